This design comes from an exercise in tuning for small area and a short achievable clock period on the open sky130 flow, not from production work.
RTL that was checked went through simulation tests only; none was proved equivalent to the original.
The runs stand in the order in which they began. Some may have run side by side, so a run need not build on the results above it, and the first need not be the original design.
The series may have gaps, and a smaller design here may also do less where the tests do not look.
Function not checked in runs 3 to 10: the RTL went through the layout flow alone.
Power figures rest on the tool's default switching activity, not on a simulated workload.

===== flow/config.mk =====
export PLATFORM = sky130hd
export DESIGN_NAME = rv_exec_top
export DESIGN_NICKNAME = rv_exec_top
export VERILOG_FILES = /design/flow/design.v
export SDC_FILE = /design/flow/constraint.sdc
export NUM_CORES = 4
export LEC_CHECK = 0
export CAP_MARGIN = 20
export CORE_MARGIN = 2
export CORE_UTILIZATION = 40
export SLEW_MARGIN = 20

===== flow/design.v =====
`default_nettype none
package rv_exec_pkg;
    typedef logic [31:0] word_t;
    typedef logic [4:0]  reg_idx_t;
    typedef logic [2:0]  funct3_t;
    typedef enum logic [6:0] {
        op_lui    = 7'b0110111,
        op_auipc  = 7'b0010111,
        op_jal    = 7'b1101111,
        op_jalr   = 7'b1100111,
        op_branch = 7'b1100011,
        op_load   = 7'b0000011,
        op_store  = 7'b0100011,
        op_arithi = 7'b0010011,
        op_arithr = 7'b0110011,
        op_fence  = 7'b0001111,
        op_system = 7'b1110011
    } opcode_e;
    localparam funct3_t f3_add  = 3'd0;      
    localparam funct3_t f3_sll  = 3'd1;
    localparam funct3_t f3_slt  = 3'd2;
    localparam funct3_t f3_sltu = 3'd3;
    localparam funct3_t f3_xor  = 3'd4;
    localparam funct3_t f3_sr   = 3'd5;      
    localparam funct3_t f3_or   = 3'd6;
    localparam funct3_t f3_and  = 3'd7;
    localparam funct3_t f3_beq  = 3'd0;
    localparam funct3_t f3_bne  = 3'd1;
    localparam funct3_t f3_blt  = 3'd4;
    localparam funct3_t f3_bge  = 3'd5;
    localparam funct3_t f3_bltu = 3'd6;
    localparam funct3_t f3_bgeu = 3'd7;
    typedef enum logic [2:0] {
        kind_alu,
        kind_lui,
        kind_auipc,
        kind_jal,
        kind_jalr,
        kind_branch,
        kind_illegal
    } exec_kind_e;
    localparam word_t pc_step = 32'd4;       
endpackage
`default_nettype wire
`default_nettype none
module rv_decode (
    input  logic                    clk,
    input  logic                    resetb,
    input  logic                    in_valid,
    input  rv_exec_pkg::word_t      in_insn,
    input  rv_exec_pkg::word_t      in_pc,
    input  rv_exec_pkg::word_t      in_rs1_data,
    input  rv_exec_pkg::word_t      in_rs2_data,
    output logic                    d_valid,
    output rv_exec_pkg::exec_kind_e d_kind,
    output rv_exec_pkg::funct3_t    d_funct3,
    output logic                    d_sub,
    output rv_exec_pkg::word_t      d_op1,
    output rv_exec_pkg::word_t      d_op2,
    output rv_exec_pkg::word_t      d_imm,
    output rv_exec_pkg::word_t      d_pc,
    output rv_exec_pkg::reg_idx_t   d_rd
);
    rv_exec_pkg::opcode_e    opcode;
    rv_exec_pkg::funct3_t    funct3;
    logic [6:0] funct7;
    rv_exec_pkg::word_t      imm;
    logic       imm_sel;
    logic       sub;
    rv_exec_pkg::exec_kind_e kind;
    assign opcode = rv_exec_pkg::opcode_e'(in_insn[6:0]);
    assign funct3 = in_insn[14:12];
    assign funct7 = in_insn[31:25];
    always_comb begin
        case (opcode)
            rv_exec_pkg::op_lui, rv_exec_pkg::op_auipc: imm = {in_insn[31:12], 12'h0};
            rv_exec_pkg::op_jal:    imm = {{12{in_insn[31]}}, in_insn[19:12], in_insn[20],
                              in_insn[30:21], 1'b0};
            rv_exec_pkg::op_jalr:   imm = {{20{in_insn[31]}}, in_insn[31:20]};
            rv_exec_pkg::op_branch: imm = {{20{in_insn[31]}}, in_insn[7], in_insn[30:25],
                              in_insn[11:8], 1'b0};
            rv_exec_pkg::op_arithi: imm = (funct3 == rv_exec_pkg::f3_sll || funct3 == rv_exec_pkg::f3_sr) ?
                             {27'h0, in_insn[24:20]} :            
                             {{20{in_insn[31]}}, in_insn[31:20]};
            default:   imm = '0;
        endcase
    end
    assign imm_sel = (opcode == rv_exec_pkg::op_arithi) || (opcode == rv_exec_pkg::op_jalr);
    assign sub = in_insn[30] &&
                 (((opcode == rv_exec_pkg::op_arithr) && (funct3 == rv_exec_pkg::f3_add || funct3 == rv_exec_pkg::f3_sr)) ||
                  ((opcode == rv_exec_pkg::op_arithi) && (funct3 == rv_exec_pkg::f3_sr)));
    always_comb begin
        case (opcode)
            rv_exec_pkg::op_lui:    kind = rv_exec_pkg::kind_lui;
            rv_exec_pkg::op_auipc:  kind = rv_exec_pkg::kind_auipc;
            rv_exec_pkg::op_jal:    kind = rv_exec_pkg::kind_jal;
            rv_exec_pkg::op_jalr:   kind = rv_exec_pkg::kind_jalr;
            rv_exec_pkg::op_branch: kind = rv_exec_pkg::kind_branch;
            rv_exec_pkg::op_arithi: kind = rv_exec_pkg::kind_alu;
            rv_exec_pkg::op_arithr: kind = (funct7 == 7'h00 || funct7 == 7'h20) ? rv_exec_pkg::kind_alu : rv_exec_pkg::kind_illegal;
            rv_exec_pkg::op_load, rv_exec_pkg::op_store, rv_exec_pkg::op_fence, rv_exec_pkg::op_system: kind = rv_exec_pkg::kind_illegal;   
            default:   kind = rv_exec_pkg::kind_illegal;
        endcase
    end
    always_ff @(posedge clk or negedge resetb) begin
        if (!resetb) begin
            d_valid <= 1'b0;
            d_kind  <= rv_exec_pkg::kind_illegal;
        end else begin
            d_valid <= in_valid;
            if (in_valid) begin
                d_kind <= kind;
            end
        end
    end
    always_ff @(posedge clk) begin
        if (in_valid) begin
            d_funct3 <= funct3;
            d_sub    <= sub;
            d_op1    <= in_rs1_data;
            d_op2    <= imm_sel ? imm : in_rs2_data;
            d_imm    <= imm;
            d_pc     <= in_pc;
            d_rd     <= in_insn[11:7];
        end
    end
endmodule
`default_nettype wire
`default_nettype none
module rv_alu (
    input  rv_exec_pkg::exec_kind_e d_kind,
    input  rv_exec_pkg::funct3_t    d_funct3,
    input  logic                    d_sub,
    input  rv_exec_pkg::word_t      d_op1,
    input  rv_exec_pkg::word_t      d_op2,
    input  rv_exec_pkg::word_t      d_imm,
    input  rv_exec_pkg::word_t      d_pc,
    output rv_exec_pkg::word_t      alu_result
);
    logic [32:0] diff_s;
    logic [32:0] diff_u;
    logic [4:0]  shamt;
    rv_exec_pkg::word_t       arith;
    assign diff_s = {d_op1[31], d_op1} - {d_op2[31], d_op2};
    assign diff_u = {1'b0, d_op1} - {1'b0, d_op2};
    assign shamt  = d_op2[4:0];
    always_comb begin
        case (d_funct3)
            rv_exec_pkg::f3_add:  arith = d_sub ? d_op1 - d_op2 : d_op1 + d_op2;
            rv_exec_pkg::f3_sll:  arith = d_op1 << shamt;
            rv_exec_pkg::f3_slt:  arith = {31'h0, diff_s[32]};
            rv_exec_pkg::f3_sltu: arith = {31'h0, diff_u[32]};
            rv_exec_pkg::f3_xor:  arith = d_op1 ^ d_op2;
            rv_exec_pkg::f3_sr: begin
                if (d_sub) begin
                    arith = rv_exec_pkg::word_t'($signed(d_op1) >>> shamt);     
                end else begin
                    arith = d_op1 >> shamt;
                end
            end
            rv_exec_pkg::f3_or:   arith = d_op1 | d_op2;
            rv_exec_pkg::f3_and:  arith = d_op1 & d_op2;
        endcase
    end
    always_comb begin
        case (d_kind)
            rv_exec_pkg::kind_alu:            alu_result = arith;
            rv_exec_pkg::kind_lui:            alu_result = d_imm;
            rv_exec_pkg::kind_auipc:          alu_result = d_pc + d_imm;
            rv_exec_pkg::kind_jal, rv_exec_pkg::kind_jalr: alu_result = d_pc + rv_exec_pkg::pc_step;    
            default:             alu_result = '0;
        endcase
    end
endmodule
`default_nettype wire
`default_nettype none
module rv_branch (
    input  rv_exec_pkg::exec_kind_e d_kind,
    input  rv_exec_pkg::funct3_t    d_funct3,
    input  rv_exec_pkg::word_t      d_op1,
    input  rv_exec_pkg::word_t      d_op2,
    input  rv_exec_pkg::word_t      d_imm,
    input  rv_exec_pkg::word_t      d_pc,
    output rv_exec_pkg::word_t      next_pc,
    output logic                    bad_funct3
);
    rv_exec_pkg::word_t taken_pc;
    rv_exec_pkg::word_t fall_pc;
    rv_exec_pkg::word_t jalr_sum;
    logic  cond;
    logic  cond_legal;
    assign taken_pc = d_pc + d_imm;
    assign fall_pc  = d_pc + rv_exec_pkg::pc_step;
    assign jalr_sum = d_op1 + d_imm;
    always_comb begin
        cond       = 1'b0;
        cond_legal = 1'b1;
        case (d_funct3)
            rv_exec_pkg::f3_beq:  cond = (d_op1 == d_op2);
            rv_exec_pkg::f3_bne:  cond = (d_op1 != d_op2);
            rv_exec_pkg::f3_blt:  cond = ($signed(d_op1) < $signed(d_op2));
            rv_exec_pkg::f3_bge:  cond = ($signed(d_op1) >= $signed(d_op2));
            rv_exec_pkg::f3_bltu: cond = (d_op1 < d_op2);
            rv_exec_pkg::f3_bgeu: cond = (d_op1 >= d_op2);
            default: cond_legal = 1'b0;      
        endcase
    end
    always_comb begin
        bad_funct3 = 1'b0;
        case (d_kind)
            rv_exec_pkg::kind_jal:    next_pc = taken_pc;
            rv_exec_pkg::kind_jalr:   next_pc = {jalr_sum[31:1], 1'b0};
            rv_exec_pkg::kind_branch: begin
                bad_funct3 = !cond_legal;
                next_pc    = cond ? taken_pc : fall_pc;
            end
            default:     next_pc = fall_pc;
        endcase
    end
endmodule
`default_nettype wire
`default_nettype none
module rv_retire (
    input  logic                    clk,
    input  logic                    resetb,
    input  logic                    d_valid,
    input  rv_exec_pkg::exec_kind_e d_kind,
    input  rv_exec_pkg::word_t      d_pc,
    input  rv_exec_pkg::reg_idx_t   d_rd,
    input  rv_exec_pkg::word_t      alu_result,
    input  rv_exec_pkg::word_t      next_pc,
    input  logic                    bad_funct3,
    output logic                    out_valid,
    output rv_exec_pkg::reg_idx_t   out_rd,
    output logic                    out_rd_we,
    output rv_exec_pkg::word_t      out_result,
    output rv_exec_pkg::word_t      out_next_pc,
    output logic                    out_illegal
);
    logic illegal;
    logic rd_we;
    assign illegal = (d_kind == rv_exec_pkg::kind_illegal) || bad_funct3 || next_pc[1];
    assign rd_we   = !illegal && (d_kind != rv_exec_pkg::kind_branch) && (d_rd != '0);
    always_ff @(posedge clk or negedge resetb) begin
        if (!resetb) begin
            out_valid   <= 1'b0;
            out_rd      <= '0;
            out_rd_we   <= 1'b0;
            out_result  <= '0;
            out_next_pc <= '0;
            out_illegal <= 1'b0;
        end else begin
            out_valid <= d_valid;
            if (d_valid) begin                   
                out_rd      <= d_rd;
                out_rd_we   <= rd_we;
                out_result  <= alu_result;
                out_next_pc <= illegal ? d_pc + rv_exec_pkg::pc_step : next_pc;
                out_illegal <= illegal;
            end
        end
    end
endmodule
`default_nettype wire
`default_nettype none
module rv_exec_top (
    input  logic                  clk,
    input  logic                  resetb,
    input  logic                  in_valid,
    input  rv_exec_pkg::word_t    in_insn,
    input  rv_exec_pkg::word_t    in_pc,
    input  rv_exec_pkg::word_t    in_rs1_data,
    input  rv_exec_pkg::word_t    in_rs2_data,
    output logic                  out_valid,
    output rv_exec_pkg::reg_idx_t out_rd,
    output logic                  out_rd_we,
    output rv_exec_pkg::word_t    out_result,
    output rv_exec_pkg::word_t    out_next_pc,
    output logic                  out_illegal
);
    logic       d_valid;
    rv_exec_pkg::exec_kind_e d_kind;
    rv_exec_pkg::funct3_t    d_funct3;
    logic       d_sub;
    rv_exec_pkg::word_t      d_op1;
    rv_exec_pkg::word_t      d_op2;
    rv_exec_pkg::word_t      d_imm;
    rv_exec_pkg::word_t      d_pc;
    rv_exec_pkg::reg_idx_t   d_rd;
    rv_exec_pkg::word_t      alu_result;
    rv_exec_pkg::word_t      next_pc;
    logic       bad_funct3;
    rv_decode i_decode (
        .clk, .resetb, .in_valid, .in_insn, .in_pc, .in_rs1_data, .in_rs2_data,
        .d_valid, .d_kind, .d_funct3, .d_sub, .d_op1, .d_op2, .d_imm, .d_pc, .d_rd
    );
    rv_alu i_alu (
        .d_kind, .d_funct3, .d_sub, .d_op1, .d_op2, .d_imm, .d_pc, .alu_result
    );
    rv_branch i_branch (
        .d_kind, .d_funct3, .d_op1, .d_op2, .d_imm, .d_pc, .next_pc, .bad_funct3
    );
    rv_retire i_retire (
        .clk, .resetb, .d_valid, .d_kind, .d_pc, .d_rd, .alu_result, .next_pc,
        .bad_funct3, .out_valid, .out_rd, .out_rd_we, .out_result, .out_next_pc,
        .out_illegal
    );
endmodule
`default_nettype wire

===== flow/run.sh =====
#!/bin/bash
# synth_recipe.tcl (not shown) runs the flow's synth.tcl, then flattens the netlist and writes it again
# the make line also repeats each setting of config.mk as NAME=value (left out here)
make -C /OpenROAD-flow-scripts/flow DESIGN_CONFIG=/design/flow/config.mk WORK_HOME=/design/flow/orfs CLKGATE_MAP_FILE= SYNTH_SCRIPT=/design/flow/synth_recipe.tcl finish

===== flow/constraint.sdc =====
create_clock -name core_clock -period 5.0 [get_ports {clk}]
set_input_delay 1.0000 -clock core_clock [delete_from_list [all_inputs] [get_ports {clk}]]
set_output_delay 1.0000 -clock core_clock [all_outputs]
set_load 0.01 [all_outputs]

==> impl_results.md, run 1 <==
- Tcrit/Tclk final: 93.9%
- Final ANT Viol Nets: 0
- Min Hold Slack: 0.465 ns
- Post-layout util: 48.2%
- GPL Wtd Cong: between 0.9 and 1
- Post-synth top area share: between 10% and 20%
- Area Growth Syn to Fin: 19.4%
- Post-DP HPWL: 73500 um
- Crit path max-delay cell type: or4_1
- DRC violations left: 0
- Post-CTS setup buffers: 0
- Register area share after synthesis: around 28%
- Setup WS post-layout: 0.303 ns
- Net count, final: 2941
- Dominant cells by area after synthesis: edfxtp_1 19%, ha_1 11%, dfrtp_1 8.8%
- Hold buffers post-CTS: 0
- CTS Buf Count: 28
- Critical path capture point type: register
- Warnings, synthesis: 4
- Diode count: 0
- Req. time, crit path: 5.55 ns
- Area leader, netlist: edfxtp_1
- Clock latency on the worst-skew pair: 0.63 ns
- Cell family with most CP delay: simple AND/OR/NAND/NOR gates
- Initial antenna violation count: 5
- Status: finished clean
- Post-synth EDFFs: 137
- Setup TNS Final: 0 ns
- Synth Instances: 2417
- IO buf count: 202
- Grt total ovfl: 0
- Max FO, Critical Path: 6
- Period minus WS final: 4.70 ns
- Fin. Hold Viols: 0
- Worst Path Buf+Inv: 2
- Vias per inst: 6.33
- Post-route cell area: 25300 um^2
- Initial DRC Count: 2715
- Reg2reg path depth: 20
- Netlist cell types: a little over 90
- Setup Skew: 0.0217 ns
- CTS tree: built
- R2r setup slk: around 0.30 ns
- CP max stage delay: 0.53 ns
- Max-cap violation count: 0
- Clock sinks: ~210
- Clock-pin slew on the worst setup and hold paths: about 0.060 ns
- Power density over the cells: 283 nW/um^2
- IO Count: 203
- Largest net degree at the start of global routing: between 80 and 90
- Synth Register Bits: 213
- CTS root buffer: clkbuf_16
- Max-slew headroom: 30.3%
- Slew Viols, Final: 0
- Leakage power total: approximately 10 nW
- Die Wd: 234 um
- First-pass GRT wire length: 135000 um
- Crit path arrival time: ~5.2 ns
- Commonest cells post-synth: 260 x nor2_1, 214 x a21oi_1, 190 x ha_1
- Worst-Margin Slew: 1.04 ns
- Die ar.: 54800 um^2
- Vias in the first global route: 20050
- Achievable Freq: 213 MHz
- DRT Wirelength: 93500 um
- Placed Instance Area: 24300 um^2
- Critical R2R Launch: i_decode.d_op2[8]
- Core area: 52400 um^2
- # setup viols final: 0
- Rows: 84
- Async set-reset flop share out of synthesis: 35.7%
- Synth Flop Type: edfxtp_1
- CTS Buffer Depth: 3
- Share of post-route cells with drive strength above 1: 9.78%
- Post-Syn Area: 21200 um^2
- DR vias: 21074
- Crit-path cells: nor4_2 > nand2_1 > or4_1 > nor4_4 > nand3_1 > nor2_1 > buf_4 > a41oi_1 > xnor2_1 > ha_1 > and3_1 > nand2_1 > nor2b_1 > a2111oi_1 > buf_4 > o41ai_2 > xnor2_1 > a221oi_1 > a21oi_1 > nand2_1
- Worst slack, placed: 0.182 ns
- Startpoint type of the worst setup path: register
- Gr usage total: 33.7%
- Most frequent cell on the critical path: nand2_1
- Reg2reg end: i_retire.out_result[29]
- Count leader, synth: nor2_1
- Setup repair after global routing missed its margin: false
- CTS H-Tree Depth: 1
- Avg WL per Cell: around 28 um
- Initial core utilization: ~40%
- Worst vdd ir: 0.261 mV
- Critical path type: register to register
- Die span in y: 234 um
- Pre-antenna DRT Iters: 5
- Worst min-delay path category: input port to async pin
- Mean Syn Cell Area: 8.75 um^2
## worst max-delay path by stage
| stage | startpoint | to | slack [ns] | cells past startpoint |
|---|---|---|---|---|
| 2_1_floorplan | i_decode.d_op2[0] | i_retire.out_result[25] | 0.40 | 21 |
| 3_3_place_gp | i_decode.d_op2[8] | i_retire.out_result[29] | 0.16 | 20 |
| 3_5_place_dp | i_decode.d_op2[8] | i_retire.out_result[29] | 0.18 | 20 |
| 4_1_cts | i_decode.d_op2[8] | i_retire.out_result[29] | 0.14 | 20 |
| 5_1_grt | i_decode.d_op2[8] | i_retire.out_result[30] | 0.009 | 19 |
| 6_report | i_decode.d_op2[8] | i_retire.out_result[29] | 0.30 | 20 |
## layout make-up
type	instances	area, um^2
Inverter	101	379
Timing Repair Buffer	308	2850
Sequential cell	213	6020
Tap cell	688	861
Clock buffer	38	758
Fill cell	5039	27200
Multi-Input combinational cell	1965	14200
Clock inverter	14	156
## worst register-to-register path, cell delays in order (launching register included)
cell       delay, ns
edfxtp_1        0.46
nor4_2          0.37
nand2_1         0.14
or4_1           0.53
nor4_4          0.25
nand3_1         0.13
nor2_1          0.15
buf_4           0.17
a41oi_1         0.14
xnor2_1         0.15
ha_1            0.40
and3_1          0.26
nand2_1         0.09
nor2b_1         0.18
a2111oi_1       0.08
buf_4           0.16
o41ai_2         0.42
xnor2_1         0.11
a221oi_1        0.30
a21oi_1         0.07
nand2_1         0.10
## cells in the final DEF, fill, tap and decap left out, drive strengths merged, types with 45 or more instances in the layout
master / instances
nor3: 50
a21o: 70
mux4: 54
nand2: 167
ha: 190
a21oi: 215
nor2: 261
dfrtp: 74
o21ai: 181
xnor2: 90
inv: 102
buf: 108
mux2i: 45
clkdlybuf4s50: 200
xor2: 52
edfxtp: 137
nand3: 47
## per-layer routing
metal	up-vias	GRT usage [%]	routed length [um]
li1	9526	-	-
met3	171	7.25	8880
met2	1113	51.8	41300
met5	-	0	9
met1	10262	46.9	40100
met4	2	11.1	3200
## cell families after synthesis
logic type	after synthesis	share of synthesized area, %
AOI/OAI and AO/OA	839	26.2
adders and majority gates	193	11.5
and+or+nand+nor	670	14.5
buffers and inverters	239	4.41
muxes	121	9.05
DFF	213	28.4
xor gates and xnor gates	142	5.88
## through the flow
stage	std cells	total power, mW
2_1_floorplan	2417	3.96
3_3_place_gp	3275	5.03
3_5_place_dp	3275	5.04
4_1_cts	3327	7.10
5_1_grt	3327	7.49
6_report	3327	7.15
## registers in the layout (all words and copies together) (netlist names)
| register | flops |
|---|---|
| i_decode.d_imm | 32 |
| i_decode.d_op1 | 32 |
| i_decode.d_op2 | 32 |
| i_decode.d_pc | 32 |
| i_retire.out_next_pc | 32 |
| i_retire.out_result | 32 |
| i_decode.d_rd | 5 |
| i_retire.out_rd | 5 |
| i_decode.d_funct3 | 3 |
| i_decode.d_kind | 3 |
| i_decode.d_sub | 1 |
| i_decode.d_valid | 1 |
| i_retire.out_illegal | 1 |
| i_retire.out_rd_we | 1 |
| i_retire.out_valid | 1 |
## power by group
part	total, mW	internal [mW]	switching (mW)
clock	2.05	1.17	0.875
combinational	2.90	1.16	1.73
sequential	2.20	2.03	0.172
## repair_timing
item                                    in CTS  in global routing
gates resized for setup                      0                  5
endpoints found under the setup margin       0                  8
endpoints found under the hold margin        0                  0
==> run 2: changes to the inputs <==
==> flow/design.v (replaced) <==
`default_nettype none
package rv_exec_pkg;
    typedef logic [31:0] word_t;
    typedef logic [4:0]  reg_idx_t;
    typedef logic [2:0]  funct3_t;
endpackage
`default_nettype wire
`default_nettype none
module rv_decode (
    input  logic                  clk,
    input  logic                  resetb,
    input  logic                  in_valid,
    input  rv_exec_pkg::word_t    in_insn,
    input  rv_exec_pkg::word_t    in_pc,
    input  rv_exec_pkg::word_t    in_rs1_data,
    input  rv_exec_pkg::word_t    in_rs2_data,
    output logic                  d_valid,
    output rv_exec_pkg::word_t    d_op1,       
    output rv_exec_pkg::word_t    d_op2,       
    output logic [29:0]           d_tgt,       
    output logic [29:0]           d_pc4,       
    output rv_exec_pkg::funct3_t  d_funct3,    
    output logic                  d_sub,       
    output logic                  d_sra,       
    output logic                  d_link,      
    output rv_exec_pkg::reg_idx_t d_rd,
    output logic                  d_rd_we,     
    output logic                  d_ill,       
    output logic                  d_br_mis,    
    output logic                  d_br_ok,     
    output logic                  d_jal_ok,    
    output logic                  d_jalr_ok    
);
    logic [6:0] opc;
    logic [2:0] f3;
    logic       is_op, is_opi, is_lui, is_auipc, is_jal, is_jalr, is_br;
    logic       f7_ok, br_f3_ok, legal, jal_mis, jalr_mis;
    rv_exec_pkg::word_t imm_i, imm_u, op1, op2;
    logic [29:0] imm_pc;
    assign opc = in_insn[6:0];
    assign f3  = in_insn[14:12];
    assign is_op    = (opc == 7'b0110011);
    assign is_opi   = (opc == 7'b0010011);
    assign is_lui   = (opc == 7'b0110111);
    assign is_auipc = (opc == 7'b0010111);
    assign is_jal   = (opc == 7'b1101111);
    assign is_jalr  = (opc == 7'b1100111);
    assign is_br    = (opc == 7'b1100011);
    assign f7_ok    = (in_insn[31:25] == 7'h00) || (in_insn[31:25] == 7'h20);
    assign br_f3_ok = (f3[2:1] != 2'b01);
    assign jal_mis  = in_insn[21];
    assign jalr_mis = in_rs1_data[1] ^ in_insn[21] ^ (in_rs1_data[0] & in_insn[20]);
    assign legal = (is_op && f7_ok) || is_opi || is_lui || is_auipc ||
                   (is_jal && !jal_mis) || (is_jalr && !jalr_mis) || (is_br && br_f3_ok);
    assign imm_i = {{20{in_insn[31]}}, in_insn[31:20]};
    assign imm_u = {in_insn[31:12], 12'h0};
    assign imm_pc = is_jal ? {{12{in_insn[31]}}, in_insn[19:12], in_insn[20], in_insn[30:22]}
                           : {{20{in_insn[31]}}, in_insn[7], in_insn[30:25], in_insn[11:9]};
    always_comb begin
        if (is_auipc)   op1 = in_pc;
        else if (is_lui) op1 = '0;
        else            op1 = in_rs1_data;
        if (is_op || is_br)               op2 = in_rs2_data;
        else if (is_lui || is_auipc)      op2 = imm_u;
        else                              op2 = imm_i;
    end
    always_ff @(posedge clk or negedge resetb) begin
        if (!resetb) d_valid <= 1'b0;
        else         d_valid <= in_valid;
    end
    always_ff @(posedge clk) begin
        d_op1     <= op1;
        d_op2     <= op2;
        d_tgt     <= in_pc[31:2] + imm_pc;
        d_pc4     <= in_pc[31:2] + 30'd1;
        d_funct3  <= (is_op || is_opi || is_br) ? f3 : 3'd0;
        d_sub     <= (is_op && in_insn[30] && f3 == 3'd0) ||
                     ((is_op || is_opi) && f3[2:1] == 2'b01) || is_br;
        d_sra     <= in_insn[30];
        d_link    <= is_jal || is_jalr;
        d_rd      <= in_insn[11:7];
        d_rd_we   <= legal && !is_br && (in_insn[11:7] != 5'd0);
        d_ill     <= !legal;
        d_br_mis  <= is_br && br_f3_ok && in_insn[8];
        d_br_ok   <= is_br && br_f3_ok && !in_insn[8];
        d_jal_ok  <= is_jal && !jal_mis;
        d_jalr_ok <= is_jalr && !jalr_mis;
    end
endmodule
`default_nettype wire
`default_nettype none
module rv_alu (
    input  rv_exec_pkg::funct3_t d_funct3,
    input  logic                 d_sub,
    input  logic                 d_sra,
    input  rv_exec_pkg::word_t   d_op1,
    input  rv_exec_pkg::word_t   d_op2,
    output rv_exec_pkg::word_t   sum,          
    output logic                 lt_s,         
    output logic                 lt_u,         
    output rv_exec_pkg::word_t   alu_result
);
    logic [32:0] add;
    logic [4:0]  shamt;
    assign add   = {1'b0, d_op1} + {1'b0, d_op2 ^ {32{d_sub}}} + {32'd0, d_sub};
    assign sum   = add[31:0];
    assign lt_u  = !add[32];
    assign lt_s  = (d_op1[31] ^ d_op2[31]) ? d_op1[31] : lt_u;
    assign shamt = d_op2[4:0];
    always_comb begin
        case (d_funct3)
            3'd0: alu_result = sum;
            3'd1: alu_result = d_op1 << shamt;
            3'd2: alu_result = {31'h0, lt_s};
            3'd3: alu_result = {31'h0, lt_u};
            3'd4: alu_result = d_op1 ^ d_op2;
            3'd5: alu_result = rv_exec_pkg::word_t'($signed({d_sra & d_op1[31], d_op1}) >>> shamt);
            3'd6: alu_result = d_op1 | d_op2;
            default: alu_result = d_op1 & d_op2;
        endcase
    end
endmodule
`default_nettype wire
`default_nettype none
module rv_branch (
    input  rv_exec_pkg::funct3_t d_funct3_br,
    input  rv_exec_pkg::word_t   d_op1,
    input  rv_exec_pkg::word_t   d_op2,
    input  logic                 lt_s,
    input  logic                 lt_u,
    input  rv_exec_pkg::word_t   sum,
    input  logic [29:0]          d_tgt,
    input  logic [29:0]          d_pc4,
    input  logic                 d_br_ok,
    input  logic                 d_br_mis,
    input  logic                 d_jal_ok,
    input  logic                 d_jalr_ok,
    output logic [29:0]          next_pc,      
    output logic                 br_mis_taken
);
    logic eq, cond;
    assign eq   = (d_op1 == d_op2);
    assign cond = d_funct3_br[0] ^ (d_funct3_br[2] ? (d_funct3_br[1] ? lt_u : lt_s) : eq);
    assign br_mis_taken = d_br_mis && cond;
    always_comb begin
        if (d_jal_ok || (d_br_ok && cond)) next_pc = d_tgt;
        else if (d_jalr_ok)                next_pc = sum[31:2];
        else                               next_pc = d_pc4;
    end
endmodule
`default_nettype wire
`default_nettype none
module rv_retire (
    input  logic                    clk,
    input  logic                    resetb,
    input  logic                    d_valid,
    input  rv_exec_pkg::reg_idx_t   d_rd,
    input  logic                    d_rd_we,
    input  logic                    d_ill,
    input  logic                    br_mis_taken,
    input  rv_exec_pkg::word_t      result,
    input  logic [29:0]             next_pc,
    output logic                    out_valid,
    output rv_exec_pkg::reg_idx_t   out_rd,
    output logic                    out_rd_we,
    output rv_exec_pkg::word_t      out_result,
    output rv_exec_pkg::word_t      out_next_pc,
    output logic                    out_illegal
);
    logic [29:0] npc_q;
    always_ff @(posedge clk or negedge resetb) begin
        if (!resetb) out_valid <= 1'b0;
        else         out_valid <= d_valid;
    end
    always_ff @(posedge clk) begin
        out_rd      <= d_rd;
        out_rd_we   <= d_rd_we;
        out_result  <= result;
        npc_q       <= next_pc;
        out_illegal <= d_ill || br_mis_taken;
    end
    assign out_next_pc = {npc_q, 2'b00};
endmodule
`default_nettype wire
`default_nettype none
module rv_exec_top (
    input  logic                  clk,
    input  logic                  resetb,
    input  logic                  in_valid,
    input  rv_exec_pkg::word_t    in_insn,
    input  rv_exec_pkg::word_t    in_pc,
    input  rv_exec_pkg::word_t    in_rs1_data,
    input  rv_exec_pkg::word_t    in_rs2_data,
    output logic                  out_valid,
    output rv_exec_pkg::reg_idx_t out_rd,
    output logic                  out_rd_we,
    output rv_exec_pkg::word_t    out_result,
    output rv_exec_pkg::word_t    out_next_pc,
    output logic                  out_illegal
);
    logic                  d_valid;
    rv_exec_pkg::word_t    d_op1, d_op2;
    logic [29:0]           d_tgt, d_pc4;
    rv_exec_pkg::funct3_t  d_funct3;
    logic                  d_sub, d_sra, d_link;
    rv_exec_pkg::reg_idx_t d_rd;
    logic                  d_rd_we, d_ill, d_br_mis, d_br_ok, d_jal_ok, d_jalr_ok;
    rv_exec_pkg::word_t    sum, alu_result, result;
    logic                  lt_s, lt_u, br_mis_taken;
    logic [29:0]           next_pc;
    rv_decode i_decode (
        .clk, .resetb, .in_valid, .in_insn, .in_pc, .in_rs1_data, .in_rs2_data,
        .d_valid, .d_op1, .d_op2, .d_tgt, .d_pc4, .d_funct3, .d_sub, .d_sra, .d_link,
        .d_rd, .d_rd_we, .d_ill, .d_br_mis, .d_br_ok, .d_jal_ok, .d_jalr_ok
    );
    rv_alu i_alu (
        .d_funct3, .d_sub, .d_sra, .d_op1, .d_op2, .sum, .lt_s, .lt_u, .alu_result
    );
    rv_branch i_branch (
        .d_funct3_br(d_funct3), .d_op1, .d_op2, .lt_s, .lt_u, .sum, .d_tgt, .d_pc4,
        .d_br_ok, .d_br_mis, .d_jal_ok, .d_jalr_ok, .next_pc, .br_mis_taken
    );
    assign result = d_link ? {d_pc4, 2'b00} : alu_result;
    rv_retire i_retire (
        .clk, .resetb, .d_valid, .d_rd, .d_rd_we, .d_ill, .br_mis_taken, .result, .next_pc,
        .out_valid, .out_rd, .out_rd_we, .out_result, .out_next_pc, .out_illegal
    );
endmodule
`default_nettype wire
==> impl_results.md, run 2 <==
- Placed Instance Area: 18300 um^2 (-25%)
- Fin. Hold Viols: 0 (unchanged)
- Rows: 72 (-14%)
- Clock latency on the worst-skew pair: 0.55 ns (-0.08 ns)
- Max-slew headroom: 42.3% (+12 points)
- Leakage power total: 8.26 nW (-19%)
- Final non-filler cell total: 2703 (-19%)
- Post-CTS Resized: 0 (unchanged)
- Net count, final: 2426 (-18%)
- Worst-Margin Slew: 0.865 ns (-0.178 ns)
- Area leader, netlist: dfxtp_1
- Startpoint type of the worst setup path: input port
- Avg WL per Cell: 23.5 um (-16%)
- Design Power: 5.73 mW (-20%)
- Achievable Freq: 216 MHz (+1.3%)
- GPL Wtd Cong: 1.02 (+1.9%)
- # setup viols final: 0 (unchanged)
- Diode count: 0 (unchanged)
- Req. time, crit path: 5.45 ns (-0.10 ns)
- Hold buffers post-CTS: 0 (unchanged)
- Status: finished clean
- Pre-antenna DRT Iters: 7 (+2)
- Clock sinks: 212 (-0.47%)
- Area Growth Syn to Fin: 22.7%
- Power density over the cells: 299 nW/um^2 (+5.6%)
- Critical path type: input port to register
- Crit-path cells: clkdlybuf4s50_1 > nand3b_1 > nor2_1 > nand2_1 > buf_4 > and2_1 > buf_4 > a21o_1 > ha_1 > a21oi_1 > o21ai_0 > a221oi_1 > o21ai_0 > a311oi_1 > or3_1 > o21ai_0 > o21a_1 > nor2_1 > xnor2_1
- HP Start: i_decode.d_rd[0]
- Critical R2R Launch: i_decode.d_sub
- Period minus WS final: 4.64 ns (-0.0613 ns)
- Setup crit start: in_insn[5]
- Vias per inst: 5.81 (-8.3%)
- Vias in the first global route: 15168 (-24%)
- Synth Register Bits: 212 (-0.47%)
- Initial DRC Count: 1541 (-43%)
- Final ANT Viol Nets: 0 (unchanged)
- Synth Instances: 2002 (-17%)
- CP max stage delay: 0.56 ns (+0.03 ns)
- Setup repair after global routing missed its margin: false
- Grt total ovfl: 0 (unchanged)
- Worst min-delay path category: register to register
- Post-synth top area share: 26.9% (+7.5 points)
- Die Wd: 202 um (-14%)
- Async set-reset flop share out of synthesis: 0.943% (-35 points)
- R2r setup slk: 0.67 ns (+0.37 ns)
- Core area: 38600 um^2 (-26%)
- Die span in y: 202 um (-14%)
- Register area share after synthesis: 27.2% (-1.2 points)
- Netlist cell types: 73 (-21%)
- CTS H-Tree Depth: 1 (unchanged)
- Most common cell after layout, fill and taps aside: nand2_1
- DRT Wirelength: 63600 um (-32%)
- Crit path arrival time: 5.08 ns (-0.16 ns)
- Max-cap violation count: 0 (unchanged)
- Die ar.: 40700 um^2 (-26%)
- IO Count: 203 (unchanged)
- CTS Buffer Depth: 3 (unchanged)
- Min Hold Slack: 0.324 ns (-0.140 ns)
- Setup Skew: 0.0387 ns (+0.0170 ns)
- Post-synth EDFFs: 0 (-100%)
- Crit path max-delay cell type: clkdlybuf4s50_1
- Clock-pin slew on the worst setup and hold paths: 0.06 ns (about the same)
- Reg2reg end: i_retire.npc_q[22]
- Max FO, Critical Path: 6 (unchanged)
- Most frequent cells in the layout: 293 x nand2_1, 204 x dfxtp_1, 200 x clkdlybuf4s50_1
- Post-DP HPWL: 50600 um (-31%)
- Commonest cells post-synth: 293 x nand2_1, 210 x dfxtp_1, 197 x o21ai_0
- CTS tree: built
- Synth Flop Type: dfxtp_1
- Worst vdd ir: 0.237 mV (-9.0%)
- Post-Syn Area: 15600 um^2 (-26%)
- First-pass GRT wire length: 94300 um (-30%)
- Count leader, synth: nand2_1
- DR vias: 15700 (-26%)
- Initial antenna violation count: 2 (-3)
- Mean Syn Cell Area: 7.81 um^2 (-11%)
- Share of post-route cells with drive strength above 1: 7.19% (-2.6 points)
- Most frequent cell on the critical path: o21ai_0
- Largest regs: i_decode.d_op1 (32), i_decode.d_op2 (32), i_retire.out_result (32)
- Post-CTS setup buffers: 0 (unchanged)
- Hold Crit Depth: 0
- CTS root buffer: clkbuf_16
- Gr usage total: 30.4% (-3.2 points)
- Tcrit/Tclk final: 92.7% (-1.2 points)
- Reg2reg path depth: 13 (-35%)
- Dominant cells by area after synthesis: dfxtp_1 27%, ha_1 10%, nand2_1 7.0%
- Hold endpoint: i_retire.out_rd[0]
- Warnings, synthesis: 4 (unchanged)
- Initial core utilization: 40.4% (+0.10 points)
- CTS Buf Count: 25 (-11%)
- Post-route cell area: 19200 um^2 (-24%)
- Inst Count DP: 2658 (-19%)
- Slew Viols, Final: 0 (unchanged)
- Critical path capture point type: register
- Largest net degree at the start of global routing: 94 (+8.0%)
- DRC violations left: 0 (unchanged)
- IO buf count: 200 (-0.99%)
run 2: final cells by class:
| cell class | instances | area, um^2 |
|---|---|---|
| fillers | 3816 | 19500 |
| multi-input cells | 1579 | 10600 |
| flip-flops and latches | 212 | 4260 |
| repair buffers | 258 | 2440 |
| clock buffers | 30 | 664 |
| well taps | 518 | 648 |
| inverters | 91 | 342 |
| clock inverters | 15 | 228 |
run 2: power by group:
group	leakage, nW	switching, mW	total, mW	internal, mW
registers	1.79	0.132	2.02	1.89
logic	6.03	0.961	1.73	0.765
clock network	0.442	0.765	1.98	1.22
run 2: layer usage:
metal	wire length [um]	GRT usage [%]
met4	2400	11.2
met1	29900	44.2
met5	12	0
met2	27200	46.5
met3	4220	3.16
run 2: through the flow:
stage	utilization [%]	setup slack, ns	TNS [ns]
CTS	49.6	0.447	0
global route	49.6	0.0197	0
finish	49.6	0.364	0
global placement	47.3	-0.00657	-0.00657
detailed placement	47.3	-0.0766	-0.107
floorplan	-	0.594	0
run 2: kinds of logic after synthesis:
family | synth area share [%]
AOI/OAI and AO/OA | 22.5
muxes | 9.96
and+or+nand+nor | 18.6
DFF | 27.2
other | 0.0240
xor gates and xnor gates | 6.22
adders and majority gates | 10.3
buffers and inverters | 5.18
run 2: worst max-delay path by stage:
stage | endpoint | cells past startpoint
global route | i_decode.d_tgt[28] | 19
floorplan | i_decode.d_tgt[29] | 17
global placement | i_decode.d_tgt[29] | 18
CTS | i_decode.d_tgt[29] | 18
finish | i_decode.d_tgt[28] | 19
detailed placement | i_decode.d_tgt[29] | 18
run 2: critical path: cells and delay by family:
kind	cells	cell delay, ns
AOI/OAI and AO/OA	8	1.70
xor gates and xnor gates	1	0.12
adders and majority gates	1	0.35
buffers and inverters	3	0.89
and+or+nand+nor	6	1.00
==> run 3: changes to the inputs <==
==> flow/design.v (replaced) <==
`default_nettype none
package rv_exec_pkg;
    typedef logic [31:0] word_t;
    typedef logic [4:0]  reg_idx_t;
    typedef logic [2:0]  funct3_t;
endpackage
`default_nettype wire
`default_nettype none
module rv_add #(
    parameter int W = 32
) (
    input  logic [W-1:0] a,
    input  logic [W-1:0] b,
    input  logic         cin,
    output logic [W:0]   s
);
    logic [W-1:0] g, p, gg, pp;
    always_comb begin
        g  = a & b;
        p  = a ^ b;
        gg = g;
        pp = p;
        gg[0] = g[0] | (p[0] & cin);
        for (int d = 1; d < W; d = d * 2) begin
            for (int i = 2 * d - 1; i < W; i += 2 * d) begin
                gg[i] = gg[i] | (pp[i] & gg[i - d]);
                pp[i] = pp[i] & pp[i - d];
            end
        end
        for (int d = 16; d >= 1; d = d / 2) begin
            for (int i = 3 * d - 1; i < W; i += 2 * d) begin
                gg[i] = gg[i] | (pp[i] & gg[i - d]);
                pp[i] = pp[i] & pp[i - d];
            end
        end
        s[0] = p[0] ^ cin;
        for (int i = 1; i < W; i++) s[i] = p[i] ^ gg[i - 1];
        s[W] = gg[W - 1];
    end
endmodule
`default_nettype wire
`default_nettype none
module rv_decode (
    input  logic                  clk,
    input  logic                  resetb,
    input  logic                  in_valid,
    input  rv_exec_pkg::word_t    in_insn,
    input  rv_exec_pkg::word_t    in_pc,
    input  rv_exec_pkg::word_t    in_rs1_data,
    input  rv_exec_pkg::word_t    in_rs2_data,
    output logic                  d_valid,
    output rv_exec_pkg::word_t    d_op1,       
    output rv_exec_pkg::word_t    d_op2,       
    output logic [29:0]           d_tgt,       
    output logic [29:0]           d_pc4,       
    output logic                  d_sub,       
    output logic                  d_sel_sum,   
    output logic                  d_sel_lt,    
    output logic                  d_uns,       
    output logic                  d_br_inv,    
    output logic                  d_br_lt,     
    output rv_exec_pkg::reg_idx_t d_rd,
    output logic                  d_rd_we,     
    output logic                  d_ill,       
    output logic                  d_br_mis,    
    output logic                  d_br_ok,     
    output logic                  d_jmp_ok     
);
    logic [6:0] opc;
    logic [2:0] f3;
    logic       is_op, is_opi, is_lui, is_auipc, is_jal, is_jalr, is_br, is_alu;
    logic       f7_ok, br_f3_ok, legal, jal_mis, jalr_mis;
    rv_exec_pkg::word_t imm_i, imm_u, imm_t, base_t, opb, logic_res, op1, op2, tgt;
    logic [4:0]  shamt;
    logic [32:0] sr_in;
    rv_exec_pkg::word_t rev_in, sr_out, rev_out;
    logic [29:0] pc4;
    logic [32:0] tgt_s;
    assign opc = in_insn[6:0];
    assign f3  = in_insn[14:12];
    assign is_op    = (opc == 7'b0110011);
    assign is_opi   = (opc == 7'b0010011);
    assign is_lui   = (opc == 7'b0110111);
    assign is_auipc = (opc == 7'b0010111);
    assign is_jal   = (opc == 7'b1101111);
    assign is_jalr  = (opc == 7'b1100111);
    assign is_br    = (opc == 7'b1100011);
    assign is_alu   = is_op || is_opi;
    assign f7_ok    = (in_insn[31:25] == 7'h00) || (in_insn[31:25] == 7'h20);
    assign br_f3_ok = (f3[2:1] != 2'b01);
    assign jal_mis  = in_insn[21];
    assign jalr_mis = in_rs1_data[1] ^ in_insn[21] ^ (in_rs1_data[0] & in_insn[20]);
    assign legal = (is_op && f7_ok) || is_opi || is_lui || is_auipc ||
                   (is_jal && !jal_mis) || (is_jalr && !jalr_mis) || (is_br && br_f3_ok);
    assign imm_i = {{20{in_insn[31]}}, in_insn[31:20]};
    assign imm_u = {in_insn[31:12], 12'h0};
    assign opb   = is_op ? in_rs2_data : imm_i;
    assign shamt = opb[4:0];
    always_comb begin
        for (int i = 0; i < 32; i++) rev_in[i] = in_rs1_data[31 - i];
    end
    assign sr_in  = (f3[2] ? {in_insn[30] & in_rs1_data[31], in_rs1_data}
                           : {1'b0, rev_in});
    assign sr_out = rv_exec_pkg::word_t'($signed(sr_in) >>> shamt);
    always_comb begin
        for (int i = 0; i < 32; i++) rev_out[i] = sr_out[31 - i];
    end
    always_comb begin
        case (f3[1:0])
            2'd0:    logic_res = in_rs1_data ^ opb;
            2'd2:    logic_res = in_rs1_data | opb;
            2'd3:    logic_res = in_rs1_data & opb;
            default: logic_res = f3[2] ? sr_out : rev_out;
        endcase
    end
    assign pc4 = in_pc[31:2] + 30'd1;
    always_comb begin
        if (is_alu && (f3 == 3'd1 || f3[2])) op1 = logic_res;
        else if (is_jal || is_jalr)          op1 = {pc4, 2'b00};      
        else if (is_lui)                     op1 = imm_u;
        else if (is_auipc)                   op1 = in_pc;
        else                                 op1 = in_rs1_data;
        if (is_op || is_br) op2 = in_rs2_data;
        else if (is_auipc)  op2 = imm_u;
        else                op2 = imm_i;
    end
    always_comb begin
        if (is_jalr) begin
            base_t = in_rs1_data;
            imm_t  = imm_i;
        end else begin
            base_t = {in_pc[31:2], 2'b00};
            imm_t  = is_jal ? {{12{in_insn[31]}}, in_insn[19:12], in_insn[20], in_insn[30:21], 1'b0}
                            : {{20{in_insn[31]}}, in_insn[7], in_insn[30:25], in_insn[11:8], 1'b0};
        end
    end
    rv_add #(.W(32)) i_tgt_add (.a(base_t), .b(imm_t), .cin(1'b0), .s(tgt_s));
    assign tgt = tgt_s[31:0];
    always_ff @(posedge clk or negedge resetb) begin
        if (!resetb) d_valid <= 1'b0;
        else         d_valid <= in_valid;
    end
    always_ff @(posedge clk) begin
        d_op1     <= op1;
        d_op2     <= op2;
        d_tgt     <= tgt[31:2];
        d_pc4     <= pc4;
        d_sub     <= (is_op && in_insn[30] && f3 == 3'd0) ||
                     (is_alu && f3[2:1] == 2'b01) || is_br;
        d_sel_sum <= (is_alu && f3 == 3'd0) || is_auipc;
        d_sel_lt  <= is_alu && f3[2:1] == 2'b01;
        d_uns     <= is_br ? f3[1] : f3[0];
        d_br_inv  <= f3[0];
        d_br_lt   <= f3[2];
        d_rd      <= in_insn[11:7];
        d_rd_we   <= legal && !is_br && (in_insn[11:7] != 5'd0);
        d_ill     <= !legal;
        d_br_mis  <= is_br && br_f3_ok && in_insn[8];
        d_br_ok   <= is_br && br_f3_ok && !in_insn[8];
        d_jmp_ok  <= (is_jal && !jal_mis) || (is_jalr && !jalr_mis);
    end
endmodule
`default_nettype wire
`default_nettype none
module rv_alu (
    input  logic                 d_sub,
    input  logic                 d_sel_sum,
    input  logic                 d_sel_lt,
    input  logic                 d_uns,
    input  rv_exec_pkg::word_t   d_op1,
    input  rv_exec_pkg::word_t   d_op2,
    output logic                 eq,           
    output logic                 lt,           
    output rv_exec_pkg::word_t   alu_result
);
    rv_exec_pkg::word_t opb, p;
    logic [32:0] add;
    assign opb = d_op2 ^ {32{d_sub}};
    assign p   = d_op1 ^ opb;
    rv_add #(.W(32)) i_add (.a(d_op1), .b(opb), .cin(d_sub), .s(add));
    assign eq  = &p;
    assign lt  = (d_op1[31] ^ d_op2[31]) && !d_uns ? d_op1[31] : !add[32];
    always_comb begin
        if (d_sel_sum)     alu_result = add[31:0];
        else if (d_sel_lt) alu_result = {31'h0, lt};
        else               alu_result = d_op1;
    end
endmodule
`default_nettype wire
`default_nettype none
module rv_branch (
    input  logic        eq,
    input  logic        lt,
    input  logic        d_br_inv,
    input  logic        d_br_lt,
    input  logic [29:0] d_tgt,
    input  logic [29:0] d_pc4,
    input  logic        d_br_ok,
    input  logic        d_br_mis,
    input  logic        d_jmp_ok,
    output logic [29:0] next_pc,      
    output logic        br_mis_taken
);
    logic cond;
    assign cond         = d_br_inv ^ (d_br_lt ? lt : eq);
    assign br_mis_taken = d_br_mis && cond;
    assign next_pc      = (d_jmp_ok || (d_br_ok && cond)) ? d_tgt : d_pc4;
endmodule
`default_nettype wire
`default_nettype none
module rv_retire (
    input  logic                    clk,
    input  logic                    resetb,
    input  logic                    d_valid,
    input  rv_exec_pkg::reg_idx_t   d_rd,
    input  logic                    d_rd_we,
    input  logic                    d_ill,
    input  logic                    br_mis_taken,
    input  rv_exec_pkg::word_t      result,
    input  logic [29:0]             next_pc,
    output logic                    out_valid,
    output rv_exec_pkg::reg_idx_t   out_rd,
    output logic                    out_rd_we,
    output rv_exec_pkg::word_t      out_result,
    output rv_exec_pkg::word_t      out_next_pc,
    output logic                    out_illegal
);
    logic [29:0] npc_q;
    always_ff @(posedge clk or negedge resetb) begin
        if (!resetb) out_valid <= 1'b0;
        else         out_valid <= d_valid;
    end
    always_ff @(posedge clk) begin
        out_rd      <= d_rd;
        out_rd_we   <= d_rd_we;
        out_result  <= result;
        npc_q       <= next_pc;
        out_illegal <= d_ill || br_mis_taken;
    end
    assign out_next_pc = {npc_q, 2'b00};
endmodule
`default_nettype wire
`default_nettype none
module rv_exec_top (
    input  logic                  clk,
    input  logic                  resetb,
    input  logic                  in_valid,
    input  rv_exec_pkg::word_t    in_insn,
    input  rv_exec_pkg::word_t    in_pc,
    input  rv_exec_pkg::word_t    in_rs1_data,
    input  rv_exec_pkg::word_t    in_rs2_data,
    output logic                  out_valid,
    output rv_exec_pkg::reg_idx_t out_rd,
    output logic                  out_rd_we,
    output rv_exec_pkg::word_t    out_result,
    output rv_exec_pkg::word_t    out_next_pc,
    output logic                  out_illegal
);
    logic                  d_valid;
    rv_exec_pkg::word_t    d_op1, d_op2;
    logic [29:0]           d_tgt, d_pc4;
    logic                  d_sub, d_sel_sum, d_sel_lt, d_uns, d_br_inv, d_br_lt;
    rv_exec_pkg::reg_idx_t d_rd;
    logic                  d_rd_we, d_ill, d_br_mis, d_br_ok, d_jmp_ok;
    rv_exec_pkg::word_t    alu_result;
    logic                  eq, lt, br_mis_taken;
    logic [29:0]           next_pc;
    rv_decode i_decode (
        .clk, .resetb, .in_valid, .in_insn, .in_pc, .in_rs1_data, .in_rs2_data,
        .d_valid, .d_op1, .d_op2, .d_tgt, .d_pc4, .d_sub, .d_sel_sum, .d_sel_lt, .d_uns,
        .d_br_inv, .d_br_lt, .d_rd, .d_rd_we, .d_ill, .d_br_mis, .d_br_ok, .d_jmp_ok
    );
    rv_alu i_alu (
        .d_sub, .d_sel_sum, .d_sel_lt, .d_uns, .d_op1, .d_op2, .eq, .lt, .alu_result
    );
    rv_branch i_branch (
        .eq, .lt, .d_br_inv, .d_br_lt, .d_tgt, .d_pc4, .d_br_ok, .d_br_mis, .d_jmp_ok,
        .next_pc, .br_mis_taken
    );
    rv_retire i_retire (
        .clk, .resetb, .d_valid, .d_rd, .d_rd_we, .d_ill, .br_mis_taken,
        .result(alu_result), .next_pc,
        .out_valid, .out_rd, .out_rd_we, .out_result, .out_next_pc, .out_illegal
    );
endmodule
`default_nettype wire
==> impl_results.md, run 3 <==
- Status: finished clean
- Worst vdd ir: 0.256 mV (+7.9%)
- Commonest cells post-synth: 209 x dfxtp_1, 192 x nand2_1, 146 x o21ai_0
- Critical path type: input port to register
- Clock-pin slew on the worst setup and hold paths: 0.06 ns (about the same)
- GR met1 Demand/Resource: 44.3% (+0.14 points)
- Reg2reg path depth: 14 (+1)
- CTS root buffer: clkbuf_16
- Met2 Use GR: 51.6% (+5.1 points)
- Dominant cells by area after synthesis: dfxtp_1 27%, ha_1 10%, o21ai_0 4.7%
- Core area: 38400 um^2 (-0.70%)
- Mean Syn Cell Area: 8.36 um^2 (+7.0%)
- Worst min-delay path category: register to register
- Crit path max-delay cell type: fa_1
- Post-DP HPWL: 57200 um (+13%)
- Initial core utilization: 40.3% (-0.12 points)
- Startpoint type of the worst setup path: input port
- Clock latency on the worst-skew pair: 0.54 ns (about the same)
- Critical path capture point type: register
- Setup crit start: in_insn[3]
- Post-synth EDFFs: 0 (unchanged)
- Max-slew headroom: 22.4% (-20 points)
- Most frequent cells in the layout: 208 x dfxtp_1, 198 x clkdlybuf4s50_1, 192 x nand2_1
- Setup Skew: 0.0251 ns (-0.0136 ns)
- Final ANT Viol Nets: 0 (unchanged)
- Count leader, synth: dfxtp_1
- IO Count: 203 (unchanged)
- GPL Wtd Cong: 1.00 (-1.2%)
- Leakage power total: 8.89 nW (+7.6%)
- Largest net degree at the start of global routing: 59 (-37%)
- Die Wd: 201 um (-0.49%)
- Synth Flop Type: dfxtp_1
- CP max stage delay: 0.43 ns (-0.13 ns)
- Initial DRC Count: 1772 (+15%)
- HP Start: i_decode.d_rd[2]
- Max FO, Critical Path: 7 (+1)
- Worst-Margin Slew: 1.15 ns (+0.283 ns)
- IO buf count: 200 (unchanged)
- Crit-path cells: clkdlybuf4s50_1 > nand4b_1 > nor2_4 > buf_4 > mux2_2 > ha_1 > o21a_1 > o21ai_0 > nand2b_1 > a21oi_1 > a31oi_1 > a31o_2 > a221o_1 > buf_4 > a31o_2 > a31oi_2 > fa_1 > inv_1
- Clock sinks: 211 (-0.47%)
- Synth Register Bits: 211 (-0.47%)
- DRT Wirelength: 69600 um (+9.3%)
- P_sw: 1.64 mW (-12%)
- Layer with the highest usage: met2
- Register area share after synthesis: 27.4% (+0.14 points)
- Worst Path Buf+Inv: 4 (+1)
- Grt total ovfl: 0 (unchanged)
- Share of post-route cells with drive strength above 1: 15.6% (+8.4 points)
- Achievable Freq: 206 MHz (-4.6%)
- Avg WL per Cell: 25.9 um (+9.9%)
- Fin. Hold Viols: 0 (unchanged)
- Slew Viols, Final: 0 (unchanged)
- Async set-reset flop share out of synthesis: 0.948% (+0.0045 points)
- DRC violations left: 0 (unchanged)
- CTS Buf Count: 23 (-8.0%)
- Tcrit/Tclk final: 97.2% (+4.5 points)
- CTS H-Tree Depth: 1 (unchanged)
- Req. time, crit path: 5.49 ns (+0.04 ns)
- Gr usage total: 33.5% (+3.0 points)
- Netlist cell types: 85 (+16%)
- Vias per inst: 5.96 (+2.6%)
- Crit path arrival time: 5.35 ns (+0.27 ns)
- Setup TNS Final: 0 ns (unchanged)
- R2r setup slk: 0.70 ns (+0.03 ns)
- Comb power frac: 31.1% (+1.0 points)
- Largest regs: i_decode.d_op1 (32), i_decode.d_op2 (32), i_retire.out_result (32)
- Area leader, netlist: dfxtp_1
- Vias in the first global route: 15290 (+0.80%)
- Die ar.: 40300 um^2 (-0.97%)
- Rows: 72 (unchanged)
- Net count, final: 2438 (+0.49%)
- Initial antenna violation count: 9 (+7)
- Most common cell after layout, fill and taps aside: dfxtp_1
- DR vias: 16021 (+2.0%)
- Power density over the cells: 261 nW/um^2 (-13%)
- Max-cap violation count: 0 (unchanged)
- Min Hold Slack: 0.327 ns (+0.00273 ns)
- Flop pwr share: 36.8% (+1.6 points)
- Critical R2R Launch: i_decode.d_sub
- Hold Crit Depth: 0 (unchanged)
- Layout fillers: 3688 (-3.4%)
- Post-synth top area share: 27.0% (+0.14 points)
- Die span in y: 201 um (-0.49%)
- Reg2reg end: i_retire.out_result[30]
- First-pass GRT wire length: 101000 um (+6.9%)
- P_int: 3.55 mW (-8.4%)
- # setup viols final: 0 (unchanged)
- Switch share: 31.7% (-0.77 points)
- Post-route cell area: 19900 um^2 (+3.6%)
- Met3 usage: 8.70% (+5.5 points)
- Area Growth Syn to Fin: 28.5%
- Pre-antenna DRT Iters: 8 (+1)
- Clock network fraction of design power: 32.1% (-2.5 points)
- Hold endpoint: i_retire.out_rd[2]
- Placed Instance Area: 19100 um^2 (+4.4%)
- Cell family with most CP delay: compound AO/OA/AOI/OAI gates
- Warnings, synthesis: 4 (unchanged)
- Synth Instances: 1852 (-7.5%)
- Post-Syn Area: 15500 um^2 (-0.99%)
- CTS Buffer Depth: 3 (unchanged)
- Period minus WS final: 4.86 ns (+0.224 ns)
- Design Power: 5.19 mW (-9.4%)
- CTS tree: built
-- run 3: metal layers --
layer	share of wire [%]	vias up	wire [um]
li1	-	7251	-
met1	41	7618	28900
met2	43	935	29800
met3	11	211	7360
met4	5.1	6	3540
met5	0.056	-	39
-- run 3: final cells by class --
class	instances	area (um^2)	area share, %
Inverter	138	520	2.62
Clock inverter	8	115	0.579
Clock buffer	32	629	3.17
Antenna cell	4	10.0	0.0503
Sequential cell	211	4240	21.3
Timing Repair Buffer	390	3470	17.4
Tap cell	518	648	3.26
Multi-Input combinational cell	1387	10300	51.6
-- run 3: how the worst max path moves through the flow --
stage / cells after the start / slack (ns) / endpoint
4_1_cts: 18 / 0.13 / i_decode.d_tgt[29]
3_3_place_gp: 17 / -0.33 / i_decode.d_tgt[28]
2_1_floorplan: 18 / 0.001 / i_decode.d_tgt[29]
3_5_place_dp: 18 / -0.43 / i_decode.d_tgt[29]
5_1_grt: 18 / -0.009 / i_decode.d_tgt[29]
6_report: 18 / 0.14 / i_decode.d_tgt[24]
-- run 3: power by group through the flow --
stage | sequential (mW) | clock [mW] | combinational [mW]
2_1_floorplan | 1.96 | 0 | 0.785
3_3_place_gp | 1.95 | 0 | 1.56
3_5_place_dp | 1.95 | 0 | 1.57
4_1_cts | 1.91 | 1.69 | 1.58
5_1_grt | 1.93 | 1.77 | 1.72
6_report | 1.91 | 1.66 | 1.61
-- run 3: logic make-up after synthesis --
logic type | after synthesis | share of synthesized area, %
AOI/OAI and AO/OA | 550 | 23.7
and+or+nand+nor | 462 | 14.0
buffers and inverters | 255 | 6.60
DFF | 211 | 27.4
adders and majority gates | 156 | 14.1
muxes | 123 | 8.96
xor gates and xnor gates | 94 | 5.32
other | 1 | 0.0242
-- run 3: worst register-to-register path: stages (launching register included) --
cell and delay (ns):
dfxtp_2 0.75, buf_4 0.28, xor2_1 0.19, ha_1 0.27, nor2b_1 0.13, o21ai_0 0.19, a21oi_1 0.13, nor2_1 0.16
o21ai_0 0.24, a31o_2 0.35, a21boi_0 0.54, o21bai_1 0.11, a21oi_1 0.24, fa_1 0.45, o21ai_0 0.17
-- run 3: timing repair --
item / in CTS / in global routing
setup buffers: 0 / 3
resized for setup: 0 / 2
hold buffers: 0 / 0
setup endpoints to repair: 0 / 3
-- run 3: through the flow --
stage / util, % / setup slack [ns] / std cells
after global placement: 49.7 / -0.332 / 2641
after detailed placement: 49.7 / -0.429 / 2641
final: 51.8 / 0.140 / 2688
after floorplan: - / 0.00102 / 1853
after global routing: 51.8 / -0.00905 / 2685
after CTS: 51.7 / 0.125 / 2681
==> run 4: changes to the inputs <==
--- a/flow/config.mk
+++ b/flow/config.mk
@@ -9,3 +9,4 @@
 export CORE_MARGIN = 2
 export CORE_UTILIZATION = 40
+export SETUP_SLACK_MARGIN = 1.5
 export SLEW_MARGIN = 20
==> impl_results.md, run 4 <==
- Vias in the first global route: 15681 (+2.6%)
- CTS tree: built
- DR vias: 16349 (+2.0%)
- Fin. Hold Viols: 0 (unchanged)
- Period minus WS final: 4.25 ns (-0.607 ns)
- DRC violations left: 0 (unchanged)
- Setup Skew: 0.00780 ns (-0.0173 ns)
- Max-cap violation count: 0 (unchanged)
- Critical path type: input port to register
- Most frequent cells in the layout: 208 x dfxtp_1, 202 x buf_4, 185 x nand2_1
- Synth Register Bits: 211 (unchanged)
- Count leader, synth: dfxtp_1
- Synth Flop Type: dfxtp_1
- Min Hold Slack: 0.326 ns (-0.00106 ns)
- Setup repair after global routing missed its margin: true
- First-pass GRT wire length: 103000 um (+2.5%)
- Max FO, Critical Path: 6 (-1)
- Reg2reg path depth: 14 (unchanged)
- Register area share after synthesis: 27.4% (unchanged)
- Req. time, crit path: 5.46 ns (-0.03 ns)
- Grt total ovfl: 0 (unchanged)
- Final ANT Viol Nets: 0 (unchanged)
- Initial antenna violation count: 4 (-5)
- Critical path capture point type: register
- Layout fillers: 3590 (-2.7%)
- Crit path arrival time: 4.71 ns (-0.64 ns)
- Reg2reg end: i_retire.npc_q[19]
- Largest regs: i_decode.d_op1 (32), i_decode.d_op2 (32), i_retire.out_result (32)
- Power density over the cells: 259 nW/um^2 (-0.66%)
- Worst-Margin Slew: 0.954 ns (-0.195 ns)
- Status: finished clean
- Initial DRC Count: 1649 (-6.9%)
- R2r setup slk: 1.56 ns (+0.86 ns)
- Pre-antenna DRT Iters: 7 (-1)
- Commonest cells post-synth: 209 x dfxtp_1, 192 x nand2_1, 146 x o21ai_0
- CTS H-Tree Depth: 1 (unchanged)
- Achievable Freq: 235 MHz (+14%)
- IO Count: 203 (unchanged)
- Post-synth EDFFs: 0 (unchanged)
- Netlist cell types: 85 (unchanged)
- Largest net degree at the start of global routing: 62 (+5.1%)
- Worst min-delay path category: register to register
- Initial core utilization: 40.3% (unchanged)
- Hold buffers post-CTS: 0 (unchanged)
- Vias per inst: 5.99 (+0.48%)
- Design Power: 5.48 mW (+5.6%)
- Hold Crit Depth: 0 (unchanged)
- Avg WL per Cell: 26.4 um (+2.1%)
- HP Start: i_decode.d_rd[4]
- Share of post-route cells with drive strength above 1: 22.8% (+7.2 points)
- Register area: 4240 um^2 (about the same)
- Slew Viols, Final: 0 (unchanged)
- Clock-pin slew on the worst setup and hold paths: 0.06 ns (about the same)
- Synth Instances: 1852 (unchanged)
- Post-route cell area: 21100 um^2 (+6.3%)
- Rows: 72 (unchanged)
- Worst vdd ir: 0.311 mV (+22%)
- Placed Instance Area: 19300 um^2 (+1.2%)
- CTS Buffer Depth: 3 (unchanged)
- Area Growth Syn to Fin: 36.5%
- Clock latency on the worst-skew pair: 0.52 ns (-0.02 ns)
- CTS root buffer: clkbuf_16
- GPL Wtd Cong: 1.04 (+3.7%)
- Post-layout util: 55.1% (+3.3 points)
- Mean Syn Cell Area: 8.36 um^2 (unchanged)
- Post-synth top area share: 27.0% (unchanged)
- Hold endpoint: i_retire.out_rd[4]
- Post-DP HPWL: 58200 um (+1.8%)
- CTS Buf Count: 22 (-4.3%)
- Net count, final: 2482 (+1.8%)
- Gr usage total: 34.4% (+0.94 points)
- Core area: 38400 um^2 (unchanged)
- Tcrit/Tclk final: 85.1% (-12 points)
- IO buf count: 200 (unchanged)
- Die ar.: 40300 um^2 (unchanged)
- Post-Syn Area: 15500 um^2 (unchanged)
- Max-slew headroom: 36.2% (+14 points)
- Clock sinks: 211 (unchanged)
- Dominant cells by area after synthesis: dfxtp_1 27%, ha_1 10%, o21ai_0 4.7%
- Most common cell after layout, fill and taps aside: dfxtp_1
- Die span in y: 201 um (unchanged)
- # setup viols final: 0 (unchanged)
- Leakage power total: 9.37 nW (+5.3%)
- Async set-reset flop share out of synthesis: 0.948% (unchanged)
- Die Wd: 201 um (unchanged)
- Multi-input logic area: 10900 um^2 (+6.7%)
- Area leader, netlist: dfxtp_1
- Startpoint type of the worst setup path: input port
- Warnings, synthesis: 4 (unchanged)
- Critical R2R Launch: i_decode.d_sub
- DRT Wirelength: 72100 um (+3.7%)
## run 4: cell counts after synthesis
Identical to the previous run, type by type.
## run 4: final cells by class
| class | count | share of cell area [%] |
|---|---|---|
| Clock inverter | 9 | 0.817 |
| Tap cell | 518 | 3.07 |
| Inverter | 138 | 2.49 |
| Timing Repair Buffer | 435 | 18.7 |
| Clock buffer | 30 | 3.04 |
| Antenna cell | 2 | 0.0237 |
| Multi-Input combinational cell | 1387 | 51.8 |
| Sequential cell | 211 | 20.1 |
## run 4: metrics by stage
stage	setup slack (ns)	instances	TNS [ns]
after floorplan	0.417	1853	0
after global placement	-0.194	2649	-0.606
after detailed placement	-0.255	2649	-1.01
after CTS	0.692	2719	0
after global routing	0.571	2728	0
final	0.747	2730	0
## run 4: repair_timing
action | in CTS | in global routing
endpoints found under the setup margin | 108 | 90
cloned | 1 | 1
pin swaps | 43 | 43
setup buffers | 30 | 8
resized for setup | 125 | 75
## run 4: critical path, stage by stage
cell	delay (ns)
buf_6	0.09
nand4b_1	0.24
nor2_4	0.17
buf_12	0.14
buf_6	0.11
mux2_4	0.30
ha_4	0.22
a21oi_2	0.13
nor2b_1	0.06
o21ai_1	0.12
nand2b_1	0.09
a221o_1	0.34
a31o_4	0.22
a221o_1	0.36
a41o_1	0.24
o41ai_4	0.32
fa_2	0.48
inv_1	0.06
## run 4: how the worst max path moves through the flow
stage / start / to / slack [ns] / depth (start not counted)
after global placement: in_insn[2] / i_decode.d_tgt[28] / -0.19 / 17
after global routing: in_insn[3] / i_decode.d_tgt[29] / 0.57 / 19
after detailed placement: in_insn[2] / i_decode.d_tgt[29] / -0.26 / 16
after floorplan: in_insn[3] / i_decode.d_tgt[28] / 0.42 / 16
final: in_insn[3] / i_decode.d_tgt[28] / 0.75 / 18
after CTS: in_insn[4] / i_decode.d_tgt[29] / 0.69 / 19
## run 4: cell families (layout without fill, tap and decap cells)
family,after synthesis,after routing,share of synthesized area (%)
AO/OA/AOI/OAI,550,550,23.7
multiplexers,123,123,8.96
flip-flops,211,211,27.4
other,1,4,0.0242
XOR/XNOR,94,94,5.32
buffers and inverters,255,612,6.60
adder cells (fa/ha/maj),156,156,14.1
AND/OR/NAND/NOR,462,462,14.0
## run 4: report_power, final
part	total, mW	switching, mW	internal, mW
Combinational	1.75	0.968	0.782
Clock	1.81	0.661	1.15
Sequential	1.91	0.0614	1.85
Total	5.48	1.69	3.79
## run 4: layer usage
| layer | share of wire (%) | global-route usage (%) | up-vias |
|---|---|---|---|
| met4 | 5.4 | 14.9 | 2 |
| met3 | 9.5 | 6.53 | 226 |
| li1 | - | - | 7333 |
| met1 | 42 | 46.5 | 7840 |
| met5 | 0.025 | 0 | - |
| met2 | 43 | 53.5 | 948 |
==> run 5: changes to the inputs <==
--- a/flow/design.v
+++ b/flow/design.v
@@ -4,4 +4,5 @@
     typedef logic [4:0]  reg_idx_t;
     typedef logic [2:0]  funct3_t;
+    localparam int lo_w = 16;
 endpackage
 `default_nettype wire
@@ -51,10 +52,12 @@
     output logic                  d_valid,
     output rv_exec_pkg::word_t    d_op1,       
-    output rv_exec_pkg::word_t    d_op2,       
-    output logic [29:0]           d_tgt,       
-    output logic [29:0]           d_pc4,       
-    output logic                  d_sub,       
+    output logic [31:rv_exec_pkg::lo_w] d_op2_hi,  
+    output logic                  d_cy,        
+    output logic                  d_eq_lo,     
+    output logic [29:0]           d_pc,        
+    output logic [10:0]           d_boff,      
     output logic                  d_sel_sum,   
     output logic                  d_sel_lt,    
+    output logic                  d_sel_link,  
     output logic                  d_uns,       
     output logic                  d_br_inv,    
@@ -67,14 +70,15 @@
     output logic                  d_jmp_ok     
 );
+    localparam int L = rv_exec_pkg::lo_w;
     logic [6:0] opc;
     logic [2:0] f3;
     logic       is_op, is_opi, is_lui, is_auipc, is_jal, is_jalr, is_br, is_alu;
     logic       f7_ok, br_f3_ok, legal, jal_mis, jalr_mis;
-    rv_exec_pkg::word_t imm_i, imm_u, imm_t, base_t, opb, logic_res, op1, op2, tgt;
+    logic       sub, logic_op, sum_op;
+    rv_exec_pkg::word_t imm_i, imm_u, imm_j, opb, adda, addb, logic_res, op1;
     logic [4:0]  shamt;
     logic [32:0] sr_in;
     rv_exec_pkg::word_t rev_in, sr_out, rev_out;
-    logic [29:0] pc4;
-    logic [32:0] tgt_s;
+    logic [L:0]  lo_s;
     assign opc = in_insn[6:0];
     assign f3  = in_insn[14:12];
@@ -95,11 +99,11 @@
     assign imm_i = {{20{in_insn[31]}}, in_insn[31:20]};
     assign imm_u = {in_insn[31:12], 12'h0};
-    assign opb   = is_op ? in_rs2_data : imm_i;
+    assign imm_j = {{12{in_insn[31]}}, in_insn[19:12], in_insn[20], in_insn[30:21], 1'b0};
+    assign opb   = in_insn[5] ? in_rs2_data : imm_i;
     assign shamt = opb[4:0];
     always_comb begin
         for (int i = 0; i < 32; i++) rev_in[i] = in_rs1_data[31 - i];
     end
-    assign sr_in  = (f3[2] ? {in_insn[30] & in_rs1_data[31], in_rs1_data}
-                           : {1'b0, rev_in});
+    assign sr_in  = f3[2] ? {in_insn[30] & in_rs1_data[31], in_rs1_data} : {1'b0, rev_in};
     assign sr_out = rv_exec_pkg::word_t'($signed(sr_in) >>> shamt);
     always_comb begin
@@ -114,27 +118,22 @@
         endcase
     end
-    assign pc4 = in_pc[31:2] + 30'd1;
-    always_comb begin
-        if (is_alu && (f3 == 3'd1 || f3[2])) op1 = logic_res;
-        else if (is_jal || is_jalr)          op1 = {pc4, 2'b00};      
-        else if (is_lui)                     op1 = imm_u;
-        else if (is_auipc)                   op1 = in_pc;
-        else                                 op1 = in_rs1_data;
-        if (is_op || is_br) op2 = in_rs2_data;
-        else if (is_auipc)  op2 = imm_u;
-        else                op2 = imm_i;
-    end
-    always_comb begin
-        if (is_jalr) begin
-            base_t = in_rs1_data;
-            imm_t  = imm_i;
-        end else begin
-            base_t = {in_pc[31:2], 2'b00};
-            imm_t  = is_jal ? {{12{in_insn[31]}}, in_insn[19:12], in_insn[20], in_insn[30:21], 1'b0}
-                            : {{20{in_insn[31]}}, in_insn[7], in_insn[30:25], in_insn[11:8], 1'b0};
-        end
-    end
-    rv_add #(.W(32)) i_tgt_add (.a(base_t), .b(imm_t), .cin(1'b0), .s(tgt_s));
-    assign tgt = tgt_s[31:0];
+    always_comb begin
+        adda = (in_insn[3] || (in_insn[2] && !in_insn[5])) ? in_pc : in_rs1_data;
+        if (in_insn[4] && in_insn[2] && in_insn[5]) adda = '0;
+        if (in_insn[3])                     addb = imm_j;
+        else if (in_insn[4] && in_insn[2])  addb = imm_u;
+        else if (in_insn[5] && !in_insn[2]) addb = in_rs2_data;
+        else                                addb = imm_i;
+    end
+    assign sub = !in_insn[2] && (in_insn[6] || f3[1] || (in_insn[5] && in_insn[30]));
+    rv_add #(.W(L)) i_lo_add (
+        .a(adda[L-1:0]), .b(addb[L-1:0] ^ {L{sub}}), .cin(sub), .s(lo_s)
+    );
+    assign logic_op = !in_insn[6] && !in_insn[2] && (f3 == 3'd1 || f3[2]);
+    assign sum_op   = !in_insn[6] && (in_insn[2] || f3 == 3'd0);
+    always_comb begin
+        op1 = logic_op ? logic_res : adda;
+        if (!logic_op) op1[L-1:0] = lo_s[L-1:0];
+    end
     always_ff @(posedge clk or negedge resetb) begin
         if (!resetb) d_valid <= 1'b0;
@@ -142,21 +141,22 @@
     end
     always_ff @(posedge clk) begin
-        d_op1     <= op1;
-        d_op2     <= op2;
-        d_tgt     <= tgt[31:2];
-        d_pc4     <= pc4;
-        d_sub     <= (is_op && in_insn[30] && f3 == 3'd0) ||
-                     (is_alu && f3[2:1] == 2'b01) || is_br;
-        d_sel_sum <= (is_alu && f3 == 3'd0) || is_auipc;
-        d_sel_lt  <= is_alu && f3[2:1] == 2'b01;
-        d_uns     <= is_br ? f3[1] : f3[0];
-        d_br_inv  <= f3[0];
-        d_br_lt   <= f3[2];
-        d_rd      <= in_insn[11:7];
-        d_rd_we   <= legal && !is_br && (in_insn[11:7] != 5'd0);
-        d_ill     <= !legal;
-        d_br_mis  <= is_br && br_f3_ok && in_insn[8];
-        d_br_ok   <= is_br && br_f3_ok && !in_insn[8];
-        d_jmp_ok  <= (is_jal && !jal_mis) || (is_jalr && !jalr_mis);
+        d_op1      <= op1;
+        d_op2_hi   <= addb[31:L] ^ {(32 - L){sub}};
+        d_cy       <= lo_s[L];
+        d_eq_lo    <= (in_rs1_data[L-1:0] == in_rs2_data[L-1:0]);
+        d_pc       <= in_pc[31:2];
+        d_boff     <= {in_insn[31], in_insn[7], in_insn[30:25], in_insn[11:9]};
+        d_sel_sum  <= sum_op;
+        d_sel_lt   <= is_alu && f3[2:1] == 2'b01;
+        d_sel_link <= in_insn[6] && in_insn[2];
+        d_uns      <= is_br ? f3[1] : f3[0];
+        d_br_inv   <= f3[0];
+        d_br_lt    <= f3[2];
+        d_rd       <= in_insn[11:7];
+        d_rd_we    <= legal && !is_br && (in_insn[11:7] != 5'd0);
+        d_ill      <= !legal;
+        d_br_mis   <= is_br && br_f3_ok && in_insn[8];
+        d_br_ok    <= is_br && br_f3_ok && !in_insn[8];
+        d_jmp_ok   <= (is_jal && !jal_mis) || (is_jalr && !jalr_mis);
     end
 endmodule
@@ -164,25 +164,31 @@
 `default_nettype none
 module rv_alu (
-    input  logic                 d_sub,
-    input  logic                 d_sel_sum,
-    input  logic                 d_sel_lt,
-    input  logic                 d_uns,
-    input  rv_exec_pkg::word_t   d_op1,
-    input  rv_exec_pkg::word_t   d_op2,
-    output logic                 eq,           
-    output logic                 lt,           
-    output rv_exec_pkg::word_t   alu_result
-);
-    rv_exec_pkg::word_t opb, p;
-    logic [32:0] add;
-    assign opb = d_op2 ^ {32{d_sub}};
-    assign p   = d_op1 ^ opb;
-    rv_add #(.W(32)) i_add (.a(d_op1), .b(opb), .cin(d_sub), .s(add));
-    assign eq  = &p;
-    assign lt  = (d_op1[31] ^ d_op2[31]) && !d_uns ? d_op1[31] : !add[32];
-    always_comb begin
-        if (d_sel_sum)     alu_result = add[31:0];
-        else if (d_sel_lt) alu_result = {31'h0, lt};
-        else               alu_result = d_op1;
+    input  logic                  d_sel_sum,
+    input  logic                  d_sel_lt,
+    input  logic                  d_sel_link,
+    input  logic                  d_uns,
+    input  rv_exec_pkg::word_t    d_op1,
+    input  logic [31:rv_exec_pkg::lo_w] d_op2_hi,
+    input  logic                  d_cy,
+    input  logic                  d_eq_lo,
+    input  logic [29:0]           pc4,
+    output rv_exec_pkg::word_t    sum,          
+    output logic                  eq,           
+    output logic                  lt,           
+    output rv_exec_pkg::word_t    alu_result
+);
+    localparam int L = rv_exec_pkg::lo_w;
+    logic [32-L:0]  hi_s;
+    logic [31:L]    a_hi;
+    assign a_hi = d_op1[31:L];
+    rv_add #(.W(32 - L)) i_hi_add (.a(a_hi), .b(d_op2_hi), .cin(d_cy), .s(hi_s));
+    assign sum = {hi_s[31-L:0], d_op1[L-1:0]};
+    assign eq  = d_eq_lo && (&(a_hi ^ d_op2_hi));
+    assign lt  = (!d_uns && (a_hi[31] == d_op2_hi[31])) ? a_hi[31] : !hi_s[32-L];
+    always_comb begin
+        if (d_sel_lt)        alu_result = {31'h0, lt};
+        else if (d_sel_link) alu_result = {pc4, 2'b00};
+        else if (d_sel_sum)  alu_result = sum;
+        else                 alu_result = d_op1;
     end
 endmodule
@@ -194,16 +200,27 @@
     input  logic        d_br_inv,
     input  logic        d_br_lt,
-    input  logic [29:0] d_tgt,
-    input  logic [29:0] d_pc4,
+    input  logic [29:0] d_pc,
+    input  logic [10:0] d_boff,
+    input  rv_exec_pkg::word_t sum,
     input  logic        d_br_ok,
     input  logic        d_br_mis,
     input  logic        d_jmp_ok,
+    output logic [29:0] pc4,
     output logic [29:0] next_pc,      
     output logic        br_mis_taken
 );
-    logic cond;
+    logic [30:0] tgt;
+    logic        cond;
+    assign pc4 = d_pc + 30'd1;
+    rv_add #(.W(30)) i_tgt_add (
+        .a(d_pc), .b({{19{d_boff[10]}}, d_boff}), .cin(1'b0), .s(tgt)
+    );
     assign cond         = d_br_inv ^ (d_br_lt ? lt : eq);
     assign br_mis_taken = d_br_mis && cond;
-    assign next_pc      = (d_jmp_ok || (d_br_ok && cond)) ? d_tgt : d_pc4;
+    always_comb begin
+        if (d_jmp_ok)               next_pc = sum[31:2];
+        else if (d_br_ok && cond)   next_pc = tgt[29:0];
+        else                        next_pc = pc4;
+    end
 endmodule
 `default_nettype wire
@@ -258,23 +275,28 @@
 );
     logic                  d_valid;
-    rv_exec_pkg::word_t    d_op1, d_op2;
-    logic [29:0]           d_tgt, d_pc4;
-    logic                  d_sub, d_sel_sum, d_sel_lt, d_uns, d_br_inv, d_br_lt;
+    rv_exec_pkg::word_t    d_op1;
+    logic [31:rv_exec_pkg::lo_w] d_op2_hi;
+    logic                  d_cy, d_eq_lo;
+    logic [29:0]           d_pc;
+    logic [10:0]           d_boff;
+    logic                  d_sel_sum, d_sel_lt, d_sel_link, d_uns, d_br_inv, d_br_lt;
     rv_exec_pkg::reg_idx_t d_rd;
     logic                  d_rd_we, d_ill, d_br_mis, d_br_ok, d_jmp_ok;
-    rv_exec_pkg::word_t    alu_result;
+    rv_exec_pkg::word_t    sum, alu_result;
     logic                  eq, lt, br_mis_taken;
-    logic [29:0]           next_pc;
+    logic [29:0]           pc4, next_pc;
     rv_decode i_decode (
         .clk, .resetb, .in_valid, .in_insn, .in_pc, .in_rs1_data, .in_rs2_data,
-        .d_valid, .d_op1, .d_op2, .d_tgt, .d_pc4, .d_sub, .d_sel_sum, .d_sel_lt, .d_uns,
-        .d_br_inv, .d_br_lt, .d_rd, .d_rd_we, .d_ill, .d_br_mis, .d_br_ok, .d_jmp_ok
+        .d_valid, .d_op1, .d_op2_hi, .d_cy, .d_eq_lo, .d_pc, .d_boff, .d_sel_sum, .d_sel_lt,
+        .d_sel_link, .d_uns, .d_br_inv, .d_br_lt, .d_rd, .d_rd_we, .d_ill, .d_br_mis,
+        .d_br_ok, .d_jmp_ok
     );
     rv_alu i_alu (
-        .d_sub, .d_sel_sum, .d_sel_lt, .d_uns, .d_op1, .d_op2, .eq, .lt, .alu_result
+        .d_sel_sum, .d_sel_lt, .d_sel_link, .d_uns, .d_op1, .d_op2_hi, .d_cy, .d_eq_lo, .pc4,
+        .sum, .eq, .lt, .alu_result
     );
     rv_branch i_branch (
-        .eq, .lt, .d_br_inv, .d_br_lt, .d_tgt, .d_pc4, .d_br_ok, .d_br_mis, .d_jmp_ok,
-        .next_pc, .br_mis_taken
+        .eq, .lt, .d_br_inv, .d_br_lt, .d_pc, .d_boff, .sum, .d_br_ok, .d_br_mis, .d_jmp_ok,
+        .pc4, .next_pc, .br_mis_taken
     );
     rv_retire i_retire (
--- a/flow/config.mk
+++ b/flow/config.mk
@@ -9,4 +9,3 @@
 export CORE_MARGIN = 2
 export CORE_UTILIZATION = 40
-export SETUP_SLACK_MARGIN = 1.5
 export SLEW_MARGIN = 20
==> impl_results.md, run 5 <==
- Post-synth top area share: 24.0% (-3.0 points)
- Register area share after synthesis: 24.4% (-3.0 points)
- Slew Viols, Final: 0 (unchanged)
- Power density over the cells: 288 nW/um^2 (+11%)
- CTS Buffer Depth: 2 (-1)
- Initial core utilization: 40.5% (+0.19 points)
- DRT Wirelength: 60700 um (-16%)
- # setup viols final: 0 (unchanged)
- Clock sinks: 174 (-18%)
- Hold endpoint: i_retire.out_rd[1]
- Synth Flop Type: dfxtp_1
- Vias per inst: 5.88 (-1.9%)
- HP Start: i_decode.d_rd[1]
- Critical path type: input port to register
- Share of post-route cells with drive strength above 1: 11.8% (-11 points)
- DRC violations left: 0 (unchanged)
- Async set-reset flop share out of synthesis: 1.15% (+0.20 points)
- Post-CTS Resized: 0 (-100%)
- Worst slack, placed: -0.250 ns (+0.00462 ns)
- Die span in y: 193 um (-3.7%)
- Largest net degree at the start of global routing: 60 (-3.2%)
- Avg WL per Cell: 24.7 um (-6.7%)
- Final ANT Viol Nets: 0 (unchanged)
- Worst-Margin Slew: 1.02 ns (+0.0713 ns)
- Clock latency on the worst-skew pair: 0.44 ns (-0.08 ns)
- Post-synth EDFFs: 0 (unchanged)
- Fin. Hold Viols: 0 (unchanged)
- Warnings, synthesis: 6 (+2)
- Gr usage total: 31.8% (-2.6 points)
- Post-Syn Area: 14300 um^2 (-7.3%)
- Setup WS post-layout: 0.151 ns (-0.596 ns)
- CTS tree: built
- CTS root buffer: clkbuf_16
- Setup repair after global routing missed its margin: false
- Startpoint type of the worst setup path: input port
- Period minus WS final: 4.85 ns (+0.596 ns)
- Synth Register Bits: 174 (-18%)
- Final non-filler cell total: 2460 (-9.9%)
- Inst Count DP: 2426 (-8.4%)
- Hold Crit Depth: 0 (unchanged)
- Max-slew headroom: 31.7% (-4.5 points)
- IO buf count: 200 (unchanged)
- Status: finished clean
- Mean Syn Cell Area: 8.22 um^2 (-1.6%)
- Net count, final: 2269 (-8.6%)
- Setup Skew: 0.0146 ns (+0.00684 ns)
- Count leader, synth: nand2_1
- Area leader, netlist: dfxtp_1
- Critical path capture point type: register
- Most common cell after layout, fill and taps aside: clkdlybuf4s50_1
- Initial DRC Count: 1390 (-16%)
- Core area: 35400 um^2 (-7.8%)
- Post-CTS setup buffers: 0 (-100%)
- Largest regs: i_decode.d_op1 (32), i_retire.out_result (32)
- Area Growth Syn to Fin: 25.8%
- Max FO, Critical Path: 2 (-4)
- Commonest cells post-synth: 192 x nand2_1, 185 x nor2_1, 172 x dfxtp_1
- Netlist cell types: 71 (-16%)
- Rows: 69 (-4.2%)
- Most frequent cells in the layout: 198 x clkdlybuf4s50_1, 192 x nand2_1, 183 x nor2_1
- Worst min-delay path category: register to register
- Leakage power total: 7.98 nW (-15%)
- Post-layout util: 51.0% (-4.1 points)
- Synth Instances: 1744 (-5.8%)
- Reg2reg end: i_retire.npc_q[29]
- Max-cap violation count: 0 (unchanged)
- Vias in the first global route: 14071 (-10%)
- Hold buffers post-CTS: 0 (unchanged)
- DR vias: 14457 (-12%)
- GPL Wtd Cong: 1.03 (-1.5%)
- R2r setup slk: 0.49 ns (-1.07 ns)
- Tcrit/Tclk final: 97.0% (+12 points)
- Grt total ovfl: 0 (unchanged)
- Pre-antenna DRT Iters: 6 (-1)
- Worst vdd ir: 0.241 mV (-22%)
- Achievable Freq: 206 MHz (-12%)
- Critical R2R Launch: i_decode.d_pc[0]
- Dominant cells by area after synthesis: dfxtp_1 24%, ha_1 11%, mux2i_1 6.1%
- Die ar.: 37400 um^2 (-7.2%)
- Reg2reg path depth: 16 (+2)
- Post-DP HPWL: 49400 um (-15%)
- Crit path arrival time: 5.16 ns (+0.45 ns)
- Clock-pin slew on the worst setup and hold paths: 0.08 ns (+0.02 ns)
- Req. time, crit path: 5.32 ns (-0.14 ns)
- First-pass GRT wire length: 89900 um (-13%)
- CTS H-Tree Depth: 4 (+3)
- CTS Buf Count: 17 (-23%)
- Die Wd: 193 um (-3.7%)
- IO Count: 203 (unchanged)
- Initial antenna violation count: 4 (unchanged)
-- run 5: cell types whose count changed after synthesis, sizes merged, moves of 13 or more --
cell    delta
a31oi     -16
inv       -42
o211ai    -21
o21ai     -57
a21oi     +43
mux2      -53
a221oi    -18
nor2      +85
a211oi    +25
xnor2     +25
dfxtp     -37
mux2i     +37
a221o     -13
mux4      +28
-- run 5: report_power, final --
group          switching (mW)  internal (mW)  leakage, nW
combinational            1.18          0.977         6.24
clock                   0.597          0.683        0.275
sequential              0.160           1.60         1.47
-- run 5: layout make-up --
cell class,count,area [um^2]
antenna,2,5.00
clock inverter,13,120
multi-input combinational,1361,10000
inverter,98,368
sequential,174,3490
tap,461,577
timing repair buffer,332,3000
clock buffer,19,453
fill,3408,17400
-- run 5: cells by family after synthesis --
family / after synthesis / synth area share [%]
AO/OA/AOI/OAI: 452 / 20.0
XOR/XNOR: 108 / 6.60
adder cells (fa/ha/maj): 154 / 15.1
buffers and inverters: 210 / 5.92
flip-flops: 174 / 24.4
multiplexers: 135 / 12.7
other: 1 / 0.0261
AND/OR/NAND/NOR: 510 / 15.4
-- run 5: stage by stage --
| step | area (um^2) | hold slack (ns) | TNS [ns] | power (mW) |
|---|---|---|---|---|
| 2_1_floorplan | 14400 | 0.310 | 0 | 2.91 |
| 3_3_place_gp | 17500 | 0.311 | -0.927 | 3.88 |
| 3_5_place_dp | 17500 | 0.317 | -1.06 | 3.91 |
| 4_1_cts | 18000 | 0.335 | 0 | 5.18 |
| 5_1_grt | 18000 | 0.348 | 0 | 5.47 |
| 6_report | 18000 | 0.330 | 0 | 5.20 |
-- run 5: worst max path at each step --
stage                                    end  slack [ns]  startpoint
after floorplan           i_decode.d_op1[11]        0.04  in_insn[5]
after detailed placement  i_decode.d_op1[11]       -0.25  in_insn[2]
final                     i_decode.d_op1[10]        0.15  in_insn[2]
after global placement    i_decode.d_op1[14]       -0.21  in_insn[4]
after global routing      i_decode.d_op1[11]        0.01  in_insn[2]
after CTS                 i_decode.d_op1[11]        0.18  in_insn[2]
-- run 5: critical path, cell delays in order --
cell and delay, ns:
clkdlybuf4s50_1 0.47, and2_0 0.22, or2_2 0.32, nor2_1 0.16, mux2_2 0.36, fa_1 0.39, a21o_1 0.17, a21o_1 0.20
a21o_1 0.20, a21o_1 0.19, a21o_1 0.18, a21o_1 0.19, a21o_1 0.18, a21o_1 0.19, fa_1 0.44, a21oi_1 0.17
o221ai_1 0.13
-- run 5: metal layers --
metal / vias to the layer above / track usage, % / wire [um]
li1: 6660 / - / -
met1: 6894 / 42.9 / 26000
met2: 773 / 50.3 / 27200
met3: 130 / 4.38 / 4650
met4: 0 / 14.8 / 2840
met5: - / 0 / 0
==> run 6: changes to the inputs <==
--- a/flow/design.v
+++ b/flow/design.v
@@ -16,27 +16,5 @@
     output logic [W:0]   s
 );
-    logic [W-1:0] g, p, gg, pp;
-    always_comb begin
-        g  = a & b;
-        p  = a ^ b;
-        gg = g;
-        pp = p;
-        gg[0] = g[0] | (p[0] & cin);
-        for (int d = 1; d < W; d = d * 2) begin
-            for (int i = 2 * d - 1; i < W; i += 2 * d) begin
-                gg[i] = gg[i] | (pp[i] & gg[i - d]);
-                pp[i] = pp[i] & pp[i - d];
-            end
-        end
-        for (int d = 16; d >= 1; d = d / 2) begin
-            for (int i = 3 * d - 1; i < W; i += 2 * d) begin
-                gg[i] = gg[i] | (pp[i] & gg[i - d]);
-                pp[i] = pp[i] & pp[i - d];
-            end
-        end
-        s[0] = p[0] ^ cin;
-        for (int i = 1; i < W; i++) s[i] = p[i] ^ gg[i - 1];
-        s[W] = gg[W - 1];
-    end
+    assign s = {1'b0, a} + {1'b0, b} + {{W{1'b0}}, cin};
 endmodule
 `default_nettype wire
==> flow/flow/run.sh (new file) <==
#!/bin/bash
# The standard layout, with plain buffers on the ports instead of the
# delay cells buffer_ports picks by default.
set -euo pipefail
export BUFFER_PORTS_ARGS="-buffer_cell sky130_fd_sc_hd__buf_1"
bash standard.sh > flow_make.log 2>&1
==> flow/standard.sh (new file) <==
#!/bin/bash
# synth_recipe.tcl (not shown) runs the flow's synth.tcl, then flattens the netlist and writes it again
# the make line also repeats each setting of config.mk as NAME=value (left out here)
make -C /OpenROAD-flow-scripts/flow DESIGN_CONFIG=/design/flow/config.mk WORK_HOME=/design/flow/orfs CLKGATE_MAP_FILE= SYNTH_SCRIPT=/design/flow/synth_recipe.tcl "${@:-finish}"
removed: flow/run.sh
==> impl_results.md, run 6 <==
- Netlist cell types: 80 (+13%)
- Register area share after synthesis: 23.7% (-0.67 points)
- CTS Buffer Depth: 2 (unchanged)
- Status: finished clean
- Pre-antenna DRT Iters: 7 (+1)
- Synth Flop Type: dfxtp_1
- Critical R2R Launch: i_decode.d_cy
- IO Count: 203 (unchanged)
- Worst vdd ir: 0.251 mV (+4.2%)
- Die span in y: 196 um (+1.4%)
- Initial DRC Count: 1449 (+4.2%)
- DRC violations left: 0 (unchanged)
- Die ar.: 38400 um^2 (+2.8%)
- Core area: 36400 um^2 (+2.9%)
- Worst Path Buf+Inv: 1 (unchanged)
- CP max stage delay: 0.42 ns (-0.05 ns)
- Crit path max-delay cell type: o21ai_0
- Setup TNS Final: 0 ns (unchanged)
- Die Wd: 196 um (+1.4%)
- Synth Instances: 1869 (+7.2%)
- Initial core utilization: 40.5% (about the same)
- Net count, final: 2285 (+0.71%)
- Diode count: 0 (-2)
- Area Growth Syn to Fin: 12.7%
- Largest regs: i_decode.d_op1 (32), i_retire.out_result (32)
- CTS H-Tree Depth: 4 (unchanged)
- Setup repair after global routing missed its margin: false
- Area leader, netlist: dfxtp_1
- Mean Syn Cell Area: 7.89 um^2 (-4.0%)
- Power density over the cells: 307 nW/um^2 (+6.5%)
- Dominant cells by area after synthesis: dfxtp_1 23%, ha_1 11%, a21oi_1 6.0%
- Gr usage total: 29.8% (-1.9 points)
- GPL Wtd Cong: 0.981 (-4.3%)
- Max-cap violation count: 0 (unchanged)
- Vias per inst: 5.95 (+1.2%)
- CTS root buffer: clkbuf_16
- Critical path type: input port to register
- Rows: 70 (+1.4%)
- Clock sinks: 174 (unchanged)
- Commonest cells post-synth: 211 x nor2_1, 176 x a21oi_1, 172 x dfxtp_1
- Startpoint type of the worst setup path: input port
- Leakage power total: 7.00 nW (-12%)
- Achievable Freq: 227 MHz (+10%)
- Synth Register Bits: 174 (unchanged)
- Tcrit/Tclk final: 88.1% (-8.9 points)
- Slew Viols, Final: 0 (unchanged)
- Final ANT Viol Nets: 0 (unchanged)
- Crit path arrival time: 4.75 ns (-0.41 ns)
- Clock-pin slew on the worst setup and hold paths: 0.08 ns (about the same)
- Async set-reset flop share out of synthesis: 1.15% (unchanged)
- Max FO, Critical Path: 4 (+2)
- CTS tree: built
- Count leader, synth: nor2_1
- Warnings, synthesis: 4 (-2)
- Period minus WS final: 4.40 ns (-0.445 ns)
- Most common cell after layout, fill and taps aside: nor2_1
- Post-synth top area share: 23.3% (-0.66 points)
- Vias in the first global route: 13998 (-0.52%)
- Max-slew headroom: 44.9% (+13 points)
- Post-DP HPWL: 47300 um (-4.2%)
- CTS Buf Count: 17 (unchanged)
- Share of post-route cells with drive strength above 1: 7.80% (-4.0 points)
- Cell family with most CP delay: compound AO/OA/AOI/OAI gates
- Post-Syn Area: 14700 um^2 (+2.8%)
- First-pass GRT wire length: 86200 um (-4.1%)
- Most frequent cell on the critical path: a21o_1
- Worst min-delay path category: input port to async pin
- Largest net degree at the start of global routing: 52 (-13%)
- Post-CTS setup buffers: 0 (unchanged)
- Grt total ovfl: 0 (unchanged)
- Avg WL per Cell: 23.3 um (-5.4%)
- # setup viols final: 0 (unchanged)
- IO buf count: 200 (unchanged)
- Most frequent cells in the layout: 211 x nor2_1, 197 x buf_1, 176 x a21oi_1
- Design Power: 5.10 mW (-2.0%)
- Worst-Margin Slew: 0.818 ns (-0.207 ns)
- Critical path capture point type: register
- Post-CTS Resized: 0 (unchanged)
- Hold buffers post-CTS: 0 (unchanged)
- Clock latency on the worst-skew pair: 0.44 ns (about the same)
- Post-synth EDFFs: 0 (unchanged)
- DRT Wirelength: 58500 um (-3.6%)
- Setup crit start: in_insn[4]
- Crit-path cells: buf_1 > nand2_1 > nand2_1 > o21ai_0 > a22oi_1 > xnor2_1 > fa_1 > a21o_1 > a21oi_1 > o21bai_1 > a21o_1 > a21oi_1 > o21ai_0 > nor4_1 > o41ai_1 > a21o_1 > a21o_1
- Fin. Hold Viols: 0 (unchanged)
- Layout fillers: 3709 (+8.8%)
- Setup Skew: 0.0143 ns (-0.000365 ns)
- Initial antenna violation count: 0 (-4)
- DR vias: 14901 (+3.1%)
- Req. time, crit path: 5.34 ns (+0.02 ns)
-- run 6: routing by layer --
metal	global-route usage (%)	vias to the layer above	routed length (um)
met5	0	-	0
met4	12.4	0	2380
met3	4.16	120	4540
met2	48.5	770	26500
met1	39.7	6983	25000
li1	-	7028	-
-- run 6: logic make-up (layout without fill, tap and decap cells) --
logic type / count (synthesis) / count (layout) / share of synthesized area (%)
muxes: 118 / 118 / 11.4
xor gates and xnor gates: 126 / 126 / 7.48
buffers and inverters: 223 / 391 / 6.16
adders and majority gates: 129 / 129 / 11.1
and+or+nand+nor: 532 / 532 / 16.0
other: 1 / 2 / 0.0254
AOI/OAI and AO/OA: 566 / 566 / 24.1
DFF: 174 / 174 / 23.7
-- run 6: stage by stage --
| step | area (um^2) | hold slack, ns | cells | util [%] | setup WS, ns |
|---|---|---|---|---|---|
| after floorplan | 14800 | 0.310 | 1870 | - | 0.421 |
| after global placement | 16000 | 0.311 | 2474 | 44.0 | 0.335 |
| after detailed placement | 16000 | 0.317 | 2474 | 44.0 | 0.212 |
| after CTS | 16600 | 0.319 | 2506 | 45.6 | 0.656 |
| after global routing | 16600 | 0.321 | 2506 | 45.6 | 0.339 |
| final | 16600 | 0.334 | 2506 | 45.6 | 0.596 |
-- run 6: power by group --
group | switching [mW] | internal (mW)
sequential | 0.154 | 1.59
combinational | 1.25 | 0.779
clock | 0.646 | 0.673
total | 2.05 | 3.05
-- run 6: cell type report --
| cell class | count | area, um^2 | area share (%) |
|---|---|---|---|
| multi-input combinational | 1473 | 10400 | 62.4 |
| sequential | 174 | 3490 | 21.0 |
| timing repair buffer | 257 | 1190 | 7.19 |
| tap | 468 | 586 | 3.52 |
| clock buffer | 17 | 425 | 2.56 |
| inverter | 102 | 388 | 2.33 |
| clock inverter | 15 | 166 | 1.00 |
-- run 6: path summary, 6_finish.rpt --
path / end / slack, ns / depth (start not counted)
max reg2reg: i_retire.npc_q[24] / 0.77 / 15
min reg2reg: i_retire.out_rd_we / 0.34 / 0
min in group core_clock: i_retire.out_rd_we / 0.34 / 0
max: i_decode.d_cy / 0.60 / 17
max in group asynchronous: i_retire.out_valid / 4.54 / 1
min: i_decode.d_valid / 0.33 / 1
-- run 6: worst reg2reg max path: stages, from the launching register on --
cell,delay [ns]
dfxtp_1,0.36
inv_1,0.09
fa_1,0.18
inv_1,0.05
fa_1,0.40
a21oi_1,0.17
o21bai_1,0.15
a221oi_2,0.48
o21ai_2,0.18
a2111oi_4,0.34
a31oi_1,0.28
mux2_2,0.72
buf_4,0.31
nand3_1,0.09
mux2i_1,0.18
a211oi_1,0.08
==> run 7: changes to the inputs <==
--- a/flow/config.mk
+++ b/flow/config.mk
@@ -9,3 +9,4 @@
 export CORE_MARGIN = 2
 export CORE_UTILIZATION = 40
+export SETUP_SLACK_MARGIN = 2.0
 export SLEW_MARGIN = 20
==> impl_results.md, run 7 <==
- Status: finished clean
- Worst-Margin Slew: 0.952 ns (+0.133 ns)
- First-pass GRT wire length: 89600 um (+3.9%)
- Setup Skew: 0.0123 ns (-0.00202 ns)
- Crit-path cells: clkbuf_16 > nor2b_4 > o21ai_4 > a22oi_2 > xnor2_2 > buf_4 > fa_2 > a21o_1 > a21oi_2 > o21bai_1 > a21o_1 > a21oi_2 > o21ai_2 > nor4_4 > nor3_1 > xnor2_1 > o211ai_1
- Largest regs: i_decode.d_op1 (32), i_retire.out_result (32)
- Power density over the cells: 299 nW/um^2 (-2.6%)
- Synth Flop Type: dfxtp_1
- DRC violations left: 0 (unchanged)
- Most frequent cells in the layout: 191 x nor2_1, 191 x buf_1, 168 x dfxtp_1
- Count leader, synth: nor2_1
- Share of post-route cells with drive strength above 1: 21.9% (+14 points)
- Mux contribution to synthesized area: 11.4% (unchanged)
- Async set-reset flop share out of synthesis: 1.15% (unchanged)
- Reg2reg path depth: 14 (-1)
- Crit path arrival time: 3.91 ns (-0.84 ns)
- Startpoint type of the worst setup path: input port
- Warnings, synthesis: 4 (unchanged)
- Achievable Freq: 281 MHz (+24%)
- Commonest cells post-synth: 211 x nor2_1, 176 x a21oi_1, 172 x dfxtp_1
- CTS Buffer Depth: 2 (unchanged)
- Adder-Cell Fraction of Synth Area: 11.1% (unchanged)
- Final ANT Viol Nets: 0 (unchanged)
- Setup repair after global routing missed its margin: true
- Post-synthesis compound-gate area fraction: 24.1% (unchanged)
- Simple-gate area share of the yosys netlist: 16.0% (unchanged)
- Worst vdd ir: 0.251 mV (-0.31%)
- Synth Register Bits: 174 (unchanged)
- Register area share after synthesis: 23.7% (unchanged)
- Largest net degree at the start of global routing: 46 (-12%)
- Worst min-delay path category: input port to async pin
- Vias in the first global route: 14537 (+3.9%)
- Vias per inst: 6.06 (+2.0%)
- Synth Instances: 1869 (unchanged)
- Mean Syn Cell Area: 7.89 um^2 (unchanged)
- # setup viols final: 0 (unchanged)
- Tcrit/Tclk final: 71.1% (-17 points)
- Min Hold Slack: 0.330 ns (-0.00356 ns)
- Fin. Hold Viols: 0 (unchanged)
- Die span in y: 196 um (unchanged)
- Worst setup path endpoint: i_decode.d_op1[12]
- Setup TNS Final: 0 ns (unchanged)
- Max-cap violation count: 0 (unchanged)
- CP max stage delay: 0.39 ns (-0.03 ns)
- Largest family of logic cells by synthesized area: compound AO/OA/AOI/OAI gates
- Slew Viols, Final: 0 (unchanged)
- Pre-antenna DRT Iters: 6 (-1)
- Die ar.: 38400 um^2 (unchanged)
- Req. time, crit path: 5.36 ns (+0.02 ns)
- Die Wd: 196 um (unchanged)
- Initial DRC Count: 1597 (+10%)
- Diode count: 0 (unchanged)
- Grt total ovfl: 0 (unchanged)
- Initial antenna violation count: 1 (+1)
- Post-synth EDFFs: 0 (unchanged)
- IO Count: 203 (unchanged)
- R2r setup slk: 1.51 ns (+0.74 ns)
- DR vias: 15784 (+5.9%)
- CTS root buffer: clkbuf_16
- Rows: 70 (unchanged)
- Setup crit start: in_insn[5]
- CTS H-Tree Depth: 4 (unchanged)
- DRT Wirelength: 61200 um (+4.6%)
- GPL Wtd Cong: 1.02 (+3.7%)
- IO buf count: 200 (unchanged)
- Post-layout util: 51.9% (+6.3 points)
- Period minus WS final: 3.55 ns (-0.849 ns)
- Dominant cells by area after synthesis: dfxtp_1 23%, ha_1 11%, a21oi_1 6.0%
- Avg WL per Cell: 23.5 um (+0.71%)
- Gr usage total: 30.8% (+1.0 points)
- Post-synth top area share: 23.3% (unchanged)
- Crit path max-delay cell type: fa_2
- Layout fillers: 3513 (-5.3%)
- Clock latency on the worst-skew pair: 0.45 ns (about the same)
- Xor and xnor area share after synthesis: 7.48% (unchanged)
- Max-slew headroom: 36.4% (-8.5 points)
- Critical path type: input port to register
- CTS Buf Count: 17 (unchanged)
- Post-DP HPWL: 46500 um (-1.6%)
- Netlist cell types: 80 (unchanged)
- Core area: 36400 um^2 (unchanged)
- Net count, final: 2382 (+4.2%)
- Area leader, netlist: dfxtp_1
- Clock-pin slew on the worst setup and hold paths: 0.08 ns (about the same)
- Initial core utilization: 40.5% (unchanged)
- Leakage power total: 7.83 nW (+12%)
- Clock sinks: 174 (unchanged)
- Critical R2R Launch: i_decode.d_cy
- Critical path capture point type: register
- Reg2reg end: i_retire.npc_q[0]
- Max FO, Critical Path: 8 (+4)
- Area Growth Syn to Fin: 28.3%
- Post-Syn Area: 14700 um^2 (unchanged)
- Design Power: 5.65 mW (+11%)
- CTS tree: built
-- run 7: changes by cell type in the layout (fill, tap and decap cells not counted), sizes merged --
cell    previous run  this run
clkinv             8         7
bufinv             0         1
inv              108       109
clkbuf            20        22
buf              254       341
mux2               9        16
-- run 7: layer usage --
layer | routed length [um] | GRT usage [%] | vias up
met5 | 0 | 0 | -
met4 | 2850 | 12.8 | 0
met3 | 5390 | 4.28 | 167
met2 | 27700 | 50.2 | 894
met1 | 25300 | 41.1 | 7504
li1 | - | - | 7219
-- run 7: how the worst min path moves through the flow --
stage	depth (start not counted)	to	from	slack, ns
global placement	0	i_retire.out_rd[1]	i_decode.d_rd[1]	0.31
CTS	1	i_retire.out_valid	resetb	0.32
finish	1	i_retire.out_valid	resetb	0.33
global route	1	i_retire.out_valid	resetb	0.33
floorplan	0	i_retire.out_rd[1]	i_decode.d_rd[1]	0.31
detailed placement	0	i_retire.out_rd[1]	i_decode.d_rd[1]	0.31
-- run 7: cells by family after synthesis --
| group | Yosys count |
|---|---|
| AOI/OAI and AO/OA | 566 |
| xor gates and xnor gates | 126 |
| adders and majority gates | 129 |
| buffers and inverters | 223 |
| DFF | 174 |
| muxes | 118 |
| other | 1 |
| and+or+nand+nor | 532 |
-- run 7: through the flow --
stage | instances | worst slack, ns | instance area [um^2]
after floorplan | 1870 | 0.903 | 15000
after global placement | 2469 | 0.548 | 16100
after detailed placement | 2469 | 0.481 | 16100
after CTS | 2571 | 1.49 | 18200
after global routing | 2603 | 1.35 | 18900
final | 2603 | 1.45 | 18900
-- run 7: final cells by class --
class | instances | area, um^2 | share of cell area (%)
Tap cell | 468 | 586 | 3.09
Timing Repair Buffer | 346 | 2130 | 11.3
Multi-Input combinational cell | 1480 | 11700 | 61.6
Timing Repair inverter | 1 | 16.3 | 0.0860
Inverter | 102 | 404 | 2.14
Clock inverter | 15 | 195 | 1.03
Clock buffer | 17 | 425 | 2.25
Sequential cell | 174 | 3500 | 18.5
-- run 7: report_power, final --
part,switching [mW],internal [mW],leakage [nW]
clock,0.653,0.726,0.300
sequential,0.153,1.60,1.47
combinational,1.47,1.06,6.05
total,2.27,3.38,7.83
-- run 7: critical path, delay by kind of cell --
kind	cells	cell delay, ns
simple gates	3	0.45
xor+xnor	2	0.30
compound gates	9	1.47
buf+inv	2	0.30
fa+ha+maj	1	0.39
-- run 7: what timing repair did --
item,CTS,global route
pin swaps,68,61
gates resized for setup,179,110
endpoints found under the setup margin,66,69
gates cloned,10,0
setup buffers,60,31
hold buffers,0,0
==> run 8: changes to the inputs <==
--- a/flow/design.v
+++ b/flow/design.v
@@ -34,6 +34,8 @@
     output logic                  d_eq_lo,     
     output logic [29:0]           d_pc,        
-    output logic [10:0]           d_boff,      
     output logic                  d_sel_sum,   
+    output logic                  d_sel_sh,    
+    output logic                  d_k_and,     
+    output logic                  d_k_xor,     
     output logic                  d_sel_lt,    
     output logic                  d_sel_link,  
@@ -53,6 +55,6 @@
     logic       is_op, is_opi, is_lui, is_auipc, is_jal, is_jalr, is_br, is_alu;
     logic       f7_ok, br_f3_ok, legal, jal_mis, jalr_mis;
-    logic       sub, logic_op, sum_op;
-    rv_exec_pkg::word_t imm_i, imm_u, imm_j, opb, adda, addb, logic_res, op1;
+    logic       sub, shift_op, logic_op, sum_op, k_and, k_xor;
+    rv_exec_pkg::word_t imm_i, imm_u, imm_j, adda, addb, addb_x, op1;
     logic [4:0]  shamt;
     logic [32:0] sr_in;
@@ -78,22 +80,4 @@
     assign imm_u = {in_insn[31:12], 12'h0};
     assign imm_j = {{12{in_insn[31]}}, in_insn[19:12], in_insn[20], in_insn[30:21], 1'b0};
-    assign opb   = in_insn[5] ? in_rs2_data : imm_i;
-    assign shamt = opb[4:0];
-    always_comb begin
-        for (int i = 0; i < 32; i++) rev_in[i] = in_rs1_data[31 - i];
-    end
-    assign sr_in  = f3[2] ? {in_insn[30] & in_rs1_data[31], in_rs1_data} : {1'b0, rev_in};
-    assign sr_out = rv_exec_pkg::word_t'($signed(sr_in) >>> shamt);
-    always_comb begin
-        for (int i = 0; i < 32; i++) rev_out[i] = sr_out[31 - i];
-    end
-    always_comb begin
-        case (f3[1:0])
-            2'd0:    logic_res = in_rs1_data ^ opb;
-            2'd2:    logic_res = in_rs1_data | opb;
-            2'd3:    logic_res = in_rs1_data & opb;
-            default: logic_res = f3[2] ? sr_out : rev_out;
-        endcase
-    end
     always_comb begin
         adda = (in_insn[3] || (in_insn[2] && !in_insn[5])) ? in_pc : in_rs1_data;
@@ -104,13 +88,29 @@
         else                                addb = imm_i;
     end
-    assign sub = !in_insn[2] && (in_insn[6] || f3[1] || (in_insn[5] && in_insn[30]));
-    rv_add #(.W(L)) i_lo_add (
-        .a(adda[L-1:0]), .b(addb[L-1:0] ^ {L{sub}}), .cin(sub), .s(lo_s)
-    );
-    assign logic_op = !in_insn[6] && !in_insn[2] && (f3 == 3'd1 || f3[2]);
+    assign sub = !in_insn[2] && (in_insn[6] || (!f3[2] && (f3[1] || (in_insn[5] && in_insn[30]))));
+    assign addb_x = addb ^ {32{sub}};
+    rv_add #(.W(L)) i_lo_add (.a(adda[L-1:0]), .b(addb_x[L-1:0]), .cin(sub), .s(lo_s));
+    assign shamt = addb[4:0];
+    always_comb begin
+        for (int i = 0; i < 32; i++) rev_in[i] = in_rs1_data[31 - i];
+    end
+    assign sr_in  = f3[2] ? {in_insn[30] & in_rs1_data[31], in_rs1_data} : {1'b0, rev_in};
+    assign sr_out = rv_exec_pkg::word_t'($signed(sr_in) >>> shamt);
+    always_comb begin
+        for (int i = 0; i < 32; i++) rev_out[i] = sr_out[31 - i];
+    end
+    assign k_and = f3[1];
+    assign k_xor = !(f3[1] && f3[0]);
+    assign shift_op = !in_insn[6] && !in_insn[2] && (f3[1:0] == 2'b01);
+    assign logic_op = !in_insn[6] && !in_insn[2] && f3[2] && (f3[1:0] != 2'b01);
     assign sum_op   = !in_insn[6] && (in_insn[2] || f3 == 3'd0);
     always_comb begin
-        op1 = logic_op ? logic_res : adda;
-        if (!logic_op) op1[L-1:0] = lo_s[L-1:0];
+        op1 = shift_op ? (f3[2] ? sr_out : rev_out) : adda;
+        if (logic_op)
+            op1[L-1:0] = ({L{k_and}} & adda[L-1:0] & addb_x[L-1:0]) |
+                         ({L{k_xor}} & (adda[L-1:0] ^ addb_x[L-1:0]));
+        else if (!shift_op)
+            op1[L-1:0] = lo_s[L-1:0];
+        if (in_insn[6] && !in_insn[2]) op1[10:0] = {in_insn[31], in_insn[7], in_insn[30:25], in_insn[11:9]};
     end
     always_ff @(posedge clk or negedge resetb) begin
@@ -120,10 +120,12 @@
     always_ff @(posedge clk) begin
         d_op1      <= op1;
-        d_op2_hi   <= addb[31:L] ^ {(32 - L){sub}};
+        d_op2_hi   <= addb_x[31:L];
         d_cy       <= lo_s[L];
-        d_eq_lo    <= (in_rs1_data[L-1:0] == in_rs2_data[L-1:0]);
+        d_eq_lo    <= &(adda[L-1:0] ^ addb_x[L-1:0]);
         d_pc       <= in_pc[31:2];
-        d_boff     <= {in_insn[31], in_insn[7], in_insn[30:25], in_insn[11:9]};
         d_sel_sum  <= sum_op;
+        d_sel_sh   <= shift_op;
+        d_k_and    <= logic_op && k_and;
+        d_k_xor    <= logic_op && k_xor;
         d_sel_lt   <= is_alu && f3[2:1] == 2'b01;
         d_sel_link <= in_insn[6] && in_insn[2];
@@ -143,4 +145,7 @@
 module rv_alu (
     input  logic                  d_sel_sum,
+    input  logic                  d_sel_sh,
+    input  logic                  d_k_and,
+    input  logic                  d_k_xor,
     input  logic                  d_sel_lt,
     input  logic                  d_sel_link,
@@ -167,6 +172,11 @@
         if (d_sel_lt)        alu_result = {31'h0, lt};
         else if (d_sel_link) alu_result = {pc4, 2'b00};
-        else if (d_sel_sum)  alu_result = sum;
-        else                 alu_result = d_op1;
+        else begin
+            alu_result[L-1:0]  = d_op1[L-1:0];
+            alu_result[31:L]   = ({(32 - L){d_sel_sum}} & hi_s[31-L:0]) |
+                                 ({(32 - L){d_sel_sh}} & a_hi) |
+                                 ({(32 - L){d_k_and}} & a_hi & d_op2_hi) |
+                                 ({(32 - L){d_k_xor}} & (a_hi ^ d_op2_hi));
+        end
     end
 endmodule
@@ -188,10 +198,24 @@
     output logic        br_mis_taken
 );
-    logic [30:0] tgt;
+    logic [11:0] tgt_lo;
+    logic [11:0] pc4_lo;
+    logic [18:0] pc_hi, inc_hi, dec_hi, tgt_hi, pc4_hi;
+    logic [29:0] tgt;
     logic        cond;
-    assign pc4 = d_pc + 30'd1;
-    rv_add #(.W(30)) i_tgt_add (
-        .a(d_pc), .b({{19{d_boff[10]}}, d_boff}), .cin(1'b0), .s(tgt)
-    );
+    assign pc_hi  = d_pc[29:11];
+    assign inc_hi = pc_hi + 19'd1;
+    assign dec_hi = pc_hi - 19'd1;
+    assign pc4_lo = {1'b0, d_pc[10:0]} + 12'd1;
+    assign pc4_hi = pc4_lo[11] ? inc_hi : pc_hi;
+    assign pc4    = {pc4_hi, pc4_lo[10:0]};
+    assign tgt_lo = {1'b0, d_pc[10:0]} + {1'b0, d_boff};
+    always_comb begin
+        case ({tgt_lo[11], d_boff[10]})
+            2'b10:   tgt_hi = inc_hi;
+            2'b01:   tgt_hi = dec_hi;
+            default: tgt_hi = pc_hi;
+        endcase
+    end
+    assign tgt = {tgt_hi, tgt_lo[10:0]};
     assign cond         = d_br_inv ^ (d_br_lt ? lt : eq);
     assign br_mis_taken = d_br_mis && cond;
@@ -257,6 +281,5 @@
     logic                  d_cy, d_eq_lo;
     logic [29:0]           d_pc;
-    logic [10:0]           d_boff;
-    logic                  d_sel_sum, d_sel_lt, d_sel_link, d_uns, d_br_inv, d_br_lt;
+    logic                  d_sel_sum, d_sel_sh, d_k_and, d_k_xor, d_sel_lt, d_sel_link, d_uns, d_br_inv, d_br_lt;
     rv_exec_pkg::reg_idx_t d_rd;
     logic                  d_rd_we, d_ill, d_br_mis, d_br_ok, d_jmp_ok;
@@ -266,14 +289,14 @@
     rv_decode i_decode (
         .clk, .resetb, .in_valid, .in_insn, .in_pc, .in_rs1_data, .in_rs2_data,
-        .d_valid, .d_op1, .d_op2_hi, .d_cy, .d_eq_lo, .d_pc, .d_boff, .d_sel_sum, .d_sel_lt,
+        .d_valid, .d_op1, .d_op2_hi, .d_cy, .d_eq_lo, .d_pc, .d_sel_sum, .d_sel_sh, .d_k_and, .d_k_xor, .d_sel_lt,
         .d_sel_link, .d_uns, .d_br_inv, .d_br_lt, .d_rd, .d_rd_we, .d_ill, .d_br_mis,
         .d_br_ok, .d_jmp_ok
     );
     rv_alu i_alu (
-        .d_sel_sum, .d_sel_lt, .d_sel_link, .d_uns, .d_op1, .d_op2_hi, .d_cy, .d_eq_lo, .pc4,
+        .d_sel_sum, .d_sel_sh, .d_k_and, .d_k_xor, .d_sel_lt, .d_sel_link, .d_uns, .d_op1, .d_op2_hi, .d_cy, .d_eq_lo, .pc4,
         .sum, .eq, .lt, .alu_result
     );
     rv_branch i_branch (
-        .eq, .lt, .d_br_inv, .d_br_lt, .d_pc, .d_boff, .sum, .d_br_ok, .d_br_mis, .d_jmp_ok,
+        .eq, .lt, .d_br_inv, .d_br_lt, .d_pc, .d_boff(d_op1[10:0]), .sum, .d_br_ok, .d_br_mis, .d_jmp_ok,
         .pc4, .next_pc, .br_mis_taken
     );
==> impl_results.md, run 8 <==
- Netlist cell types: 114 (+43%)
- Warnings, synthesis: 4 (unchanged)
- Vias in the first global route: 14349 (-1.3%)
- Critical path type: input port to register
- Post-Syn Area: 13500 um^2 (-8.8%)
- Final ANT Viol Nets: 0 (unchanged)
- Initial core utilization: 40.3% (-0.16 points)
- Design Power: 6.63 mW (+17%)
- Clock sinks: 170 (-2.3%)
- Area Growth Syn to Fin: 39.4%
- Synth Flop Type: dfxtp_1
- Async set-reset flop share out of synthesis: 1.18% (+0.027 points)
- Largest net degree at the start of global routing: 65 (+41%)
- Clock-pin slew on the worst setup and hold paths: 0.06 ns (-0.02 ns)
- Post-synth EDFFs: 0 (unchanged)
- Critical path capture point type: register
- Register area share after synthesis: 25.4% (+1.7 points)
- Worst Path Buf+Inv: 8 (+6)
- Period minus WS final: 3.62 ns (+0.0664 ns)
- IO buf count: 200 (unchanged)
- Setup repair after global routing missed its margin: true
- Worst vdd ir: 0.245 mV (-2.1%)
- Vias per inst: 6.22 (+2.6%)
- CTS Buf Count: 17 (unchanged)
- Die ar.: 35100 um^2 (-8.6%)
- DR vias: 15216 (-3.6%)
- Leakage power total: 7.28 nW (-7.0%)
- Crit-path cells: buf_12 > buf_12 > buf_16 > and4bb_2 > a31oi_4 > buf_12 > buf_12 > buf_16 > buf_6 > mux2i_4 > mux2i_4 > buf_4 > mux2i_4 > nor3_2 > a211oi_2 > o21ai_0 > a221oi_2
- Largest regs: i_decode.d_op1 (32), i_retire.out_result (32)
- Req. time, crit path: 5.36 ns (about the same)
- Synth Instances: 1698 (-9.1%)
- Max FO, Critical Path: 6 (-2)
- CTS Buffer Depth: 2 (unchanged)
- Hold buffers post-CTS: 0 (unchanged)
- Die Wd: 187 um (-4.4%)
- Post-synth top area share: 25.0% (+1.7 points)
- First-pass GRT wire length: 88100 um (-1.7%)
- Post-DP HPWL: 43500 um (-6.6%)
- Crit path max-delay cell type: a211oi_2
- Fin. Hold Viols: 0 (unchanged)
- Gr usage total: 33.0% (+2.2 points)
- Count leader, synth: dfxtp_1
- Diode count: 0 (unchanged)
- Slew Viols, Final: 0 (unchanged)
- Final non-filler cell total: 2445 (-6.1%)
- Clock latency on the worst-skew pair: 0.45 ns (about the same)
- Net count, final: 2163 (-9.2%)
- Cell family with most CP delay: buffers and inverters
- Startpoint type of the worst setup path: input port
- DRT Wirelength: 61500 um (+0.51%)
- CTS tree: built
- Pre-antenna DRT Iters: 6 (unchanged)
- CTS H-Tree Depth: 4 (unchanged)
- Initial antenna violation count: 1 (unchanged)
- Most frequent cell on the critical path: buf_12
- Initial DRC Count: 1632 (+2.2%)
- Max-slew headroom: 28.0% (-8.4 points)
- Achievable Freq: 276 MHz (-1.8%)
- Most common cell after layout, fill and taps aside: buf_1
- Setup Skew: 0.0149 ns (+0.00268 ns)
- Setup TNS Final: 0 ns (unchanged)
- Mean Syn Cell Area: 7.92 um^2 (+0.40%)
- Core area: 33400 um^2 (-8.4%)
- Inst Count DP: 2249 (-8.9%)
- Area leader, netlist: dfxtp_1
- Share of post-route cells with drive strength above 1: 30.4% (+8.6 points)
- Max-cap violation count: 0 (unchanged)
- Worst-Margin Slew: 1.08 ns (+0.127 ns)
- Status: finished clean
- Grt total ovfl: 0 (unchanged)
- Most frequent cells in the layout: 195 x buf_1, 153 x dfxtp_1, 146 x nand2_1
- Avg WL per Cell: 25.2 um (+7.0%)
- IO Count: 203 (unchanged)
- Commonest cells post-synth: 168 x dfxtp_1, 160 x nor2_1, 152 x nand2_1
- CP max stage delay: 0.36 ns (-0.03 ns)
- Tcrit/Tclk final: 72.4% (+1.3 points)
- # setup viols final: 0 (unchanged)
- Synth Register Bits: 170 (-2.3%)
- Dominant cells by area after synthesis: dfxtp_1 25%, mux2i_1 7.7%, a21oi_1 5.5%
- Crit path arrival time: 3.98 ns (+0.07 ns)
- DRC violations left: 0 (unchanged)
- Power density over the cells: 353 nW/um^2 (+18%)
- GPL Wtd Cong: 0.954 (-6.2%)
- Rows: 67 (-4.3%)
- Worst min-delay path category: input port to async pin
- Die span in y: 187 um (-4.4%)
- CTS root buffer: clkbuf_16
## run 8: final cells by class
| class | count | area [um^2] |
|---|---|---|
| clock buffer | 20 | 457 |
| clock inverter | 12 | 108 |
| fill | 3030 | 14600 |
| inverter | 45 | 218 |
| multi-input combinational | 1356 | 11000 |
| sequential | 170 | 3440 |
| tap | 448 | 561 |
| timing repair buffer | 393 | 2910 |
| timing repair inverter | 1 | 7.51 |
## run 8: path summary, 6_finish.rpt
kind | from | endpoint | slack [ns] | depth (start not counted)
max | in_insn[2] | i_decode.d_op1[15] | 1.38 | 17
min | resetb | i_decode.d_valid | 0.33 | 1
max reg2reg | i_decode.d_op1[1] | i_retire.npc_q[27] | 1.52 | 18
min reg2reg | i_decode.d_rd[4] | i_retire.out_rd[4] | 0.33 | 0
max in group asynchronous | resetb | i_retire.out_valid | 4.54 | 1
min in group core_clock | i_decode.d_rd[4] | i_retire.out_rd[4] | 0.33 | 0
## run 8: report_power, final
part / total [mW] / internal, mW / switching (mW) / leakage (nW)
combinational: 3.59 / 1.65 / 1.94 / 5.57
clock: 1.28 / 0.677 / 0.606 / 0.272
sequential: 1.75 / 1.55 / 0.200 / 1.44
total: 6.63 / 3.88 / 2.75 / 7.28
## run 8: cells by family after synthesis
group                    share of synthesized area, %
AO/OA/AOI/OAI                                    27.2
XOR/XNOR                                         6.59
adder cells (fa/ha/maj)                          4.71
buffers and inverters                            5.84
flip-flops                                       25.4
multiplexers                                     11.6
other                                          0.0279
AND/OR/NAND/NOR                                  18.7
## run 8: per-stage QoR
stage          utilization [%]  worst slack, ns  cell area (um^2)  hold WS (ns)
2_1_floorplan                -             1.27             13800         0.310
3_3_place_gp              44.0            0.440             14700         0.312
3_5_place_dp              44.0            0.408             14700         0.312
4_1_cts                   52.5             1.47             17500         0.327
5_1_grt                   56.2             1.29             18800         0.329
6_report                  56.2             1.38             18800         0.329
## run 8: timing repair
action,CTS,global route
resized for setup,271,195
pin swaps,119,106
setup buffers,103,44
endpoints found under the setup margin,71,72
gates cloned,14,3
## run 8: metal layers
layer,track usage [%],vias to the layer above,routed length (um)
met1,40.3,7293,23600
met2,54.4,897,28700
met4,20.5,2,4500
li1,-,6801,-
met3,5.23,223,4700
met5,0,-,15
==> run 9: changes to the inputs <==
--- a/flow/config.mk
+++ b/flow/config.mk
@@ -9,4 +9,4 @@
 export CORE_MARGIN = 2
 export CORE_UTILIZATION = 40
-export SETUP_SLACK_MARGIN = 2.0
+export SETUP_SLACK_MARGIN = 2.5
 export SLEW_MARGIN = 20
==> impl_results.md, run 9 <==
- Status: finished clean
- DR vias: 15148 (-0.45%)
- Mean Syn Cell Area: 7.92 um^2 (unchanged)
- Slew Viols, Final: 0 (unchanged)
- CTS Buffer Depth: 2 (unchanged)
- Async set-reset flop share out of synthesis: 1.18% (unchanged)
- DRT Wirelength: 59900 um (-2.7%)
- Clock network fraction of design power: 20.6% (+1.2 points)
- Leakage power total: 7.08 nW (-2.7%)
- Setup repair after global routing missed its margin: true
- Critical R2R Launch: i_decode.d_op1[2]
- Critical path capture point type: register
- Diode count: 0 (unchanged)
- P_int: 3.96 mW (+2.0%)
- Fin. Hold Viols: 0 (unchanged)
- Die Wd: 187 um (unchanged)
- Net count, final: 2148 (-0.69%)
- Worst min-delay path category: input port to async pin
- Die span in y: 187 um (unchanged)
- Synth Flop Type: dfxtp_1
- Comb power frac: 53.0% (-1.2 points)
- Crit path max-delay cell type: or3_4
- Largest net degree at the start of global routing: 37 (-43%)
- P_sw: 2.71 mW (-1.1%)
- Achievable Freq: 272 MHz (-1.3%)
- Register area share after synthesis: 25.4% (unchanged)
- CTS H-Tree Depth: 4 (unchanged)
- Switch share: 40.7% (-0.76 points)
- Core area: 33400 um^2 (unchanged)
- Tcrit/Tclk final: 73.4% (+0.99 points)
- Startpoint type of the worst setup path: input port
- Vias in the first global route: 13805 (-3.8%)
- Commonest cells post-synth: 168 x dfxtp_1, 160 x nor2_1, 152 x nand2_1
- CP max stage delay: 0.44 ns (+0.08 ns)
- Warnings, synthesis: 4 (unchanged)
- Post-synth top area share: 25.0% (unchanged)
- CTS Buf Count: 17 (unchanged)
- Count leader, synth: dfxtp_1
- Min Hold Slack: 0.331 ns (+0.00159 ns)
- Share of post-route cells with drive strength above 1: 29.8% (-0.66 points)
- Gr usage total: 31.5% (-1.5 points)
- Rows: 67 (unchanged)
- Post-synth EDFFs: 0 (unchanged)
- Most frequent cells in the layout: 193 x buf_1, 155 x dfxtp_1, 148 x nand2_1
- Met3 usage: 4.52% (-0.71 points)
- Die ar.: 35100 um^2 (unchanged)
- Largest regs: i_decode.d_op1 (32), i_retire.out_result (32)
- GPL Wtd Cong: 1.00 (+4.9%)
- Setup TNS Final: 0 ns (unchanged)
- GR met1 Demand/Resource: 39.4% (-0.92 points)
- Clock-pin slew on the worst setup and hold paths: 0.06 ns (about the same)
- First-pass GRT wire length: 84700 um (-3.8%)
- Crit-path cells: buf_8 > buf_8 > a21oi_4 > o31ai_4 > or3_4 > nand2_4 > inv_4 > ha_4 > nand2_2 > a21oi_2 > o211ai_1 > nand4b_2 > a211oi_4 > buf_4 > xnor2_2 > nand2_1 > a21oi_2 > a211o_1
- Initial antenna violation count: 1 (unchanged)
- Cell family with most CP delay: compound AO/OA/AOI/OAI gates
- Dominant cells by area after synthesis: dfxtp_1 25%, mux2i_1 7.7%, a21oi_1 5.5%
- Netlist cell types: 114 (unchanged)
- Placed Instance Area: 14900 um^2 (+1.1%)
- Area Growth Syn to Fin: 36.8%
- Layer with the highest usage: met2
- Grt total ovfl: 0 (unchanged)
- Vias per inst: 6.24 (+0.21%)
- Post-layout util: 55.2% (-1.0 points)
- IO Count: 203 (unchanged)
- Pre-antenna DRT Iters: 6 (unchanged)
- Setup crit start: in_insn[5]
- Max FO, Critical Path: 7 (+1)
- DRC violations left: 0 (unchanged)
- Worst-Margin Slew: 1.07 ns (-0.00472 ns)
- Synth Register Bits: 170 (unchanged)
- Initial DRC Count: 1749 (+7.2%)
- Max-cap violation count: 0 (unchanged)
- Post-Syn Area: 13500 um^2 (unchanged)
- Power density over the cells: 363 nW/um^2 (+2.6%)
- Initial core utilization: 40.3% (unchanged)
- Post-route cell area: 18400 um^2 (-1.9%)
- Worst Path Buf+Inv: 4 (-4)
- # setup viols final: 0 (unchanged)
- Flop pwr share: 26.3% (-0.2 points)
- Synth Instances: 1698 (unchanged)
- Critical path type: input port to register
- Avg WL per Cell: 24.6 um (-2.0%)
- CTS tree: built
- Max-slew headroom: 28.3% (+0.31 points)
- R2r setup slk: 1.50 ns (-0.02 ns)
- Crit path arrival time: 3.97 ns (about the same)
- CTS root buffer: clkbuf_16
- Period minus WS final: 3.67 ns (+0.0493 ns)
- Setup Skew: 0.0142 ns (-0.000752 ns)
- Met2 Use GR: 52.6% (-1.9 points)
- Clock latency on the worst-skew pair: 0.45 ns (about the same)
- Clock sinks: 170 (unchanged)
- Post-DP HPWL: 43200 um (-0.49%)
- Final ANT Viol Nets: 0 (unchanged)
- Area leader, netlist: dfxtp_1
- Worst vdd ir: 0.237 mV (-3.5%)
- Most common cell after layout, fill and taps aside: buf_1
- IO buf count: 200 (unchanged)
- Req. time, crit path: 5.30 ns (-0.06 ns)
[run 9: worst paths after layout]
kind / cells after the start / end
hold / removal: 1 / i_retire.out_valid
setup reg to reg: 20 / i_retire.npc_q[26]
hold reg to reg: 0 / i_retire.out_rd[3]
min in group core_clock: 0 / i_retire.out_rd[3]
max in group asynchronous: 1 / i_decode.d_valid
setup / recovery: 18 / i_decode.d_op1[9]
[run 9: worst register-to-register path: cells and delay by family, from the launching register on]
kind	cells	cell delay (ns)
AOI/OAI and AO/OA	12	1.71
adders and majority gates	2	0.60
and+or+nand+nor	3	0.39
buffers and inverters	3	0.37
DFF	1	0.35
[run 9: what timing repair did]
action	CTS	global route
gates cloned	4	2
setup buffers	70	59
pin swaps	92	127
hold buffers	0	0
setup endpoints to repair	84	76
gates resized for setup	185	241
[run 9: cell type report]
type | instances | area, um^2
multi-input cells | 1354 | 11000
repair buffers | 380 | 2540
clock inverters | 13 | 169
fillers | 3109 | 15000
clock buffers | 18 | 429
repair inverters | 1 | 7.51
inverters | 45 | 208
flip-flops and latches | 170 | 3450
well taps | 448 | 561
[run 9: kinds of logic after synthesis]
logic type,synth area share [%]
flops,25.4
buf+inv,5.84
compound gates,27.2
simple gates,18.7
xor+xnor,6.59
fa+ha+maj,4.71
mux,11.6
other cells,0.0279
[run 9: stage by stage]
step                      total power [mW]  setup WS (ns)  std cells
after floorplan                       3.46           1.27       1699
after global routing                  6.93           1.27       2429
after CTS                             5.85           1.47       2368
after global placement                4.08          0.548       2263
final                                 6.67           1.33       2429
after detailed placement              4.10          0.456       2263
[run 9: layer usage]
metal  share of wire (%)  wire length [um]  up-vias
met2                  48             28500      850
met4                 6.3              3780        2
met3                 7.7              4600      228
met1                  38             23000     7314
li1                    -                 -     6754
met5               0.017                10        -
[run 9: power groups by stage]
| stage | clock network (mW) | registers (mW) | logic (mW) |
|---|---|---|---|
| finish | 1.38 | 1.76 | 3.54 |
| floorplan | 0 | 1.70 | 1.76 |
| global route | 1.45 | 1.77 | 3.72 |
| detailed placement | 0 | 1.77 | 2.33 |
| global placement | 0 | 1.77 | 2.32 |
| CTS | 1.38 | 1.74 | 2.73 |
==> run 10: changes to the inputs <==
--- a/flow/config.mk
+++ b/flow/config.mk
@@ -6,7 +6,8 @@
 export NUM_CORES = 4
 export LEC_CHECK = 0
+export ABC_AREA = 1
 export CAP_MARGIN = 20
 export CORE_MARGIN = 2
 export CORE_UTILIZATION = 40
-export SETUP_SLACK_MARGIN = 2.5
+export SETUP_SLACK_MARGIN = 2.0
 export SLEW_MARGIN = 20
==> impl_results.md, run 10 <==
- Startpoint type of the worst setup path: register
- Worst-Margin Slew: 0.952 ns (-0.122 ns)
- Netlist cell types: 62 (-46%)
- Met3 Wirelength: 5400 um (+17%)
- Final ANT Viol Nets: 0 (unchanged)
- Worst vdd ir: 0.272 mV (+15%)
- Inst Count DP: 2732 (+21%)
- Reg2reg path depth: 19 (-5.0%)
- Post-route cell area: 17600 um^2 (-4.6%)
- GPL Wtd Cong: 1.00 (+0.14%)
- Vias in the first global route: 14877 (+7.8%)
- Req. time, crit path: 5.27 ns (-0.03 ns)
- Core area: 33400 um^2 (+0.25%)
- DRT Wirelength: 61800 um (+3.3%)
- Crit path arrival time: 3.36 ns (-0.61 ns)
- Min Hold Slack: 0.324 ns (-0.00688 ns)
- Clock-pin slew on the worst setup and hold paths: 0.07 ns (about the same)
- Critical path capture point type: register
- Tcrit/Tclk final: 61.8% (-12 points)
- Status: finished clean
- # setup viols final: 0 (unchanged)
- Avg WL per Cell: 21.3 um (-14%)
- Die span in y: 188 um (+0.38%)
- Max-cap violation count: 0 (unchanged)
- Commonest cells post-synth: 586 x nand2_1, 301 x nand3_1, 231 x o21ai_0
- First-pass GRT wire length: 90000 um (+6.2%)
- DRC violations left: 0 (unchanged)
- Rows: 67 (unchanged)
- Grt total ovfl: 0 (unchanged)
- Most common cell after layout, fill and taps aside: nand2_1
- Async set-reset flop share out of synthesis: 1.18% (unchanged)
- Register area share after synthesis: 25.2% (-0.20 points)
- CTS Buf Count: 17 (unchanged)
- Area Growth Syn to Fin: 29.4%
- CTS Buffer Depth: 2 (unchanged)
- Post-DP HPWL: 46400 um (+7.4%)
- Clock latency on the worst-skew pair: 0.46 ns (about the same)
- Clock sinks: 170 (unchanged)
- Largest net degree at the start of global routing: 55 (+49%)
- Net count, final: 2620 (+22%)
- Power density over the cells: 336 nW/um^2 (-7.3%)
- Pre-antenna DRT Iters: 6 (unchanged)
- Share of post-route cells with drive strength above 1: 18.6% (-11 points)
- IO Count: 203 (unchanged)
- Initial core utilization: 40.5% (+0.21 points)
- Final non-filler cell total: 2904 (+20%)
- Fin. Hold Viols: 0 (unchanged)
- Setup TNS Final: 0 ns (unchanged)
- Post-Syn Area: 13600 um^2 (+0.78%)
- Met2 routed WL: 27800 um (-2.2%)
- Achievable Freq: 324 MHz (+19%)
- Slew Viols, Final: 0 (unchanged)
- IO buf count: 200 (unchanged)
- CTS tree: built
- Gr usage total: 33.4% (+1.9 points)
- Setup repair after global routing missed its margin: true
- Mean Syn Cell Area: 6.25 um^2 (-21%)
- Synth Instances: 2168 (+28%)
- Initial DRC Count: 1560 (-11%)
- Die Wd: 188 um (+0.38%)
- Most frequent cells in the layout: 552 x nand2_1, 273 x nand3_1, 192 x o21ai_0, 192 x buf_1, 168 x inv_1
- Largest regs: i_decode.d_op1 (32), i_retire.out_result (32)
- Design Power: 5.90 mW (-12%)
- Warnings, synthesis: 4 (unchanged)
- Count leader, synth: nand2_1
- Die ar.: 35400 um^2 (+0.76%)
- Post-synth EDFFs: 0 (unchanged)
- Worst min-delay path category: input port to async pin
- Synth Flop Type: dfxtp_1
- Initial antenna violation count: 2 (+1)
- Max FO, Critical Path: 11 (+4)
- CTS root buffer: clkbuf_16
- DR top layer: met4
- DR vias: 16374 (+8.1%)
- Setup Skew: 0.0194 ns (+0.00518 ns)
- Layout fillers: 3419 (+10%)
- CTS H-Tree Depth: 4 (unchanged)
- Post-synth top area share: 24.8% (-0.19 points)
- Vias per inst: 5.64 (-9.6%)
- Max-slew headroom: 36.3% (+8.0 points)
- Placed Instance Area: 14600 um^2 (-1.7%)
- Synth Register Bits: 170 (unchanged)
- Dominant cells by area after synthesis: dfxtp_1 25%, nand2_1 16%, nand3_1 11%
- Period minus WS final: 3.09 ns (-0.580 ns)
- Leakage power total: 8.00 nW (+13%)
- M1 wire length: 25800 um (+12%)
- Area leader, netlist: dfxtp_1
- Critical path type: register to register
[run 10: cell count changes after synthesis, moves of 31 or more]
cell,change
inv_1,+141
nor3_1,-31
xnor2_1,-52
nand2_1,+434
o21ai_0,+136
a21oi_1,-64
mux2i_1,-102
nor2_1,-53
nand3_1,+254
a211oi_1,-38
[run 10: what timing repair did]
| item | CTS | global route |
|---|---|---|
| hold endpoints to repair | 0 | 0 |
| endpoints found under the setup margin | 64 | 55 |
| cloned | 8 | 6 |
| pin swaps | 43 | 78 |
| gates resized for setup | 114 | 190 |
| hold buffers | 0 | 0 |
| setup buffers | 66 | 58 |
[run 10: critical path, cell delays in order, from the launching register on]
cell and delay [ns]:
dfxtp_4 0.36, ha_4 0.26, a21oi_4 0.13, nand2_2 0.07
nand2_2 0.07, nand2_2 0.05, a21oi_2 0.17, o21ai_2 0.09
a31oi_2 0.20, o21ai_1 0.09, a21oi_2 0.17, inv_2 0.06
ha_4 0.26, buf_8 0.11, clkinvlp_4 0.17, buf_8 0.20
a21oi_2 0.13, nand3_1 0.09, nand2_1 0.09, o21ai_0 0.12
[run 10: logic make-up (layout without fill, tap and decap cells)]
family / count (synthesis) / in the layout / synth area share (%)
multiplexers: 1 / 1 / 0.0738
XOR/XNOR: 72 / 72 / 4.65
buffers and inverters: 315 / 593 / 9.92
AND/OR/NAND/NOR: 1085 / 1090 / 35.5
other: 1 / 5 / 0.0277
adder cells (fa/ha/maj): 48 / 48 / 4.60
flip-flops: 170 / 170 / 25.2
AO/OA/AOI/OAI: 476 / 477 / 20.1
[run 10: cell type report]
type	count	area [um^2]	share of cell area, %
Multi-Input combinational cell	1690	9770	55.7
Sequential cell	170	3430	19.5
Timing Repair Buffer	362	2350	13.4
Inverter	199	815	4.64
Tap cell	448	561	3.19
Clock buffer	17	425	2.42
Clock inverter	14	181	1.03
Timing Repair inverter	1	16.3	0.0927
Antenna cell	3	7.51	0.0428
[run 10: worst paths after layout]
| check | endpoint | slack, ns | startpoint |
|---|---|---|---|
| max in group asynchronous | i_decode.d_valid | 4.55 | resetb |
| min in group core_clock | i_retire.out_rd[4] | 0.33 | i_decode.d_rd[4] |
| hold reg to reg | i_retire.out_rd[4] | 0.33 | i_decode.d_rd[4] |
| setup / recovery | i_retire.npc_q[17] | 1.91 | i_decode.d_op1[2] |
| hold / removal | i_retire.out_valid | 0.32 | resetb |
| setup reg to reg | i_retire.npc_q[17] | 1.91 | i_decode.d_op1[2] |
[run 10: layer usage]
metal,vias to the layer above,global-route usage (%)
li1,7794,-
met1,7526,44.7
met2,902,53.5
met3,152,5.35
met4,0,13.7
met5,-,0
[run 10: where the power goes]
| group | switching [mW] | internal (mW) |
|---|---|---|
| combinational | 1.72 | 1.16 |
| clock | 0.630 | 0.715 |
| sequential | 0.138 | 1.54 |
| total | 2.49 | 3.42 |
[run 10: stage by stage]
| step | utilization [%] | setup WS (ns) |
|---|---|---|
| floorplan | - | 1.80 |
| global placement | 43.7 | 0.535 |
| detailed placement | 43.7 | 0.581 |
| CTS | 48.7 | 1.98 |
| global route | 52.4 | 1.75 |
| finish | 52.5 | 1.91 |
==> run 11: changes to the inputs <==
--- a/flow/design.v
+++ b/flow/design.v
@@ -4,5 +4,5 @@
     typedef logic [4:0]  reg_idx_t;
     typedef logic [2:0]  funct3_t;
-    localparam int lo_w = 16;
+    localparam int lo_w = 12;
 endpackage
 `default_nettype wire
@@ -36,4 +36,6 @@
     output logic                  d_sel_sum,   
     output logic                  d_sel_sh,    
+    output logic                  d_sh_r,      
+    output logic                  d_sh_a,      
     output logic                  d_k_and,     
     output logic                  d_k_xor,     
@@ -57,7 +59,5 @@
     logic       sub, shift_op, logic_op, sum_op, k_and, k_xor;
     rv_exec_pkg::word_t imm_i, imm_u, imm_j, adda, addb, addb_x, op1;
-    logic [4:0]  shamt;
-    logic [32:0] sr_in;
-    rv_exec_pkg::word_t rev_in, sr_out, rev_out;
+    logic [31:L] op2_hi;
     logic [L:0]  lo_s;
     assign opc = in_insn[6:0];
@@ -91,13 +91,4 @@
     assign addb_x = addb ^ {32{sub}};
     rv_add #(.W(L)) i_lo_add (.a(adda[L-1:0]), .b(addb_x[L-1:0]), .cin(sub), .s(lo_s));
-    assign shamt = addb[4:0];
-    always_comb begin
-        for (int i = 0; i < 32; i++) rev_in[i] = in_rs1_data[31 - i];
-    end
-    assign sr_in  = f3[2] ? {in_insn[30] & in_rs1_data[31], in_rs1_data} : {1'b0, rev_in};
-    assign sr_out = rv_exec_pkg::word_t'($signed(sr_in) >>> shamt);
-    always_comb begin
-        for (int i = 0; i < 32; i++) rev_out[i] = sr_out[31 - i];
-    end
     assign k_and = f3[1];
     assign k_xor = !(f3[1] && f3[0]);
@@ -106,5 +97,5 @@
     assign sum_op   = !in_insn[6] && (in_insn[2] || f3 == 3'd0);
     always_comb begin
-        op1 = shift_op ? (f3[2] ? sr_out : rev_out) : adda;
+        op1 = adda;
         if (logic_op)
             op1[L-1:0] = ({L{k_and}} & adda[L-1:0] & addb_x[L-1:0]) |
@@ -113,4 +104,6 @@
             op1[L-1:0] = lo_s[L-1:0];
         if (in_insn[6] && !in_insn[2]) op1[10:0] = {in_insn[31], in_insn[7], in_insn[30:25], in_insn[11:9]};
+        op2_hi = addb_x[31:L];
+        if (shift_op) op2_hi[L+4:L] = addb[4:0];
     end
     always_ff @(posedge clk or negedge resetb) begin
@@ -120,5 +113,5 @@
     always_ff @(posedge clk) begin
         d_op1      <= op1;
-        d_op2_hi   <= addb_x[31:L];
+        d_op2_hi   <= op2_hi;
         d_cy       <= lo_s[L];
         d_eq_lo    <= &(adda[L-1:0] ^ addb_x[L-1:0]);
@@ -126,4 +119,6 @@
         d_sel_sum  <= sum_op;
         d_sel_sh   <= shift_op;
+        d_sh_r     <= f3[2];
+        d_sh_a     <= in_insn[30];
         d_k_and    <= logic_op && k_and;
         d_k_xor    <= logic_op && k_xor;
@@ -146,4 +141,6 @@
     input  logic                  d_sel_sum,
     input  logic                  d_sel_sh,
+    input  logic                  d_sh_r,
+    input  logic                  d_sh_a,
     input  logic                  d_k_and,
     input  logic                  d_k_xor,
@@ -164,6 +161,19 @@
     logic [32-L:0]  hi_s;
     logic [31:L]    a_hi;
+    logic [4:0]     shamt;
+    logic [32:0]    sr_in;
+    rv_exec_pkg::word_t rev_in, sr_out, rev_out, sh_res;
     assign a_hi = d_op1[31:L];
     rv_add #(.W(32 - L)) i_hi_add (.a(a_hi), .b(d_op2_hi), .cin(d_cy), .s(hi_s));
+    assign shamt = d_op2_hi[L+4:L];
+    always_comb begin
+        for (int i = 0; i < 32; i++) rev_in[i] = d_op1[31 - i];
+    end
+    assign sr_in  = d_sh_r ? {d_sh_a & d_op1[31], d_op1} : {1'b0, rev_in};
+    assign sr_out = rv_exec_pkg::word_t'($signed(sr_in) >>> shamt);
+    always_comb begin
+        for (int i = 0; i < 32; i++) rev_out[i] = sr_out[31 - i];
+    end
+    assign sh_res = d_sh_r ? sr_out : rev_out;
     assign sum = {hi_s[31-L:0], d_op1[L-1:0]};
     assign eq  = d_eq_lo && (&(a_hi ^ d_op2_hi));
@@ -172,8 +182,8 @@
         if (d_sel_lt)        alu_result = {31'h0, lt};
         else if (d_sel_link) alu_result = {pc4, 2'b00};
+        else if (d_sel_sh)   alu_result = sh_res;
         else begin
             alu_result[L-1:0]  = d_op1[L-1:0];
             alu_result[31:L]   = ({(32 - L){d_sel_sum}} & hi_s[31-L:0]) |
-                                 ({(32 - L){d_sel_sh}} & a_hi) |
                                  ({(32 - L){d_k_and}} & a_hi & d_op2_hi) |
                                  ({(32 - L){d_k_xor}} & (a_hi ^ d_op2_hi));
@@ -221,7 +231,7 @@
     assign br_mis_taken = d_br_mis && cond;
     always_comb begin
-        if (d_jmp_ok)               next_pc = sum[31:2];
-        else if (d_br_ok && cond)   next_pc = tgt[29:0];
-        else                        next_pc = pc4;
+        if (d_br_ok && cond)  next_pc = tgt[29:0];
+        else if (d_jmp_ok)    next_pc = sum[31:2];
+        else                  next_pc = pc4;
     end
 endmodule
@@ -281,5 +291,5 @@
     logic                  d_cy, d_eq_lo;
     logic [29:0]           d_pc;
-    logic                  d_sel_sum, d_sel_sh, d_k_and, d_k_xor, d_sel_lt, d_sel_link, d_uns, d_br_inv, d_br_lt;
+    logic                  d_sel_sum, d_sel_sh, d_sh_r, d_sh_a, d_k_and, d_k_xor, d_sel_lt, d_sel_link, d_uns, d_br_inv, d_br_lt;
     rv_exec_pkg::reg_idx_t d_rd;
     logic                  d_rd_we, d_ill, d_br_mis, d_br_ok, d_jmp_ok;
@@ -289,10 +299,10 @@
     rv_decode i_decode (
         .clk, .resetb, .in_valid, .in_insn, .in_pc, .in_rs1_data, .in_rs2_data,
-        .d_valid, .d_op1, .d_op2_hi, .d_cy, .d_eq_lo, .d_pc, .d_sel_sum, .d_sel_sh, .d_k_and, .d_k_xor, .d_sel_lt,
+        .d_valid, .d_op1, .d_op2_hi, .d_cy, .d_eq_lo, .d_pc, .d_sel_sum, .d_sel_sh, .d_sh_r, .d_sh_a, .d_k_and, .d_k_xor, .d_sel_lt,
         .d_sel_link, .d_uns, .d_br_inv, .d_br_lt, .d_rd, .d_rd_we, .d_ill, .d_br_mis,
         .d_br_ok, .d_jmp_ok
     );
     rv_alu i_alu (
-        .d_sel_sum, .d_sel_sh, .d_k_and, .d_k_xor, .d_sel_lt, .d_sel_link, .d_uns, .d_op1, .d_op2_hi, .d_cy, .d_eq_lo, .pc4,
+        .d_sel_sum, .d_sel_sh, .d_sh_r, .d_sh_a, .d_k_and, .d_k_xor, .d_sel_lt, .d_sel_link, .d_uns, .d_op1, .d_op2_hi, .d_cy, .d_eq_lo, .pc4,
         .sum, .eq, .lt, .alu_result
     );
--- a/flow/config.mk
+++ b/flow/config.mk
@@ -6,5 +6,4 @@
 export NUM_CORES = 4
 export LEC_CHECK = 0
-export ABC_AREA = 1
 export CAP_MARGIN = 20
 export CORE_MARGIN = 2
==> impl_results.md, run 11 <==
- Status: finished clean
- Max-slew headroom: 21.7% (-15 points)
- Setup Skew: 0.0163 ns (-0.00305 ns)
- DR vias: 14884 (-9.1%)
- Critical path capture point type: register
- Setup crit start: in_insn[2]
- Largest net degree at the start of global routing: 56 (+1.8%)
- Worst-Margin Slew: 1.17 ns (+0.219 ns)
- Net count, final: 2071 (-21%)
- Worst setup path endpoint: i_decode.d_op1[11]
- Critical R2R Launch: i_decode.d_op1[0]
- Vias in the first global route: 14120 (-5.1%)
- Req. time, crit path: 5.35 ns (+0.08 ns)
- Largest regs: i_decode.d_op1 (32), i_retire.out_result (32)
- Initial core utilization: 40.8% (+0.24 points)
- Final ANT Viol Nets: 0 (unchanged)
- Period minus WS final: 3.41 ns (+0.317 ns)
- Leakage power total: 6.70 nW (-16%)
- GPL Wtd Cong: 0.975 (-2.8%)
- Post-synth top area share: 25.2% (+0.40 points)
- DRT Wirelength: 58400 um (-5.6%)
- Achievable Freq: 293 MHz (-9.3%)
- Initial antenna violation count: 0 (-2)
- Dominant cells by area after synthesis: dfxtp_1 25%, mux2i_1 6.6%, mux4_2 6.1%
- Async set-reset flop share out of synthesis: 1.14% (-0.034 points)
- CTS tree: built
- Post-Syn Area: 13700 um^2 (+1.3%)
- IO buf count: 200 (unchanged)
- Max-cap violation count: 0 (unchanged)
- Count leader, synth: nand2_1
- CTS Buf Count: 17 (unchanged)
- Diode count: 0 (-3)
- Fin. Hold Viols: 0 (unchanged)
- Warnings, synthesis: 4 (unchanged)
- Core area: 33700 um^2 (+0.75%)
- Most common cell after layout, fill and taps aside: buf_1
- Power density over the cells: 405 nW/um^2 (+21%)
- Netlist cell types: 88 (+42%)
- Reg2reg path depth: 15 (-4)
- DRC violations left: 0 (unchanged)
- Max FO, Critical Path: 7 (-4)
- Vias per inst: 6.34 (+12%)
- Synth Instances: 1674 (-23%)
- Post-layout util: 51.7% (-0.74 points)
- Clock-pin slew on the worst setup and hold paths: 0.07 ns (about the same)
- Commonest cells post-synth: 183 x nand2_1, 173 x dfxtp_1, 144 x nor2_1
- Gr usage total: 31.5% (-1.9 points)
- Clock sinks: 175 (+2.9%)
- Die Wd: 189 um (+0.66%)
- Setup TNS Final: 0 ns (unchanged)
- Slew Viols, Final: 0 (unchanged)
- Worst vdd ir: 0.268 mV (-1.5%)
- First-pass GRT wire length: 86100 um (-4.3%)
- Mean Syn Cell Area: 8.21 um^2 (+31%)
- Post-DP HPWL: 42600 um (-8.4%)
- Worst min-delay path category: input port to async pin
- Tcrit/Tclk final: 68.2% (+6.3 points)
- Initial DRC Count: 1846 (+18%)
- Share of post-route cells with drive strength above 1: 21.9% (+3.3 points)
- Rows: 67 (unchanged)
- Pre-antenna DRT Iters: 6 (unchanged)
- Area leader, netlist: dfxtp_1
- Hold buffers post-CTS: 0 (unchanged)
- Synth Register Bits: 175 (+2.9%)
- Synth Flop Type: dfxtp_1
- Register area share after synthesis: 25.6% (+0.39 points)
- Die ar.: 35800 um^2 (+1.3%)
- Area Growth Syn to Fin: 26.9%
- Critical path type: input port to register
- CTS Buffer Depth: 2 (unchanged)
- Startpoint type of the worst setup path: input port
- # setup viols final: 0 (unchanged)
- CTS H-Tree Depth: 4 (unchanged)
- Reg2reg end: i_retire.npc_q[28]
- Most frequent cells in the layout: 194 x buf_1, 180 x nand2_1, 143 x dfxtp_1
- Crit path arrival time: 3.75 ns (+0.39 ns)
- Grt total ovfl: 0 (unchanged)
- Clock latency on the worst-skew pair: 0.46 ns (about the same)
- Die span in y: 189 um (+0.66%)
- Setup repair after global routing missed its margin: true
- R2r setup slk: 1.63 ns (-0.28 ns)
- IO Count: 203 (unchanged)
- CTS root buffer: clkbuf_16
- Avg WL per Cell: 24.9 um (+17%)
- Post-synth EDFFs: 0 (unchanged)
[run 11: changes by cell type after synthesis, moves of 60 or more]
cell / previous run / this run
o21ai_0: 231 / 93
xnor2_1: 15 / 75
mux2i_1: 1 / 91
inv_1: 181 / 41
nand3_1: 301 / 46
nand2_1: 586 / 183
[run 11: kinds of logic after synthesis]
logic type	synth area share [%]
flip-flops	25.6
buffers and inverters	5.44
AO/OA/AOI/OAI	22.7
AND/OR/NAND/NOR	18.3
multiplexers	16.8
other	0.0273
XOR/XNOR	6.06
adder cells (fa/ha/maj)	5.04
[run 11: final cells by class]
type | count | area (um^2)
fillers | 3246 | 16300
multi-input cells | 1332 | 10400
flip-flops and latches | 175 | 3570
repair buffers | 318 | 2080
well taps | 448 | 561
clock buffers | 18 | 439
clock inverters | 14 | 193
inverters | 42 | 183
repair inverters | 1 | 7.51
[run 11: critical path: stages]
cell	delay (ns)
buf_8	0.10
nand2b_4	0.16
nor2_4	0.18
buf_6	0.15
buf_6	0.13
a22oi_1	0.07
xnor2_1	0.19
ha_1	0.39
nand2_1	0.14
nor2_2	0.17
nand2_1	0.08
a31oi_2	0.18
o21ai_2	0.09
o31a_1	0.26
a21o_1	0.17
a221o_1	0.28
[run 11: what timing repair did]
action	4_1_cts	5_1_grt
pin swaps	61	60
gates cloned	7	1
endpoints found under the setup margin	71	60
setup buffers	69	20
gates resized for setup	148	115
[run 11: worst min-delay path by stage]
stage / startpoint / end / slack, ns / cells after the start
after floorplan: i_decode.d_rd[0] / i_retire.out_rd[0] / 0.31 / 0
after global placement: i_decode.d_rd[0] / i_retire.out_rd[0] / 0.31 / 0
after detailed placement: i_decode.d_rd[4] / i_retire.out_rd[4] / 0.31 / 0
after CTS: resetb / i_retire.out_valid / 0.31 / 1
after global routing: resetb / i_retire.out_valid / 0.31 / 1
final: resetb / i_retire.out_valid / 0.32 / 1
[run 11: metal layers]
layer / routed length [um] / global-route usage (%)
met2: 26300 / 49.5
met3: 5350 / 6.86
met4: 3240 / 16.0
met5: 0 / 0
met1: 23400 / 40.8
[run 11: per-stage QoR]
stage	power [mW]	hold WS [ns]	cell area [um^2]	setup slack, ns	instances
final	7.07	0.323	17400	1.59	2348
after global routing	7.38	0.311	17400	1.51	2348
after CTS	6.64	0.306	16700	1.60	2327
after detailed placement	4.69	0.314	14800	0.429	2219
after global placement	4.66	0.312	14800	0.580	2219
after floorplan	3.88	0.310	14000	1.28	1675
[run 11: where the power goes]
group	switching [mW]	leakage, nW	internal [mW]	total (mW)
Sequential	0.294	1.48	1.58	1.87
Clock	0.621	0.302	0.818	1.44
Combinational	2.04	4.92	1.71	3.75
==> run 12: changes to the inputs <==
--- a/flow/config.mk
+++ b/flow/config.mk
@@ -6,4 +6,5 @@
 export NUM_CORES = 4
 export LEC_CHECK = 0
+export ABC_AREA = 1
 export CAP_MARGIN = 20
 export CORE_MARGIN = 2
==> impl_results.md, run 12 <==
- Status: finished clean
- Grt total ovfl: 0 (unchanged)
- Clock sinks: 175 (unchanged)
- Area leader, netlist: dfxtp_1
- Tcrit/Tclk final: 61.0% (-7.2 points)
- CP max stage delay: 0.43 ns (+0.04 ns)
- Worst Path Buf+Inv: 5 (+2)
- Comb power frac: 46.8% (-6.3 points)
- Xor and xnor area share after synthesis: 4.43% (-1.6 points)
- Dominant cells by area after synthesis: dfxtp_1 25%, nand2_1 17%, nand3_1 15%
- Initial antenna violation count: 1 (+1)
- Initial core utilization: 40.6% (-0.16 points)
- Clock latency on the worst-skew pair: 0.47 ns (about the same)
- Setup TNS Final: 0 ns (unchanged)
- Crit-path cells: buf_12 > inv_8 > nor2_8 > nand2_8 > buf_4 > nand2_1 > o211ai_2 > xor2_2 > fa_2 > nand3_1 > nand2_2 > a21oi_4 > o21ai_4 > buf_4 > buf_4 > nand2_1 > o311ai_0
- IO Count: 203 (unchanged)
- Period minus WS final: 3.05 ns (-0.360 ns)
- Warnings, synthesis: 4 (unchanged)
- CTS root buffer: clkbuf_16
- Post-synth EDFFs: 0 (unchanged)
- Max FO, Critical Path: 11 (+4)
- Post-synthesis compound-gate area fraction: 14.6% (-8.1 points)
- CTS tree: built
- Clock network fraction of design power: 23.5% (+3.1 points)
- Count leader, synth: nand2_1
- Max-slew headroom: 30.6% (+8.9 points)
- Reg2reg path depth: 14 (-1)
- Die span in y: 191 um (+1.0%)
- Async set-reset flop share out of synthesis: 1.14% (unchanged)
- Leakage power total: 7.47 nW (+11%)
- Worst min-delay path category: input port to async pin
- Die ar.: 36600 um^2 (+2.1%)
- GPL Wtd Cong: 0.975 (about the same)
- Critical path capture point type: register
- IO buf count: 200 (unchanged)
- Mux contribution to synthesized area: 0% (-17 points)
- Netlist cell types: 52 (-41%)
- Startpoint type of the worst setup path: input port
- Vias in the first global route: 15403 (+9.1%)
- Fin. Hold Viols: 0 (unchanged)
- Hold buffers post-CTS: 0 (unchanged)
- Post-DP HPWL: 48800 um (+15%)
- CTS Buffer Depth: 2 (unchanged)
- CTS H-Tree Depth: 4 (unchanged)
- Mean Syn Cell Area: 6.09 um^2 (-26%)
- Synth Instances: 2305 (+38%)
- Worst-Margin Slew: 1.04 ns (-0.131 ns)
- Vias per inst: 5.75 (-9.3%)
- Met3 usage: 5.67% (-1.2 points)
- Largest net degree at the start of global routing: 56 (unchanged)
- Post-Syn Area: 14000 um^2 (+2.1%)
- DRT Wirelength: 63100 um (+8.2%)
- Design Power: 6.07 mW (-14%)
- Crit path max-delay cell type: fa_2
- Initial DRC Count: 1931 (+4.6%)
- Met2 Use GR: 51.5% (+2.0 points)
- Core area: 34500 um^2 (+2.5%)
- Die Wd: 191 um (+1.0%)
- Pre-antenna DRT Iters: 9 (+3)
- Critical path type: input port to register
- Diode count: 0 (unchanged)
- Synth Register Bits: 175 (unchanged)
- Register area share after synthesis: 25.0% (-0.53 points)
- Setup WS post-layout: 1.95 ns (+0.360 ns)
- Worst vdd ir: 0.284 mV (+5.8%)
- Achievable Freq: 328 MHz (+12%)
- Clock-pin slew on the worst setup and hold paths: 0.07 ns (about the same)
- P_sw: 2.74 mW (-7.2%)
- Share of post-route cells with drive strength above 1: 8.37% (-14 points)
- Flop pwr share: 29.8% (+3.3 points)
- Area Growth Syn to Fin: 17.0%
- Post-synth top area share: 24.7% (-0.52 points)
- P_int: 3.33 mW (-19%)
- Largest family of logic cells by synthesized area: simple AND/OR/NAND/NOR gates
- # setup viols final: 0 (unchanged)
- First-pass GRT wire length: 93000 um (+8.0%)
- Final ANT Viol Nets: 0 (unchanged)
- Adder-Cell Fraction of Synth Area: 4.94% (-0.10 points)
- Layer with the highest usage: met2
- Synth Flop Type: dfxtp_1
- Final non-filler cell total: 2929 (+25%)
- DRC violations left: 0 (unchanged)
- Crit path depth: 17 (+1)
- GR met1 Demand/Resource: 45.7% (+4.9 points)
- Slew Viols, Final: 0 (unchanged)
- Req. time, crit path: 5.29 ns (-0.06 ns)
- Cell family with most CP delay: buffers and inverters
- Worst slack, placed: 0.775 ns (+0.346 ns)
- Gr usage total: 33.8% (+2.2 points)
- Most frequent cells in the layout: 643 x nand2_1, 427 x nand3_1, 193 x buf_1
- Most frequent cell on the critical path: buf_4
- Simple-gate area share of the yosys netlist: 42.4% (+24 points)
- Max-cap violation count: 0 (unchanged)
- Commonest cells post-synth: 650 x nand2_1, 429 x nand3_1, 173 x dfxtp_1
- Largest regs: i_decode.d_op1 (32), i_retire.out_result (32)
- Avg WL per Cell: 21.6 um (-13%)
- Net count, final: 2645 (+28%)
- Crit path arrival time: 3.34 ns (-0.41 ns)
- Setup repair after global routing missed its margin: true
- CTS Buf Count: 17 (unchanged)
- Power density over the cells: 370 nW/um^2 (-8.8%)
- Inst Count DP: 2864 (+29%)
- Rows: 68 (+1.5%)
- Most common cell after layout, fill and taps aside: nand2_1
- DR vias: 16836 (+13%)
- Setup Skew: 0.0196 ns (+0.00325 ns)
- Switch share: 45.2% (+3.3 points)
[run 12: cell count changes in the layout (fill, tap and decap cells not counted), moves of 21 or more]
cell | before | now
nand4_1 | 14 | 53
xnor2_1 | 68 | 11
o21ai_0 | 74 | 143
xor2_1 | 19 | 53
nand3_1 | 46 | 427
mux4_2 | 37 | 0
and3_1 | 21 | 0
nor3_1 | 44 | 15
inv_1 | 36 | 140
nand2_1 | 180 | 643
nor2_1 | 128 | 157
mux2_2 | 26 | 0
buf_6 | 32 | 4
mux2i_1 | 78 | 0
[run 12: path summary, 6_finish.rpt]
check	from	slack [ns]	endpoint
max in group asynchronous	resetb	4.56	i_retire.out_valid
min reg2reg	i_decode.d_rd[1]	0.33	i_retire.out_rd[1]
min	resetb	0.31	i_decode.d_valid
min in group core_clock	i_decode.d_rd[1]	0.33	i_retire.out_rd[1]
max reg2reg	i_decode.d_op1[12]	2.10	i_retire.npc_q[26]
max	in_insn[5]	1.95	i_decode.d_cy
[run 12: through the flow]
step                util (%)  instance area (um^2)  hold WS (ns)
global route            47.5                 16400         0.311
CTS                     45.9                 15900         0.300
floorplan                  -                 14100         0.310
global placement        43.4                 15000         0.310
finish                  47.5                 16400         0.309
detailed placement      43.4                 15000         0.315
[run 12: final cells by class]
cell class / count / area (um^2)
fillers: 3775 / 18100
multi-input cells: 1846 / 9770
flip-flops and latches: 175 / 3530
repair buffers: 254 / 1250
inverters: 166 / 681
well taps: 455 / 569
clock buffers: 18 / 429
clock inverters: 14 / 179
repair inverters: 1 / 7.51
[run 12: worst reg2reg max path: stages, from the launching register on]
cell and delay [ns]:
dfxtp_2 0.39, fa_1 0.27, inv_1 0.08, fa_1 0.45
o21ai_4 0.26, nand3_2 0.12, nand3_2 0.09, nand2_1 0.08
nand2_2 0.12, nand3_4 0.09, nand2_2 0.09, nand2_2 0.17
buf_6 0.27, nand4_1 0.14, nand2_1 0.12
[run 12: metal layers]
layer | share of wire [%] | wire length [um]
met2 | 43 | 27300
met4 | 5.5 | 3470
met1 | 42 | 26700
met3 | 8.9 | 5630
met5 | 0.057 | 36
[run 12: repair_timing]
item / in CTS / in global routing
endpoints found under the setup margin: 32 / 72
pin swaps: 8 / 18
resized for setup: 41 / 90
setup buffers: 8 / 21
cloned: 0 / 4
[run 12: kinds of logic (layout without fill, tap and decap cells)]
logic type / count (synthesis) / count (layout)
adders and majority gates: 53 / 53
xor gates and xnor gates: 71 / 71
and+or+nand+nor: 1348 / 1350
DFF: 175 / 175
other: 1 / 2
AOI/OAI and AO/OA: 370 / 370
buffers and inverters: 287 / 453
[run 12: power by group through the flow]
stage	Combinational [mW]	Sequential, mW	Clock [mW]
after floorplan	1.84	1.73	0
after global placement	2.58	1.82	0
after detailed placement	2.57	1.82	0
after CTS	2.66	1.79	1.44
after global routing	3.13	1.82	1.50
final	2.84	1.81	1.43
==> run 13: changes to the inputs <==
--- a/flow/design.v
+++ b/flow/design.v
@@ -4,5 +4,5 @@
     typedef logic [4:0]  reg_idx_t;
     typedef logic [2:0]  funct3_t;
-    localparam int lo_w = 12;
+    localparam int lo_w = 8;
 endpackage
 `default_nettype wire
@@ -32,5 +32,4 @@
     output logic [31:rv_exec_pkg::lo_w] d_op2_hi,  
     output logic                  d_cy,        
-    output logic                  d_eq_lo,     
     output logic [29:0]           d_pc,        
     output logic                  d_sel_sum,   
@@ -43,12 +42,8 @@
     output logic                  d_sel_link,  
     output logic                  d_uns,       
-    output logic                  d_br_inv,    
-    output logic                  d_br_lt,     
     output rv_exec_pkg::reg_idx_t d_rd,
     output logic                  d_rd_we,     
     output logic                  d_ill,       
-    output logic                  d_br_mis,    
-    output logic                  d_br_ok,     
-    output logic                  d_jmp_ok     
+    output logic                  d_take       
 );
     localparam int L = rv_exec_pkg::lo_w;
@@ -57,6 +52,7 @@
     logic       is_op, is_opi, is_lui, is_auipc, is_jal, is_jalr, is_br, is_alu;
     logic       f7_ok, br_f3_ok, legal, jal_mis, jalr_mis;
+    logic       eq, ltu, lts, cond;
     logic       sub, shift_op, logic_op, sum_op, k_and, k_xor;
-    rv_exec_pkg::word_t imm_i, imm_u, imm_j, adda, addb, addb_x, op1;
+    rv_exec_pkg::word_t imm_i, imm_u, imm_j, imm_b, adda, addb, addb_x, op1;
     logic [31:L] op2_hi;
     logic [L:0]  lo_s;
@@ -75,18 +71,26 @@
     assign jal_mis  = in_insn[21];
     assign jalr_mis = in_rs1_data[1] ^ in_insn[21] ^ (in_rs1_data[0] & in_insn[20]);
+    assign eq   = (in_rs1_data == in_rs2_data);
+    assign ltu  = (in_rs1_data < in_rs2_data);
+    assign lts  = (in_rs1_data[31] != in_rs2_data[31]) ? in_rs1_data[31] : ltu;
+    assign cond = f3[0] ^ (f3[2] ? (f3[1] ? ltu : lts) : eq);
     assign legal = (is_op && f7_ok) || is_opi || is_lui || is_auipc ||
-                   (is_jal && !jal_mis) || (is_jalr && !jalr_mis) || (is_br && br_f3_ok);
+                   (is_jal && !jal_mis) || (is_jalr && !jalr_mis) ||
+                   (is_br && br_f3_ok && !(cond && in_insn[8]));
     assign imm_i = {{20{in_insn[31]}}, in_insn[31:20]};
     assign imm_u = {in_insn[31:12], 12'h0};
     assign imm_j = {{12{in_insn[31]}}, in_insn[19:12], in_insn[20], in_insn[30:21], 1'b0};
-    always_comb begin
-        adda = (in_insn[3] || (in_insn[2] && !in_insn[5])) ? in_pc : in_rs1_data;
+    assign imm_b = {{20{in_insn[31]}}, in_insn[7], in_insn[30:25], in_insn[11:8], 1'b0};
+    always_comb begin
+        if (in_insn[6]) adda = (in_insn[2] && !in_insn[3]) ? in_rs1_data : in_pc;
+        else            adda = (in_insn[2] && !in_insn[5]) ? in_pc : in_rs1_data;
         if (in_insn[4] && in_insn[2] && in_insn[5]) adda = '0;
         if (in_insn[3])                     addb = imm_j;
         else if (in_insn[4] && in_insn[2])  addb = imm_u;
+        else if (in_insn[6] && !in_insn[2]) addb = imm_b;
         else if (in_insn[5] && !in_insn[2]) addb = in_rs2_data;
         else                                addb = imm_i;
     end
-    assign sub = !in_insn[2] && (in_insn[6] || (!f3[2] && (f3[1] || (in_insn[5] && in_insn[30]))));
+    assign sub = !in_insn[6] && !in_insn[2] && !f3[2] && (f3[1] || (in_insn[5] && in_insn[30]));
     assign addb_x = addb ^ {32{sub}};
     rv_add #(.W(L)) i_lo_add (.a(adda[L-1:0]), .b(addb_x[L-1:0]), .cin(sub), .s(lo_s));
@@ -103,5 +107,4 @@
         else if (!shift_op)
             op1[L-1:0] = lo_s[L-1:0];
-        if (in_insn[6] && !in_insn[2]) op1[10:0] = {in_insn[31], in_insn[7], in_insn[30:25], in_insn[11:9]};
         op2_hi = addb_x[31:L];
         if (shift_op) op2_hi[L+4:L] = addb[4:0];
@@ -115,5 +118,4 @@
         d_op2_hi   <= op2_hi;
         d_cy       <= lo_s[L];
-        d_eq_lo    <= &(adda[L-1:0] ^ addb_x[L-1:0]);
         d_pc       <= in_pc[31:2];
         d_sel_sum  <= sum_op;
@@ -125,13 +127,10 @@
         d_sel_lt   <= is_alu && f3[2:1] == 2'b01;
         d_sel_link <= in_insn[6] && in_insn[2];
-        d_uns      <= is_br ? f3[1] : f3[0];
-        d_br_inv   <= f3[0];
-        d_br_lt    <= f3[2];
+        d_uns      <= f3[0];
         d_rd       <= in_insn[11:7];
         d_rd_we    <= legal && !is_br && (in_insn[11:7] != 5'd0);
         d_ill      <= !legal;
-        d_br_mis   <= is_br && br_f3_ok && in_insn[8];
-        d_br_ok    <= is_br && br_f3_ok && !in_insn[8];
-        d_jmp_ok   <= (is_jal && !jal_mis) || (is_jalr && !jalr_mis);
+        d_take     <= (is_jal && !jal_mis) || (is_jalr && !jalr_mis) ||
+                      (is_br && br_f3_ok && cond && !in_insn[8]);
     end
 endmodule
@@ -151,9 +150,6 @@
     input  logic [31:rv_exec_pkg::lo_w] d_op2_hi,
     input  logic                  d_cy,
-    input  logic                  d_eq_lo,
     input  logic [29:0]           pc4,
     output rv_exec_pkg::word_t    sum,          
-    output logic                  eq,           
-    output logic                  lt,           
     output rv_exec_pkg::word_t    alu_result
 );
@@ -161,4 +157,5 @@
     logic [32-L:0]  hi_s;
     logic [31:L]    a_hi;
+    logic           lt;
     logic [4:0]     shamt;
     logic [32:0]    sr_in;
@@ -177,5 +174,4 @@
     assign sh_res = d_sh_r ? sr_out : rev_out;
     assign sum = {hi_s[31-L:0], d_op1[L-1:0]};
-    assign eq  = d_eq_lo && (&(a_hi ^ d_op2_hi));
     assign lt  = (!d_uns && (a_hi[31] == d_op2_hi[31])) ? a_hi[31] : !hi_s[32-L];
     always_comb begin
@@ -194,45 +190,12 @@
 `default_nettype none
 module rv_branch (
-    input  logic        eq,
-    input  logic        lt,
-    input  logic        d_br_inv,
-    input  logic        d_br_lt,
-    input  logic [29:0] d_pc,
-    input  logic [10:0] d_boff,
+    input  logic [29:0]        d_pc,
     input  rv_exec_pkg::word_t sum,
-    input  logic        d_br_ok,
-    input  logic        d_br_mis,
-    input  logic        d_jmp_ok,
-    output logic [29:0] pc4,
-    output logic [29:0] next_pc,      
-    output logic        br_mis_taken
-);
-    logic [11:0] tgt_lo;
-    logic [11:0] pc4_lo;
-    logic [18:0] pc_hi, inc_hi, dec_hi, tgt_hi, pc4_hi;
-    logic [29:0] tgt;
-    logic        cond;
-    assign pc_hi  = d_pc[29:11];
-    assign inc_hi = pc_hi + 19'd1;
-    assign dec_hi = pc_hi - 19'd1;
-    assign pc4_lo = {1'b0, d_pc[10:0]} + 12'd1;
-    assign pc4_hi = pc4_lo[11] ? inc_hi : pc_hi;
-    assign pc4    = {pc4_hi, pc4_lo[10:0]};
-    assign tgt_lo = {1'b0, d_pc[10:0]} + {1'b0, d_boff};
-    always_comb begin
-        case ({tgt_lo[11], d_boff[10]})
-            2'b10:   tgt_hi = inc_hi;
-            2'b01:   tgt_hi = dec_hi;
-            default: tgt_hi = pc_hi;
-        endcase
-    end
-    assign tgt = {tgt_hi, tgt_lo[10:0]};
-    assign cond         = d_br_inv ^ (d_br_lt ? lt : eq);
-    assign br_mis_taken = d_br_mis && cond;
-    always_comb begin
-        if (d_br_ok && cond)  next_pc = tgt[29:0];
-        else if (d_jmp_ok)    next_pc = sum[31:2];
-        else                  next_pc = pc4;
-    end
+    input  logic               d_take,
+    output logic [29:0]        pc4,
+    output logic [29:0]        next_pc      
+);
+    assign pc4     = d_pc + 30'd1;
+    assign next_pc = d_take ? sum[31:2] : pc4;
 endmodule
 `default_nettype wire
@@ -245,5 +208,4 @@
     input  logic                    d_rd_we,
     input  logic                    d_ill,
-    input  logic                    br_mis_taken,
     input  rv_exec_pkg::word_t      result,
     input  logic [29:0]             next_pc,
@@ -265,5 +227,5 @@
         out_result  <= result;
         npc_q       <= next_pc;
-        out_illegal <= d_ill || br_mis_taken;
+        out_illegal <= d_ill;
     end
     assign out_next_pc = {npc_q, 2'b00};
@@ -289,29 +251,26 @@
     rv_exec_pkg::word_t    d_op1;
     logic [31:rv_exec_pkg::lo_w] d_op2_hi;
-    logic                  d_cy, d_eq_lo;
+    logic                  d_cy;
     logic [29:0]           d_pc;
-    logic                  d_sel_sum, d_sel_sh, d_sh_r, d_sh_a, d_k_and, d_k_xor, d_sel_lt, d_sel_link, d_uns, d_br_inv, d_br_lt;
+    logic                  d_sel_sum, d_sel_sh, d_sh_r, d_sh_a, d_k_and, d_k_xor;
+    logic                  d_sel_lt, d_sel_link, d_uns;
     rv_exec_pkg::reg_idx_t d_rd;
-    logic                  d_rd_we, d_ill, d_br_mis, d_br_ok, d_jmp_ok;
+    logic                  d_rd_we, d_ill, d_take;
     rv_exec_pkg::word_t    sum, alu_result;
-    logic                  eq, lt, br_mis_taken;
     logic [29:0]           pc4, next_pc;
     rv_decode i_decode (
         .clk, .resetb, .in_valid, .in_insn, .in_pc, .in_rs1_data, .in_rs2_data,
-        .d_valid, .d_op1, .d_op2_hi, .d_cy, .d_eq_lo, .d_pc, .d_sel_sum, .d_sel_sh, .d_sh_r, .d_sh_a, .d_k_and, .d_k_xor, .d_sel_lt,
-        .d_sel_link, .d_uns, .d_br_inv, .d_br_lt, .d_rd, .d_rd_we, .d_ill, .d_br_mis,
-        .d_br_ok, .d_jmp_ok
+        .d_valid, .d_op1, .d_op2_hi, .d_cy, .d_pc, .d_sel_sum, .d_sel_sh, .d_sh_r, .d_sh_a,
+        .d_k_and, .d_k_xor, .d_sel_lt, .d_sel_link, .d_uns, .d_rd, .d_rd_we, .d_ill, .d_take
     );
     rv_alu i_alu (
-        .d_sel_sum, .d_sel_sh, .d_sh_r, .d_sh_a, .d_k_and, .d_k_xor, .d_sel_lt, .d_sel_link, .d_uns, .d_op1, .d_op2_hi, .d_cy, .d_eq_lo, .pc4,
-        .sum, .eq, .lt, .alu_result
+        .d_sel_sum, .d_sel_sh, .d_sh_r, .d_sh_a, .d_k_and, .d_k_xor, .d_sel_lt, .d_sel_link,
+        .d_uns, .d_op1, .d_op2_hi, .d_cy, .pc4, .sum, .alu_result
     );
     rv_branch i_branch (
-        .eq, .lt, .d_br_inv, .d_br_lt, .d_pc, .d_boff(d_op1[10:0]), .sum, .d_br_ok, .d_br_mis, .d_jmp_ok,
-        .pc4, .next_pc, .br_mis_taken
+        .d_pc, .sum, .d_take, .pc4, .next_pc
     );
     rv_retire i_retire (
-        .clk, .resetb, .d_valid, .d_rd, .d_rd_we, .d_ill, .br_mis_taken,
-        .result(alu_result), .next_pc,
+        .clk, .resetb, .d_valid, .d_rd, .d_rd_we, .d_ill, .result(alu_result), .next_pc,
         .out_valid, .out_rd, .out_rd_we, .out_result, .out_next_pc, .out_illegal
     );
--- a/flow/config.mk
+++ b/flow/config.mk
@@ -10,4 +10,4 @@
 export CORE_MARGIN = 2
 export CORE_UTILIZATION = 40
-export SETUP_SLACK_MARGIN = 2.0
+export SETUP_SLACK_MARGIN = 2.2
 export SLEW_MARGIN = 20
==> impl_results.md, run 13 <==
- Status: finished clean
- Post-synth EDFFs: 0 (unchanged)
- Reg2reg path depth: 13 (-1)
- Req. time, crit path: 5.32 ns (+0.03 ns)
- Commonest cells post-synth: 600 x nand2_1, 456 x nand3_1, 215 x inv_1
- Share of post-route cells with drive strength above 1: 7.07% (-1.3 points)
- Warnings, synthesis: 3 (-1)
- Post-synth top area share: 25.3% (+0.62 points)
- Max-cap violation count: 0 (unchanged)
- Gr usage total: 33.8% (+0.070 points)
- IO buf count: 200 (unchanged)
- Layout fillers: 3640 (-3.6%)
- Synth Instances: 2222 (-3.6%)
- DRT Wirelength: 61000 um (-3.3%)
- Avg WL per Cell: 21.4 um (-0.72%)
- Tcrit/Tclk final: 60.2% (-0.74 points)
- Pre-antenna DRT Iters: 9 (unchanged)
- CTS H-Tree Depth: 4 (unchanged)
- GPL Wtd Cong: 1.03 (+5.3%)
- Critical path type: input port to register
- DRC violations left: 0 (unchanged)
- Leakage power total: 7.44 nW (-0.39%)
- Final non-filler cell total: 2852 (-2.6%)
- Max FO, Critical Path: 6 (-5)
- Post-DP HPWL: 50000 um (+2.5%)
- Setup repair after global routing missed its margin: true
- Worst-Margin Slew: 1.15 ns (+0.112 ns)
- Die span in y: 189 um (-1.2%)
- Grt total ovfl: 0 (unchanged)
- Max-slew headroom: 23.1% (-7.5 points)
- Achievable Freq: 332 MHz (+1.2%)
- Die Wd: 189 um (-1.2%)
- DR vias: 16177 (-3.9%)
- CTS Buf Count: 17 (unchanged)
- Die ar.: 35700 um^2 (-2.4%)
- Clock sinks: 175 (unchanged)
- Core area: 33600 um^2 (-2.7%)
- Fin. Hold Viols: 0 (unchanged)
- Diode count: 0 (unchanged)
- Most frequent cells in the layout: 598 x nand2_1, 453 x nand3_1, 211 x inv_1
- First-pass GRT wire length: 90900 um (-2.3%)
- CTS Buffer Depth: 2 (unchanged)
- Initial DRC Count: 1684 (-13%)
- Register area share after synthesis: 25.7% (+0.63 points)
- Critical path capture point type: register
- Final ANT Viol Nets: 0 (unchanged)
- Initial core utilization: 40.7% (+0.097 points)
- Setup Skew: 0.0194 ns (-0.000155 ns)
- Largest net degree at the start of global routing: 64 (+14%)
- Area Growth Syn to Fin: 15.3%
- Most common cell after layout, fill and taps aside: nand2_1
- Dominant cells by area after synthesis: dfxtp_1 25%, nand3_1 17%, nand2_1 16%
- Rows: 67 (-1.5%)
- Synth Flop Type: dfxtp_1
- # setup viols final: 0 (unchanged)
- Power density over the cells: 326 nW/um^2 (-12%)
- Async set-reset flop share out of synthesis: 1.14% (unchanged)
- Worst vdd ir: 0.266 mV (-6.3%)
- Synth Register Bits: 175 (unchanged)
- Post-Syn Area: 13700 um^2 (-2.5%)
- IO Count: 203 (unchanged)
- CTS root buffer: clkbuf_16
- Mean Syn Cell Area: 6.16 um^2 (+1.2%)
- Worst min-delay path category: input port to async pin
- Period minus WS final: 3.01 ns (-0.0372 ns)
- Crit path arrival time: 3.33 ns (about the same)
- Min Hold Slack: 0.329 ns (+0.0201 ns)
- R2r setup slk: 2.27 ns (+0.17 ns)
- Inst Count DP: 2785 (-2.8%)
- Vias in the first global route: 15158 (-1.6%)
- Clock latency on the worst-skew pair: 0.45 ns (-0.02 ns)
- Vias per inst: 5.67 (-1.3%)
- Net count, final: 2589 (-2.1%)
- Slew Viols, Final: 0 (unchanged)
- Setup TNS Final: 0 ns (unchanged)
- Count leader, synth: nand2_1
- Startpoint type of the worst setup path: input port
- Netlist cell types: 52 (unchanged)
- CTS tree: built
- Clock-pin slew on the worst setup and hold paths: 0.07 ns (about the same)
- Largest regs: i_decode.d_op1 (32), i_retire.out_result (32)
- Initial antenna violation count: 1 (unchanged)
- Area leader, netlist: dfxtp_1
[run 13: changes by cell type in the layout (fill, tap and decap cells not counted), sizes merged, moves of 15 or more]
cell	delta
a21oi	+22
ha	+15
inv	+76
nand2	-55
nand3	+20
nand4	-31
nor2	-71
o21ai	-54
[run 13: timing repair]
| item | in CTS | in global routing |
|---|---|---|
| endpoints found under the hold margin | 0 | 0 |
| hold buffers | 0 | 0 |
| setup buffers | 18 | 15 |
| endpoints found under the setup margin | 39 | 40 |
| pin swaps | 13 | 11 |
| cloned | 1 | 0 |
| gates resized for setup | 41 | 18 |
[run 13: cell type report]
| class | count | area (um^2) | share of cell area (%) |
|---|---|---|---|
| Multi-Input combinational cell | 1707 | 8940 | 56.7 |
| Sequential cell | 175 | 3520 | 22.3 |
| Timing Repair Buffer | 257 | 1240 | 7.89 |
| Inverter | 232 | 907 | 5.75 |
| Tap cell | 448 | 561 | 3.55 |
| Clock buffer | 18 | 429 | 2.72 |
| Clock inverter | 14 | 163 | 1.03 |
| Timing Repair inverter | 1 | 7.51 | 0.0476 |
[run 13: worst paths after layout]
| kind | end | from |
|---|---|---|
| setup reg to reg | i_retire.out_result[22] | i_decode.d_op1[8] |
| min in group core_clock | i_retire.out_rd[2] | i_decode.d_rd[2] |
| hold / removal | i_decode.d_valid | resetb |
| max in group asynchronous | i_retire.out_valid | resetb |
| setup / recovery | i_decode.d_op1[6] | in_insn[2] |
| hold reg to reg | i_retire.out_rd[2] | i_decode.d_rd[2] |
[run 13: per-layer routing]
layer / part of all wire (%) / vias to the layer above / track usage (%)
met2: 45 / 820 / 55.8
met1: 41 / 7428 / 42.5
met3: 7.1 / 147 / 3.80
met5: 0 / - / 0
met4: 6.8 / 0 / 20.4
li1: - / 7782 / -
[run 13: report_power, final]
part | switching [mW] | internal [mW] | leakage (nW)
logic | 1.37 | 0.660 | 5.68
clock network | 0.655 | 0.676 | 0.283
registers | 0.224 | 1.56 | 1.48
[run 13: through the flow]
stage          util (%)  area (um^2)  setup slack, ns  total power, mW
2_1_floorplan         -        13700             1.75             2.99
3_3_place_gp       43.8        14700             1.12             3.70
3_5_place_dp       43.8        14700             1.09             3.71
4_1_cts            46.4        15600             2.04             5.07
5_1_grt            46.9        15800             1.86             5.43
6_report           46.9        15800             1.99             5.14
[run 13: cell families after synthesis]
family | synth area share (%)
other | 0.0274
XOR/XNOR | 3.90
AND/OR/NAND/NOR | 39.7
AO/OA/AOI/OAI | 14.5
adder cells (fa/ha/maj) | 6.29
buffers and inverters | 9.95
flip-flops | 25.7
[run 13: worst max-delay path, cell delays in order]
cell and delay, ns:
buf_8 0.11, buf_12 0.14, nor2_4 0.15, inv_2 0.08, o211ai_1 0.19, o21ai_2 0.12, xor2_1 0.23, inv_1 0.09
fa_2 0.36, inv_2 0.06, a21oi_2 0.04, o21bai_1 0.18, nand2_1 0.07, nand2_1 0.09, a21oi_2 0.07, xor2_1 0.14
nand2_1 0.06, o211ai_1 0.08, nand2_1 0.08
==> run 14: changes to the inputs <==
--- a/flow/design.v
+++ b/flow/design.v
@@ -4,5 +4,5 @@
     typedef logic [4:0]  reg_idx_t;
     typedef logic [2:0]  funct3_t;
-    localparam int lo_w = 8;
+    localparam int lo_w = 12;
 endpackage
 `default_nettype wire
==> impl_results.md, run 14 <==
- Status: finished clean
- Placed Instance Area: 14600 um^2 (-0.96%)
- Setup crit start: in_insn[21]
- Worst vdd ir: 0.264 mV (-0.92%)
- Period minus WS final: 3.07 ns (+0.0576 ns)
- Post-DP HPWL: 46900 um (-6.2%)
- CTS tree: built
- Die Wd: 187 um (-1.1%)
- Initial core utilization: 40.2% (-0.47 points)
- Async set-reset flop share out of synthesis: 1.17% (+0.027 points)
- Critical path capture point type: register
- Worst Path Buf+Inv: 4 (-1)
- Setup Skew: 0.0153 ns (-0.00412 ns)
- Post-synthesis compound-gate area fraction: 15.4% (+0.93 points)
- Max FO, Critical Path: 4 (-2)
- Clock latency on the worst-skew pair: 0.45 ns (about the same)
- Gr usage total: 33.5% (-0.32 points)
- Inst Count DP: 2727 (-2.1%)
- Vias per inst: 5.76 (+1.6%)
- Area leader, netlist: dfxtp_1
- Crit path max-delay cell type: fa_2
- Mean Syn Cell Area: 6.18 um^2 (+0.29%)
- Synth Flop Type: dfxtp_1
- Warnings, synthesis: 3 (unchanged)
- Xor and xnor area share after synthesis: 4.11% (+0.21 points)
- Pre-antenna DRT Iters: 6 (-3)
- Tcrit/Tclk final: 61.4% (+1.2 points)
- Fin. Hold Viols: 0 (unchanged)
- CTS Buffer Depth: 2 (unchanged)
- Most frequent cells in the layout: 548 x nand2_1, 441 x nand3_1, 193 x buf_1
- Synth Instances: 2168 (-2.4%)
- Die span in y: 187 um (-1.1%)
- Critical path type: input port to register
- CP max stage delay: 0.40 ns (+0.04 ns)
- # setup viols final: 0 (unchanged)
- Mux contribution to synthesized area: 0% (unchanged)
- Netlist cell types: 52 (unchanged)
- Initial DRC Count: 1601 (-4.9%)
- Clock sinks: 171 (-2.3%)
- Commonest cells post-synth: 561 x nand2_1, 447 x nand3_1, 188 x inv_1
- Share of post-route cells with drive strength above 1: 9.71% (+2.6 points)
- Diode count: 0 (unchanged)
- Adder-Cell Fraction of Synth Area: 6.43% (+0.14 points)
- Slew Viols, Final: 0 (unchanged)
- Layout fillers: 3607 (-0.91%)
- Core area: 33300 um^2 (-1.0%)
- Simple-gate area share of the yosys netlist: 39.0% (-0.74 points)
- Largest family of logic cells by synthesized area: simple AND/OR/NAND/NOR gates
- First-pass GRT wire length: 88700 um (-2.4%)
- Post-layout util: 48.2% (+1.2 points)
- Setup TNS Final: 0 ns (unchanged)
- DRT Wirelength: 60400 um (-0.98%)
- Count leader, synth: nand2_1
- CTS Buf Count: 17 (unchanged)
- Post-Syn Area: 13400 um^2 (-2.1%)
- DR vias: 16172 (-0.031%)
- Rows: 67 (unchanged)
- Initial antenna violation count: 0 (-1)
- Critical R2R Launch: i_decode.d_op2_hi[15]
- Post-route cell area: 16000 um^2 (+1.6%)
- Worst-Margin Slew: 1.06 ns (-0.0966 ns)
- Register area share after synthesis: 25.6% (-0.034 points)
- CTS root buffer: clkbuf_16
- Post-synth top area share: 25.3% (-0.042 points)
- Final non-filler cell total: 2806 (-1.6%)
- Hold buffers post-CTS: 0 (unchanged)
- Net count, final: 2543 (-1.8%)
- Cell family with most CP delay: compound AO/OA/AOI/OAI gates
- CTS H-Tree Depth: 4 (unchanged)
- Largest net degree at the start of global routing: 46 (-28%)
- R2r setup slk: 2.28 ns (about the same)
- Synth Register Bits: 171 (-2.3%)
- Largest regs: i_decode.d_op1 (32), i_retire.out_result (32)
- Vias in the first global route: 14729 (-2.8%)
- Setup repair after global routing missed its margin: true
- Avg WL per Cell: 21.5 um (+0.64%)
- Post-synth EDFFs: 0 (unchanged)
- Final ANT Viol Nets: 0 (unchanged)
- Grt total ovfl: 0 (unchanged)
- Most common cell after layout, fill and taps aside: nand2_1
- IO Count: 203 (unchanged)
- Crit path arrival time: 3.39 ns (+0.06 ns)
- Power density over the cells: 323 nW/um^2 (-0.82%)
- Clock-pin slew on the worst setup and hold paths: 0.07 ns (about the same)
- Dominant cells by area after synthesis: dfxtp_1 25%, nand3_1 17%, nand2_1 16%
- Leakage power total: 7.34 nW (-1.3%)
- Die ar.: 35000 um^2 (-2.1%)
- GPL Wtd Cong: 0.999 (-2.7%)
- Req. time, crit path: 5.33 ns (about the same)
- DRC violations left: 0 (unchanged)
- Startpoint type of the worst setup path: input port
- Max-slew headroom: 29.4% (+6.3 points)
- Area Growth Syn to Fin: 19.7%
- Worst min-delay path category: input port to async pin
- Max-cap violation count: 0 (unchanged)
- Crit-path cells: buf_2 > inv_1 > a21oi_2 > o21ai_1 > nand3_1 > o211ai_1 > xor2_1 > fa_2 > nand2_2 > inv_2 > o21ai_4 > nand2_2 > a21oi_4 > buf_4 > xnor2_2 > o21ai_1 > nand3_1
- Achievable Freq: 326 MHz (-1.9%)
- IO buf count: 200 (unchanged)
- Min Hold Slack: 0.323 ns (-0.00616 ns)
==> run 14: cell types whose count changed in the layout (fill, tap and decap cells not counted), sizes merged, moves of 7 or more <==
| cell | before | now |
|---|---|---|
| nand2 | 608 | 568 |
| inv | 233 | 212 |
| a21oi | 158 | 166 |
| buf | 257 | 265 |
| nor2 | 95 | 103 |
| o211ai | 37 | 29 |
| a22oi | 1 | 8 |
| a31oi | 9 | 16 |
==> run 14: cell type report <==
| type | count | area, um^2 | share of cell area, % |
|---|---|---|---|
| Multi-Input combinational cell | 1676 | 9160 | 57.1 |
| Tap cell | 448 | 561 | 3.50 |
| Sequential cell | 171 | 3440 | 21.5 |
| Clock buffer | 19 | 443 | 2.76 |
| Inverter | 210 | 847 | 5.28 |
| Timing Repair inverter | 1 | 5.00 | 0.0312 |
| Clock inverter | 13 | 150 | 0.936 |
| Timing Repair Buffer | 268 | 1430 | 8.90 |
==> run 14: stage by stage <==
stage / total power [mW] / setup WS [ns]
5_1_grt: 5.47 / 1.86
3_3_place_gp: 3.63 / 0.754
3_5_place_dp: 3.63 / 0.625
4_1_cts: 5.09 / 2.06
2_1_floorplan: 2.98 / 2.01
6_report: 5.18 / 1.93
==> run 14: worst paths after layout <==
path                            depth (start not counted)                 end
worst max-delay path                                   17   i_decode.d_op1[8]
worst min-delay path                                    1  i_retire.out_valid
worst max register to register                         11  i_retire.npc_q[19]
worst min register to register                          0  i_retire.out_rd[0]
max in group asynchronous                               1    i_decode.d_valid
min in group core_clock                                 0  i_retire.out_rd[0]
==> run 14: cell families (layout without fill, tap and decap cells) <==
| logic type | count (synthesis) | in the layout |
|---|---|---|
| adder cells (fa/ha/maj) | 67 | 67 |
| AND/OR/NAND/NOR | 1178 | 1180 |
| flip-flops | 171 | 171 |
| buffers and inverters | 324 | 511 |
| XOR/XNOR | 62 | 62 |
| AO/OA/AOI/OAI | 365 | 365 |
| other | 1 | 2 |
==> run 14: repair_timing <==
item                       in CTS  in global routing
setup endpoints to repair      35                 28
setup buffers                  35                  7
cloned                          4                  1
gates resized for setup        78                 42
pin swaps                      39                 24
==> run 14: per-layer routing <==
metal	routed length [um]	part of all wire, %	track usage, %
met1	25400	42	43.8
met2	26300	44	52.3
met3	4640	7.7	5.10
met4	4060	6.7	20.3
met5	0	0	0
==> run 14: where the power goes <==
group          switching (mW)  leakage, nW  total [mW]  internal (mW)
registers               0.214         1.45        1.75           1.53
logic                    1.36         5.61        2.08          0.719
clock network           0.632        0.285        1.36          0.723
total                    2.21         7.34        5.18           2.98
==> run 15: changes to the inputs <==
--- a/flow/design.v
+++ b/flow/design.v
@@ -4,5 +4,5 @@
     typedef logic [4:0]  reg_idx_t;
     typedef logic [2:0]  funct3_t;
-    localparam int lo_w = 12;
+    localparam int lo_w = 4;
 endpackage
 `default_nettype wire
--- a/flow/config.mk
+++ b/flow/config.mk
@@ -10,4 +10,4 @@
 export CORE_MARGIN = 2
 export CORE_UTILIZATION = 40
-export SETUP_SLACK_MARGIN = 2.2
+export SETUP_SLACK_MARGIN = 2.5
 export SLEW_MARGIN = 20
==> impl_results.md, run 15 <==
- Register area: 3630 um^2 (+5.6%)
- Initial core utilization: 40.6% (+0.32 points)
- Post-Syn Area: 14000 um^2 (+4.4%)
- Clock latency on the worst-skew pair: 0.46 ns (about the same)
- Warnings, synthesis: 3 (unchanged)
- Clock-pin slew on the worst setup and hold paths: 0.09 ns (+0.02 ns)
- DRT Wirelength: 65300 um (+8.0%)
- Synth Instances: 2304 (+6.3%)
- Netlist cell types: 46 (-12%)
- Slew Viols, Final: 0 (unchanged)
- Mean Syn Cell Area: 6.07 um^2 (-1.8%)
- Critical path type: input port to register
- Dominant cells by area after synthesis: dfxtp_1 25%, nand3_1 17%, nand2_1 17%
- First-pass GRT wire length: 94400 um (+6.4%)
- CTS Buffer Depth: 2 (unchanged)
- Achievable Freq: 404 MHz (+24%)
- Status: finished clean
- Fin. Hold Viols: 0 (unchanged)
- Worst slack, placed: 1.33 ns (+0.709 ns)
- Post-route cell area: 16600 um^2 (+3.5%)
- Area leader, netlist: dfxtp_1
- Die ar.: 36500 um^2 (+4.3%)
- Met2 routed WL: 30000 um (+14%)
- Vias per inst: 5.69 (-1.2%)
- Core area: 34500 um^2 (+3.5%)
- CTS tree: built
- Met3 Wirelength: 4590 um (-1.1%)
- Most common cell after layout, fill and taps aside: nand2_1
- Startpoint type of the worst setup path: input port
- Count leader, synth: nand2_1
- Tcrit/Tclk final: 49.5% (-12 points)
- CTS root buffer: clkbuf_16
- Largest net degree at the start of global routing: 58 (+26%)
- Async set-reset flop share out of synthesis: 1.12% (-0.052 points)
- IO buf count: 200 (unchanged)
- Max-cap violation count: 0 (unchanged)
- Crit path arrival time: 2.82 ns (-0.57 ns)
- Worst min-delay path category: input port to async pin
- Setup repair after global routing missed its margin: true
- Share of post-route cells with drive strength above 1: 9.36% (-0.35 points)
- Post-synth EDFFs: 0 (unchanged)
- DR vias: 16699 (+3.3%)
- Worst-Margin Slew: 0.925 ns (-0.130 ns)
- Initial antenna violation count: 2 (+2)
- Max-slew headroom: 38.2% (+8.9 points)
- CTS H-Tree Depth: 4 (unchanged)
- Critical path capture point type: register
- DRC violations left: 0 (unchanged)
- Die span in y: 191 um (+2.1%)
- Vias in the first global route: 15576 (+5.8%)
- Setup TNS Final: 0 ns (unchanged)
- Commonest cells post-synth: 618 x nand2_1, 477 x nand3_1, 243 x inv_1
- Min Hold Slack: 0.302 ns (-0.0206 ns)
- Post-DP HPWL: 52700 um (+12%)
- DR top layer: met4
- Pre-antenna DRT Iters: 6 (unchanged)
- Synth Flop Type: dfxtp_1
- Rows: 68 (+1.5%)
- Avg WL per Cell: 22.3 um (+3.3%)
- Register area share after synthesis: 25.7% (+0.076 points)
- Reg2reg path depth: 11 (unchanged)
- Final ANT Viol Nets: 0 (unchanged)
- Area Growth Syn to Fin: 18.8%
- Setup Skew: 0.0230 ns (+0.00767 ns)
- Clock sinks: 179 (+4.7%)
- Power density over the cells: 321 nW/um^2 (-0.83%)
- Period minus WS final: 2.48 ns (-0.592 ns)
- Largest regs: i_decode.d_op1 (32), i_retire.out_result (32)
- Synth Register Bits: 179 (+4.7%)
- CTS Buf Count: 17 (unchanged)
- GPL Wtd Cong: 0.974 (-2.6%)
- Net count, final: 2664 (+4.8%)
- IO Count: 203 (unchanged)
- Gr usage total: 35.2% (+1.7 points)
- Most frequent cells in the layout: 601 x nand2_1, 467 x nand3_1, 234 x inv_1
- Layout fillers: 3655 (+1.3%)
- Max FO, Critical Path: 6 (+2)
- Post-synth top area share: 25.4% (+0.092 points)
- Multi-input logic area: 9380 um^2 (+2.4%)
- # setup viols final: 0 (unchanged)
- Die Wd: 191 um (+2.1%)
- Initial DRC Count: 1783 (+11%)
- Diode count: 0 (unchanged)
- Worst vdd ir: 0.259 mV (-1.7%)
- Placed Instance Area: 15100 um^2 (+3.5%)
- Leakage power total: 7.74 nW (+5.4%)
- Setup WS post-layout: 2.52 ns (+0.592 ns)
- Req. time, crit path: 5.35 ns (+0.02 ns)
- M1 wire length: 26300 um (+3.5%)
- Grt total ovfl: 0 (unchanged)
run 15: changes by cell type in the layout (fill, tap and decap cells not counted), sizes merged, moves of 8 or more:
| cell | previous run | this run |
|---|---|---|
| nor3 | 18 | 31 |
| nand4 | 20 | 28 |
| nand2 | 568 | 622 |
| o21ai | 111 | 124 |
| buf | 265 | 250 |
| nand3 | 452 | 479 |
| a31oi | 16 | 6 |
| inv | 212 | 254 |
| dfxtp | 169 | 177 |
| a21oi | 166 | 154 |
run 15: path summary, 6_finish.rpt:
kind	start	to	slack [ns]
setup / recovery	in_insn[6]	i_decode.d_op1[1]	2.52
hold / removal	resetb	i_decode.d_valid	0.30
setup reg to reg	i_decode.d_op1[25]	i_retire.out_result[26]	2.54
hold reg to reg	i_decode.d_rd[0]	i_retire.out_rd[0]	0.33
max in group asynchronous	resetb	i_retire.out_valid	4.57
min in group core_clock	i_decode.d_rd[0]	i_retire.out_rd[0]	0.33
run 15: critical path: stages:
cell and delay, ns:
buf_6 0.09, buf_8 0.13, nand2_8 0.08, inv_8 0.04, a21oi_2 0.08, o21ai_1 0.08
o211ai_1 0.16, nand2_2 0.15, xor2_4 0.22, inv_2 0.05, fa_2 0.52, nor3_2 0.03
a21oi_1 0.11, o21ai_1 0.07
run 15: per-layer routing:
layer	up-vias	GRT usage, %
met2	855	57.8
met5	-	0
met3	154	4.17
met4	0	22.0
li1	7999	-
met1	7691	43.9
run 15: report_power, final:
| part | internal [mW] | switching (mW) | total (mW) | leakage (nW) |
|---|---|---|---|---|
| registers | 1.58 | 0.201 | 1.79 | 1.52 |
| logic | 0.696 | 1.43 | 2.12 | 5.92 |
| clock network | 0.698 | 0.714 | 1.41 | 0.308 |
run 15: cell type report:
class                           count  area share [%]
Sequential cell                   179            21.9
Clock buffer                       17            2.56
Timing Repair inverter              3           0.121
Multi-Input combinational cell   1756            56.5
Tap cell                          455            3.43
Clock inverter                     15            1.30
Inverter                          255            6.23
Timing Repair Buffer              254            7.97
run 15: cell families (layout without fill, tap and decap cells):
family / Yosys count / after routing / share of synthesized area (%)
buffers and inverters: 370 / 544 / 10.3
AOI/OAI and AO/OA: 344 / 344 / 13.6
adders and majority gates: 67 / 67 / 6.16
DFF: 179 / 179 / 25.7
other: 1 / 2 / 0.0268
and+or+nand+nor: 1282 / 1282 / 40.4
xor gates and xnor gates: 61 / 61 / 3.82
run 15: per-stage QoR:
| stage | instances | total power [mW] | utilization, % |
|---|---|---|---|
| after floorplan | 2305 | 3.00 | - |
| after global placement | 2869 | 3.72 | 43.8 |
| after detailed placement | 2869 | 3.73 | 43.8 |
| after CTS | 2917 | 5.19 | 46.6 |
| after global routing | 2934 | 5.60 | 48.2 |
| final | 2934 | 5.32 | 48.2 |
run 15: repair_timing:
action,in CTS,in global routing
hold buffers,0,0
cloned,3,2
resized for setup,68,95
endpoints found under the hold margin,0,0
setup buffers,13,15
pin swaps,6,20
endpoints found under the setup margin,75,45
==> run 16: changes to the inputs <==
--- a/flow/design.v
+++ b/flow/design.v
@@ -196,5 +196,17 @@
     output logic [29:0]        next_pc      
 );
-    assign pc4     = d_pc + 30'd1;
+    logic [29:0] below;
+    logic [5:0]  blk_ones;
+    logic [6:0]  blk_in;
+    always_comb begin
+        for (int k = 0; k < 6; k++) blk_ones[k] = &d_pc[5 * k +: 5];
+        blk_in[0] = 1'b1;
+        for (int k = 0; k < 6; k++) blk_in[k + 1] = blk_in[k] & blk_ones[k];
+        for (int k = 0; k < 6; k++) begin
+            below[5 * k] = blk_in[k];
+            for (int j = 1; j < 5; j++) below[5 * k + j] = below[5 * k + j - 1] & d_pc[5 * k + j - 1];
+        end
+    end
+    assign pc4     = d_pc ^ below;
     assign next_pc = d_take ? sum[31:2] : pc4;
 endmodule
==> impl_results.md, run 16 <==
- CTS tree: built
- Die span in y: 189 um (-1.2%)
- Critical path capture point type: register
- Final ANT Viol Nets: 0 (unchanged)
- Net count, final: 2618 (-1.7%)
- Rows: 67 (-1.5%)
- Design Power: 5.12 mW (-3.9%)
- # setup viols final: 0 (unchanged)
- Setup TNS Final: 0 ns (unchanged)
- Core area: 33500 um^2 (-2.7%)
- Worst-Margin Slew: 0.989 ns (+0.0640 ns)
- CTS H-Tree Depth: 4 (unchanged)
- CTS Buf Count: 17 (unchanged)
- Leakage power total: 7.88 nW (+1.8%)
- Max FO, Critical Path: 16 (+10)
- CTS Buffer Depth: 2 (unchanged)
- Post-DP HPWL: 47200 um (-10%)
- Diode count: 0 (unchanged)
- Netlist cell types: 43 (-6.5%)
- Reg2reg path depth: 16 (+5)
- Initial core utilization: 40.6% (+0.083 points)
- Count leader, synth: nand2_1
- CTS root buffer: clkbuf_16
- R2r setup slk: 2.55 ns (about the same)
- First-pass GRT wire length: 89600 um (-5.0%)
- Achievable Freq: 405 MHz (+0.23%)
- IO buf count: 200 (unchanged)
- Power density over the cells: 309 nW/um^2 (-3.6%)
- Reg2reg end: i_retire.out_result[26]
- Worst slack, placed: 1.40 ns (+0.0699 ns)
- Setup WS post-layout: 2.53 ns (+0.00575 ns)
- Share of post-route cells with drive strength above 1: 10.5% (+1.2 points)
- Post-Syn Area: 13600 um^2 (-2.5%)
- Commonest cells post-synth: 581 x nand2_1, 472 x nand3_1, 231 x inv_1
- Most frequent cells in the layout: 569 x nand2_1, 465 x nand3_1, 221 x inv_1
- Pre-antenna DRT Iters: 7 (+1)
- DR vias: 16470 (-1.4%)
- Synth Register Bits: 179 (unchanged)
- Die ar.: 35600 um^2 (-2.4%)
- Period minus WS final: 2.47 ns (-0.00575 ns)
- Clock latency on the worst-skew pair: 0.45 ns (about the same)
- Fin. Hold Viols: 0 (unchanged)
- Post-layout util: 49.4% (+1.2 points)
- Area leader, netlist: dfxtp_1
- Max-slew headroom: 34.0% (-4.3 points)
- Die Wd: 189 um (-1.2%)
- Crit path arrival time: 2.81 ns (about the same)
- Initial DRC Count: 1922 (+7.8%)
- Hold buffers post-CTS: 0 (unchanged)
- Setup Skew: 0.0105 ns (-0.0124 ns)
- Tcrit/Tclk final: 49.4% (-0.11 points)
- Mean Syn Cell Area: 6.15 um^2 (+1.4%)
- Max-cap violation count: 0 (unchanged)
- Synth Flop Type: dfxtp_1
- Vias per inst: 5.76 (+1.2%)
- Async set-reset flop share out of synthesis: 1.12% (unchanged)
- Layout fillers: 3553 (-2.8%)
- Grt total ovfl: 0 (unchanged)
- Startpoint type of the worst setup path: input port
- Worst min-delay path category: input port to async pin
- Status: finished clean
- Avg WL per Cell: 21.6 um (-2.9%)
- Initial antenna violation count: 0 (-2)
- Gr usage total: 33.5% (-1.7 points)
- DRT Wirelength: 61800 um (-5.4%)
- Post-synth EDFFs: 0 (unchanged)
- Clock-pin slew on the worst setup and hold paths: 0.07 ns (-0.02 ns)
- Largest net degree at the start of global routing: 58 (unchanged)
- Clock sinks: 179 (unchanged)
- Vias in the first global route: 14751 (-5.3%)
- IO Count: 203 (unchanged)
- Warnings, synthesis: 4 (+1)
- Register area share after synthesis: 26.4% (+0.66 points)
- DRC violations left: 0 (unchanged)
- Critical path type: input port to register
- Setup repair after global routing missed its margin: true
- Critical R2R Launch: i_decode.d_pc[0]
- Slew Viols, Final: 0 (unchanged)
- Area Growth Syn to Fin: 21.4%
- GPL Wtd Cong: 0.995 (+2.2%)
- Dominant cells by area after synthesis: dfxtp_1 26%, nand3_1 17%, nand2_1 16%
- Synth Instances: 2216 (-3.8%)
- Most common cell after layout, fill and taps aside: nand2_1
- Post-synth top area share: 26.0% (+0.65 points)
- Req. time, crit path: 5.34 ns (about the same)
- Worst vdd ir: 0.254 mV (-2.1%)
- Largest regs: i_decode.d_op1 (32), i_retire.out_result (32)
run 16: cell types whose count changed after synthesis, moves of 12 or more:
cell | before | now
inv_1 | 243 | 231
a21oi_1 | 154 | 168
ha_1 | 64 | 86
nand2_1 | 618 | 581
run 16: logic make-up after synthesis:
group	count (synthesis)	share of synthesized area, %
other cells	1	0.0275
buf+inv	355	9.98
flops	179	26.4
compound gates	353	14.2
xor+xnor	44	2.88
fa+ha+maj	89	8.34
simple gates	1195	38.2
run 16: how the worst max path moves through the flow:
stage	start	endpoint	slack (ns)	cells after the start
final	in_insn[3]	i_decode.d_op1[2]	2.53	12
after global routing	i_decode.d_pc[1]	i_retire.out_result[26]	2.41	16
after CTS	i_decode.d_op1[17]	i_retire.out_result[31]	2.41	15
after detailed placement	in_insn[6]	i_decode.d_op2_hi[4]	1.40	9
after global placement	in_insn[6]	i_decode.d_op1[1]	1.44	13
after floorplan	in_insn[6]	i_decode.d_op1[1]	2.33	12
run 16: through the flow:
stage	cells	cell area [um^2]	hold WS, ns
floorplan	2217	13700	0.310
global placement	2773	14700	0.311
detailed placement	2773	14700	0.314
CTS	2825	15700	0.304
global route	2859	16600	0.318
finish	2859	16600	0.321
run 16: final cells by class:
class | count | area [um^2] | area share [%]
sequential | 179 | 3640 | 22.0
inverter | 242 | 966 | 5.84
clock buffer | 18 | 429 | 2.59
timing repair inverter | 3 | 25.0 | 0.151
clock inverter | 14 | 120 | 0.726
tap | 448 | 561 | 3.39
timing repair buffer | 272 | 1530 | 9.26
multi-input combinational | 1683 | 9280 | 56.0
run 16: repair_timing:
item                       CTS  global route
setup endpoints to repair   58            50
setup buffers               16            31
gates resized for setup     70           136
pin swaps                   11            40
gates cloned                 4             3
run 16: report_power, final:
| part | switching (mW) | internal, mW |
|---|---|---|
| Clock | 0.629 | 0.652 |
| Combinational | 1.35 | 0.709 |
| Sequential | 0.193 | 1.59 |
run 16: metal layers:
layer | track usage, % | part of all wire [%] | vias up
li1 | - | - | 7762
met1 | 45.8 | 42 | 7584
met2 | 51.7 | 43 | 977
met3 | 4.64 | 9.4 | 147
met4 | 16.5 | 5.6 | 0
met5 | 0 | 0 | -
run 16: critical path: stages:
cell and delay [ns]:
buf_4 0.17, inv_8 0.10, nand2_8 0.08, buf_12 0.17, o21ai_4 0.13, nand3_2 0.12, a21oi_4 0.18, inv_1 0.08
fa_2 0.37, xnor2_1 0.14, a32oi_1 0.19, nand2_1 0.08
==> run 17: changes to the inputs <==
--- a/flow/config.mk
+++ b/flow/config.mk
@@ -10,4 +10,4 @@
 export CORE_MARGIN = 2
 export CORE_UTILIZATION = 40
-export SETUP_SLACK_MARGIN = 2.5
+export SETUP_SLACK_MARGIN = 2.8
 export SLEW_MARGIN = 20
==> impl_results.md, run 17 <==
- Share of post-route cells with drive strength above 1: 23.2% (+13 points)
- Worst min-delay path category: input port to async pin
- Die ar.: 35600 um^2 (unchanged)
- Initial antenna violation count: 0 (unchanged)
- Setup Skew: 0.00968 ns (-0.000830 ns)
- Startpoint type of the worst setup path: register
- Status: finished clean
- Most common cell after layout, fill and taps aside: nand2_1
- Post-layout util: 54.8% (+5.5 points)
- Grt total ovfl: 0 (unchanged)
- Net count, final: 2646 (+1.1%)
- Initial core utilization: 40.6% (unchanged)
- Met3 Wirelength: 5720 um (-1.5%)
- Register area share after synthesis: 26.4% (unchanged)
- Critical path type: register to register
- Slew Viols, Final: 0 (unchanged)
- Clock-pin slew on the worst setup and hold paths: 0.08 ns (about the same)
- Worst-Margin Slew: 0.969 ns (-0.0202 ns)
- Post-synth top area share: 26.0% (unchanged)
- Count leader, synth: nand2_1
- Leakage power total: 8.43 nW (+7.0%)
- IO buf count: 200 (unchanged)
- CTS Buffer Depth: 2 (unchanged)
- Dominant cells by area after synthesis: dfxtp_1 26%, nand3_1 17%, nand2_1 16%
- Gr usage total: 35.4% (+1.9 points)
- Setup repair after global routing missed its margin: true
- Min Hold Slack: 0.308 ns (-0.0125 ns)
- Post-synth EDFFs: 0 (unchanged)
- DRC violations left: 0 (unchanged)
- Layout fillers: 3402 (-4.2%)
- # setup viols final: 0 (unchanged)
- Max-cap violation count: 0 (unchanged)
- Hold buffers post-CTS: 0 (unchanged)
- Clock sinks: 179 (unchanged)
- Avg WL per Cell: 22.4 um (+3.5%)
- Final ANT Viol Nets: 0 (unchanged)
- Die Wd: 189 um (unchanged)
- M1 wire length: 27300 um (+5.7%)
- Rows: 67 (unchanged)
- CTS root buffer: clkbuf_16
- First-pass GRT wire length: 94300 um (+5.3%)
- Vias per inst: 5.76 (about the same)
- CTS Buf Count: 17 (unchanged)
- Tcrit/Tclk final: 47.4% (-2.0 points)
- DR top layer: met4
- Most frequent cells in the layout: 523 x nand2_1, 407 x nand3_1, 199 x inv_1
- Post-Syn Area: 13600 um^2 (unchanged)
- Warnings, synthesis: 4 (unchanged)
- GPL Wtd Cong: 1.00 (+0.46%)
- Commonest cells post-synth: 581 x nand2_1, 472 x nand3_1, 231 x inv_1
- Setup TNS Final: 0 ns (unchanged)
- Achievable Freq: 422 MHz (+4.2%)
- Max-slew headroom: 35.3% (+1.3 points)
- DR vias: 16633 (+0.99%)
- Period minus WS final: 2.37 ns (-0.0985 ns)
- CTS H-Tree Depth: 4 (unchanged)
- Largest regs: i_decode.d_op1 (32), i_retire.out_result (32)
- Mean Syn Cell Area: 6.15 um^2 (unchanged)
- Area Growth Syn to Fin: 34.9%
- Pre-antenna DRT Iters: 7 (unchanged)
- Synth Instances: 2216 (unchanged)
- Synth Register Bits: 179 (unchanged)
- Crit path arrival time: 2.78 ns (-0.03 ns)
- Design Power: 5.53 mW (+8.1%)
- Multi-input logic area: 10600 um^2 (+14%)
- Req. time, crit path: 5.40 ns (+0.06 ns)
- Synth Flop Type: dfxtp_1
- IO Count: 203 (unchanged)
- Worst vdd ir: 0.279 mV (+10%)
- Critical path capture point type: register
- Core area: 33500 um^2 (unchanged)
- Register area: 3700 um^2 (+1.7%)
- Area leader, netlist: dfxtp_1
- DRT Wirelength: 64600 um (+4.5%)
- Async set-reset flop share out of synthesis: 1.12% (unchanged)
- Post-DP HPWL: 48300 um (+2.2%)
- Power density over the cells: 301 nW/um^2 (-2.7%)
- Fin. Hold Viols: 0 (unchanged)
- Max FO, Critical Path: 2 (-14)
- Clock latency on the worst-skew pair: 0.46 ns (about the same)
- Die span in y: 189 um (unchanged)
- Netlist cell types: 43 (unchanged)
- Largest net degree at the start of global routing: 64 (+10%)
- Met2 routed WL: 28300 um (+5.9%)
- Diode count: 0 (unchanged)
- Vias in the first global route: 15361 (+4.1%)
- Initial DRC Count: 1888 (-1.8%)
- CTS tree: built
-- run 17: cell counts after synthesis --
Identical to the previous run, type by type.
-- run 17: final cells by class --
class	instances	share of cell area (%)
clock buffer	18	2.39
clock inverter	14	0.742
inverter	242	5.44
multi-input combinational	1684	57.7
sequential	179	20.1
tap	448	3.05
timing repair buffer	300	10.5
timing repair inverter	2	0.0953
-- run 17: final timing paths --
kind | slack, ns | from | cells past startpoint | endpoint
max | 2.63 | i_decode.d_pc[0] | 17 | i_retire.out_result[26]
min | 0.31 | resetb | 1 | i_decode.d_valid
max reg2reg | 2.63 | i_decode.d_pc[0] | 17 | i_retire.out_result[26]
min reg2reg | 0.33 | i_decode.d_rd[3] | 0 | i_retire.out_rd[3]
max in group asynchronous | 4.57 | resetb | 1 | i_retire.out_valid
min in group core_clock | 0.33 | i_decode.d_rd[3] | 0 | i_retire.out_rd[3]
-- run 17: report_power, final --
group	internal (mW)	switching (mW)	total [mW]
logic	0.898	1.50	2.40
clock network	0.675	0.656	1.33
registers	1.59	0.210	1.80
total	3.16	2.37	5.53
-- run 17: critical path, cell delays in order, from the launching register on --
cell and delay [ns]:
dfxtp_2 0.37, ha_4 0.17, nand2_4 0.06, nor4_4 0.18, nand3b_1 0.17, inv_2 0.11, nand2_4 0.08, buf_6 0.13
inv_4 0.04, ha_4 0.12, ha_4 0.13, ha_4 0.14, ha_4 0.15, xor2_4 0.18, o21ai_1 0.07, inv_1 0.08
nand2_1 0.05, inv_1 0.06
-- run 17: repair_timing --
action,in CTS,in global routing
setup endpoints to repair,102,66
gates cloned,5,4
gates resized for setup,301,284
endpoints found under the hold margin,0,0
pin swaps,67,95
setup buffers,50,23
-- run 17: per-stage QoR --
stage                     setup WS, ns  instance area (um^2)  instances
after floorplan                   2.33                 13800       2217
after global placement            1.43                 14800       2773
after detailed placement          1.44                 14800       2773
after CTS                         2.62                 17000       2860
after global routing              2.53                 18400       2887
final                             2.63                 18400       2887
-- run 17: logic make-up (layout without fill, tap and decap cells) --
family                     count (synthesis)  after routing  synth area share (%)
DFF                                      179            179                  26.4
adders and majority gates                 89             89                  8.34
xor gates and xnor gates                  44             44                  2.88
AOI/OAI and AO/OA                        353            353                  14.2
other                                      1              2                0.0275
and+or+nand+nor                         1195           1196                  38.2
buffers and inverters                    355            576                  9.98
-- run 17: layer usage --
metal / up-vias / global-route usage, %
met2: 939 / 55.4
met3: 143 / 6.54
met1: 7717 / 47.6
met4: 0 / 15.5
li1: 7834 / -
met5: - / 0
==> run 18: changes to the inputs <==
--- a/flow/config.mk
+++ b/flow/config.mk
@@ -10,4 +10,4 @@
 export CORE_MARGIN = 2
 export CORE_UTILIZATION = 40
-export SETUP_SLACK_MARGIN = 2.8
+export SETUP_SLACK_MARGIN = 3.0
 export SLEW_MARGIN = 20
==> impl_results.md, run 18 <==
- Max FO, Critical Path: 15 (+13)
- Layout fillers: 3147 (-7.5%)
- DRC violations left: 0 (unchanged)
- Core area: 33500 um^2 (unchanged)
- Final non-filler cell total: 2937 (+1.7%)
- CTS Buffer Depth: 2 (unchanged)
- Max-slew headroom: 32.7% (-2.6 points)
- CTS H-Tree Depth: 4 (unchanged)
- Warnings, synthesis: 4 (unchanged)
- Avg WL per Cell: 22.7 um (+1.5%)
- Worst min-delay path category: input port to async pin
- Setup WS post-layout: 2.59 ns (-0.0434 ns)
- Req. time, crit path: 5.35 ns (-0.05 ns)
- Die Wd: 189 um (unchanged)
- Crit path arrival time: 2.76 ns (-0.02 ns)
- Synth Register Bits: 179 (unchanged)
- Max-cap violation count: 0 (unchanged)
- Pre-antenna DRT Iters: 6 (-1)
- Tcrit/Tclk final: 48.3% (+0.87 points)
- Most frequent cells in the layout: 471 x nand2_1, 299 x nand3_1, 183 x inv_1
- Worst slack, placed: 1.36 ns (-0.0867 ns)
- Achievable Freq: 414 MHz (-1.8%)
- Most common cell after layout, fill and taps aside: nand2_1
- Crit path max-delay cell type: fa_2
- First-pass GRT wire length: 94200 um (-0.18%)
- Post-Syn Area: 13600 um^2 (unchanged)
- CTS Buf Count: 17 (unchanged)
- Commonest cells post-synth: 581 x nand2_1, 472 x nand3_1, 231 x inv_1
- Reg2reg path depth: 15 (-2)
- Vias per inst: 5.82 (+1.1%)
- Rows: 67 (unchanged)
- Post-DP HPWL: 47100 um (-2.5%)
- DR vias: 17101 (+2.8%)
- DRT Wirelength: 66600 um (+3.2%)
- CTS root buffer: clkbuf_16
- IO buf count: 200 (unchanged)
- Layer with the highest usage: met2
- Fin. Hold Viols: 0 (unchanged)
- Register area share after synthesis: 26.4% (unchanged)
- Post-synth top area share: 26.0% (unchanged)
- Reg2reg end: i_retire.out_result[24]
- Startpoint type of the worst setup path: input port
- Largest net degree at the start of global routing: 39 (-39%)
- Status: finished clean
- Synth Instances: 2216 (unchanged)
- Critical path type: input port to register
- Dominant cells by area after synthesis: dfxtp_1 26%, nand3_1 17%, nand2_1 16%
- CTS tree: built
- Critical R2R Launch: i_decode.d_op2_hi[4]
- Crit-path cells: buf_4 > inv_2 > nor2_4 > buf_12 > clkinvlp_4 > nand3_4 > a21oi_2 > inv_1 > fa_2 > xnor2_1 > a32oi_1 > nand2_1
- Synth Flop Type: dfxtp_1
- Critical path capture point type: register
- Initial core utilization: 40.6% (unchanged)
- Period minus WS final: 2.41 ns (+0.0434 ns)
- Leakage power total: 9.11 nW (+8.0%)
- R2r setup slk: 2.60 ns (-0.03 ns)
- Power density over the cells: 291 nW/um^2 (-3.3%)
- Mean Syn Cell Area: 6.15 um^2 (unchanged)
- Met2 Use GR: 56.3% (+0.83 points)
- IO Count: 203 (unchanged)
- Grt total ovfl: 0 (unchanged)
- GPL Wtd Cong: 0.970 (-2.9%)
- Share of post-route cells with drive strength above 1: 34.0% (+11 points)
- Setup repair after global routing missed its margin: true
- Setup Skew: 0.0112 ns (+0.00148 ns)
- Met3 usage: 8.12% (+1.6 points)
- Netlist cell types: 43 (unchanged)
- Count leader, synth: nand2_1
- Async set-reset flop share out of synthesis: 1.12% (unchanged)
- Clock-pin slew on the worst setup and hold paths: 0.07 ns (about the same)
- Clock sinks: 179 (unchanged)
- # setup viols final: 0 (unchanged)
- Worst vdd ir: 0.247 mV (-12%)
- Diode count: 0 (unchanged)
- Gr usage total: 35.3% (-0.11 points)
- CP max stage delay: 0.38 ns (about the same)
- Initial antenna violation count: 0 (unchanged)
- Die span in y: 189 um (unchanged)
- Final ANT Viol Nets: 0 (unchanged)
- Post-synth EDFFs: 0 (unchanged)
- GR met1 Demand/Resource: 45.3% (-2.3 points)
- Die ar.: 35600 um^2 (unchanged)
- Hold buffers post-CTS: 0 (unchanged)
- Min Hold Slack: 0.315 ns (+0.00645 ns)
- Vias in the first global route: 15617 (+1.7%)
- Clock latency on the worst-skew pair: 0.46 ns (about the same)
- Slew Viols, Final: 0 (unchanged)
- Area leader, netlist: dfxtp_1
- Worst-Margin Slew: 1.01 ns (+0.0396 ns)
- Initial DRC Count: 1799 (-4.7%)
- Largest regs: i_decode.d_op1 (32), i_retire.out_result (32)
- Setup TNS Final: 0 ns (unchanged)
- Inst Count DP: 2771 (-0.072%)
- Net count, final: 2696 (+1.9%)
- Area Growth Syn to Fin: 49.1%
- Worst Path Buf+Inv: 5 (unchanged)
- Cell family with most CP delay: buffers and inverters
==> run 18: cells by family after synthesis <==
family	share of synthesized area, %
AO/OA/AOI/OAI	14.2
XOR/XNOR	2.88
adder cells (fa/ha/maj)	8.34
buffers and inverters	9.98
flip-flops	26.4
other	0.0275
AND/OR/NAND/NOR	38.2
==> run 18: area by class of cell <==
type / count / area, um^2 / share of cell area, %
well taps: 448 / 561 / 2.76
clock inverters: 15 / 161 / 0.795
inverters: 242 / 1040 / 5.14
repair buffers: 345 / 2550 / 12.6
flip-flops and latches: 179 / 3730 / 18.3
multi-input cells: 1683 / 11800 / 58.0
repair inverters: 8 / 60.1 / 0.296
clock buffers: 17 / 425 / 2.09
==> run 18: what timing repair did <==
item	in CTS	in global routing
resized for setup	434	461
gates cloned	15	3
endpoints found under the setup margin	124	85
setup buffers	61	55
pin swaps	82	150
==> run 18: report_power, final <==
part | internal [mW] | leakage (nW) | total (mW) | switching (mW)
logic | 1.08 | 7.30 | 2.77 | 1.69
registers | 1.59 | 1.52 | 1.80 | 0.207
clock network | 0.668 | 0.286 | 1.34 | 0.669
==> run 18: metrics by stage <==
step	utilization [%]	total power [mW]	instance area [um^2]
floorplan	-	2.99	14000
global placement	44.4	3.62	14900
detailed placement	44.4	3.63	14900
CTS	53.7	5.39	18000
global route	60.6	6.19	20300
finish	60.6	5.91	20300
==> run 18: routing by layer <==
layer  share of wire, %  routed length (um)
met5                  0                   0
met4                5.9                3930
met3                9.8                6500
met2                 44               29400
met1                 40               26800
==> run 18: worst max-delay path by stage <==
stage	slack [ns]	depth (start not counted)	startpoint	end
finish	2.59	12	in_insn[5]	i_decode.d_op1[2]
global route	2.52	16	i_decode.d_pc[0]	i_retire.out_result[31]
CTS	2.44	16	i_decode.d_pc[0]	i_retire.out_result[31]
detailed placement	1.36	13	in_insn[6]	i_decode.d_op1[2]
global placement	1.34	13	in_insn[6]	i_decode.d_op1[1]
floorplan	2.34	12	in_insn[6]	i_decode.d_op1[1]
==> run 19: changes to the inputs <==
--- a/flow/config.mk
+++ b/flow/config.mk
@@ -10,4 +10,4 @@
 export CORE_MARGIN = 2
 export CORE_UTILIZATION = 40
-export SETUP_SLACK_MARGIN = 3.0
+export SETUP_SLACK_MARGIN = 2.3
 export SLEW_MARGIN = 20
==> impl_results.md, run 19 <==
- Synth Flop Type: dfxtp_1
- Post-DP HPWL: 50800 um (+7.9%)
- Mean Syn Cell Area: 6.15 um^2 (unchanged)
- Final ANT Viol Nets: 0 (unchanged)
- Critical path type: input port to register
- Area leader, netlist: dfxtp_1
- Setup Skew: 0.0179 ns (+0.00675 ns)
- CTS Buf Count: 17 (unchanged)
- Startpoint type of the worst setup path: input port
- CTS Buffer Depth: 2 (unchanged)
- # setup viols final: 0 (unchanged)
- Worst slack, placed: 1.38 ns (+0.0180 ns)
- Warnings, synthesis: 4 (unchanged)
- Clock sinks: 179 (unchanged)
- Die span in y: 189 um (unchanged)
- Die ar.: 35600 um^2 (unchanged)
- Setup TNS Final: 0 ns (unchanged)
- Layout fillers: 3608 (+15%)
- Setup WS post-layout: 2.40 ns (-0.183 ns)
- CP max stage delay: 0.38 ns (about the same)
- Die Wd: 189 um (unchanged)
- Clock-pin slew on the worst setup and hold paths: 0.08 ns (about the same)
- Setup repair after global routing missed its margin: true
- Synth Instances: 2216 (unchanged)
- Slew Viols, Final: 0 (unchanged)
- Initial DRC Count: 1859 (+3.3%)
- Req. time, crit path: 5.34 ns (about the same)
- Largest regs: i_decode.d_op1 (32), i_retire.out_result (32)
- IO buf count: 200 (unchanged)
- Inst Count DP: 2777 (+0.22%)
- GPL Wtd Cong: 0.998 (+2.9%)
- DR vias: 16131 (-5.7%)
- Worst min-delay path category: input port to async pin
- Reg2reg path depth: 15 (unchanged)
- Leakage power total: 7.62 nW (-16%)
- Power density over the cells: 330 nW/um^2 (+13%)
- Period minus WS final: 2.60 ns (+0.183 ns)
- First-pass GRT wire length: 93000 um (-1.3%)
- Rows: 67 (unchanged)
- CTS H-Tree Depth: 4 (unchanged)
- Register area share after synthesis: 26.4% (unchanged)
- Dominant cells by area after synthesis: dfxtp_1 26%, nand3_1 17%, nand2_1 16%
- Vias per inst: 5.71 (-1.9%)
- Crit path max-delay cell type: fa_2
- Worst-Margin Slew: 0.899 ns (-0.109 ns)
- Max FO, Critical Path: 5 (-10)
- Most common cell after layout, fill and taps aside: nand2_1
- Worst vdd ir: 0.257 mV (+4.1%)
- Multi-input logic area: 8880 um^2 (-25%)
- Crit path arrival time: 2.94 ns (+0.18 ns)
- Share of post-route cells with drive strength above 1: 6.02% (-28 points)
- Netlist cell types: 43 (unchanged)
- Post-Syn Area: 13600 um^2 (unchanged)
- Commonest cells post-synth: 581 x nand2_1, 472 x nand3_1, 231 x inv_1
- Initial antenna violation count: 2 (+2)
- Core area: 33500 um^2 (unchanged)
- Max-slew headroom: 40.0% (+7.3 points)
- Area Growth Syn to Fin: 15.6%
- Status: finished clean
- Crit-path cells: buf_1 > a21oi_1 > nor3_4 > nor2_1 > a21oi_2 > inv_1 > fa_2 > xnor2_1 > a32oi_1 > nand2_1
- IO Count: 203 (unchanged)
- Vias in the first global route: 14935 (-4.4%)
- Fin. Hold Viols: 0 (unchanged)
- Net count, final: 2584 (-4.2%)
- Final non-filler cell total: 2825 (-3.8%)
- CTS root buffer: clkbuf_16
- DRC violations left: 0 (unchanged)
- Count leader, synth: nand2_1
- Max-cap violation count: 0 (unchanged)
- Avg WL per Cell: 22.5 um (-1.0%)
- CTS tree: built
- Critical path capture point type: register
- Diode count: 0 (unchanged)
- Post-synth top area share: 26.0% (unchanged)
- Gr usage total: 35.1% (-0.19 points)
- Grt total ovfl: 0 (unchanged)
- Largest net degree at the start of global routing: 48 (+23%)
- Register area: 3610 um^2 (-3.0%)
- Synth Register Bits: 179 (unchanged)
- Most frequent cells in the layout: 573 x nand2_1, 468 x nand3_1, 228 x inv_1
- Hold buffers post-CTS: 0 (unchanged)
- DRT Wirelength: 63400 um (-4.8%)
- Design Power: 5.19 mW (-12%)
- Min Hold Slack: 0.310 ns (-0.00519 ns)
- Initial core utilization: 40.6% (unchanged)
- Post-synth EDFFs: 0 (unchanged)
- Clock latency on the worst-skew pair: 0.47 ns (about the same)
- Async set-reset flop share out of synthesis: 1.12% (unchanged)
- Pre-antenna DRT Iters: 6 (unchanged)
- Achievable Freq: 385 MHz (-7.0%)
- Tcrit/Tclk final: 52.0% (+3.7 points)
-- run 19: what timing repair did --
item / 4_1_cts / 5_1_grt
endpoints found under the setup margin: 37 / 47
gates cloned: 2 / 1
setup buffers: 8 / 5
pin swaps: 6 / 10
resized for setup: 31 / 57
-- run 19: final timing paths --
path                                      startpoint                      end  slack [ns]
worst min register to register        i_decode.d_ill     i_retire.out_illegal        0.33
worst max register to register  i_decode.d_op2_hi[4]  i_retire.out_result[30]        2.41
min in group core_clock               i_decode.d_ill     i_retire.out_illegal        0.33
worst max-delay path                     in_insn[30]        i_decode.d_op1[2]        2.40
max in group asynchronous                     resetb       i_retire.out_valid        4.56
worst min-delay path                          resetb         i_decode.d_valid        0.31
-- run 19: metrics by stage --
step,instance area [um^2],utilization [%]
2_1_floorplan,13700,-
3_3_place_gp,14700,43.9
3_5_place_dp,14700,43.9
4_1_cts,15500,46.3
5_1_grt,15800,47.0
6_report,15800,47.0
-- run 19: routing by layer --
| layer | part of all wire [%] | GRT usage (%) | vias to the layer above |
|---|---|---|---|
| li1 | - | - | 7714 |
| met1 | 44 | 48.4 | 7406 |
| met2 | 42 | 53.1 | 869 |
| met3 | 8.1 | 6.54 | 140 |
| met4 | 5.0 | 16.0 | 2 |
| met5 | 0.017 | 0 | - |
-- run 19: area by class of cell --
cell class,count,area share [%]
clock buffers,19,2.81
clock inverters,13,1.06
inverters,242,6.02
multi-input cells,1684,56.4
flip-flops and latches,179,22.9
well taps,448,3.56
repair buffers,239,7.17
repair inverters,1,0.0556
-- run 19: worst max-delay path: cells and delay by family --
kind / cells / cell delay, ns
AND/OR/NAND/NOR: 3 / 0.50
AO/OA/AOI/OAI: 3 / 0.55
XOR/XNOR: 1 / 0.14
adder cells (fa/ha/maj): 1 / 0.38
buffers and inverters: 2 / 0.39
-- run 19: kinds of logic after synthesis --
family	synth area share, %
other	0.0275
flip-flops	26.4
buffers and inverters	9.98
AND/OR/NAND/NOR	38.2
AO/OA/AOI/OAI	14.2
XOR/XNOR	2.88
adder cells (fa/ha/maj)	8.34
-- run 19: power by group --
| part | total [mW] | internal [mW] | leakage (nW) | switching (mW) |
|---|---|---|---|---|
| Clock | 1.45 | 0.771 | 0.296 | 0.679 |
| Combinational | 1.96 | 0.633 | 5.81 | 1.33 |
| Sequential | 1.78 | 1.58 | 1.51 | 0.196 |
| Total | 5.19 | 2.99 | 7.62 | 2.21 |

re-timing with driven ports:
No port has a modelled driver above. Below, the same layouts with a new extraction and two added sets of constraints.
Step 1 (the two cells are an assumption about what drives the block):
set clk [get_ports {clk}]
set_driving_cell -lib_cell sky130_fd_sc_hd__clkbuf_16 $clk
set_driving_cell -lib_cell sky130_fd_sc_hd__buf_2 [delete_from_list [all_inputs] $clk]
Step 2 moves the port delays by t, midway between the first and last clock arrival at a register: inputs arrive t later, outputs are due t later. That takes back most of the time a late clock gives input paths.
Three values: no drivers, after step 1, after step 2; two values: the first two.
run | shift t [ns] | slack for setup (ns) | hold WS [ns] | clock arrival spread, ns
run 1 | 0.671 | 0.303 / 0.303 / 0.303 | 0.465 / 0.433 / 0.490 | 0.023 / 0.023
run 2 | 0.578 | 0.364 / 0.383 / -0.194 | 0.324 / 0.324 / 0.324 | 0.042 / 0.043
run 3 | 0.583 | 0.140 / 0.165 / -0.418 | 0.327 / 0.327 / 0.327 | 0.026 / 0.025
run 4 | 0.567 | 0.747 / 0.771 / 0.204 | 0.326 / 0.326 / 0.326 | 0.008 / 0.008
run 5 | 0.483 | 0.151 / 0.178 / -0.306 | 0.330 / 0.330 / 0.330 | 0.015 / 0.015
run 6 | 0.477 | 0.596 / 0.609 / 0.132 | 0.334 / 0.313 / 0.337 | 0.016 / 0.016
run 7 | 0.485 | 1.445 / 1.422 / 0.937 | 0.330 / 0.308 / 0.331 | 0.013 / 0.013
run 8 | 0.495 | 1.379 / 1.387 / 0.891 | 0.329 / 0.303 / 0.329 | 0.015 / 0.015
run 9 | 0.492 | 1.329 / 1.343 / 0.851 | 0.331 / 0.307 / 0.332 | 0.015 / 0.016
run 10 | 0.495 | 1.909 / 1.909 / 1.455 | 0.324 / 0.297 / 0.335 | 0.020 / 0.019
run 11 | 0.503 | 1.592 / 1.607 / 1.104 | 0.323 / 0.299 / 0.324 | 0.016 / 0.016
run 12 | 0.510 | 1.953 / 1.929 / 1.418 | 0.309 / 0.278 / 0.330 | 0.020 / 0.019
run 13 | 0.488 | 1.990 / 2.001 / 1.513 | 0.329 / 0.301 / 0.329 | 0.019 / 0.020
run 14 | 0.498 | 1.932 / 1.962 / 1.463 | 0.323 / 0.293 / 0.331 | 0.015 / 0.015
run 15 | 0.502 | 2.524 / 2.540 / 2.040 | 0.302 / 0.281 / 0.331 | 0.023 / 0.023
run 16 | 0.501 | 2.530 / 2.527 / 2.026 | 0.321 / 0.297 / 0.329 | 0.011 / 0.010
run 17 | 0.508 | 2.628 / 2.628 / 2.134 | 0.308 / 0.298 / 0.329 | 0.011 / 0.011
run 18 | 0.508 | 2.585 / 2.577 / 2.070 | 0.315 / 0.287 / 0.328 | 0.012 / 0.011
run 19 | 0.508 | 2.402 / 2.408 / 1.911 | 0.310 / 0.287 / 0.331 | 0.019 / 0.018
Met with ideal ports but missed after step 2: setup timing in run 2, run 3 and run 5.
